Background: an optimization exercise with open tools, aiming at small area. Do not read the settings as production practice. Where RTL was checked, it was by simulation tests only, not by an equivalence proof against the original. Runs are listed by start time; runs that overlapped did not see each other's results, and the first one shown may already differ from the original design. Some runs may be left out. An edit can pass the tests and still lose a function that they never use. Function not checked in runs 6 to 8 and 10: the RTL went through the layout flow alone. The flow treats the clock pin as an ideal source, which a real chip does not have.

==> design.v <==
module secure_xfer_engine #(
    parameter int               DATA_W      = 32,
    parameter int               ADDR_W      = 10,
    parameter int               KEY_W       = 16,
    parameter logic [KEY_W-1:0] KEY_VAL     = 16'h0032,
    parameter int               ADDR_THRESH = 128,
    parameter int               MAX_FAIL    = 3,
    parameter int               LOCK_CYCLES = 16
) (
    input  logic              clk,
    input  logic              rst,
    input  logic              wr_valid,
    input  logic [KEY_W-1:0]  wr_key,
    input  logic [ADDR_W-1:0] wr_addr,
    input  logic [DATA_W-1:0] wr_data,
    output logic              wr_ready,
    output logic              mem_valid,
    output logic [DATA_W-1:0] mem_data,
    input  logic              mem_ready,
    input  logic              rd_valid,
    input  logic [KEY_W-1:0]  rd_key,
    input  logic [ADDR_W-1:0] rd_addr,
    input  logic [DATA_W-1:0] rd_data,
    output logic              rd_ready,
    output logic              reg_valid,
    output logic [DATA_W-1:0] reg_data,
    input  logic              reg_ready,
    output logic        locked,
    output logic [1:0]  key_err,
    output logic [15:0] acc_cnt,
    output logic [15:0] rej_cnt
);
    localparam logic [ADDR_W-1:0] THRESH   = ADDR_W'(ADDR_THRESH);
    localparam int                FAIL_W   = $clog2(MAX_FAIL + 1);
    localparam logic [FAIL_W:0]   FAIL_MAX = (FAIL_W + 1)'(MAX_FAIL);
    localparam int                TMR_W    = (LOCK_CYCLES > 1) ? $clog2(LOCK_CYCLES) : 1;
    localparam logic [TMR_W-1:0]  TMR_LOAD = TMR_W'(LOCK_CYCLES - 1);
    typedef enum logic {OPEN, LOCKED} state_t;
    state_t            state;
    logic [FAIL_W-1:0] fail_cnt;
    logic [TMR_W-1:0]  lock_tmr;
    logic       wr_fire, rd_fire;
    logic       wr_good, wr_bad, rd_good, rd_bad;
    logic [1:0] n_bad;
    logic [FAIL_W:0] fail_sum, fail_sat;
    function automatic logic [DATA_W-1:0] wr_xform(input logic [DATA_W-1:0] d);
        logic [DATA_W-1:0] t;
        t = d - DATA_W'(3);
        wr_xform = (t * t + DATA_W'(9)) * DATA_W'(3);
    endfunction
    function automatic logic [DATA_W-1:0] rd_xform(input logic [DATA_W-1:0] d);
        logic [DATA_W-1:0] t;
        t = (d / DATA_W'(3)) - DATA_W'(9);
        rd_xform = ~(t * t + DATA_W'(3));
    endfunction
    assign wr_ready = !locked && (!mem_valid || mem_ready);
    assign rd_ready = !locked && (!reg_valid || reg_ready);
    assign wr_fire = wr_valid && wr_ready;
    assign rd_fire = rd_valid && rd_ready;
    assign wr_good = wr_fire && (wr_key == KEY_VAL);
    assign wr_bad  = wr_fire && (wr_key != KEY_VAL);
    assign rd_good = rd_fire && (rd_key == KEY_VAL);
    assign rd_bad  = rd_fire && (rd_key != KEY_VAL);
    assign n_bad    = {1'b0, wr_bad} + {1'b0, rd_bad};
    assign fail_sum = {1'b0, fail_cnt} + (FAIL_W + 1)'(n_bad);
    assign fail_sat = (fail_sum >= FAIL_MAX) ? FAIL_MAX : fail_sum;
    always_ff @(posedge clk or posedge rst) begin
        if (rst) begin
            state    <= OPEN;
            fail_cnt <= '0;
            lock_tmr <= '0;
            locked   <= 1'b0;
        end else begin
            case (state)
                OPEN: begin
                    if (n_bad != 2'd0) begin
                        fail_cnt <= fail_sat[FAIL_W-1:0];
                        if (fail_sat == FAIL_MAX) begin
                            state    <= LOCKED;
                            locked   <= 1'b1;
                            lock_tmr <= TMR_LOAD;
                        end
                    end else if (wr_good || rd_good) begin
                        fail_cnt <= '0;
                    end
                end
                LOCKED: begin
                    if (lock_tmr == '0) begin
                        state    <= OPEN;
                        locked   <= 1'b0;
                        fail_cnt <= '0;
                    end else begin
                        lock_tmr <= lock_tmr - 1'b1;
                    end
                end
                default: begin
                    state  <= OPEN;
                    locked <= 1'b0;
                end
            endcase
        end
    end
    always_ff @(posedge clk or posedge rst) begin
        if (rst) begin
            mem_valid <= 1'b0;
            mem_data  <= '0;
        end else if (wr_good) begin
            mem_valid <= 1'b1;
            mem_data  <= (wr_addr > THRESH) ? wr_xform(wr_data) : wr_data;
        end else if (mem_ready) begin
            mem_valid <= 1'b0;
        end
    end
    always_ff @(posedge clk or posedge rst) begin
        if (rst) begin
            reg_valid <= 1'b0;
            reg_data  <= '0;
        end else if (rd_good) begin
            reg_valid <= 1'b1;
            reg_data  <= (rd_addr > THRESH) ? rd_xform(rd_data) : rd_data;
        end else if (reg_ready) begin
            reg_valid <= 1'b0;
        end
    end
    always_ff @(posedge clk or posedge rst) begin
        if (rst) key_err <= 2'b00;
        else     key_err <= {rd_bad, wr_bad};
    end
    logic [1:0]  n_good;
    logic [16:0] acc_sum, rej_sum;
    assign n_good  = {1'b0, wr_good} + {1'b0, rd_good};
    assign acc_sum = {1'b0, acc_cnt} + 17'(n_good);
    assign rej_sum = {1'b0, rej_cnt} + 17'(n_bad);
    always_ff @(posedge clk or posedge rst) begin
        if (rst) begin
            acc_cnt <= '0;
            rej_cnt <= '0;
        end else begin
            acc_cnt <= acc_sum[16] ? 16'hFFFF : acc_sum[15:0];
            rej_cnt <= rej_sum[16] ? 16'hFFFF : rej_sum[15:0];
        end
    end
endmodule
==> run.sh <==
#!/bin/bash
# synth_recipe.tcl (not shown) runs the flow's synth.tcl, then flattens the netlist and writes it again
# the make line also repeats each setting of config.mk as NAME=value (left out here)
make -C /OpenROAD-flow-scripts/flow DESIGN_CONFIG=/design/flow/config.mk WORK_HOME=/design/flow/orfs CLKGATE_MAP_FILE= SYNTH_SCRIPT=/design/flow/synth_recipe.tcl finish
==> config.mk <==
export PLATFORM = sky130hd
export DESIGN_NAME = secure_xfer_engine
export DESIGN_NICKNAME = secure_xfer_engine
export VERILOG_FILES = /design/flow/design.v
export SDC_FILE = /design/flow/constraint.sdc
export NUM_CORES = 4
export LEC_CHECK = 0
export CAP_MARGIN = 20
export CORE_MARGIN = 2
export CORE_UTILIZATION = 40
export SLEW_MARGIN = 20
==> constraint.sdc <==
create_clock -name core_clock -period 30.0 [get_ports {clk}]
set_input_delay 6.0000 -clock core_clock [delete_from_list [all_inputs] [get_ports {clk}]]
set_output_delay 6.0000 -clock core_clock [all_outputs]
set_load 0.01 [all_outputs]
==> notes.md, run 1 <==
* Post-synth EDFFs at 0
* RSZ-0062 raised after global routing: false
* DRT iter0 DRCs at 1971
* Max cap viols at 0
* Final Wtd Congestion at 0.903
* Fmax at 0.0378 GHz
* Ys flop type: dfrtp_1
* FF-to-FF Start: locked
* Initial antenna violation count at 0
* Startpoint type of the worst setup path: input port
* Final setup TNS at 0 ns
* Worst-Margin Slew at 1.11 ns
* Final net count at 5632
* Synth cell types at 111
* Later-pin clock latency in the skew report at 0.44 ns
* Hold path start: mem_data[7]
* Avg Cell Area, Syn at 8.52 um2
* Share of cells above drive strength 1 at 0.0408
* Diode count at 0
* Grt ovf at 0
* Setup CP Type: input port to flip-flop
* Slew Limit Fails at 0
* Die Span Y at 308 um
* Worst setup EP type: flip-flop
* Outcome: finished clean
* Final worst-path cycle share at 0.883
* Synth Instances at 4343
* H-Tree Depth at 3
* Post-CTS resize count at 0
* FF-to-FF path depth at 14
* IO buf count at 224
* Clock tree buffer depth at 2
* Clk slew on worst S/H paths at 0.11 ns
* DRC at 0
* WP data required at 30.32 ns
* Internal reg-to-reg setup slack at 26.48 ns
* Syn nets at 5492
* Wirelength, routed at 102000 um
* GRT Util Overall at 0.224
* TritonCTS Buffers at 9
* Post-CTS Setup Inserts at 0
* CORE AREA at 91700 um2
* # clock sinks at 108
* Area Overhead vs Synth at 10.6%
* Most used cell, CP: o21ai_0
* Chip width at 308 um
* Detailed Place HPWL at 84900 um
* TritonRoute pass-1 iters at 5
* HP Class: flip-flop to flip-flop
* Seq/Total Area, Yosys at 0.0730
* Tmin final at 26.49 ns
* FILL cells at 9137
* Warnings, synthesis at 1
* Final hold violations at 0
* Reg-to-Reg End: rej_cnt[11]
* Die area at 95000 um2
* Final setup viols at 0
* Hold path cells at 2
* Hold endpoint: mem_data[7]
* First-pass GRT wire length at 166000 um
* Initial core utilization at 0.404
* #FFs+latches synth at 108
* Critical Path Slowest Stage Cell: clkdlybuf4s50_1
* I/O pins at 225
* Antenna Violating Nets Remaining at 0
* FFs w/ async S/R, synth at 1.00
* Rel. slew slack at 0.257
* Post-Syn Area at 37000 um2
* DR vias at 29100
* DR vias/cell at 5.12
* Cts hold-fix bufs at 0
* Skew final at 0.0273 ns
* Largest fanout on the critical path at 35
* WL per Instance at 18.0 um
* Largest net degree at the start of global routing at 69
* Root Buffer Master: clkbuf_16
* CTS tree: done
* Vias in the first global route at 30700
* CP peak stage delay at 0.92 ns
* Rows at 111
* Critical path arrival at 26.81 ns
routing by layer:
layer / global-route usage / vias to the layer above / routed length (um)
li1: - / 13600 / -
met1: 0.305 / 14500 / 45000
met2: 0.377 / 834 / 48900
met3: 0.0340 / 110 / 6090
met4: 0.0470 / 0 / 2130
met5: 0 / - / 0
placed cells by master, fill, tap and decap left out, types with 51 or more instances in the layout:
master / netlist / routed
nand2_1: 393 / 392
fa_1: 739 / 739
nand2b_1: 70 / 70
ha_1: 288 / 287
inv_1: 1011 / 1009
a21oi_1: 147 / 147
nand3_1: 51 / 51
nor2_1: 454 / 454
o21ai_0: 179 / 179
xnor2_1: 145 / 139
clkdlybuf4s50_1: 0 / 224
dfrtp_1: 108 / 108
buf_4: 4 / 54
synth_stat cells (all sizes together) (6+ instances only):
cell	instances	area [um2]
or3	22	138
o311ai	9	129
o211ai	8	65.1
a21o	22	166
a31oi	20	125
dfrtp	108	2700
inv	1017	3820
fa	739	14800
clkinv	8	30.0
o221ai	10	93.8
o31a	7	62.6
o21a	11	82.6
clkbuf	125	469
and3	23	144
nor2b	17	106
xor2	52	463
nand3	54	285
nor3b	7	52.6
ha	288	3600
buf	24	133
or4	9	67.6
a21boi	17	128
o31ai	17	156
nor4	22	180
nand4	19	119
o32ai	8	130
nor3	48	262
a311o	6	60.1
xnor2	146	1290
o21bai	10	75.1
o22ai	14	93.8
a221oi	6	58.8
nor2	459	1750
nand2b	70	438
and2	18	113
nand2	395	1490
or2	55	344
o21ai	187	940
a21oi	149	753
mux2i	9	90.1
a211oi	20	173
kinds of logic (layout without fill, tap and decap cells):
group	after synthesis	after routing	share of synthesized area
AO/OA/AOI/OAI	582	582	0.105
AND/OR/NAND/NOR	1241	1241	0.154
buffers and inverters	1174	1319	0.120
XOR/XNOR	198	198	0.0473
flip-flops	108	108	0.0730
adder cells (fa/ha/maj)	1028	1028	0.497
multiplexers	12	12	0.00335
through the flow:
stage	util	worst slack [ns]	std cells	instance area, um2	hold WS [ns]
after floorplan	-	8.25	4343	37000	0.444
after global placement	0.443	3.69	5658	40600	0.461
after detailed placement	0.443	3.16	5658	40600	0.467
after CTS	0.447	3.59	5674	40900	0.487
after global routing	0.447	1.87	5674	41000	0.510
final	0.447	3.51	5674	41000	0.479
area by class of cell:
type / count / area [um2] / area share
clock buffer: 9 / 225 / 0.00550
clock inverter: 7 / 103 / 0.00251
inverter: 1025 / 3850 / 0.0940
multi-input combinational: 3061 / 29900 / 0.731
sequential: 108 / 2700 / 0.0660
tap: 1186 / 1480 / 0.0362
timing repair buffer: 278 / 2650 / 0.0647
critical path, delay by kind of cell:
kind	cells	cell delay, ns
xor+xnor	3	0.53
compound gates	35	9.27
simple gates	12	3.59
buf+inv	12	2.91
fa+ha+maj	11	4.42
registers in the layout, summed over array words and instances (netlist names):
signal and count:
acc_cnt 16, lock_tmr 4, key_err 2, locked 1, mem_valid 1, rej_cnt 16
mem_data 32, reg_data 32, fail_cnt 2, state 1, reg_valid 1
worst max-delay path by stage:
stage                           start  slack, ns           end  depth (start not counted)
after detailed placement  rd_data[29]       3.16  reg_data[31]                         73
after CTS                 rd_data[29]       3.59  reg_data[31]                         73
after floorplan           rd_data[29]       8.25  reg_data[31]                         77
final                     rd_data[29]       3.51  reg_data[31]                         73
after global routing      rd_data[29]       1.87  reg_data[31]                         73
after global placement    rd_data[29]       3.69  reg_data[31]                         73
Power of run 1 is left out: the tool's default activity adds up to more than one toggle a clock period on the data nets, which glitch-free logic cannot reach.
--- run 2: outline of the changes from run 1 ---
design.v: 143 -> 1968 lines; modules unchanged: 0
  secure_xfer_engine: edited, 143 -> 1968 lines, shown in part
==> module secure_xfer_engine, changes in run 2, first 47 of 2062 lines <==
@@ -1,29 +1,21 @@
-module secure_xfer_engine #(
-    parameter int               DATA_W      = 32,
-    parameter int               ADDR_W      = 10,
-    parameter int               KEY_W       = 16,
-    parameter logic [KEY_W-1:0] KEY_VAL     = 16'h0032,
-    parameter int               ADDR_THRESH = 128,
-    parameter int               MAX_FAIL    = 3,
-    parameter int               LOCK_CYCLES = 16
-) (
-    input  logic              clk,
-    input  logic              rst,
-    input  logic              wr_valid,
-    input  logic [KEY_W-1:0]  wr_key,
-    input  logic [ADDR_W-1:0] wr_addr,
-    input  logic [DATA_W-1:0] wr_data,
-    output logic              wr_ready,
-    output logic              mem_valid,
-    output logic [DATA_W-1:0] mem_data,
-    input  logic              mem_ready,
-    input  logic              rd_valid,
-    input  logic [KEY_W-1:0]  rd_key,
-    input  logic [ADDR_W-1:0] rd_addr,
-    input  logic [DATA_W-1:0] rd_data,
-    output logic              rd_ready,
-    output logic              reg_valid,
-    output logic [DATA_W-1:0] reg_data,
-    input  logic              reg_ready,
+module secure_xfer_engine (
+    input  logic        clk,
+    input  logic        rst,
+    input  logic        wr_valid,
+    input  logic [15:0] wr_key,
+    input  logic [9:0]  wr_addr,
+    input  logic [31:0] wr_data,
+    output logic        wr_ready,
+    output logic        mem_valid,
+    output logic [31:0] mem_data,
+    input  logic        mem_ready,
+    input  logic        rd_valid,
+    input  logic [15:0] rd_key,
+    input  logic [9:0]  rd_addr,
+    input  logic [31:0] rd_data,
+    output logic        rd_ready,
+    output logic        reg_valid,
+    output logic [31:0] reg_data,
+    input  logic        reg_ready,
==> notes.md, run 2 <==
* Hold path cells at 2
* Diode count at 0
* Critical Path Slowest Stage Cell: ha_1
* Most numerous cell in the Yosys netlist: nor2_1
* FFs w/ async S/R, synth at 1.00
* WL per Instance at 17.2 um
* Largest net degree at the start of global routing at 66
* CP peak stage delay at 0.58 ns
* Final net count at 3410
* RSZ-0062 raised after global routing: false
* HP Class: flip-flop to flip-flop
* Largest fanout on the critical path at 27
* Worst setup EP type: output pin
* Largest regs: mem_data (32), rd_st (32)
* CTS tree: done
* CORE AREA at 56200 um2
* Clock tree buffer depth at 2
* Most common cell after layout, fill and taps aside: nor2_1
* Met1 Use GR at 0.278
* Antenna Violating Nets Remaining at 0
* WP data required at 24.00 ns
* Synth cell types at 91
* Leading area contributor after synthesis: fa_1
* Final hold violations at 0
* Final worst-path cycle share at 0.719
* Commonest cells post-synth: 424 x nor2_1, 392 x fa_1, 359 x inv_1
* Clk slew on worst S/H paths at 0.08 ns
* Fmax at 0.0464 GHz
* Area Overhead vs Synth at 13.2%
* Initial antenna violation count at 3
* FILL cells at 5492
* IO buf count at 224
* Detailed Place HPWL at 48700 um
* Slew Limit Fails at 0
* Final Wtd Congestion at 0.848
* Vias in the first global route at 18700
* I/O pins at 225
* Root Buffer Master: clkbuf_16
* Most used cell, CP: fa_1
* Worst path buffer plus inverter count at 9
* Post-CTS resize count at 0
* TritonRoute pass-1 iters at 7
* Cts hold-fix bufs at 0
* Rel. slew slack at 0.282
* Seq/Total Area, Yosys at 0.117
* # clock sinks at 106
* Tmin final at 21.57 ns
* Critical path arrival at 15.57 ns
* #FFs+latches synth at 106
* Internal reg-to-reg setup slack at 24.54 ns
* Worst-Margin Slew at 1.08 ns
* Later-pin clock latency in the skew report at 0.37 ns
* Rows at 87
* Synth top area cells: fa_1 35%, dfrtp_1 12%, ha_1 8.7%
* Yosys top cell area share at 0.347
* FF-to-FF path depth at 21
* Chip width at 242 um
* Synth Instances at 2651
* Hold endpoint: mem_data[4]
* Warnings, synthesis at 1
* DRC at 0
* GRT Util Overall at 0.208
* Startpoint type of the worst setup path: flip-flop
* Final design utilization at 0.457
* Outcome: finished clean
* H-Tree Depth at 3
* DR vias at 18100
* Wirelength, routed at 60100 um
* CP delay by family, top: adder cells
* Post-synth EDFFs at 0
* TritonCTS Buffers at 9
* Most frequent cells in the layout: 424 x nor2_1, 392 x fa_1, 358 x inv_1
* Post-CTS Setup Inserts at 0
* DRT iter0 DRCs at 1026
* Die area at 58500 um2
* Setup CP Type: flip-flop to output pin
* Syn nets at 3322
* Final setup TNS at 0 ns
* Avg Cell Area, Syn at 8.54 um2
* First-pass GRT wire length at 99400 um
* Post-Syn Area at 22600 um2
* Grt ovf at 0
* Reg-to-Reg End: acc_cnt[12]
* Met3 Use GR at 0.0278
* Ys flop type: dfrtp_1
* Max cap viols at 0
* Skew final at 0.00784 ns
* Hold path start: mem_data[4]
* Die Span Y at 242 um
* DR vias/cell at 5.16
* FF-to-FF Start: locked
* Initial core utilization at 0.403
* Share of cells above drive strength 1 at 0.0747
* Grt peak-use layer: met2
* Final setup viols at 0
* GR Util met2 at 0.364
run 2: changes by cell type in the layout (fill, tap and decap cells not counted), moves of 18 or more:
cell,delta
a21oi_1,-53
nand2_1,-248
and3_1,-18
ha_1,-130
nand3_1,-32
xor2_1,-35
buf_4,-29
o21ai_0,-45
nand2b_1,+21
xnor2_1,-49
or2_2,+99
nor2_1,-30
fa_1,-347
inv_1,-651
run 2: per-stage QoR:
stage / setup slack, ns / cells / hold slack (ns) / area [um2]
after floorplan: 9.62 / 2651 / 0.472 / 22600
after global placement: 8.71 / 3484 / 0.463 / 25300
after detailed placement: 8.62 / 3484 / 0.471 / 25300
after CTS: 8.31 / 3499 / 0.487 / 25600
after global routing: 7.68 / 3499 / 0.508 / 25600
final: 8.43 / 3499 / 0.482 / 25600
run 2: final cells by class:
class                           instances  area, um2  share of cell area
Timing Repair Buffer                  249       2430              0.0947
Inverter                              363       1370              0.0532
Sequential cell                       106       2650               0.103
Tap cell                              756        946              0.0369
Multi-Input combinational cell       2010      18000               0.700
Clock buffer                            9        225             0.00878
Clock inverter                          6       76.3             0.00298
run 2: cell families after synthesis:
logic type	after synthesis	share of synthesized area
compound gates	389	0.110
fa+ha+maj	549	0.433
mux	17	0.00762
flops	106	0.117
buf+inv	535	0.0910
simple gates	950	0.200
xor+xnor	105	0.0406
run 2: worst max-delay path by stage:
stage | start | end | slack [ns] | cells after the start
floorplan | rd_st[0] | reg_data[31] | 9.62 | 50
global placement | wr_data[0] | mem_data[31] | 8.71 | 48
detailed placement | wr_data[0] | mem_data[31] | 8.62 | 48
CTS | rd_st[1] | reg_data[31] | 8.31 | 48
global route | rd_st[1] | reg_data[31] | 7.68 | 48
finish | rd_st[1] | reg_data[31] | 8.43 | 48
run 2: layer usage:
layer / vias to the layer above / routed length, um / part of all wire
li1: 8544 / - / -
met1: 9100 / 26800 / 0.45
met2: 357 / 30200 / 0.50
met3: 54 / 2130 / 0.035
met4: 6 / 867 / 0.014
met5: - / 35 / 0.00058
run 2: worst min-delay path, delay by kind of cell, from the launching register on:
| kind | cells | cell delay, ns |
|---|---|---|
| simple gates | 1 | 0.05 |
| flops | 1 | 0.35 |
| compound gates | 1 | 0.06 |
Power of run 2 is not shown: the default activity estimate is doubtful for this run.
==> run 3, diff against run 2 <==
--- a/config.mk
+++ b/config.mk
@@ -6,6 +6,8 @@
 export NUM_CORES = 4
 export LEC_CHECK = 0
+export ABC_AREA = 1
 export CAP_MARGIN = 20
 export CORE_MARGIN = 2
-export CORE_UTILIZATION = 40
+export CORE_UTILIZATION = 70
+export PLACE_DENSITY = 0.8
 export SLEW_MARGIN = 20
==> notes.md, run 3 <==
* Critical Path Slowest Stage Cell: ha_1
* Cts hold-fix bufs at 0
* RSZ-0062 raised after global routing: false
* GRT Util Overall at 0.372
* Antenna Violating Nets Remaining at 0
* Grt ovf at 0
* Die area at 30200 um2
* Min Hold Slack at 0.493 ns
* Most common cell after layout, fill and taps aside: inv_1
* Max cap viols at 0
* Share of cells above drive strength 1 at 0.0216
* Chip width at 174 um
* #FFs+latches synth at 106
* Post-Syn Area at 20200 um2
* WP data required at 24.00 ns
* H-Tree Depth at 3
* Leading area contributor after synthesis: fa_1
* Hold path start: mem_data[15]
* Fmax at 0.0443 GHz
* Post-CTS Setup Inserts at 0
* CP peak stage delay at 0.73 ns
* Final worst-path cycle share at 0.753
* Die Span Y at 174 um
* IO buf count at 224
* Pre-CTS setup slack at 7.91 ns
* TritonCTS Buffers at 9
* Fin worst setup slack at 7.42 ns
* Largest fanout on the critical path at 31
* Tmin final at 22.58 ns
* Clock tree buffer depth at 2
* Final design utilization at 0.801
* Initial core utilization at 0.706
* Final setup viols at 0
* Post-CTS resize count at 0
* Seq/Total Area, Yosys at 0.132
* I/O pins at 225
* Root Buffer Master: clkbuf_16
* Skew final at 0.0112 ns
* Yosys top cell area share at 0.389
* TritonRoute pass-1 iters at 6
* Post-synth EDFFs at 0
* Rows at 62
* CORE AREA at 28500 um2
* Most frequent cells in the layout: 469 x inv_1, 419 x nand2_1, 392 x fa_1
* Outcome: finished clean
* Vias in the first global route at 17500
* DR vias/cell at 5.75
* Largest regs: mem_data (32), rd_st (32)
* First-pass GRT wire length at 88200 um
* Final net count at 3209
* Largest net degree at the start of global routing at 71
* Most numerous cell in the Yosys netlist: inv_1
* DRT iter0 DRCs at 1628
* Detailed Place HPWL at 44500 um
* Commonest cells post-synth: 470 x inv_1, 419 x nand2_1, 392 x fa_1
* Final Wtd Congestion at 0.971
* Final hold violations at 0
* FFs w/ async S/R, synth at 1.00
* Slew Limit Fails at 0
* Area Overhead vs Synth at 13.4%
* Rel. slew slack at 0.382
* FF-to-FF Start: locked
* WL per Instance at 18.5 um
* Wirelength, routed at 54300 um
* Synth Instances at 2405
* Initial antenna violation count at 1
* Synth cell types at 39
* DRC at 0
* Syn nets at 3076
* DR vias at 16800
* HP Class: flip-flop to flip-flop
* Warnings, synthesis at 1
* Synth top area cells: fa_1 39%, dfrtp_1 13%, ha_1 9.7%
* Setup CP Type: flip-flop to output pin
* Most used cell, CP: fa_1
* Final setup TNS at 0 ns
* # clock sinks at 106
* Later-pin clock latency in the skew report at 0.36 ns
* CTS tree: done
* Critical path arrival at 16.58 ns
* Worst-Margin Slew at 0.926 ns
* Startpoint type of the worst setup path: flip-flop
* Clk slew on worst S/H paths at 0.08 ns
* Ys flop type: dfrtp_1
* Critical path origin: rd_st[0]
* Avg Cell Area, Syn at 8.38 um2
* Worst setup EP type: output pin
[run 3: cell count changes after synthesis, moves of 33 or more]
cell | previous run | this run
a21oi_1 | 94 | 20
clkbuf_1 | 158 | 107
inv_1 | 359 | 470
nand2_1 | 145 | 419
nand2b_1 | 91 | 0
nand3_1 | 19 | 90
nor2_1 | 424 | 335
o21ai_0 | 134 | 88
or2_2 | 138 | 4
xnor2_1 | 90 | 57
[run 3: worst paths after layout]
kind	end	slack (ns)	depth (start not counted)
worst max register to register	acc_cnt[9]	23.69	23
worst min register to register	mem_data[15]	0.49	1
worst max-delay path	reg_data[31]	7.42	48
min in group asynchronous	rej_cnt[13]	6.01	2
worst min-delay path	mem_data[15]	0.49	1
max in group asynchronous	mem_data[1]	22.72	3
[run 3: metrics by stage]
stage	instances	area, um2
after floorplan	2405	20200
after global placement	2911	22500
after detailed placement	2911	22500
after CTS	2927	22900
after global routing	2928	22900
final	2928	22900
[run 3: final cells by class]
class                      count  area, um2
antenna                        1       2.50
clock buffer                   9        225
clock inverter                 7       91.3
fill                        1963       5690
inverter                     480       1800
multi-input combinational   1706      15300
sequential                   106       2650
tap                          384        480
timing repair buffer         235       2320
[run 3: layer usage]
metal	global-route usage	vias up	part of all wire
met4	0.114	0	0.032
li1	-	7460	-
met3	0.0680	137	0.10
met5	0	-	0
met2	0.608	924	0.47
met1	0.513	8312	0.39
[run 3: worst max-delay path: cells and delay by family, from the launching register on]
kind	cells	cell delay [ns]
adders and majority gates	30	12.37
buffers and inverters	11	2.04
xor gates and xnor gates	5	0.83
AOI/OAI and AO/OA	1	0.46
DFF	1	0.33
and+or+nand+nor	1	0.19
[run 3: logic make-up (layout without fill, tap and decap cells)]
group                    after synthesis  after routing  share of synthesized area
other                                  0              1                          0
AND/OR/NAND/NOR                      878            878                      0.174
XOR/XNOR                              92             92                     0.0400
AO/OA/AOI/OAI                        187            187                     0.0571
adder cells (fa/ha/maj)              549            549                      0.487
flip-flops                           106            106                      0.132
buffers and inverters                593            731                      0.111
Power of run 3 is not shown: the default activity estimate is doubtful for this run.
==> run 4, diff against run 3 <==
==> flow/run.sh (new file) <==
#!/bin/bash
# Standard layout, except that the port buffers use the smallest buffer cell.
set -euo pipefail
export BUFFER_PORTS_ARGS="-buffer_cell sky130_fd_sc_hd__buf_1"
bash standard.sh finish > standard_finish.log 2>&1
==> standard.sh (new file) <==
#!/bin/bash
# synth_recipe.tcl (not shown) runs the flow's synth.tcl, then flattens the netlist and writes it again
# the make line also repeats each setting of config.mk as NAME=value (left out here)
make -C /OpenROAD-flow-scripts/flow DESIGN_CONFIG=/design/flow/config.mk WORK_HOME=/design/flow/orfs CLKGATE_MAP_FILE= SYNTH_SCRIPT=/design/flow/synth_recipe.tcl "${@:-finish}"
removed: run.sh
==> notes.md, run 4 <==
* Critical path arrival at 15.96 ns
* Syn nets at 3076
* Rows at 62
* Min Hold Slack at 0.491 ns
* HP Class: flip-flop to flip-flop
* Antenna Violating Nets Remaining at 0
* End point of the critical path: reg_data[31]
* Clock tree buffer depth at 2
* Final net count at 3207
* Leading area contributor after synthesis: fa_1
* Die Span Y at 174 um
* Sequential Area at 2650 um2
* Ys flop type: dfrtp_1
* Final setup TNS at 0 ns
* Reg-to-Reg End: acc_cnt[1]
* Most frequent cells in the layout: 469 x inv_1, 419 x nand2_1, 392 x fa_1
* Post-synth EDFFs at 0
* DRC at 0
* Seq/Total Area, Yosys at 0.132
* First-pass GRT wire length at 84100 um
* Tmin final at 21.96 ns
* Post-CTS Setup Inserts at 0
* Yosys top cell area share at 0.389
* Initial core utilization at 0.706
* Later-pin clock latency in the skew report at 0.36 ns
* CORE AREA at 28500 um2
* Most numerous cell in the Yosys netlist: inv_1
* WP data required at 24.00 ns
* Fmax at 0.0455 GHz
* Final worst-path cycle share at 0.732
* Detailed Place HPWL at 42300 um
* Vias in the first global route at 16700
* TritonRoute pass-1 iters at 5
* Initial antenna violation count at 1
* FILL cells at 2226
* Largest fanout on the critical path at 31
* DR vias at 16600
* # clock sinks at 106
* Slew Limit Fails at 0
* Multi-input combinational cell area at 15300 um2
* DR vias/cell at 5.67
* Largest regs: mem_data (32), rd_st (32)
* Final setup viols at 0
* Wirelength, routed at 50800 um
* I/O pins at 225
* Critical path origin: rd_st[0]
* RSZ-0062 raised after global routing: false
* Final Wtd Congestion at 0.982
* Critical Path Slowest Stage Cell: ha_1
* Outcome: finished clean
* Most used cell, CP: fa_1
* Internal reg-to-reg setup slack at 23.84 ns
* FF-to-FF Start: locked
* H-Tree Depth at 3
* Avg Cell Area, Syn at 8.38 um2
* Share of cells above drive strength 1 at 0.0209
* Synth cell types at 39
* Largest net degree at the start of global routing at 61
* Grt ovf at 0
* #FFs+latches synth at 106
* Post-CTS resize count at 0
* Most common cell after layout, fill and taps aside: inv_1
* Setup CP Type: flip-flop to output pin
* FFs w/ async S/R, synth at 1.00
* Clk slew on worst S/H paths at 0.08 ns
* WL per Instance at 17.4 um
* Chip width at 174 um
* Synth Instances at 2405
* Commonest cells post-synth: 470 x inv_1, 419 x nand2_1, 392 x fa_1
* Rel. slew slack at 0.408
* Skew final at 0.0116 ns
* Post-Syn Area at 20200 um2
* CP peak stage delay at 0.65 ns
* Warnings, synthesis at 1
* Root Buffer Master: clkbuf_16
* Worst setup EP type: output pin
* Startpoint type of the worst setup path: flip-flop
* Final hold violations at 0
* Max cap viols at 0
* GRT Util Overall at 0.352
* IO buf count at 224
* Area Overhead vs Synth at 6.41%
* Synth top area cells: fa_1 39%, dfrtp_1 13%, ha_1 9.7%
* Die area at 30200 um2
* Worst-Margin Slew at 0.887 ns
* CTS tree: done
* Cts hold-fix bufs at 0
* TritonCTS Buffers at 9
* FF-to-FF path depth at 23
* DRT iter0 DRCs at 1413
==> run 4: cell counts after synthesis <==
No cell type changed its count.
==> run 4: layout make-up <==
cell class / count / area share
multi-input combinational: 1706 / 0.712
timing repair buffer: 233 / 0.0424
clock inverter: 7 / 0.00438
tap: 384 / 0.0224
clock buffer: 9 / 0.0105
sequential: 106 / 0.124
inverter: 480 / 0.0841
antenna: 1 / 0.000117
==> run 4: how the worst min path moves through the flow <==
| stage | start | to | cells after the start |
|---|---|---|---|
| after floorplan | rd_st[31] | rd_st[31] | 2 |
| final | mem_data[17] | mem_data[17] | 1 |
| after CTS | mem_data[4] | mem_data[4] | 2 |
| after detailed placement | mem_data[4] | mem_data[4] | 2 |
| after global routing | mem_data[28] | mem_data[28] | 1 |
| after global placement | mem_data[4] | mem_data[4] | 2 |
==> run 4: routing by layer <==
metal / global-route usage / wire [um] / part of all wire / vias up
li1: - / - / - / 7448
met1: 0.514 / 21500 / 0.42 / 8252
met2: 0.558 / 23600 / 0.46 / 794
met3: 0.0548 / 4370 / 0.086 / 92
met4: 0.0949 / 1340 / 0.026 / 0
met5: 0 / 0 / 0 / -
==> run 4: cell families after synthesis <==
logic type,Yosys count,share of synthesized area
AND/OR/NAND/NOR,878,0.174
buffers and inverters,593,0.111
adder cells (fa/ha/maj),549,0.487
AO/OA/AOI/OAI,187,0.0571
flip-flops,106,0.132
XOR/XNOR,92,0.0400
==> run 4: stage by stage <==
step | std cells | cell area, um2 | setup slack [ns] | utilization
finish | 2926 | 21400 | 8.04 | 0.751
floorplan | 2405 | 20200 | 9.86 | -
detailed placement | 2909 | 21100 | 8.48 | 0.740
CTS | 2925 | 21400 | 8.07 | 0.751
global placement | 2909 | 21100 | 8.75 | 0.740
global route | 2926 | 21400 | 7.34 | 0.751
==> run 4: worst max-delay path, delay by kind of cell (launching register included) <==
| family | cells | cell delay [ns] |
|---|---|---|
| adders and majority gates | 31 | 12.46 |
| buffers and inverters | 11 | 1.48 |
| xor gates and xnor gates | 5 | 0.80 |
| AOI/OAI and AO/OA | 1 | 0.35 |
| DFF | 1 | 0.33 |
| and+or+nand+nor | 1 | 0.17 |
Power of run 4 is not shown: the default activity estimate is doubtful for this run.
==> run 5, diff against run 4 <==
==> flow/run.sh (replaced) <==
#!/bin/bash
# Standard layout, except: Yosys synth runs without its early "abc -fast"
# (so the full-adder extraction sees the logic as written), and the port
# buffers use the smallest buffer cell.
set -euo pipefail
export SYNTH_ARGS="-noabc"
export BUFFER_PORTS_ARGS="-buffer_cell sky130_fd_sc_hd__buf_1"
bash standard.sh finish > standard_finish.log 2>&1
==> notes.md, run 5 <==
* Skew final at 0.0121 ns
* Post-synthesis simple-gate area fraction at 0.186
* Fmax at 0.0456 GHz
* Rows at 61
* Final setup TNS at 0 ns
* I/O pins at 225
* Chip width at 171 um
* Final Wtd Congestion at 0.928
* FFs w/ async S/R, synth at 1.00
* #FFs+latches synth at 106
* Die Span Y at 171 um
* Most numerous cell in the Yosys netlist: nor2_1
* H-Tree Depth at 3
* Final net count at 2994
* Synth Instances at 2153
* Avg Cell Area, Syn at 9.12 um2
* Post-Syn Area at 19600 um2
* Synth top area cells: fa_1 43%, dfrtp_1 14%, ha_1 10%
* IO buf count at 224
* Max cap viols at 0
* Clk slew on worst S/H paths at 0.09 ns
* # clock sinks at 106
* Yosys top cell area share at 0.430
* Startpoint type of the worst setup path: input port
* Rel. slew slack at 0.353
* Post-synth EDFFs at 0
* Worst setup EP type: flip-flop
* GRT Util Overall at 0.353
* Wirelength, routed at 49100 um
* First-pass GRT wire length at 81000 um
* Post-CTS Setup Inserts at 0
* Setup CP Type: input port to flip-flop
* FILL cells at 2004
* Area Overhead vs Synth at 6.71%
* Synth cell types at 37
* Largest family of logic cells by synthesized area: adder cells
* Worst-Margin Slew at 0.969 ns
* DR vias at 15500
* Clock tree buffer depth at 2
* Root Buffer Master: clkbuf_16
* DR vias/cell at 5.80
* Final Cell Area at 20900 um2
* Slew Limit Fails at 0
* Largest net degree at the start of global routing at 63
* Mux cell area share after synthesis at 0
* Hold path cells at 1
* Multi-input combinational cell area at 15600 um2
* Share of cells above drive strength 1 at 0.0327
* TritonRoute pass-1 iters at 8
* Post-CTS resize count at 0
* Routed wl met3 at 3780 um
* Outcome: finished clean
* Final hold violations at 0
* Largest fanout on the critical path at 31
* WP data required at 30.24 ns
* Pre-CTS setup slack at 7.69 ns
* Post-synthesis xor/xnor area fraction at 0.0277
* Final worst-path cycle share at 0.731
* Finished Layout Cells at 2675
* CP peak stage delay at 0.92 ns
* Top layer reached by signal wires: met4
* CORE AREA at 27700 um2
* Critical path arrival at 22.17 ns
* Initial antenna violation count at 4
* Post-synthesis compound-gate area fraction at 0.0496
* Fin worst setup slack at 8.07 ns
* TritonCTS Buffers at 9
* Initial core utilization at 0.708
* Leading area contributor after synthesis: fa_1
* Placement Cell Area at 20600 um2
* RSZ-0062 raised after global routing: false
* Wl on met1 at 21000 um
* Detailed Place HPWL at 40000 um
* Adder-cell share of the synthesized area at 0.534
* Warnings, synthesis at 1
* Most frequent cells in the layout: 439 x nor2_1, 422 x fa_1, 289 x nand2_1
* Later-pin clock latency in the skew report at 0.36 ns
* Sequential Area at 2650 um2
* Met2 wire length at 22900 um
* Die area at 29400 um2
* Critical Path Slowest Stage Cell: ha_1
* DRC at 0
* FF-to-FF path depth at 22
* Ys flop type: dfrtp_1
* Antenna Violating Nets Remaining at 0
* Tmin final at 21.93 ns
* CTS tree: done
* HP Class: flip-flop to flip-flop
* Commonest cells post-synth: 440 x nor2_1, 422 x fa_1, 289 x nand2_1
* Most used cell, CP: fa_1
* Seq/Total Area, Yosys at 0.135
* Cts hold-fix bufs at 0
* Largest regs: mem_data (32), rd_st (32)
* Most common cell after layout, fill and taps aside: nor2_1
* Final setup viols at 0
* Grt ovf at 0
* WL per Instance at 18.4 um
* Vias in the first global route at 16200
* DRT iter0 DRCs at 1192
* Syn nets at 2859
* Placed cells at 2655
-- run 5: cell types whose count changed after synthesis, moves of 9 or more --
| cell | previous run | this run |
|---|---|---|
| a31o_1 | 0 | 9 |
| a31o_2 | 10 | 1 |
| clkbuf_1 | 107 | 97 |
| clkinv_1 | 9 | 0 |
| fa_1 | 392 | 422 |
| inv_1 | 470 | 244 |
| nand2_1 | 419 | 289 |
| nor2_1 | 335 | 440 |
| o21ai_0 | 88 | 55 |
| or2_2 | 4 | 33 |
| xnor2_1 | 57 | 28 |
-- run 5: logic make-up (layout without fill, tap and decap cells) --
group                    Yosys count  in the layout
AO/OA/AOI/OAI                    153            153
other                              0              4
adder cells (fa/ha/maj)          584            584
flip-flops                       106            106
buffers and inverters            356            496
XOR/XNOR                          62             62
AND/OR/NAND/NOR                  892            892
-- run 5: area by class of cell --
cell class                      instances  share of cell area
Antenna cell                            4            0.000478
Clock buffer                            9              0.0108
Inverter                              247              0.0444
Tap cell                              378              0.0226
Multi-Input combinational cell       1691               0.747
Timing Repair Buffer                  233              0.0434
Clock inverter                          7             0.00472
Sequential cell                       106               0.127
-- run 5: worst paths after layout --
kind                           endpoint  slack [ns]         start
setup / recovery           mem_data[31]        8.07    wr_data[0]
hold / removal             mem_data[14]        0.50  mem_data[14]
setup reg to reg             acc_cnt[3]       24.37        locked
hold reg to reg            mem_data[14]        0.50  mem_data[14]
max in group asynchronous     rd_st[16]       23.06           rst
min in group asynchronous   rej_cnt[14]        5.70           rst
-- run 5: critical path: cells and delay by family --
kind	cells	cell delay [ns]
xor+xnor	4	0.67
buf+inv	5	0.74
fa+ha+maj	32	14.19
compound gates	1	0.18
simple gates	4	0.37
-- run 5: metrics by stage --
step	hold slack [ns]	util
floorplan	0.452	-
global placement	0.471	0.744
detailed placement	0.478	0.744
CTS	0.497	0.756
global route	0.516	0.756
finish	0.497	0.756
-- run 5: routing by layer --
metal | vias up | GRT usage
li1 | 6909 | -
met4 | 0 | 0.117
met3 | 103 | 0.0522
met2 | 653 | 0.566
met1 | 7860 | 0.501
met5 | - | 0
Power of run 5 is not shown: the default activity estimate is doubtful for this run.
==> run 6: too many edits to list; what changed since run 5 <==
design.v: 1968 -> 1935 lines; modules unchanged: 0
  secure_xfer_engine: edited, 1968 -> 1935 lines, shown in part
==> module secure_xfer_engine as of run 6, first 45 of 1935 lines <==
module secure_xfer_engine (
    input  logic        clk,
    input  logic        rst,
    input  logic        wr_valid,
    input  logic [15:0] wr_key,
    input  logic [9:0]  wr_addr,
    input  logic [31:0] wr_data,
    output logic        wr_ready,
    output logic        mem_valid,
    output logic [31:0] mem_data,
    input  logic        mem_ready,
    input  logic        rd_valid,
    input  logic [15:0] rd_key,
    input  logic [9:0]  rd_addr,
    input  logic [31:0] rd_data,
    output logic        rd_ready,
    output logic        reg_valid,
    output logic [31:0] reg_data,
    input  logic        reg_ready,
    output logic        locked,
    output logic [1:0]  key_err,
    output logic [15:0] acc_cnt,
    output logic [15:0] rej_cnt
);
    logic [3:0] lk_cnt;
    logic wr_fire, rd_fire, wr_kok, rd_kok;
    logic wr_good, wr_bad, rd_good, rd_bad;
    logic wr_big, rd_big;
    logic [31:0] wr_xf, rd_q, rd_xf, rd_st;
    logic rd_fl;
    assign wr_ready = !locked && (!mem_valid || mem_ready);
    assign rd_ready = !locked && (!reg_valid || reg_ready);
    assign wr_kok  = (wr_key == 16'h0032);
    assign rd_kok  = (rd_key == 16'h0032);
    assign wr_fire = wr_valid && wr_ready;
    assign rd_fire = rd_valid && rd_ready;
    assign wr_good = wr_fire && wr_kok;
    assign wr_bad  = wr_fire && !wr_kok;
    assign rd_good = rd_fire && rd_kok;
    assign rd_bad  = rd_fire && !rd_kok;
    assign wr_big = (wr_addr > 10'd128);
    assign rd_big = (rd_addr > 10'd128);
    logic n1, was2, wac3, was4, wac5, was6, wac7, was8, wac9, was10, wac11, was12;
    logic wac13, was14, wac15, was16, wac17, was18, wac19, was20, wac21, was22, wac23, was24;
    logic wac25, was26, wac27, was28, wac29, was30, wac31, was32, wac33, was34, wac35, was36;
--- a/config.mk
+++ b/config.mk
@@ -9,5 +9,5 @@
 export CAP_MARGIN = 20
 export CORE_MARGIN = 2
-export CORE_UTILIZATION = 70
-export PLACE_DENSITY = 0.8
+export CORE_UTILIZATION = 85
+export PLACE_DENSITY = 0.92
 export SLEW_MARGIN = 20
==> notes.md, run 6 <==
* Critical path arrival at 15.85 ns
* Worst-Margin Slew at 1.08 ns
* Commonest cells post-synth: 515 x nor2_1, 422 x fa_1, 239 x nand2_1
* Vias in the first global route at 17700
* Skew final at 0.00947 ns
* GRT Util Overall at 0.487
* Worst setup EP type: output pin
* Most frequent cells in the layout: 514 x nor2_1, 422 x fa_1, 239 x nand2_1
* Die Span Y at 155 um
* CORE AREA at 22400 um2
* WP data required at 24.00 ns
* Initial core utilization at 0.859
* RSZ-0062 raised after global routing: false
* H-Tree Depth at 3
* Syn nets at 2798
* IO buf count at 224
* Tmin final at 21.85 ns
* Final hold violations at 0
* Synth cell types at 41
* Rel. slew slack at 0.279
* Later-pin clock latency in the skew report at 0.36 ns
* #FFs+latches synth at 106
* Startpoint type of the worst setup path: flip-flop
* Final setup viols at 0
* Detailed Place HPWL at 42100 um
* Fmax at 0.0458 GHz
* Most common cell after layout, fill and taps aside: nor2_1
* Final worst-path cycle share at 0.728
* HP Class: flip-flop to flip-flop
* Ys flop type: dfrtp_1
* Grt ovf at 0
* First-pass GRT wire length at 89500 um
* Most used cell, CP: fa_1
* Setup CP Type: flip-flop to output pin
* Critical Path Slowest Stage Cell: ha_1
* Final Cell Area at 20400 um2
* Post-CTS Setup Inserts at 0
* Avg Cell Area, Syn at 9.09 um2
* Largest fanout on the critical path at 33
* Die area at 23900 um2
* Post-CTS resize count at 0
* Placed cells at 2516
* Clk slew on worst S/H paths at 0.08 ns
* Share of cells above drive strength 1 at 0.0343
* Min Hold Slack at 0.491 ns
* Antenna Violating Nets Remaining at 0
* I/O pins at 225
* Area Overhead vs Synth at 5.80%
* Clock tree buffer depth at 2
* Outcome: finished clean
* CP peak stage delay at 0.97 ns
* Final setup TNS at 0 ns
* Placement Cell Area at 20100 um2
* Largest regs: mem_data (32), rd_st (32)
* DRT iter0 DRCs at 2035
* DRC at 0
* Final net count at 2920
* Initial antenna violation count at 1
* Post-Syn Area at 19300 um2
* TritonRoute pass-1 iters at 8
* Cts hold-fix bufs at 0
* Wirelength, routed at 56300 um
* Diode count at 0
* CTS tree: done
* WL per Instance at 22.2 um
* Largest net degree at the start of global routing at 63
* TritonCTS Buffers at 9
* Chip width at 155 um
* Synth Instances at 2120
* Most numerous cell in the Yosys netlist: nor2_1
* FFs w/ async S/R, synth at 1.00
* DR vias at 16900
* Post-synth EDFFs at 0
* Root Buffer Master: clkbuf_16
* # clock sinks at 106
* Yosys top cell area share at 0.438
* Synth top area cells: fa_1 44%, dfrtp_1 14%, nor2_1 10%
* Warnings, synthesis at 1
* Leading area contributor after synthesis: fa_1
* Max cap viols at 0
* DR vias/cell at 6.66
* Finished Layout Cells at 2532
* Slew Limit Fails at 0
* Seq/Total Area, Yosys at 0.138
* Final Wtd Congestion at 1.00
* Rows at 55
[run 6: cell count changes in the layout (fill, tap and decap cells not counted), moves of 5 or more]
cell / before / now
inv_1: 243 / 192
buf_4: 9 / 14
o21ai_0: 55 / 50
nand2_1: 289 / 239
ha_1: 162 / 134
nor2_1: 439 / 514
xor2_1: 34 / 41
xnor2_1: 28 / 21
[run 6: through the flow]
step / utilization / worst slack [ns]
after CTS: 0.909 / 8.28
final: 0.909 / 8.15
after detailed placement: 0.896 / 7.91
after floorplan: - / 9.33
after global placement: 0.896 / 8.37
after global routing: 0.909 / 7.64
[run 6: path summary, 6_finish.rpt]
path / slack, ns / cells after the start / end / from
max reg2reg: 23.48 / 23 / acc_cnt[8] / locked
max: 8.15 / 42 / reg_data[31] / rd_st[0]
min: 0.49 / 1 / mem_data[19] / mem_data[19]
max in group asynchronous: 23.11 / 3 / rd_st[6] / rst
min reg2reg: 0.49 / 1 / mem_data[19] / mem_data[19]
min in group asynchronous: 5.72 / 2 / acc_cnt[6] / rst
[run 6: final cells by class]
class,count,area (um2)
clock inverters,7,71.3
fillers,965,2040
multi-input cells,1689,15400
clock buffers,9,225
inverters,198,746
repair buffers,238,946
well taps,285,357
flip-flops and latches,106,2650
[run 6: metal layers]
| layer | wire [um] | part of all wire | vias up | GRT usage |
|---|---|---|---|---|
| li1 | - | - | 6789 | - |
| met1 | 19100 | 0.34 | 8139 | 0.623 |
| met2 | 26800 | 0.48 | 1584 | 0.792 |
| met3 | 7480 | 0.13 | 349 | 0.134 |
| met4 | 2900 | 0.052 | 2 | 0.225 |
| met5 | 9 | 0.00016 | - | 0 |
[run 6: kinds of logic (layout without fill, tap and decap cells)]
logic type	after synthesis	in the layout	synth area share
and+or+nand+nor	915	915	0.193
DFF	106	106	0.138
adders and majority gates	556	556	0.525
buffers and inverters	325	452	0.0640
AOI/OAI and AO/OA	156	156	0.0515
xor gates and xnor gates	62	62	0.0282
[run 6: critical path, delay by kind of cell, from the launching register on]
family | cells | cell delay [ns]
AO/OA/AOI/OAI | 1 | 0.30
XOR/XNOR | 6 | 1.09
adder cells (fa/ha/maj) | 29 | 12.79
buffers and inverters | 5 | 0.79
flip-flops | 1 | 0.33
AND/OR/NAND/NOR | 1 | 0.18
Power of run 6 is not shown: the default activity estimate is doubtful for this run.
==> run 7, diff against run 6 <==
--- a/config.mk
+++ b/config.mk
@@ -9,5 +9,5 @@
 export CAP_MARGIN = 20
 export CORE_MARGIN = 2
-export CORE_UTILIZATION = 85
-export PLACE_DENSITY = 0.92
+export CORE_UTILIZATION = 70
+export PLACE_DENSITY = 0.8
 export SLEW_MARGIN = 20
==> notes.md, run 7 <==
* DRC at 0
* Most frequent cells in the layout: 514 x nor2_1, 422 x fa_1, 239 x nand2_1
* Setup CP Type: input port to flip-flop
* Avg Cell Area, Syn at 9.09 um2
* CTS tree: done
* CORE AREA at 27000 um2
* Final setup viols at 0
* Critical Path Slowest Stage Cell: ha_1
* # clock sinks at 106
* Final Wtd Congestion at 0.934
* Largest fanout on the critical path at 32
* Skew final at 0.0150 ns
* TritonCTS Buffers at 9
* Post-CTS resize count at 0
* Chip width at 170 um
* Cts hold-fix bufs at 0
* Largest regs: mem_data (32), rd_st (32)
* Min Hold Slack at 0.491 ns
* Multi-input combinational cell area at 15400 um2
* Sequential Area at 2650 um2
* Synth Instances at 2120
* Worst setup EP type: flip-flop
* FFs w/ async S/R, synth at 1.00
* Most numerous cell in the Yosys netlist: nor2_1
* Area Overhead vs Synth at 6.43%
* Share of cells above drive strength 1 at 0.0356
* Die Span Y at 170 um
* Outcome: finished clean
* Clock tree buffer depth at 2
* WL per Instance at 19.1 um
* Most used cell, CP: fa_1
* Die area at 28900 um2
* Commonest cells post-synth: 515 x nor2_1, 422 x fa_1, 239 x nand2_1
* Initial antenna violation count at 2
* I/O pins at 225
* Final worst-path cycle share at 0.720
* Tmin final at 21.59 ns
* Vias in the first global route at 16200
* Final hold violations at 0
* Rows at 60
* Later-pin clock latency in the skew report at 0.36 ns
* Yosys top cell area share at 0.438
* Post-CTS Setup Inserts at 0
* DR vias/cell at 6.02
* Initial core utilization at 0.713
* Final net count at 2923
* IO buf count at 224
* DR vias at 15600
* Most common cell after layout, fill and taps aside: nor2_1
* Post-synth EDFFs at 0
* Grt ovf at 0
* Synth top area cells: fa_1 44%, dfrtp_1 14%, nor2_1 10%
* FILL cells at 1947
* Clk slew on worst S/H paths at 0.09 ns
* Leading area contributor after synthesis: fa_1
* Warnings, synthesis at 1
* Max cap viols at 0
* DRT iter0 DRCs at 1397
* RSZ-0062 raised after global routing: false
* Syn nets at 2798
* TritonRoute pass-1 iters at 8
* Slew Limit Fails at 0
* Largest net degree at the start of global routing at 67
* Antenna Violating Nets Remaining at 0
* Seq/Total Area, Yosys at 0.138
* WP data required at 30.26 ns
* Wirelength, routed at 49400 um
* CP peak stage delay at 1.00 ns
* Worst-Margin Slew at 1.08 ns
* Rel. slew slack at 0.281
* GRT Util Overall at 0.357
* HP Class: flip-flop to flip-flop
* Ys flop type: dfrtp_1
* Post-Syn Area at 19300 um2
* Fmax at 0.0463 GHz
* Synth cell types at 41
* Startpoint type of the worst setup path: input port
* #FFs+latches synth at 106
* First-pass GRT wire length at 80500 um
* Detailed Place HPWL at 38100 um
* Final setup TNS at 0 ns
* Root Buffer Master: clkbuf_16
* H-Tree Depth at 3
* Critical path arrival at 21.84 ns
## run 7: cells by family (layout without fill, tap and decap cells)
kind of cell,after synthesis,count (layout),share of synthesized area
DFF,106,106,0.138
AOI/OAI and AO/OA,156,156,0.0515
adders and majority gates,556,556,0.525
buffers and inverters,325,455,0.0640
xor gates and xnor gates,62,62,0.0282
and+or+nand+nor,915,915,0.193
other,0,1,0
## run 7: path summary, 6_finish.rpt
kind / end / slack (ns) / from / cells past startpoint
worst max-delay path: mem_data[31] / 8.41 / wr_data[0] / 45
worst min-delay path: mem_data[22] / 0.49 / mem_data[22] / 1
worst max register to register: acc_cnt[0] / 23.85 / locked / 23
worst min register to register: mem_data[22] / 0.49 / mem_data[22] / 1
max in group asynchronous: rd_fl / 23.07 / rst / 3
min in group asynchronous: acc_cnt[4] / 5.67 / rst / 2
## run 7: stage by stage
stage          instances  utilization  area [um2]  setup slack (ns)
3_3_place_gp        2575        0.747       20200              8.29
6_report            2592        0.759       20500              8.41
3_5_place_dp        2575        0.747       20200              8.04
4_1_cts             2591        0.759       20500              8.41
5_1_grt             2591        0.759       20500              7.73
2_1_floorplan       2120            -       19300              9.33
## run 7: cell type report
cell class	count	share of cell area
well taps	341	0.0208
clock buffers	9	0.0110
inverters	198	0.0364
repair buffers	241	0.0472
diodes	1	0.000122
multi-input cells	1689	0.751
flip-flops and latches	106	0.129
clock inverters	7	0.00470
## run 7: metal layers
metal  vias to the layer above  part of all wire  GRT usage
li1                       6793                 -          -
met1                      7859              0.41      0.509
met2                       834              0.46      0.572
met3                       103              0.10     0.0693
met4                         2             0.025     0.0974
met5                         -           0.00026          0
## run 7: worst max-delay path: cells and delay by family
kind,cells,cell delay (ns)
XOR/XNOR,6,1.07
adder cells (fa/ha/maj),32,13.87
AND/OR/NAND/NOR,3,0.35
buffers and inverters,3,0.43
AO/OA/AOI/OAI,1,0.12
Power of run 7 is not shown: the default activity estimate is doubtful for this run.
==> run 8, diff against run 7 <==
==> flow/run.sh (replaced) <==
#!/bin/bash
# Standard layout, except: Yosys synth runs without its early "abc -fast"
# (so the full-adder extraction sees the logic as written), the port
# buffers use the smallest buffer cell, and CTS adds no dummy loads.
set -euo pipefail
export SYNTH_ARGS="-noabc"
export BUFFER_PORTS_ARGS="-buffer_cell sky130_fd_sc_hd__buf_1"
export CTS_ARGS="-sink_clustering_enable -repair_clock_nets -dont_use_dummy_load"
bash standard.sh finish > standard_finish.log 2>&1
--- a/config.mk
+++ b/config.mk
@@ -9,5 +9,5 @@
 export CAP_MARGIN = 20
 export CORE_MARGIN = 2
-export CORE_UTILIZATION = 70
-export PLACE_DENSITY = 0.8
+export CORE_UTILIZATION = 85
+export PLACE_DENSITY = 0.92
 export SLEW_MARGIN = 20
==> notes.md, run 8 <==
* Commonest cells post-synth: 515 x nor2_1, 422 x fa_1, 239 x nand2_1
* Area Overhead vs Synth at 5.43%
* FILL cells at 978
* Worst path buffer plus inverter count at 3
* CTS tree: done
* Slew Limit Fails at 0
* Warnings, synthesis at 1
* RSZ-0062 raised after global routing: false
* Seq/Total Area, Yosys at 0.138
* Post-synthesis compound-gate area fraction at 0.0515
* Most used cell, CP: fa_1
* DRC at 0
* Final setup TNS at 0 ns
* Synth top area cells: fa_1 44%, dfrtp_1 14%, nor2_1 10%
* Wirelength, routed at 55100 um
* TritonCTS Buffers at 9
* Clk slew on worst S/H paths at 0.07 ns
* Setup CP Type: input port to flip-flop
* GRT Util Overall at 0.479
* Worst setup EP type: flip-flop
* IO buf count at 224
* CP delay by family, top: adder cells
* Rel. slew slack at 0.273
* Initial antenna violation count at 1
* Die area at 23900 um2
* Final hold violations at 0
* Synth Instances at 2120
* Adder-cell share of the synthesized area at 0.525
* Syn nets at 2798
* Grt ovf at 0
* Later-pin clock latency in the skew report at 0.36 ns
* Post-CTS Setup Inserts at 0
* Sequential Area at 2650 um2
* Fin worst setup slack at 8.12 ns
* I/O pins at 225
* Initial core utilization at 0.859
* H-Tree Depth at 3
* Largest family of logic cells by synthesized area: adder cells
* Root Buffer Master: clkbuf_16
* Synth cell types at 41
* Post-synth EDFFs at 0
* Skew final at 0.0219 ns
* #FFs+latches synth at 106
* Critical path arrival at 22.11 ns
* Chip width at 155 um
* Clock tree buffer depth at 2
* Yosys top cell area share at 0.438
* DR vias/cell at 6.62
* Worst-Margin Slew at 1.09 ns
* Post-synthesis simple-gate area fraction at 0.193
* Mux cell area share after synthesis at 0
* Outcome: finished clean
* WL per Instance at 21.8 um
* Rows at 55
* Final Wtd Congestion at 1.00
* DR vias at 16700
* Avg Cell Area, Syn at 9.09 um2
* Largest fanout on the critical path at 32
* WP data required at 30.24 ns
* HP Class: flip-flop to flip-flop
* Final worst-path cycle share at 0.729
* Multi-input combinational cell area at 15400 um2
* Most numerous cell in the Yosys netlist: nor2_1
* Diode count at 0
* Tmin final at 21.88 ns
* Cts hold-fix bufs at 0
* Placed cells at 2516
* First-pass GRT wire length at 88200 um
* Most frequent cells in the layout: 514 x nor2_1, 422 x fa_1, 239 x nand2_1
* Share of cells above drive strength 1 at 0.0313
* Post-Syn Area at 19300 um2
* Die Span Y at 155 um
* # clock sinks at 106
* Final setup viols at 0
* Largest net degree at the start of global routing at 63
* Finished Layout Cells at 2525
* TritonRoute pass-1 iters at 6
* Final net count at 2920
* Most common cell after layout, fill and taps aside: nor2_1
* Fmax at 0.0457 GHz
* Leading area contributor after synthesis: fa_1
* Critical Path Slowest Stage Cell: ha_1
* Vias in the first global route at 17700
* Largest regs: mem_data (32), rd_st (32)
* Post-synthesis xor/xnor area fraction at 0.0282
* FFs w/ async S/R, synth at 1.00
* Max cap viols at 0
* CORE AREA at 22400 um2
* DRT iter0 DRCs at 1970
* Detailed Place HPWL at 42100 um
* Startpoint type of the worst setup path: input port
* CP peak stage delay at 0.99 ns
* Pre-CTS setup slack at 7.91 ns
* Antenna Violating Nets Remaining at 0
* Ys flop type: dfrtp_1
* Post-CTS resize count at 0
==> run 8: area by class of cell <==
cell class              count  share of cell area
inverters                 198              0.0367
repair buffers            238              0.0466
multi-input cells        1689               0.758
flip-flops and latches    106               0.131
well taps                 285              0.0175
clock buffers               9              0.0111
==> run 8: kinds of logic after synthesis <==
group,Yosys count
and+or+nand+nor,915
adders and majority gates,556
buffers and inverters,325
AOI/OAI and AO/OA,156
DFF,106
xor gates and xnor gates,62
==> run 8: metrics by stage <==
step | hold slack (ns) | instance area, um2 | utilization
floorplan | 0.452 | 19300 | -
global placement | 0.472 | 20100 | 0.896
detailed placement | 0.476 | 20100 | 0.896
CTS | 0.491 | 20300 | 0.906
global route | 0.502 | 20300 | 0.906
finish | 0.489 | 20300 | 0.906
==> run 8: layer usage <==
layer / global-route usage / share of wire / vias to the layer above
li1: - / - / 6787
met1: 0.606 / 0.34 / 8134
met2: 0.785 / 0.48 / 1464
met3: 0.135 / 0.13 / 337
met4: 0.214 / 0.051 / 2
met5: 0 / 0.00020 / -
==> run 8: final timing paths <==
check	endpoint	from	cells after the start	slack (ns)
setup / recovery	mem_data[31]	wr_data[0]	45	8.12
hold / removal	mem_data[24]	mem_data[24]	1	0.49
setup reg to reg	acc_cnt[1]	locked	23	23.78
hold reg to reg	mem_data[24]	mem_data[24]	1	0.49
max in group asynchronous	rd_st[8]	rst	3	23.09
min in group asynchronous	acc_cnt[6]	rst	2	5.72
Power of run 8 is not shown: the default activity estimate is doubtful for this run.
==> run 9, diff against run 8 <==
--- a/design.v
+++ b/design.v
@@ -27,6 +27,6 @@
     logic wr_good, wr_bad, rd_good, rd_bad;
     logic wr_big, rd_big;
-    logic [31:0] wr_xf, rd_q, rd_xf, rd_st;
-    logic rd_fl;
+    logic [31:0] wr_xf, wr_st, rd_q, rd_xf, rd_st;
+    logic wr_fl, wr_nz, rd_fl, rd_nz;
     assign wr_ready = !locked && (!mem_valid || mem_ready);
     assign rd_ready = !locked && (!reg_valid || reg_ready);
@@ -109,66 +109,66 @@
     logic wms793, wmc794, wms795, wmc796, wms797, wmc798, wms799, wmc800, wms801, wmc802, wms803, wmc804;
     logic wms805, wmc806, wms807, wmc808, wms809, wmc810, wms811, wmc812, wms813, wmc814, wms815;
-    assign n1 = ~wr_data[0];
-    assign was2 = wr_data[1] ^ wr_data[0];
-    assign wac3 = wr_data[1] & wr_data[0];
-    assign was4 = ~(wr_data[2] ^ wac3);
-    assign wac5 = wr_data[2] | wac3;
-    assign was6 = ~(wr_data[3] ^ wac5);
-    assign wac7 = wr_data[3] | wac5;
-    assign was8 = ~(wr_data[4] ^ wac7);
-    assign wac9 = wr_data[4] | wac7;
-    assign was10 = ~(wr_data[5] ^ wac9);
-    assign wac11 = wr_data[5] | wac9;
-    assign was12 = ~(wr_data[6] ^ wac11);
-    assign wac13 = wr_data[6] | wac11;
-    assign was14 = ~(wr_data[7] ^ wac13);
-    assign wac15 = wr_data[7] | wac13;
-    assign was16 = ~(wr_data[8] ^ wac15);
-    assign wac17 = wr_data[8] | wac15;
-    assign was18 = ~(wr_data[9] ^ wac17);
-    assign wac19 = wr_data[9] | wac17;
-    assign was20 = ~(wr_data[10] ^ wac19);
-    assign wac21 = wr_data[10] | wac19;
-    assign was22 = ~(wr_data[11] ^ wac21);
-    assign wac23 = wr_data[11] | wac21;
-    assign was24 = ~(wr_data[12] ^ wac23);
-    assign wac25 = wr_data[12] | wac23;
-    assign was26 = ~(wr_data[13] ^ wac25);
-    assign wac27 = wr_data[13] | wac25;
-    assign was28 = ~(wr_data[14] ^ wac27);
-    assign wac29 = wr_data[14] | wac27;
-    assign was30 = ~(wr_data[15] ^ wac29);
-    assign wac31 = wr_data[15] | wac29;
-    assign was32 = ~(wr_data[16] ^ wac31);
-    assign wac33 = wr_data[16] | wac31;
-    assign was34 = ~(wr_data[17] ^ wac33);
-    assign wac35 = wr_data[17] | wac33;
-    assign was36 = ~(wr_data[18] ^ wac35);
-    assign wac37 = wr_data[18] | wac35;
-    assign was38 = ~(wr_data[19] ^ wac37);
-    assign wac39 = wr_data[19] | wac37;
-    assign was40 = ~(wr_data[20] ^ wac39);
-    assign wac41 = wr_data[20] | wac39;
-    assign was42 = ~(wr_data[21] ^ wac41);
-    assign wac43 = wr_data[21] | wac41;
-    assign was44 = ~(wr_data[22] ^ wac43);
-    assign wac45 = wr_data[22] | wac43;
-    assign was46 = ~(wr_data[23] ^ wac45);
-    assign wac47 = wr_data[23] | wac45;
-    assign was48 = ~(wr_data[24] ^ wac47);
-    assign wac49 = wr_data[24] | wac47;
-    assign was50 = ~(wr_data[25] ^ wac49);
-    assign wac51 = wr_data[25] | wac49;
-    assign was52 = ~(wr_data[26] ^ wac51);
-    assign wac53 = wr_data[26] | wac51;
-    assign was54 = ~(wr_data[27] ^ wac53);
-    assign wac55 = wr_data[27] | wac53;
-    assign was56 = ~(wr_data[28] ^ wac55);
-    assign wac57 = wr_data[28] | wac55;
-    assign was58 = ~(wr_data[29] ^ wac57);
-    assign wac59 = wr_data[29] | wac57;
-    assign was60 = ~(wr_data[30] ^ wac59);
-    assign wac61 = wr_data[30] | wac59;
-    assign was62 = wr_data[31] ^ wac61;
+    assign n1 = ~wr_st[0];
+    assign was2 = wr_st[1] ^ wr_st[0];
+    assign wac3 = wr_st[1] & wr_st[0];
+    assign was4 = ~(wr_st[2] ^ wac3);
+    assign wac5 = wr_st[2] | wac3;
+    assign was6 = ~(wr_st[3] ^ wac5);
+    assign wac7 = wr_st[3] | wac5;
+    assign was8 = ~(wr_st[4] ^ wac7);
+    assign wac9 = wr_st[4] | wac7;
+    assign was10 = ~(wr_st[5] ^ wac9);
+    assign wac11 = wr_st[5] | wac9;
+    assign was12 = ~(wr_st[6] ^ wac11);
+    assign wac13 = wr_st[6] | wac11;
+    assign was14 = ~(wr_st[7] ^ wac13);
+    assign wac15 = wr_st[7] | wac13;
+    assign was16 = ~(wr_st[8] ^ wac15);
+    assign wac17 = wr_st[8] | wac15;
+    assign was18 = ~(wr_st[9] ^ wac17);
+    assign wac19 = wr_st[9] | wac17;
+    assign was20 = ~(wr_st[10] ^ wac19);
+    assign wac21 = wr_st[10] | wac19;
+    assign was22 = ~(wr_st[11] ^ wac21);
+    assign wac23 = wr_st[11] | wac21;
+    assign was24 = ~(wr_st[12] ^ wac23);
+    assign wac25 = wr_st[12] | wac23;
+    assign was26 = ~(wr_st[13] ^ wac25);
+    assign wac27 = wr_st[13] | wac25;
+    assign was28 = ~(wr_st[14] ^ wac27);
+    assign wac29 = wr_st[14] | wac27;
+    assign was30 = ~(wr_st[15] ^ wac29);
+    assign wac31 = wr_st[15] | wac29;
+    assign was32 = ~(wr_st[16] ^ wac31);
+    assign wac33 = wr_st[16] | wac31;
+    assign was34 = ~(wr_st[17] ^ wac33);
+    assign wac35 = wr_st[17] | wac33;
+    assign was36 = ~(wr_st[18] ^ wac35);
+    assign wac37 = wr_st[18] | wac35;
+    assign was38 = ~(wr_st[19] ^ wac37);
+    assign wac39 = wr_st[19] | wac37;
+    assign was40 = ~(wr_st[20] ^ wac39);
+    assign wac41 = wr_st[20] | wac39;
+    assign was42 = ~(wr_st[21] ^ wac41);
+    assign wac43 = wr_st[21] | wac41;
+    assign was44 = ~(wr_st[22] ^ wac43);
+    assign wac45 = wr_st[22] | wac43;
+    assign was46 = ~(wr_st[23] ^ wac45);
+    assign wac47 = wr_st[23] | wac45;
+    assign was48 = ~(wr_st[24] ^ wac47);
+    assign wac49 = wr_st[24] | wac47;
+    assign was50 = ~(wr_st[25] ^ wac49);
+    assign wac51 = wr_st[25] | wac49;
+    assign was52 = ~(wr_st[26] ^ wac51);
+    assign wac53 = wr_st[26] | wac51;
+    assign was54 = ~(wr_st[27] ^ wac53);
+    assign wac55 = wr_st[27] | wac53;
+    assign was56 = ~(wr_st[28] ^ wac55);
+    assign wac57 = wr_st[28] | wac55;
+    assign was58 = ~(wr_st[29] ^ wac57);
+    assign wac59 = wr_st[29] | wac57;
+    assign was60 = ~(wr_st[30] ^ wac59);
+    assign wac61 = wr_st[30] | wac59;
+    assign was62 = wr_st[31] ^ wac61;
     assign n63 = ~was62;
     assign n64 = n1 & was2;
@@ -1877,26 +1877,35 @@
         if (rst) begin
             mem_valid <= 1'b0;
-            mem_data  <= '0;
+            wr_fl     <= 1'b0;
+            wr_nz     <= 1'b0;
         end else if (wr_good) begin
             mem_valid <= 1'b1;
-            mem_data  <= wr_big ? wr_xf : wr_data;
+            wr_fl     <= wr_big;
+            wr_nz     <= 1'b1;
         end else if (mem_ready) begin
             mem_valid <= 1'b0;
         end
     end
+    always_ff @(posedge clk) begin
+        if (wr_good) wr_st <= wr_data;
+    end
+    assign mem_data = wr_fl ? wr_xf : (wr_st & {32{wr_nz}});
     always_ff @(posedge clk or posedge rst) begin
         if (rst) begin
             reg_valid <= 1'b0;
             rd_fl     <= 1'b0;
-            rd_st     <= '0;
+            rd_nz     <= 1'b0;
         end else if (rd_good) begin
             reg_valid <= 1'b1;
             rd_fl     <= rd_big;
-            rd_st     <= rd_big ? rd_q : rd_data;
+            rd_nz     <= 1'b1;
         end else if (reg_ready) begin
             reg_valid <= 1'b0;
         end
     end
-    assign reg_data = rd_fl ? rd_xf : rd_st;
+    always_ff @(posedge clk) begin
+        if (rd_good) rd_st <= rd_big ? rd_q : rd_data;
+    end
+    assign reg_data = rd_fl ? rd_xf : (rd_st & {32{rd_nz}});
     always_ff @(posedge clk or posedge rst) begin
         if (rst) key_err <= 2'b00;
==> notes.md, run 9 <==
* Max cap viols at 0
* DRT iter0 DRCs at 3354
* Wl on met1 at 18300 um
* Tmin final at 23.05 ns
* Final setup TNS at 0 ns
* First-pass GRT wire length at 104000 um
* Slew Limit Fails at 0
* Rows at 54
* Critical Path Slowest Stage Cell: ha_1
* Met2 wire length at 29400 um
* Ys flop type: edfxtp_1
* HP Class: flip-flop to flip-flop
* Final net count at 2781
* Final setup viols at 0
* CORE AREA at 21900 um2
* Largest net degree at the start of global routing at 46
* Largest fanout on the critical path at 32
* Warnings, synthesis at 1
* Cts hold-fix bufs at 0
* Placement Cell Area at 19900 um2
* Die area at 23600 um2
* FFs w/ async S/R, synth at 0.413
* Most frequent cells in the layout: 509 x nor2_1, 422 x fa_1, 224 x buf_1
* Top layer reached by signal wires: met5
* DR vias at 17500
* IO buf count at 224
* # clock sinks at 109
* FILL cells at 774
* Vias in the first global route at 18900
* Syn nets at 2644
* Fmax at 0.0434 GHz
* Final Wtd Congestion at 1.07
* Initial antenna violation count at 6
* Root Buffer Master: clkbuf_16
* Share of cells above drive strength 1 at 0.0619
* I/O pins at 225
* Chip width at 154 um
* Post-synth EDFFs at 64
* Final hold violations at 0
* Rel. slew slack at 0.213
* WP data required at 24.00 ns
* RSZ-0062 raised after global routing: false
* Leading area contributor after synthesis: fa_1
* Seq/Total Area, Yosys at 0.160
* Most common cell after layout, fill and taps aside: nor2_1
* Avg Cell Area, Syn at 9.68 um2
* Clock tree buffer depth at 2
* CTS tree: done
* Post-CTS Setup Inserts at 0
* Post-Syn Area at 19000 um2
* Wirelength, routed at 67400 um
* Worst-Margin Slew at 1.18 ns
* TritonCTS Buffers at 9
* Clk slew on worst S/H paths at 0.07 ns
* Initial core utilization at 0.870
* Setup CP Type: flip-flop to output pin
* Startpoint type of the worst setup path: flip-flop
* Commonest cells post-synth: 511 x nor2_1, 422 x fa_1, 175 x inv_1
* Worst setup EP type: output pin
* Detailed Place HPWL at 44600 um
* Yosys top cell area share at 0.444
* GRT Util Overall at 0.597
* Outcome: finished clean
* Die Span Y at 154 um
* Grt ovf at 0
* Synth cell types at 33
* Skew final at 0.0193 ns
* DRC at 0
* Antenna Violating Nets Remaining at 0
* Synth Instances at 1966
* Most used cell, CP: fa_1
* Critical path arrival at 17.05 ns
* Final worst-path cycle share at 0.768
* Routed wl met3 at 10800 um
* WL per Instance at 28.3 um
* Area Overhead vs Synth at 6.08%
* Post-CTS resize count at 0
* Most numerous cell in the Yosys netlist: nor2_1
* TritonRoute pass-1 iters at 13
* Final Cell Area at 20200 um2
* H-Tree Depth at 3
* Later-pin clock latency in the skew report at 0.37 ns
* CP peak stage delay at 1.02 ns
* Synth top area cells: fa_1 44%, edfxtp_1 10%, nor2_1 10%
* #FFs+latches synth at 109
* Largest regs: rd_st (32), wr_st (32)
* DR vias/cell at 7.33
-- run 9: cell type report --
cell class                 instances  area [um2]  share of cell area
antenna                            6        15.0            0.000744
clock buffer                       9         225              0.0112
inverter                         186         699              0.0346
multi-input combinational       1558       14900               0.737
sequential                       109        3050               0.151
tap                              280         350              0.0173
timing repair buffer             239         973              0.0482
-- run 9: layer usage --
| layer | up-vias | global-route usage |
|---|---|---|
| met5 | - | 0.145 |
| met2 | 2076 | 0.873 |
| met1 | 8104 | 0.600 |
| met4 | 10 | 0.511 |
| met3 | 907 | 0.342 |
| li1 | 6388 | - |
-- run 9: metrics by stage --
stage                     utilization  hold slack [ns]  setup WS (ns)  cells
after global routing            0.922            0.566           6.60   2385
final                           0.922            0.539           6.95   2387
after global placement          0.910            0.488           8.31   2371
after floorplan                     -            0.506           9.22   1966
after CTS                       0.920            0.537           7.30   2380
after detailed placement        0.910            0.508           7.75   2371
-- run 9: worst max-delay path, delay by kind of cell, from the launching register on --
kind                     cells  cell delay [ns]
adder cells (fa/ha/maj)     32            14.20
flip-flops                   1             0.32
AO/OA/AOI/OAI                2             0.36
buffers and inverters        3             0.59
AND/OR/NAND/NOR              2             0.32
XOR/XNOR                     5             0.87
-- run 9: cell families (layout without fill, tap and decap cells) --
kind of cell,after synthesis,after routing,synth area share
XOR/XNOR,58,58,0.0267
adder cells (fa/ha/maj),556,556,0.532
flip-flops,109,109,0.160
other,0,6,0
AND/OR/NAND/NOR,812,812,0.182
buffers and inverters,299,434,0.0590
AO/OA/AOI/OAI,132,132,0.0402
-- run 9: worst paths after layout --
path | from | to | slack, ns | cells after the start
worst min register to register | mem_valid | mem_valid | 0.54 | 2
worst min-delay path | mem_valid | mem_valid | 0.54 | 2
worst max-delay path | wr_st[0] | mem_data[31] | 6.95 | 44
min in group asynchronous | rst | lk_cnt[1] | 5.76 | 2
worst max register to register | locked | acc_cnt[8] | 23.81 | 22
max in group asynchronous | rst | rej_cnt[0] | 23.74 | 2
Power of run 9 is not shown: the default activity estimate is doubtful for this run.
==> run 10, diff against run 9 <==
--- a/design.v
+++ b/design.v
@@ -28,4 +28,6 @@
     logic wr_big, rd_big;
     logic [31:0] wr_xf, wr_st, rd_q, rd_xf, rd_st;
+    logic [31:0] rd_stn;   
+    assign rd_st = ~rd_stn;
     logic wr_fl, wr_nz, rd_fl, rd_nz;
     assign wr_ready = !locked && (!mem_valid || mem_ready);
@@ -1905,5 +1907,5 @@
     end
     always_ff @(posedge clk) begin
-        if (rd_good) rd_st <= rd_big ? rd_q : rd_data;
+        if (rd_good) rd_stn <= ~(rd_big ? rd_q : rd_data);
     end
     assign reg_data = rd_fl ? rd_xf : (rd_st & {32{rd_nz}});
==> flow/run.sh (replaced) <==
#!/bin/bash
# Layout flow: the standard layout (standard.sh) with these changes:
#  - Yosys synth runs without its early "abc -fast" (SYNTH_ARGS=-noabc), so
#    the full-adder extraction sees the adder logic as written;
#  - after synthesis, the logic other than full/half adders, flip-flops and
#    tie cells is mapped again with an area-oriented ABC script
#    (reopt.tcl); registers keep their cells and names;
#  - the port buffers use the smallest buffer cell;
#  - CTS adds no dummy loads and builds the tree from clkbuf_8, in
#    clusters of at most 12 sinks.
set -euo pipefail
export SYNTH_ARGS="-noabc"
export BUFFER_PORTS_ARGS="-buffer_cell sky130_fd_sc_hd__buf_1"
export CTS_ARGS="-sink_clustering_enable -repair_clock_nets -dont_use_dummy_load -sink_clustering_size 12 -buf_list sky130_fd_sc_hd__clkbuf_8"

bash standard.sh synth > standard_synth.log 2>&1

RES=orfs/results/$FLOW_PLATFORM/secure_xfer_engine/base
PLAT=$FLOW_HOME/platforms/$FLOW_PLATFORM
YOSYS=${YOSYS_EXE:-$FLOW_HOME/../tools/install/yosys/bin/yosys}
cp $RES/1_2_yosys.v $RES/1_2_yosys.standard.v
export REOPT_LIB=$PLAT/lib/sky130_fd_sc_hd__tt_025C_1v80.lib
export REOPT_IN=$RES/1_2_yosys.standard.v
export REOPT_OUT=$RES/1_2_yosys.reopt.v
export REOPT_TOP=$FLOW_TOP
export REOPT_ABC="+strash;dc2;dch,-f;amap;topo;dnsize"
export REOPT_DONT_USE=$(awk '/DONT_USE_CELLS \+=/{f=1} f{for(i=1;i<=NF;i++) if($i ~ /^sky130/) printf "-dont_use %s ", $i} f&&!/\\$/{f=0}' $PLAT/config.mk)
"$YOSYS" -c flow/reopt.tcl > reopt.log 2>&1
cp $REOPT_OUT $RES/1_2_yosys.v
rm -f $RES/1_synth.odb $RES/1_synth.sdc

bash standard.sh finish > standard_finish.log 2>&1
==> flow/reopt.tcl (new file) <==
# Re-map the combinational logic of the standard synthesis netlist with an
# area-oriented ABC script. Full/half adders, flip-flops and tie cells are
# kept as they are (same instances, same names); every other cell is
# expanded to its liberty function and mapped again.
yosys read_liberty -ignore_miss_func $::env(REOPT_LIB)
yosys read_verilog $::env(REOPT_IN)
yosys hierarchy -top $::env(REOPT_TOP)
yosys setattr -mod -set keep_hierarchy 1 sky130_fd_sc_hd__fa_* sky130_fd_sc_hd__ha_* sky130_fd_sc_hd__df* sky130_fd_sc_hd__edf* sky130_fd_sc_hd__conb_1
yosys flatten
yosys opt_clean -purge
yosys abc -script $::env(REOPT_ABC) -liberty $::env(REOPT_LIB) {*}$::env(REOPT_DONT_USE) -D 30000 $::env(REOPT_TOP)
yosys opt_clean -purge
yosys select $::env(REOPT_TOP)
yosys rename -hide w:*.* w:*$*
yosys opt_clean -purge
yosys write_verilog -noattr -noexpr -selected $::env(REOPT_OUT)
==> notes.md, run 10 <==
* Chip width at 149 um
* Largest net degree at the start of global routing at 46
* Rows at 53
* Detailed Place HPWL at 41800 um
* Placement Cell Area at 19400 um2
* Root Buffer Master: clkbuf_8
* IO buf count at 224
* I/O pins at 225
* Die Span Y at 149 um
* Cts hold-fix bufs at 0
* Initial antenna violation count at 6
* Syn nets at 2401
* Log Error: [ERROR DPL-0033] detailed placement checks failed during check placement.
* Avg Cell Area, Syn at 10.4 um2
* Post-Syn Area at 18000 um2
* Warnings, synthesis at 1
* Synth Instances at 1723
* Final Wtd Congestion at 0.956
* TritonCTS Buffers at 9
* Initial core utilization at 0.861
* Halt Stage: 5_1_grt
* Outcome: stopped before the end
* Post-CTS resize count at 0
* Clock tree buffer depth at 2
* H-Tree Depth at 3
* Post-CTS Setup Inserts at 0
## run 10: stage by stage
stage | setup slack [ns] | cells
2_1_floorplan | 8.98 | 1723
3_3_place_gp | 8.75 | 2243
3_5_place_dp | 8.40 | 2243
4_1_cts | 7.69 | 2252
## run 10: worst min path at each step
stage	to	slack [ns]	depth (start not counted)
detailed placement	rd_nz	0.50	1
CTS	rd_nz	0.52	1
global placement	rd_nz	0.46	1
floorplan	rd_nz	0.44	1
==> run 11, diff against run 10 <==
--- a/design.v
+++ b/design.v
@@ -28,6 +28,4 @@
     logic wr_big, rd_big;
     logic [31:0] wr_xf, wr_st, rd_q, rd_xf, rd_st;
-    logic [31:0] rd_stn;   
-    assign rd_st = ~rd_stn;
     logic wr_fl, wr_nz, rd_fl, rd_nz;
     assign wr_ready = !locked && (!mem_valid || mem_ready);
@@ -1907,5 +1905,5 @@
     end
     always_ff @(posedge clk) begin
-        if (rd_good) rd_stn <= ~(rd_big ? rd_q : rd_data);
+        if (rd_good) rd_st <= rd_big ? rd_q : rd_data;
     end
     assign reg_data = rd_fl ? rd_xf : (rd_st & {32{rd_nz}});
==> flow/run.sh (replaced) <==
#!/bin/bash
# Layout flow: the standard layout (standard.sh) with these changes:
#  - Yosys synth runs without its early "abc -fast" (SYNTH_ARGS=-noabc), so
#    the full-adder extraction sees the adder logic as written;
#  - after synthesis, the logic other than full adders, flip-flops and
#    tie cells is mapped again with an area-oriented ABC script
#    (reopt.tcl, then fixconst.py for constant pins); registers keep their
#    cells and names;
#  - the port buffers use the smallest buffer cell;
#  - CTS adds no dummy loads.
set -euo pipefail
export SYNTH_ARGS="-noabc"
export BUFFER_PORTS_ARGS="-buffer_cell sky130_fd_sc_hd__buf_1"
export CTS_ARGS="-sink_clustering_enable -repair_clock_nets -dont_use_dummy_load"

bash standard.sh synth > standard_synth.log 2>&1

RES=orfs/results/$FLOW_PLATFORM/secure_xfer_engine/base
PLAT=$FLOW_HOME/platforms/$FLOW_PLATFORM
YOSYS=${YOSYS_EXE:-$FLOW_HOME/../tools/install/yosys/bin/yosys}
cp $RES/1_2_yosys.v $RES/1_2_yosys.standard.v
export REOPT_LIB=$PLAT/lib/sky130_fd_sc_hd__tt_025C_1v80.lib
export REOPT_IN=$RES/1_2_yosys.standard.v
export REOPT_OUT=$RES/1_2_yosys.reopt.v
export REOPT_TOP=$FLOW_TOP
export REOPT_ABC="+strash;&get,-n;&deepsyn,-T,30;&put;dch;amap;topo;dnsize"
export REOPT_DONT_USE=$(awk '/DONT_USE_CELLS \+=/{f=1} f{for(i=1;i<=NF;i++) if($i ~ /^sky130/) printf "-dont_use %s ", $i} f&&!/\\$/{f=0}' $PLAT/config.mk)
"$YOSYS" -c flow/reopt.tcl > reopt.log 2>&1
python3 flow/fixconst.py $REOPT_OUT $RES/1_2_yosys.v > fixconst.log 2>&1
rm -f $RES/1_synth.odb $RES/1_synth.sdc

bash standard.sh finish > standard_finish.log 2>&1
==> flow/fixconst.py (new file) <==
#!/usr/bin/env python3
"""Post-pass on the re-mapped netlist: a full adder with a constant-0 input
becomes a half adder on its other two inputs, and any other constant pin is
tied to a tie cell (sky130 conb_1), as Yosys' hilomap does in ORFS."""
import re
import sys

src, dst = sys.argv[1], sys.argv[2]
text = open(src).read()
cell_re = re.compile(r"(\n\s*)(sky130_fd_sc_hd__\w+)(\s+\S+\s*)\((.*?)\);", re.S)
pin_re = re.compile(r"\.(\w+)\(([^()]*)\)")
ZERO = ("1'h0", "1'b0")
ONE = ("1'h1", "1'b1")
nha = 0
need = set()


def fix(m):
    global nha
    lead, typ, name, body = m.groups()
    pins = [(p, n.strip()) for p, n in pin_re.findall(body)]
    d = dict(pins)
    if re.fullmatch(r"sky130_fd_sc_hd__fa_\d+", typ):
        ins = [d["A"], d["B"], d["CIN"]]
        zeros = [x for x in ins if x in ZERO]
        if len(zeros) == 1:
            a, b = [x for x in ins if x not in ZERO]
            nha += 1
            typ = "sky130_fd_sc_hd__ha_1"
            pins = [("A", a), ("B", b), ("COUT", d["COUT"]), ("SUM", d["SUM"])]
    out = []
    for p, n in pins:
        if n in ZERO:
            n = "_tie_lo_"
            need.add("lo")
        elif n in ONE:
            n = "_tie_hi_"
            need.add("hi")
        out.append(f".{p}({n})")
    return f"{lead}{typ}{name}(\n    " + ",\n    ".join(out) + "\n  );"


text = cell_re.sub(fix, text)
if re.search(r"1'[hb][01]", text):
    sys.exit("fixconst: a constant is left outside a cell pin")
add = ""
if need:
    add += "  wire _tie_lo_;\n  wire _tie_hi_;\n"
    add += "  sky130_fd_sc_hd__conb_1 _tie_cell_ (\n    .HI(_tie_hi_),\n    .LO(_tie_lo_)\n  );\n"
i = text.rindex("endmodule")
text = text[:i] + add + text[i:]
open(dst, "w").write(text)
print(f"fixconst: {nha} full adders with a constant 0 made half adders; tie cell: {bool(need)}",
      file=sys.stderr)
==> flow/reopt.tcl (replaced) <==
# Re-map the combinational logic of the standard synthesis netlist with an
# area-oriented ABC script. Full adders, flip-flops and tie cells are kept
# as they are (same instances, same names); every other cell (half adders
# included) is expanded to its liberty function and mapped again.
yosys read_liberty -ignore_miss_func $::env(REOPT_LIB)
yosys read_verilog $::env(REOPT_IN)
yosys hierarchy -top $::env(REOPT_TOP)
yosys setattr -mod -set keep_hierarchy 1 sky130_fd_sc_hd__fa_* sky130_fd_sc_hd__df* sky130_fd_sc_hd__edf* sky130_fd_sc_hd__conb_1
yosys flatten
yosys opt_clean -purge
yosys abc -script $::env(REOPT_ABC) -liberty $::env(REOPT_LIB) {*}$::env(REOPT_DONT_USE) -D 30000 $::env(REOPT_TOP)
yosys opt_clean -purge
yosys select $::env(REOPT_TOP)
yosys rename -hide w:*.* w:*$*
yosys opt_clean -purge
yosys write_verilog -noattr -noexpr -selected $::env(REOPT_OUT)
--- a/config.mk
+++ b/config.mk
@@ -9,5 +9,5 @@
 export CAP_MARGIN = 20
 export CORE_MARGIN = 2
-export CORE_UTILIZATION = 85
-export PLACE_DENSITY = 0.92
+export CORE_UTILIZATION = 75
+export PLACE_DENSITY = 0.85
 export SLEW_MARGIN = 20
==> notes.md, run 11 <==
* Outcome: finished clean
* Root Buffer Master: clkbuf_16
* Detailed Place HPWL at 38000 um
* Synth Instances at 1879
* Rows at 56
* Area Overhead vs Synth at 9.66%
* Final net count at 2683
* Die area at 24700 um2
* I/O pins at 225
* Final setup viols at 0
* First-pass GRT wire length at 78700 um
* IO buf count at 224
* Tmin final at 23.42 ns
* Final Wtd Congestion at 0.894
* Critical path arrival at 17.42 ns
* # clock sinks at 109
* Worst setup EP type: output pin
* Clock tree buffer depth at 2
* Syn nets at 2423
* FF-to-FF Start: locked
* Rel. slew slack at 0.238
* Post-CTS resize count at 0
* HP Class: flip-flop to flip-flop
* Critical Path Slowest Stage Cell: clkinv_1
* Post-CTS Setup Inserts at 0
* RSZ-0062 raised after global routing: false
* Largest regs: rd_st (32), wr_st (32)
* Hold path cells at 1
* DRC at 0
* CORE AREA at 23300 um2
* Grt ovf at 0
* Initial antenna violation count at 0
* Setup CP Type: flip-flop to output pin
* WP data required at 24.00 ns
* Worst-Margin Slew at 1.14 ns
* Skew final at 0.0259 ns
* Antenna Violating Nets Remaining at 0
* Share of cells above drive strength 1 at 0.0206
* Placed cells at 2447
* Final setup TNS at 0 ns
* Startpoint type of the worst setup path: flip-flop
* Chip width at 157 um
* Most common cell after layout, fill and taps aside: nor2_1
* Fmax at 0.0427 GHz
* Wirelength, routed at 49400 um
* Largest net degree at the start of global routing at 61
* Final worst-path cycle share at 0.781
* DR vias/cell at 6.34
* Internal reg-to-reg setup slack at 26.11 ns
* H-Tree Depth at 3
* DRT iter0 DRCs at 1569
* Largest fanout on the critical path at 29
* Die Span Y at 157 um
* Clk slew on worst S/H paths at 0.10 ns
* FF-to-FF path depth at 14
* CTS tree: done
* FILL cells at 1462
* Warnings, synthesis at 1
* TritonCTS Buffers at 9
* Max cap viols at 0
* Cts hold-fix bufs at 0
* Vias in the first global route at 15800
* DR vias at 15600
* Final hold violations at 0
* Later-pin clock latency in the skew report at 0.37 ns
* Slew Limit Fails at 0
* Most frequent cells in the layout: 641 x nor2_1, 421 x fa_1, 224 x buf_1
* CP peak stage delay at 0.78 ns
* TritonRoute pass-1 iters at 6
* Post-Syn Area at 17600 um2
* Hold path start: rej_cnt[15]
* WL per Instance at 20.1 um
* Finished Layout Cells at 2457
* Reg-to-Reg End: acc_cnt[1]
* Initial core utilization at 0.755
* GRT Util Overall at 0.419
* Avg Cell Area, Syn at 9.35 um2
* Most used cell, CP: fa_1
* Hold endpoint: rej_cnt[15]
[run 11: worst max-delay path by stage]
stage                  start            to  slack (ns)  depth (start not counted)
global route        wr_st[0]  mem_data[31]        5.73                         51
floorplan           rd_st[0]  reg_data[31]        8.03                         48
finish              wr_st[0]  mem_data[31]        6.58                         51
detailed placement  wr_st[0]  mem_data[31]        7.50                         50
global placement    wr_st[0]  mem_data[31]        7.81                         50
CTS                 wr_st[0]  mem_data[31]        7.02                         51
[run 11: critical path: cells and delay by family (launching register included)]
kind | cells | cell delay, ns
XOR/XNOR | 1 | 0.20
buffers and inverters | 5 | 1.47
flip-flops | 1 | 0.36
AO/OA/AOI/OAI | 6 | 0.99
AND/OR/NAND/NOR | 13 | 2.20
adder cells (fa/ha/maj) | 26 | 11.82
[run 11: per-layer routing]
metal	routed length, um	track usage	up-vias	share of wire
met5	0	0	-	0
met4	3410	0.241	0	0.069
met3	4290	0.0721	272	0.087
met2	24100	0.677	987	0.49
met1	17600	0.547	7677	0.36
li1	-	-	6649	-
[run 11: stage by stage]
step	hold slack, ns	area [um2]	util	setup WS (ns)
global route	0.558	19300	0.828	5.73
finish	0.541	19300	0.828	6.58
global placement	0.488	19000	0.818	7.81
floorplan	0.466	17600	-	8.03
detailed placement	0.509	19000	0.818	7.50
CTS	0.533	19200	0.827	7.02
[run 11: final cells by class]
| cell class | count | area, um2 | area share |
|---|---|---|---|
| Tap cell | 319 | 399 | 0.0207 |
| Sequential cell | 109 | 3050 | 0.158 |
| Timing Repair Buffer | 249 | 1030 | 0.0534 |
| Clock buffer | 9 | 225 | 0.0117 |
| Inverter | 176 | 661 | 0.0343 |
| Multi-Input combinational cell | 1594 | 13900 | 0.722 |
| Antenna cell | 1 | 2.50 | 0.000130 |
Power of run 11 is not shown: the default activity estimate is doubtful for this run.
==> run 12, diff against run 11 <==
--- a/flow/run.sh
+++ b/flow/run.sh
@@ -5,6 +5,6 @@
 #  - after synthesis, the logic other than full adders, flip-flops and
 #    tie cells is mapped again with an area-oriented ABC script
-#    (reopt.tcl, then fixconst.py for constant pins); registers keep their
-#    cells and names;
+#    (haprep.py marks the half adders to keep, reopt.tcl maps, fixconst.py
+#    handles constant pins); registers keep their cells and names;
 #  - the port buffers use the smallest buffer cell;
 #  - CTS adds no dummy loads.
@@ -21,5 +21,6 @@
 cp $RES/1_2_yosys.v $RES/1_2_yosys.standard.v
 export REOPT_LIB=$PLAT/lib/sky130_fd_sc_hd__tt_025C_1v80.lib
-export REOPT_IN=$RES/1_2_yosys.standard.v
+python3 flow/haprep.py $RES/1_2_yosys.standard.v $RES/1_2_yosys.haprep.v > haprep.log 2>&1
+export REOPT_IN=$RES/1_2_yosys.haprep.v
 export REOPT_OUT=$RES/1_2_yosys.reopt.v
 export REOPT_TOP=$FLOW_TOP
--- a/flow/fixconst.py
+++ b/flow/fixconst.py
@@ -1,11 +1,12 @@
 #!/usr/bin/env python3
-"""Post-pass on the re-mapped netlist: a full adder with a constant-0 input
-becomes a half adder on its other two inputs, and any other constant pin is
-tied to a tie cell (sky130 conb_1), as Yosys' hilomap does in ORFS."""
+"""Post-pass on the re-mapped netlist: the half adders haprep.py marked as
+ha_2 go back to ha_1, a full adder with a constant-0 input becomes a half
+adder on its other two inputs, and any other constant pin is tied to a tie
+cell (sky130 conb_1), as Yosys' hilomap does in ORFS."""
 import re
 import sys
 
 src, dst = sys.argv[1], sys.argv[2]
-text = open(src).read()
+text = open(src).read().replace("sky130_fd_sc_hd__ha_2 ", "sky130_fd_sc_hd__ha_1 ")
 cell_re = re.compile(r"(\n\s*)(sky130_fd_sc_hd__\w+)(\s+\S+\s*)\((.*?)\);", re.S)
 pin_re = re.compile(r"\.(\w+)\(([^()]*)\)")
==> flow/haprep.py (new file) <==
#!/usr/bin/env python3
"""Before the re-mapping: a half adder whose two inputs both come from full
adders is kept as a cell (its type is set to ha_2 here, which reopt.tcl
keeps, and fixconst.py sets back to ha_1); the other half adders are left
for ABC to map with the logic around them."""
import re
import sys

src, dst = sys.argv[1], sys.argv[2]
t = open(src).read()
cells = re.findall(r"(sky130_fd_sc_hd__\w+)\s+(\S+)\s*\((.*?)\);", t, re.S)
drv = {}
for typ, n, b in cells:
    for p, net in re.findall(r"\.(\w+)\(([^()]*)\)", b):
        if p in ("X", "Y", "Q", "COUT", "SUM", "Q_N"):
            drv[net.strip()] = typ
if any(re.fullmatch(r"sky130_fd_sc_hd__ha_2", typ) for typ, _, _ in cells):
    sys.exit("haprep: the netlist already has ha_2 cells")
keep = set()
for typ, n, b in cells:
    if typ != "sky130_fd_sc_hd__ha_1":
        continue
    d = dict((p, net.strip()) for p, net in re.findall(r"\.(\w+)\(([^()]*)\)", b))
    if all(re.fullmatch(r"sky130_fd_sc_hd__fa_\d+", drv.get(d[p], "")) for p in ("A", "B")):
        keep.add(n)


def sub(m):
    return ("sky130_fd_sc_hd__ha_2 " if m.group(2) in keep else m.group(1) + " ") + m.group(2)


t = re.sub(r"(sky130_fd_sc_hd__ha_1)\s+(\S+)", sub, t)
open(dst, "w").write(t)
print(f"haprep: {len(keep)} half adders kept as cells", file=sys.stderr)
==> flow/reopt.tcl (replaced) <==
# Re-map the combinational logic of the standard synthesis netlist with an
# area-oriented ABC script. Full adders, flip-flops, tie cells and the half
# adders haprep.py marked (as ha_2) are kept as they are (same instances,
# same names); every other cell is expanded to its liberty function and
# mapped again.
yosys read_liberty -ignore_miss_func $::env(REOPT_LIB)
yosys read_verilog $::env(REOPT_IN)
yosys hierarchy -top $::env(REOPT_TOP)
yosys setattr -mod -set keep_hierarchy 1 sky130_fd_sc_hd__fa_* sky130_fd_sc_hd__ha_2 sky130_fd_sc_hd__df* sky130_fd_sc_hd__edf* sky130_fd_sc_hd__conb_1
yosys flatten
yosys opt_clean -purge
yosys abc -script $::env(REOPT_ABC) -liberty $::env(REOPT_LIB) {*}$::env(REOPT_DONT_USE) -D 30000 $::env(REOPT_TOP)
yosys opt_clean -purge
yosys select $::env(REOPT_TOP)
yosys rename -hide w:*.* w:*$*
yosys opt_clean -purge
yosys write_verilog -noattr -noexpr -selected $::env(REOPT_OUT)
==> notes.md, run 12 <==
* Pre-CTS setup slack at 7.10 ns
* Critical path arrival at 17.58 ns
* Detailed Place HPWL at 37500 um
* Initial core utilization at 0.767
* HP Class: flip-flop to flip-flop
* Clk slew on worst S/H paths at 0.08 ns
* Fmax at 0.0424 GHz
* Placement Cell Area at 19000 um2
* DRT iter0 DRCs at 1549
* Final Cell Area at 19200 um2
* Skew final at 0.0300 ns
* Internal reg-to-reg setup slack at 26.07 ns
* Most frequent cells in the layout: 618 x nor2_1, 421 x fa_1, 224 x buf_1
* WP data required at 24.00 ns
* Later-pin clock latency in the skew report at 0.38 ns
* Setup CP Type: flip-flop to output pin
* Diode count at 0
* Antenna Violating Nets Remaining at 0
* DR vias at 15100
* Root Buffer Master: clkbuf_16
* Clock tree buffer depth at 2
* Largest net degree at the start of global routing at 59
* Grt ovf at 0
* Largest fanout on the critical path at 29
* Worst-Margin Slew at 0.986 ns
* Most common cell after layout, fill and taps aside: nor2_1
* Final net count at 2643
* Rel. slew slack at 0.343
* Wirelength, routed at 48800 um
* Tmin final at 23.58 ns
* Post-CTS Setup Inserts at 0
* Outcome: finished clean
* Final worst-path cycle share at 0.786
* I/O pins at 225
* Final setup viols at 0
* Slew Limit Fails at 0
* Die Span Y at 157 um
* CP peak stage delay at 0.73 ns
* Die area at 24500 um2
* # clock sinks at 109
* Area Overhead vs Synth at 10.0%
* Fin worst setup slack at 6.42 ns
* First-pass GRT wire length at 78800 um
* CTS tree: done
* Post-CTS resize count at 0
* Post-Syn Area at 17500 um2
* GRT Util Overall at 0.427
* Syn nets at 2376
* Largest regs: rd_st (32), wr_st (32)
* Final hold violations at 0
* TritonCTS Buffers at 9
* Worst setup EP type: output pin
* Max cap viols at 0
* Hold path cells at 1
* RSZ-0062 raised after global routing: false
* FILL cells at 1336
* Synth Instances at 1806
* H-Tree Depth at 3
* Critical Path Slowest Stage Cell: clkinv_1
* Cts hold-fix bufs at 0
* DRC at 0
* IO buf count at 224
* Avg Cell Area, Syn at 9.68 um2
* CORE AREA at 22800 um2
* DR vias/cell at 6.33
* Final Wtd Congestion at 0.979
* Share of cells above drive strength 1 at 0.0246
* Vias in the first global route at 15700
* Initial antenna violation count at 2
* WL per Instance at 20.5 um
* Final setup TNS at 0 ns
* Warnings, synthesis at 1
* Rows at 55
* TritonRoute pass-1 iters at 6
* Most used cell, CP: fa_1
* Startpoint type of the worst setup path: flip-flop
* Chip width at 157 um
* FF-to-FF path depth at 16
-- run 12: worst paths after layout --
check | startpoint | to
worst max-delay path | wr_st[0] | mem_data[31]
worst min-delay path | lk_cnt[3] | lk_cnt[3]
worst max register to register | reg_valid | acc_cnt[1]
worst min register to register | lk_cnt[3] | lk_cnt[3]
max in group asynchronous | rst | locked
min in group asynchronous | rst | rej_cnt[15]
-- run 12: layer usage --
metal / vias up / share of wire / track usage
li1: 6483 / - / -
met1: 7368 / 0.35 / 0.533
met2: 1017 / 0.47 / 0.686
met4: 2 / 0.046 / 0.170
met5: - / 0.00029 / 0
met3: 232 / 0.13 / 0.159
-- run 12: critical path: cells and delay by family (launching register included) --
| family | cells | cell delay (ns) |
|---|---|---|
| flip-flops | 1 | 0.36 |
| AND/OR/NAND/NOR | 14 | 1.89 |
| buffers and inverters | 5 | 1.46 |
| adder cells (fa/ha/maj) | 27 | 12.10 |
| AO/OA/AOI/OAI | 9 | 1.42 |
-- run 12: metrics by stage --
| step | cells | hold slack (ns) | utilization |
|---|---|---|---|
| floorplan | 1806 | 0.466 | - |
| global placement | 2373 | 0.489 | 0.833 |
| detailed placement | 2374 | 0.499 | 0.833 |
| CTS | 2383 | 0.516 | 0.843 |
| global route | 2384 | 0.540 | 0.844 |
| finish | 2384 | 0.517 | 0.844 |
-- run 12: cell type report --
class | instances | area, um2 | share of cell area
Multi-Input combinational cell | 1568 | 14000 | 0.728
Sequential cell | 109 | 3050 | 0.158
Timing Repair Buffer | 256 | 1090 | 0.0566
Inverter | 129 | 484 | 0.0252
Tap cell | 313 | 392 | 0.0204
Clock buffer | 9 | 225 | 0.0117
Power of run 12 is not shown: the default activity estimate is doubtful for this run.
==> run 13, diff against run 12 <==
--- a/config.mk
+++ b/config.mk
@@ -9,5 +9,5 @@
 export CAP_MARGIN = 20
 export CORE_MARGIN = 2
-export CORE_UTILIZATION = 75
-export PLACE_DENSITY = 0.85
+export CORE_UTILIZATION = 80
+export PLACE_DENSITY = 0.88
 export SLEW_MARGIN = 20
==> notes.md, run 13 <==
* Outcome: finished clean
* # clock sinks at 109
* Final worst-path cycle share at 0.805
* Die area at 23000 um2
* Cts hold-fix bufs at 0
* WP data required at 24.00 ns
* TritonRoute pass-1 iters at 9
* H-Tree Depth at 3
* DRT iter0 DRCs at 1887
* Avg Cell Area, Syn at 9.68 um2
* Initial core utilization at 0.808
* Final net count at 2646
* Slew Limit Fails at 0
* Root Buffer Master: clkbuf_16
* IO buf count at 224
* Synth Instances at 1806
* GR Util met2 at 0.769
* Critical Path Slowest Stage Cell: clkinv_1
* HP Class: flip-flop to flip-flop
* Final hold violations at 0
* Setup CP Type: flip-flop to output pin
* Initial antenna violation count at 2
* Warnings, synthesis at 1
* Min Hold Slack at 0.521 ns
* Detailed Place HPWL at 39200 um
* Max cap viols at 0
* Fin worst setup slack at 5.84 ns
* Antenna Violating Nets Remaining at 0
* CTS tree: done
* Fmax at 0.0414 GHz
* Most common cell after layout, fill and taps aside: nor2_1
* Final setup viols at 0
* Largest net degree at the start of global routing at 59
* Worst-Margin Slew at 1.07 ns
* Startpoint type of the worst setup path: flip-flop
* Rel. slew slack at 0.286
* First-pass GRT wire length at 85500 um
* Later-pin clock latency in the skew report at 0.37 ns
* Grt ovf at 0
* Skew final at 0.0277 ns
* Vias in the first global route at 16800
* Syn nets at 2376
* Post-Syn Area at 17500 um2
* CP peak stage delay at 0.68 ns
* Most frequent cells in the layout: 618 x nor2_1, 421 x fa_1, 224 x buf_1
* DRC at 0
* Chip width at 152 um
* Critical path arrival at 18.16 ns
* DR vias at 16000
* Clk slew on worst S/H paths at 0.09 ns
* Post-CTS resize count at 0
* Largest regs: rd_st (32), wr_st (32)
* WL per Instance at 22.7 um
* Post-CTS Setup Inserts at 0
* Grt peak-use layer: met2
* Final design utilization at 0.889
* Rows at 54
* Met1 Use GR at 0.569
* Worst setup EP type: output pin
* GRT Util Overall at 0.478
* Largest fanout on the critical path at 29
* CORE AREA at 21600 um2
* Met3 Use GR at 0.122
* I/O pins at 225
* Clock tree buffer depth at 2
* Area Overhead vs Synth at 9.94%
* Die Span Y at 152 um
* Share of cells above drive strength 1 at 0.0265
* TritonCTS Buffers at 9
* Pre-CTS setup slack at 6.77 ns
* Final Wtd Congestion at 0.963
* Wirelength, routed at 53400 um
* RSZ-0062 raised after global routing: false
* Most used cell, CP: fa_1
* Tmin final at 24.16 ns
* Final setup TNS at 0 ns
* DR vias/cell at 6.81
==> run 13: changes by cell type in the layout (fill, tap and decap cells not counted) <==
cell / previous run / this run
a21oi_1: 86 / 85
a21oi_2: 4 / 5
buf_4: 30 / 35
buf_8: 1 / 0
clkbuf_4: 1 / 0
diode_2: 0 / 2
==> run 13: area by class of cell <==
type / count / area, um2
fillers: 1056 / 2400
inverters: 129 / 484
diodes: 2 / 5.00
multi-input cells: 1568 / 14000
repair buffers: 259 / 1100
well taps: 280 / 350
clock buffers: 9 / 225
flip-flops and latches: 109 / 3050
==> run 13: worst paths after layout <==
| path | depth (start not counted) | slack (ns) | startpoint | end |
|---|---|---|---|---|
| min | 1 | 0.52 | lk_cnt[3] | lk_cnt[3] |
| min in group asynchronous | 3 | 5.74 | rst | reg_valid |
| max | 56 | 5.84 | wr_st[0] | mem_data[31] |
| max reg2reg | 14 | 26.02 | locked | acc_cnt[1] |
| max in group asynchronous | 3 | 23.83 | rst | wr_fl |
| min reg2reg | 1 | 0.52 | lk_cnt[3] | lk_cnt[3] |
==> run 13: stage by stage <==
stage | std cells | area (um2)
2_1_floorplan | 1806 | 17500
3_3_place_gp | 2345 | 19000
3_5_place_dp | 2345 | 19000
4_1_cts | 2354 | 19200
5_1_grt | 2356 | 19200
6_report | 2356 | 19200
==> run 13: critical path, delay by kind of cell (launching register included) <==
| family | cells | cell delay [ns] |
|---|---|---|
| buffers and inverters | 5 | 1.44 |
| DFF | 1 | 0.35 |
| and+or+nand+nor | 16 | 2.35 |
| adders and majority gates | 26 | 12.16 |
| AOI/OAI and AO/OA | 9 | 1.48 |
==> run 13: routing by layer <==
layer / part of all wire / vias to the layer above
met3: 0.12 / 411
li1: - / 6491
met2: 0.48 / 1448
met4: 0.093 / 0
met5: 0 / -
met1: 0.31 / 7694
Power of run 13 is not shown: the default activity estimate is doubtful for this run.
==> run 14, diff against run 13 <==
--- a/flow/run.sh
+++ b/flow/run.sh
@@ -8,9 +8,9 @@
 #    handles constant pins); registers keep their cells and names;
 #  - the port buffers use the smallest buffer cell;
-#  - CTS adds no dummy loads.
+#  - CTS adds no dummy loads and uses large sink clusters.
 set -euo pipefail
 export SYNTH_ARGS="-noabc"
 export BUFFER_PORTS_ARGS="-buffer_cell sky130_fd_sc_hd__buf_1"
-export CTS_ARGS="-sink_clustering_enable -repair_clock_nets -dont_use_dummy_load"
+export CTS_ARGS="-sink_clustering_enable -repair_clock_nets -dont_use_dummy_load -sink_clustering_size 40 -sink_clustering_max_diameter 300"
 
 bash standard.sh synth > standard_synth.log 2>&1
--- a/config.mk
+++ b/config.mk
@@ -7,7 +7,7 @@
 export LEC_CHECK = 0
 export ABC_AREA = 1
-export CAP_MARGIN = 20
+export CAP_MARGIN = 5
 export CORE_MARGIN = 2
-export CORE_UTILIZATION = 80
-export PLACE_DENSITY = 0.88
-export SLEW_MARGIN = 20
+export CORE_UTILIZATION = 75
+export PLACE_DENSITY = 0.85
+export SLEW_MARGIN = 5
==> notes.md, run 14 <==
* Final hold violations at 0
* Fmax at 0.0424 GHz
* DRC at 0
* Synth Instances at 1806
* Detailed Place HPWL at 37400 um
* Final worst-path cycle share at 0.786
* Post-CTS Setup Inserts at 0
* Diode count at 0
* DR vias at 15200
* Critical path arrival at 17.57 ns
* Warnings, synthesis at 1
* Rel. slew slack at 0.194
* Final Wtd Congestion at 0.979
* Post-Syn Area at 17500 um2
* H-Tree Depth at 3
* Final setup TNS at 0 ns
* Initial core utilization at 0.767
* Die Span Y at 157 um
* DR vias/cell at 6.37
* GRT Util Overall at 0.429
* Most used cell, CP: fa_1
* Share of cells above drive strength 1 at 0.0232
* IO buf count at 224
* Final net count at 2641
* Slew Limit Fails at 0
* CTS tree: done
* Root Buffer Master: clkbuf_16
* Most common cell after layout, fill and taps aside: nor2_1
* Outcome: finished clean
* Die area at 24500 um2
* Startpoint type of the worst setup path: flip-flop
* HP Class: flip-flop to flip-flop
* CP peak stage delay at 0.72 ns
* CORE AREA at 22800 um2
* Largest regs: rd_st (32), wr_st (32)
* Placed cells at 2373
* TritonCTS Buffers at 9
* Syn nets at 2376
* Largest net degree at the start of global routing at 59
* Most frequent cells in the layout: 618 x nor2_1, 421 x fa_1, 224 x buf_1
* Final setup viols at 0
* Antenna Violating Nets Remaining at 0
* WL per Instance at 20.4 um
* TritonRoute pass-1 iters at 6
* Max cap viols at 0
* Finished Layout Cells at 2382
* Critical Path Slowest Stage Cell: clkinv_1
* Grt ovf at 0
* First-pass GRT wire length at 79400 um
* Avg Cell Area, Syn at 9.68 um2
* Post-CTS resize count at 0
* Setup CP Type: flip-flop to output pin
* RSZ-0062 raised after global routing: false
* DRT iter0 DRCs at 1394
* Worst setup EP type: output pin
* Worst-Margin Slew at 1.21 ns
* # clock sinks at 109
* WP data required at 24.00 ns
* Chip width at 157 um
* Later-pin clock latency in the skew report at 0.38 ns
* Rows at 55
* Clk slew on worst S/H paths at 0.08 ns
* Area Overhead vs Synth at 9.89%
* Clock tree buffer depth at 2
* Vias in the first global route at 16100
* I/O pins at 225
* Skew final at 0.0292 ns
* Largest fanout on the critical path at 29
* Cts hold-fix bufs at 0
* Tmin final at 23.57 ns
* Initial antenna violation count at 0
* Wirelength, routed at 48600 um
-- run 14: changes by cell type in the layout (fill, tap and decap cells not counted) --
cell,before,now
diode_2,2,0
a21oi_2,5,3
a21oi_1,85,87
buf_4,35,30
-- run 14: critical path: cells and delay by family, from the launching register on --
kind	cells	cell delay (ns)
DFF	1	0.36
AOI/OAI and AO/OA	9	1.35
buffers and inverters	5	1.49
and+or+nand+nor	14	1.89
adders and majority gates	27	12.11
-- run 14: stage by stage --
step / hold slack, ns / utilization / worst slack (ns) / area [um2]
after floorplan: 0.466 / - / 7.71 / 17500
after global placement: 0.489 / 0.833 / 7.61 / 19000
after detailed placement: 0.499 / 0.833 / 7.08 / 19000
after CTS: 0.518 / 0.842 / 6.66 / 19200
after global routing: 0.552 / 0.843 / 5.39 / 19200
final: 0.516 / 0.843 / 6.43 / 19200
-- run 14: final cells by class --
class,instances,area (um2)
timing repair buffer,254,1070
fill,1344,3570
sequential,109,3050
multi-input combinational,1568,14000
tap,313,392
clock buffer,9,225
inverter,129,484
-- run 14: final timing paths --
kind,cells past startpoint,startpoint,to,slack [ns]
setup / recovery,55,wr_st[0],mem_data[31],6.43
max in group asynchronous,2,rst,locked,23.60
min in group asynchronous,2,rst,rej_cnt[13],5.79
hold reg to reg,1,acc_cnt[15],acc_cnt[15],0.52
setup reg to reg,18,mem_valid,rej_cnt[1],26.06
hold / removal,1,acc_cnt[15],acc_cnt[15],0.52
-- run 14: metal layers --
layer	part of all wire	global-route usage	vias up	wire, um
met1	0.35	0.545	7464	17100
met4	0.048	0.194	0	2330
li1	-	-	6471	-
met2	0.47	0.678	1035	22800
met5	0	0	-	0
met3	0.13	0.146	210	6290
Power of run 14 is not shown: the default activity estimate is doubtful for this run.
==> run 15, diff against run 14 <==
--- a/flow/run.sh
+++ b/flow/run.sh
@@ -8,9 +8,9 @@
 #    handles constant pins); registers keep their cells and names;
 #  - the port buffers use the smallest buffer cell;
-#  - CTS adds no dummy loads and uses large sink clusters.
+#  - CTS adds no dummy loads.
 set -euo pipefail
 export SYNTH_ARGS="-noabc"
 export BUFFER_PORTS_ARGS="-buffer_cell sky130_fd_sc_hd__buf_1"
-export CTS_ARGS="-sink_clustering_enable -repair_clock_nets -dont_use_dummy_load -sink_clustering_size 40 -sink_clustering_max_diameter 300"
+export CTS_ARGS="-sink_clustering_enable -repair_clock_nets -dont_use_dummy_load"
 
 bash standard.sh synth > standard_synth.log 2>&1
==> notes.md, run 15 <==
* Warnings, synthesis at 1
* RSZ-0062 raised after global routing: false
* Initial core utilization at 0.767
* Post-CTS resize count at 0
* Clock tree buffer depth at 2
* Syn nets at 2376
* # clock sinks at 109
* DR vias at 15200
* Chip width at 157 um
* I/O pins at 225
* Initial antenna violation count at 0
* Most frequent cells in the layout: 618 x nor2_1, 421 x fa_1, 224 x buf_1
* Die area at 24500 um2
* Skew final at 0.0292 ns
* TritonRoute pass-1 iters at 6
* Startpoint type of the worst setup path: flip-flop
* Worst-Margin Slew at 1.21 ns
* Tmin final at 23.57 ns
* Later-pin clock latency in the skew report at 0.38 ns
* Final Cell Area at 19200 um2
* Diode count at 0
* Root Buffer Master: clkbuf_16
* Grt ovf at 0
* H-Tree Depth at 3
* Most common cell after layout, fill and taps aside: nor2_1
* WP data required at 24.00 ns
* Post-Syn Area at 17500 um2
* TritonCTS Buffers at 9
* Met3 Use GR at 0.146
* HP Class: flip-flop to flip-flop
* WL per Instance at 20.4 um
* CTS tree: done
* DRT iter0 DRCs at 1394
* Wirelength, routed at 48600 um
* Rel. slew slack at 0.194
* Critical path arrival at 17.57 ns
* Share of cells above drive strength 1 at 0.0232
* Setup CP Type: flip-flop to output pin
* Pre-CTS setup slack at 7.08 ns
* Critical Path Slowest Stage Cell: clkinv_1
* Post-CTS Setup Inserts at 0
* Met1 Use GR at 0.545
* Final Wtd Congestion at 0.979
* DR vias/cell at 6.37
* Area Overhead vs Synth at 9.89%
* Min Hold Slack at 0.516 ns
* Fin worst setup slack at 6.43 ns
* Worst path buffer plus inverter count at 5
* Most used cell, CP: fa_1
* Vias in the first global route at 16100
* Max cap viols at 0
* Final setup TNS at 0 ns
* Cts hold-fix bufs at 0
* CORE AREA at 22800 um2
* Final net count at 2641
* Final hold violations at 0
* Rows at 55
* Detailed Place HPWL at 37400 um
* Largest net degree at the start of global routing at 59
* Placement Cell Area at 19000 um2
* CP delay by family, top: adder cells
* Fmax at 0.0424 GHz
* Final setup viols at 0
* Slew Limit Fails at 0
* Largest fanout on the critical path at 29
* Antenna Violating Nets Remaining at 0
* CP peak stage delay at 0.72 ns
* Outcome: finished clean
* Grt peak-use layer: met2
* Synth Instances at 1806
* Die Span Y at 157 um
* IO buf count at 224
* Largest regs: rd_st (32), wr_st (32)
* Clk slew on worst S/H paths at 0.08 ns
* First-pass GRT wire length at 79400 um
* GR Util met2 at 0.678
* Final worst-path cycle share at 0.786
* Worst setup EP type: output pin
* DRC at 0
* GRT Util Overall at 0.429
* Avg Cell Area, Syn at 9.68 um2
run 15: final cells by class:
| cell class | instances | area (um2) |
|---|---|---|
| clock buffer | 9 | 225 |
| fill | 1344 | 3570 |
| inverter | 129 | 484 |
| multi-input combinational | 1568 | 14000 |
| sequential | 109 | 3050 |
| tap | 313 | 392 |
| timing repair buffer | 254 | 1070 |
run 15: routing by layer:
metal  vias up  wire length, um
li1       6471                -
met1      7464            17100
met2      1035            22800
met3       210             6290
met4         0             2330
met5         -                0
run 15: per-stage QoR:
step | cells | util
3_5_place_dp | 2373 | 0.833
2_1_floorplan | 1806 | -
3_3_place_gp | 2373 | 0.833
4_1_cts | 2382 | 0.842
6_report | 2382 | 0.843
5_1_grt | 2382 | 0.843
run 15: final timing paths:
check	startpoint	cells after the start	to	slack, ns
max	wr_st[0]	55	mem_data[31]	6.43
min in group asynchronous	rst	2	rej_cnt[13]	5.79
max reg2reg	mem_valid	18	rej_cnt[1]	26.06
min	acc_cnt[15]	1	acc_cnt[15]	0.52
max in group asynchronous	rst	2	locked	23.60
min reg2reg	acc_cnt[15]	1	acc_cnt[15]	0.52
Power of run 15 is not shown: the default activity estimate is doubtful for this run.
==> run 16, diff against run 15 <==
--- a/flow/run.sh
+++ b/flow/run.sh
@@ -25,5 +25,5 @@
 export REOPT_OUT=$RES/1_2_yosys.reopt.v
 export REOPT_TOP=$FLOW_TOP
-export REOPT_ABC="+strash;&get,-n;&deepsyn,-T,30;&put;dch;amap;topo;dnsize"
+export REOPT_ABC="+strash;&get,-n;&deepsyn,-T,30;&put;dch,-f;amap;mfs3,-a;topo;dnsize"
 export REOPT_DONT_USE=$(awk '/DONT_USE_CELLS \+=/{f=1} f{for(i=1;i<=NF;i++) if($i ~ /^sky130/) printf "-dont_use %s ", $i} f&&!/\\$/{f=0}' $PLAT/config.mk)
 "$YOSYS" -c flow/reopt.tcl > reopt.log 2>&1
==> notes.md, run 16 <==
* Slew Limit Fails at 0
* Vias in the first global route at 16300
* Most frequent cells in the layout: 612 x nor2_1, 421 x fa_1, 224 x buf_1
* Largest regs: rd_st (32), wr_st (32)
* DRC at 0
* Largest fanout on the critical path at 29
* Antenna Violating Nets Remaining at 0
* First-pass GRT wire length at 81800 um
* Rel. slew slack at 0.138
* Max cap viols at 0
* Final setup TNS at 0 ns
* RSZ-0062 raised after global routing: false
* DRT iter0 DRCs at 1741
* Die Span Y at 156 um
* Final Wtd Congestion at 0.964
* Final hold violations at 0
* Synth Instances at 1789
* Initial core utilization at 0.767
* Tmin final at 23.38 ns
* H-Tree Depth at 3
* Post-CTS resize count at 0
* Post-Syn Area at 17400 um2
* Setup CP Type: flip-flop to output pin
* Wirelength, routed at 51800 um
* Largest net degree at the start of global routing at 59
* Worst setup EP type: output pin
* Most used cell, CP: fa_1
* IO buf count at 224
* Skew final at 0.0435 ns
* FILL cells at 1312
* Clock tree buffer depth at 2
* Later-pin clock latency in the skew report at 0.38 ns
* Syn nets at 2359
* Grt ovf at 0
* GRT Util Overall at 0.445
* Hold path cells at 1
* DR vias at 15500
* TritonCTS Buffers at 9
* # clock sinks at 109
* Final worst-path cycle share at 0.779
* TritonRoute pass-1 iters at 6
* Critical path arrival at 17.38 ns
* Clk slew on worst S/H paths at 0.10 ns
* Final setup viols at 0
* Share of cells above drive strength 1 at 0.0253
* Root Buffer Master: clkbuf_16
* CP peak stage delay at 0.98 ns
* FF-to-FF path depth at 14
* CORE AREA at 22700 um2
* Startpoint type of the worst setup path: flip-flop
* Internal reg-to-reg setup slack at 26.25 ns
* Outcome: finished clean
* Detailed Place HPWL at 40300 um
* I/O pins at 225
* WL per Instance at 22.1 um
* Critical Path Slowest Stage Cell: a21oi_2
* Final net count at 2626
* Warnings, synthesis at 1
* Post-CTS Setup Inserts at 0
* Avg Cell Area, Syn at 9.73 um2
* Worst-Margin Slew at 1.29 ns
* Die area at 24400 um2
* HP Class: flip-flop to flip-flop
* Fmax at 0.0428 GHz
* Area Overhead vs Synth at 9.98%
* Rows at 55
* CTS tree: done
* Most common cell after layout, fill and taps aside: nor2_1
* Chip width at 156 um
* Initial antenna violation count at 5
* DR vias/cell at 6.62
* Cts hold-fix bufs at 0
* WP data required at 24.00 ns
run 16: cell type report:
type	instances	area [um2]	share of cell area
Timing Repair Buffer	256	1100	0.0575
Clock buffer	9	225	0.0118
Sequential cell	109	3050	0.159
Inverter	114	428	0.0224
Antenna cell	3	7.51	0.000392
Multi-Input combinational cell	1566	14000	0.730
Tap cell	285	357	0.0186
run 16: critical path: cells and delay by family (launching register included):
kind	cells	cell delay [ns]
and+or+nand+nor	10	1.40
AOI/OAI and AO/OA	5	1.64
buffers and inverters	4	0.72
DFF	1	0.37
xor gates and xnor gates	3	0.60
adders and majority gates	27	12.27
run 16: routing by layer:
layer / track usage / wire (um) / vias up
met5: 0 / 12 / -
met2: 0.690 / 24300 / 1250
met1: 0.572 / 17700 / 7501
li1: - / - / 6450
met4: 0.226 / 3120 / 2
met3: 0.143 / 6650 / 290
run 16: worst paths after layout:
check	start	endpoint
setup / recovery	wr_st[0]	mem_data[31]
hold / removal	acc_cnt[15]	acc_cnt[15]
setup reg to reg	locked	acc_cnt[10]
hold reg to reg	acc_cnt[15]	acc_cnt[15]
max in group asynchronous	rst	locked
min in group asynchronous	rst	rej_cnt[3]
run 16: metrics by stage:
stage	utilization	std cells	hold slack [ns]	setup WS, ns	cell area (um2)
after floorplan	-	1789	0.466	7.93	17400
after global placement	0.831	2329	0.496	7.80	18900
after global routing	0.843	2341	0.544	5.91	19100
after CTS	0.841	2338	0.529	6.85	19100
final	0.843	2342	0.533	6.62	19100
after detailed placement	0.831	2329	0.506	7.25	18900
Power of run 16 is not shown: the default activity estimate is doubtful for this run.
==> run 17, diff against run 16 <==
--- a/config.mk
+++ b/config.mk
@@ -7,7 +7,7 @@
 export LEC_CHECK = 0
 export ABC_AREA = 1
-export CAP_MARGIN = 5
+export CAP_MARGIN = 0
 export CORE_MARGIN = 2
 export CORE_UTILIZATION = 75
 export PLACE_DENSITY = 0.85
-export SLEW_MARGIN = 5
+export SLEW_MARGIN = 0
==> notes.md, run 17 <==
* Post-Syn Area at 17400 um2
* Critical path arrival at 17.26 ns
* Grt ovf at 0
* FILL cells at 1325
* Later-pin clock latency in the skew report at 0.37 ns
* Rows at 55
* TritonRoute pass-1 iters at 6
* Post-CTS Setup Inserts at 0
* Synth Instances at 1789
* Rel. slew slack at 0.114
* Initial core utilization at 0.767
* Post-CTS resize count at 0
* CP delay by family, top: adder cells
* Antenna Violating Nets Remaining at 0
* Final design utilization at 0.842
* Critical Path Slowest Stage Cell: a21oi_2
* Outcome: finished clean
* Tmin final at 23.26 ns
* RSZ-0062 raised after global routing: false
* Clk slew on worst S/H paths at 0.10 ns
* Syn nets at 2359
* H-Tree Depth at 3
* Worst-Margin Slew at 1.33 ns
* GRT Util Overall at 0.445
* Slew Limit Fails at 0
* WP data required at 24.00 ns
* Final Cell Area at 19100 um2
* IO buf count at 224
* Worst path buffer plus inverter count at 4
* Clock tree buffer depth at 2
* DRT iter0 DRCs at 1842
* Vias in the first global route at 16300
* Most frequent cells in the layout: 612 x nor2_1, 421 x fa_1, 224 x buf_1
* Area Overhead vs Synth at 9.79%
* Largest fanout on the critical path at 29
* Final setup viols at 0
* Root Buffer Master: clkbuf_16
* Placement Cell Area at 18900 um2
* DR vias/cell at 6.59
* DR vias at 15400
* Warnings, synthesis at 1
* Most common cell after layout, fill and taps aside: nor2_1
* Chip width at 156 um
* # clock sinks at 109
* Final Wtd Congestion at 0.964
* WL per Instance at 22.0 um
* Die area at 24400 um2
* Detailed Place HPWL at 40300 um
* Wirelength, routed at 51400 um
* Die Span Y at 156 um
* Avg Cell Area, Syn at 9.73 um2
* Min Hold Slack at 0.533 ns
* Share of cells above drive strength 1 at 0.0248
* Largest net degree at the start of global routing at 59
* First-pass GRT wire length at 81800 um
* CORE AREA at 22700 um2
* Worst setup EP type: output pin
* I/O pins at 225
* CP peak stage delay at 0.95 ns
* TritonCTS Buffers at 9
* CTS tree: done
* Max cap viols at 0
* Skew final at 0.0424 ns
* Final worst-path cycle share at 0.775
* Most used cell, CP: fa_1
* Cts hold-fix bufs at 0
* Final net count at 2625
* Final setup TNS at 0 ns
* Final hold violations at 0
* Largest regs: rd_st (32), wr_st (32)
* Initial antenna violation count at 5
* DRC at 0
* Setup CP Type: flip-flop to output pin
* Fmax at 0.0430 GHz
* HP Class: flip-flop to flip-flop
* Startpoint type of the worst setup path: flip-flop
run 17: metal layers:
| layer | track usage | vias to the layer above | wire (um) |
|---|---|---|---|
| met5 | 0 | - | 12 |
| met4 | 0.226 | 2 | 3190 |
| met3 | 0.143 | 285 | 6510 |
| met2 | 0.690 | 1237 | 24000 |
| met1 | 0.572 | 7471 | 17700 |
| li1 | - | 6442 | - |
run 17: area by class of cell:
cell class                      instances  area, um2  share of cell area
Inverter                              114        428              0.0224
Antenna cell                            4       10.0            0.000524
Multi-Input combinational cell       1566      14000               0.731
Timing Repair Buffer                  255       1070              0.0562
Clock buffer                            9        225              0.0118
Tap cell                              285        357              0.0187
Sequential cell                       109       3050               0.159
run 17: worst register-to-register path: stages, from the launching register on:
cell     delay [ns]
dfrtp_1        0.45
nor2_1         0.25
nand3_1        0.29
nor2_1         0.27
a21oi_1        0.08
and2_0         0.21
fa_1           0.43
and3_1         0.19
and3_1         0.18
and3_1         0.19
and3_1         0.19
and3_1         0.20
and3_1         0.21
nand3_1        0.33
o21ai_0        0.16
run 17: worst paths after layout:
path,from,end,slack [ns],cells past startpoint
max,wr_st[0],mem_data[31],6.74,49
min,acc_cnt[15],acc_cnt[15],0.53,1
max reg2reg,locked,acc_cnt[10],26.25,14
min reg2reg,acc_cnt[15],acc_cnt[15],0.53,1
max in group asynchronous,rst,locked,23.57,2
min in group asynchronous,rst,rej_cnt[4],5.81,2
run 17: through the flow:
stage | setup WS, ns | cells
2_1_floorplan | 7.93 | 1789
3_3_place_gp | 7.80 | 2329
3_5_place_dp | 7.25 | 2329
4_1_cts | 6.85 | 2338
5_1_grt | 6.05 | 2340
6_report | 6.74 | 2342
Power of run 17 is not shown: the default activity estimate is doubtful for this run.
==> run 18, diff against run 17 <==
--- a/flow/run.sh
+++ b/flow/run.sh
@@ -8,9 +8,11 @@
 #    handles constant pins); registers keep their cells and names;
 #  - the port buffers use the smallest buffer cell;
-#  - CTS adds no dummy loads.
+#  - CTS adds no dummy loads, and its buffers are then downsized where the
+#    clock-pin slew allows (cts_downsize.tcl).
 set -euo pipefail
 export SYNTH_ARGS="-noabc"
 export BUFFER_PORTS_ARGS="-buffer_cell sky130_fd_sc_hd__buf_1"
 export CTS_ARGS="-sink_clustering_enable -repair_clock_nets -dont_use_dummy_load"
+export POST_CTS_TCL=$PWD/flow/cts_downsize.tcl
 
 bash standard.sh synth > standard_synth.log 2>&1
==> flow/cts_downsize.tcl (new file) <==
proc my_worst_ck_slew {} {
  set w 0
  foreach p [get_pins -hierarchical */CLK] {
    set s [get_property $p slew_max]
    if {$s > $w} { set w $s }
  }
  return $w
}
estimate_parasitics -placement
puts "cts_downsize: worst clock-pin slew before [my_worst_ck_slew]"
foreach c [get_cells clkbuf*] {
  set keep [get_property [get_lib_cells -of $c] name]
  if {![string match "*clkbuf_16" $keep]} { continue }
  foreach m {sky130_fd_sc_hd__clkbuf_8 sky130_fd_sc_hd__clkbuf_4} {
    replace_cell $c $m
    estimate_parasitics -placement
    if {[my_worst_ck_slew] > 0.105} {
      replace_cell $c $keep
      estimate_parasitics -placement
      break
    }
    set keep $m
  }
  puts "cts_downsize: [get_name $c] -> $keep"
}
puts "cts_downsize: worst clock-pin slew after [my_worst_ck_slew]"
detailed_placement
check_placement -verbose
==> notes.md, run 18 <==
* Outcome: finished clean
* Initial core utilization at 0.767
* CTS tree: done
* Critical Path Slowest Stage Cell: a21oi_2
* WL per Instance at 22.0 um
* Fmax at 0.0426 GHz
* Vias in the first global route at 16300
* Post-Syn Area at 17400 um2
* Wirelength, routed at 51600 um
* Final design utilization at 0.839
* DR vias/cell at 6.61
* Most frequent cells in the layout: 612 x nor2_1, 421 x fa_1, 224 x buf_1
* Area Overhead vs Synth at 9.49%
* Tmin final at 23.46 ns
* Final Wtd Congestion at 0.964
* Startpoint type of the worst setup path: flip-flop
* Initial antenna violation count at 6
* Skew final at 0.0284 ns
* DRC at 0
* Multi-input combinational cell area at 14000 um2
* Max cap viols at 0
* CP peak stage delay at 0.96 ns
* RSZ-0062 raised after global routing: false
* IO buf count at 224
* Largest fanout on the critical path at 29
* GRT Util Overall at 0.445
* DR vias at 15500
* Synth Instances at 1789
* DRT iter0 DRCs at 1907
* Clk slew on worst S/H paths at 0.11 ns
* HP Class: flip-flop to flip-flop
* Chip width at 156 um
* Min Hold Slack at 0.533 ns
* Rows at 55
* Rel. slew slack at 0.161
* Worst path buffer plus inverter count at 4
* Avg Cell Area, Syn at 9.73 um2
* Largest net degree at the start of global routing at 59
* Final net count at 2626
* # clock sinks at 109
* Final hold violations at 0
* Die Span Y at 156 um
* Slew Limit Fails at 0
* First-pass GRT wire length at 81800 um
* Share of cells above drive strength 1 at 0.0253
* Detailed Place HPWL at 40300 um
* Most common cell after layout, fill and taps aside: nor2_1
* CORE AREA at 22700 um2
* Warnings, synthesis at 1
* CP delay by family, top: adder cells
* Syn nets at 2359
* Antenna Violating Nets Remaining at 0
* Sequential Area at 3050 um2
* Grt ovf at 0
* Worst-Margin Slew at 1.26 ns
* Critical path arrival at 17.46 ns
* TritonRoute pass-1 iters at 8
* Final worst-path cycle share at 0.782
* Worst setup EP type: output pin
* Final setup TNS at 0 ns
* Die area at 24400 um2
* Most used cell, CP: fa_1
* Setup CP Type: flip-flop to output pin
* Largest regs: rd_st (32), wr_st (32)
* Final setup viols at 0
* Later-pin clock latency in the skew report at 0.52 ns
* FILL cells at 1328
* I/O pins at 225
* WP data required at 24.00 ns
[run 18: stage by stage]
stage | area (um2) | setup slack [ns] | instances
after floorplan | 17400 | 7.93 | 1789
after global placement | 18900 | 7.80 | 2329
after detailed placement | 18900 | 7.25 | 2329
after global routing | 19100 | 5.86 | 2342
final | 19100 | 6.54 | 2344
[run 18: final cells by class]
| cell class | count | area share |
|---|---|---|
| diodes | 5 | 0.000656 |
| clock buffers | 9 | 0.00821 |
| inverters | 114 | 0.0224 |
| multi-input cells | 1566 | 0.733 |
| flip-flops and latches | 109 | 0.160 |
| well taps | 285 | 0.0187 |
| repair buffers | 256 | 0.0571 |
[run 18: routing by layer]
| metal | global-route usage | part of all wire |
|---|---|---|
| met4 | 0.218 | 0.060 |
| met3 | 0.150 | 0.13 |
| met1 | 0.570 | 0.34 |
| met2 | 0.691 | 0.47 |
| met5 | 0 | 0 |
[run 18: worst paths after layout]
check	startpoint	endpoint	slack, ns	depth (start not counted)
max	wr_st[0]	mem_data[31]	6.54	49
min	acc_cnt[15]	acc_cnt[15]	0.53	1
max reg2reg	locked	acc_cnt[10]	26.18	14
min reg2reg	acc_cnt[15]	acc_cnt[15]	0.53	1
max in group asynchronous	rst	rd_fl	23.73	2
min in group asynchronous	rst	rej_cnt[1]	5.66	2
Power of run 18 is not shown: the default activity estimate is doubtful for this run.
==> run 19, diff against run 18 <==
--- a/flow/cts_downsize.tcl
+++ b/flow/cts_downsize.tcl
@@ -12,5 +12,5 @@
   set keep [get_property [get_lib_cells -of $c] name]
   if {![string match "*clkbuf_16" $keep]} { continue }
-  foreach m {sky130_fd_sc_hd__clkbuf_8 sky130_fd_sc_hd__clkbuf_4} {
+  foreach m {sky130_fd_sc_hd__clkbuf_8 sky130_fd_sc_hd__clkbuf_4 sky130_fd_sc_hd__clkbuf_2} {
     replace_cell $c $m
     estimate_parasitics -placement
==> notes.md, run 19 <==
* Post-Syn Area at 17400 um2
* Grt ovf at 0
* DRT iter0 DRCs at 1907
* Detailed Place HPWL at 40300 um
* Slew Limit Fails at 0
* Warnings, synthesis at 1
* Hold path start: acc_cnt[15]
* Reg-to-Reg End: acc_cnt[10]
* CTS tree: done
* Avg Cell Area, Syn at 9.73 um2
* Initial core utilization at 0.767
* DR vias/cell at 6.61
* Die area at 24400 um2
* CP peak stage delay at 0.96 ns
* Wirelength, routed at 51600 um
* Vias in the first global route at 16300
* RSZ-0062 raised after global routing: false
* Final setup TNS at 0 ns
* CORE AREA at 22700 um2
* Critical Path Slowest Stage Cell: a21oi_2
* Final worst-path cycle share at 0.782
* Fmax at 0.0426 GHz
* Critical path arrival at 17.46 ns
* Die Span Y at 156 um
* Initial antenna violation count at 6
* Final hold violations at 0
* DR vias at 15500
* Later-pin clock latency in the skew report at 0.52 ns
* Clk slew on worst S/H paths at 0.11 ns
* Final net count at 2626
* Syn nets at 2359
* I/O pins at 225
* Placed cells at 2329
* HP Class: flip-flop to flip-flop
* Largest regs: rd_st (32), wr_st (32)
* Synth Instances at 1789
* First-pass GRT wire length at 81800 um
* Most used cell, CP: fa_1
* TritonRoute pass-1 iters at 8
* Hold path cells at 1
* Outcome: finished clean
* DRC at 0
* GRT Util Overall at 0.445
* Internal reg-to-reg setup slack at 26.18 ns
* Rows at 55
* Largest net degree at the start of global routing at 59
* Largest fanout on the critical path at 29
* Worst-Margin Slew at 1.26 ns
* Chip width at 156 um
* Final Wtd Congestion at 0.964
* Finished Layout Cells at 2344
* Multi-input combinational cell area at 14000 um2
* Rel. slew slack at 0.161
* End point of the critical path: mem_data[31]
* Most common cell after layout, fill and taps aside: nor2_1
* Critical path origin: wr_st[0]
* IO buf count at 224
* Final setup viols at 0
* Sequential Area at 3050 um2
* Setup CP Type: flip-flop to output pin
* # clock sinks at 109
* Startpoint type of the worst setup path: flip-flop
* WP data required at 24.00 ns
* Tmin final at 23.46 ns
* FF-to-FF path depth at 14
* Most frequent cells in the layout: 612 x nor2_1, 421 x fa_1, 224 x buf_1
* Antenna Violating Nets Remaining at 0
* WL per Instance at 22.0 um
* Skew final at 0.0284 ns
* Share of cells above drive strength 1 at 0.0253
* FILL cells at 1328
* Worst setup EP type: output pin
* Max cap viols at 0
* FF-to-FF Start: locked
* Area Overhead vs Synth at 9.49%
## run 19: final cells by class
class                   instances  area share
well taps                     285      0.0187
inverters                     114      0.0224
repair buffers                256      0.0571
flip-flops and latches        109       0.160
clock buffers                   9     0.00821
diodes                          5    0.000656
multi-input cells            1566       0.733
## run 19: how the worst min path moves through the flow
stage,endpoint
global route,lk_cnt[3]
finish,acc_cnt[15]
global placement,lk_cnt[3]
detailed placement,acc_cnt[15]
floorplan,rd_nz
## run 19: metrics by stage
stage | utilization | cell area (um2) | hold WS [ns] | setup slack [ns]
finish | 0.839 | 19100 | 0.533 | 6.54
global route | 0.839 | 19100 | 0.558 | 5.86
detailed placement | 0.831 | 18900 | 0.506 | 7.25
global placement | 0.831 | 18900 | 0.496 | 7.80
floorplan | - | 17400 | 0.466 | 7.93
## run 19: worst max-delay path, delay by kind of cell, from the launching register on
kind            cells  cell delay [ns]
buf+inv             4             0.69
fa+ha+maj          27            12.28
simple gates       10             1.34
compound gates      5             1.62
flops               1             0.39
xor+xnor            3             0.60
## run 19: per-layer routing
layer / part of all wire / track usage
met4: 0.060 / 0.218
met5: 0 / 0
met1: 0.34 / 0.570
met2: 0.47 / 0.691
met3: 0.13 / 0.150
Power of run 19 is not shown: the default activity estimate is doubtful for this run.
==> run 20, diff against run 19 <==
--- a/flow/run.sh
+++ b/flow/run.sh
@@ -27,5 +27,5 @@
 export REOPT_OUT=$RES/1_2_yosys.reopt.v
 export REOPT_TOP=$FLOW_TOP
-export REOPT_ABC="+strash;&get,-n;&deepsyn,-T,30;&put;dch,-f;amap;mfs3,-a;topo;dnsize"
+export REOPT_ABC="+strash;&get,-n;&deepsyn,-T,30;&put;dch,-f;amap;mfs3,-a;mfs3,-a;topo;dnsize"
 export REOPT_DONT_USE=$(awk '/DONT_USE_CELLS \+=/{f=1} f{for(i=1;i<=NF;i++) if($i ~ /^sky130/) printf "-dont_use %s ", $i} f&&!/\\$/{f=0}' $PLAT/config.mk)
 "$YOSYS" -c flow/reopt.tcl > reopt.log 2>&1
--- a/flow/cts_downsize.tcl
+++ b/flow/cts_downsize.tcl
@@ -12,5 +12,5 @@
   set keep [get_property [get_lib_cells -of $c] name]
   if {![string match "*clkbuf_16" $keep]} { continue }
-  foreach m {sky130_fd_sc_hd__clkbuf_8 sky130_fd_sc_hd__clkbuf_4 sky130_fd_sc_hd__clkbuf_2} {
+  foreach m {sky130_fd_sc_hd__clkbuf_8 sky130_fd_sc_hd__clkbuf_4} {
     replace_cell $c $m
     estimate_parasitics -placement
--- a/config.mk
+++ b/config.mk
@@ -7,7 +7,7 @@
 export LEC_CHECK = 0
 export ABC_AREA = 1
-export CAP_MARGIN = 0
+export CAP_MARGIN = 20
 export CORE_MARGIN = 2
 export CORE_UTILIZATION = 75
 export PLACE_DENSITY = 0.85
-export SLEW_MARGIN = 0
+export SLEW_MARGIN = 20
==> notes.md, run 20 <==
* DRT iter0 DRCs at 1624
* Placement Cell Area at 18900 um2
* Most used cell, CP: fa_1
* Max cap viols at 0
* Outcome: finished clean
* Post-Syn Area at 17400 um2
* Multi-input combinational cell area at 14000 um2
* Die Span Y at 156 um
* Warnings, synthesis at 1
* TritonRoute pass-1 iters at 6
* Skew final at 0.0252 ns
* IO buf count at 224
* Setup CP Type: flip-flop to output pin
* Pre-CTS setup slack at 7.36 ns
* WP data required at 24.00 ns
* # clock sinks at 109
* HP Class: flip-flop to flip-flop
* Slew Limit Fails at 0
* Final Wtd Congestion at 0.938
* CORE AREA at 22700 um2
* GRT Util Overall at 0.439
* Avg Cell Area, Syn at 9.73 um2
* Most common cell after layout, fill and taps aside: nor2_1
* Initial antenna violation count at 4
* Largest fanout on the critical path at 29
* Vias in the first global route at 16000
* First-pass GRT wire length at 80900 um
* Final hold violations at 0
* Critical path arrival at 17.02 ns
* Area Overhead vs Synth at 9.29%
* Detailed Place HPWL at 39400 um
* Worst path buffer plus inverter count at 4
* Worst setup EP type: output pin
* Antenna Violating Nets Remaining at 0
* DR vias at 15200
* Final Cell Area at 19000 um2
* Final design utilization at 0.838
* Final setup TNS at 0 ns
* Die area at 24400 um2
* Fmax at 0.0434 GHz
* DR vias/cell at 6.52
* FILL cells at 1315
* DRC at 0
* Final setup viols at 0
* Rows at 55
* Grt ovf at 0
* Largest net degree at the start of global routing at 59
* Tmin final at 23.02 ns
* Wirelength, routed at 51100 um
* CP peak stage delay at 0.82 ns
* RSZ-0062 raised after global routing: false
* Final worst-path cycle share at 0.767
* CP delay by family, top: adder cells
* Rel. slew slack at 0.191
* I/O pins at 225
* Worst-Margin Slew at 1.21 ns
* Initial core utilization at 0.766
* Critical Path Slowest Stage Cell: o21a_1
* Startpoint type of the worst setup path: flip-flop
* Final net count at 2622
* WL per Instance at 21.9 um
* Syn nets at 2359
* Clk slew on worst S/H paths at 0.09 ns
* Later-pin clock latency in the skew report at 0.52 ns
* Fin worst setup slack at 6.98 ns
* Chip width at 156 um
* Most frequent cells in the layout: 612 x nor2_1, 421 x fa_1, 224 x buf_1
* Share of cells above drive strength 1 at 0.0263
* Synth Instances at 1789
* Largest regs: rd_st (32), wr_st (32)
* CTS tree: done
* Sequential Area at 3050 um2
==> run 20: per-layer routing <==
| layer | share of wire | wire, um | global-route usage |
|---|---|---|---|
| met5 | 0.00025 | 13 | 0 |
| met4 | 0.052 | 2680 | 0.218 |
| met3 | 0.14 | 7060 | 0.149 |
| met2 | 0.47 | 24100 | 0.687 |
| met1 | 0.34 | 17300 | 0.555 |
==> run 20: worst paths after layout <==
check                      startpoint           end  slack (ns)  depth (start not counted)
setup / recovery             wr_st[0]  mem_data[31]        6.98                         49
setup reg to reg               locked    acc_cnt[3]       26.11                         14
hold reg to reg             lk_cnt[3]     lk_cnt[3]        0.52                          1
hold / removal              lk_cnt[3]     lk_cnt[3]        0.52                          1
min in group asynchronous         rst   acc_cnt[11]        5.58                          2
max in group asynchronous         rst    key_err[1]       23.94                          2
==> run 20: area by class of cell <==
class	count	share of cell area
Multi-Input combinational cell	1566	0.735
Sequential cell	109	0.160
Timing Repair Buffer	252	0.0553
Inverter	114	0.0226
Tap cell	285	0.0187
Clock buffer	9	0.00737
Antenna cell	3	0.000395
==> run 20: through the flow <==
step	hold WS [ns]	cells
after global routing	0.545	2338
after detailed placement	0.498	2326
final	0.516	2338
after floorplan	0.466	1789
after global placement	0.493	2326
Power of run 20 is not shown: the default activity estimate is doubtful for this run.

-- afterwards: timing with drivers on the ports --
No port has a modelled driver above. Below, the same layouts with a new extraction and two added sets of constraints.
Step 1 sets driving cells, clkbuf_16 on the clock port and buf_2 on the other inputs (assumed; they add their load-dependent delay and slew).
Step 2, shift: input delay + t, output delay - t, t = (earliest + latest rising clock arrival at the registers) / 2. This alone moves slack from input paths to output paths.
a / b / c = no drivers / after step 1 / after step 2; a / b = the first two.
run | shift t [ns] | slack for setup (ns) | hold WS [ns] | clock arrival spread, ns | worst slew at a driven data input, ns
run 1 | 0.493 | 3.514 / 3.555 / 3.061 | 0.479 / 0.479 / 0.479 | 0.029 / 0.029 | 0.07
run 2 | 0.413 | 8.428 / 8.382 / 8.740 | 0.482 / 0.482 / 0.482 | 0.010 / 0.009 | 0.13
run 3 | 0.405 | 7.421 / 7.374 / 7.779 | 0.493 / 0.493 / 0.493 | 0.019 / 0.019 | 0.08
run 4 | 0.396 | 8.044 / 7.999 / 8.395 | 0.491 / 0.491 / 0.491 | 0.015 / 0.015 | 0.09
run 5 | 0.400 | 8.073 / 8.083 / 7.683 | 0.497 / 0.497 / 0.497 | 0.017 / 0.017 | 0.10
run 6 | 0.400 | 8.153 / 8.109 / 7.779 | 0.491 / 0.491 / 0.491 | 0.015 / 0.015 | 0.08
run 7 | 0.402 | 8.414 / 8.435 / 8.033 | 0.491 / 0.491 / 0.491 | 0.020 / 0.020 | 0.09
run 8 | 0.390 | 8.123 / 8.140 / 7.750 | 0.489 / 0.489 / 0.489 | 0.030 / 0.030 | 0.08
run 9 | 0.392 | 6.947 / 6.912 / 7.304 | 0.539 / 0.539 / 0.539 | 0.025 / 0.025 | 0.11
run 11 | 0.414 | 6.583 / 6.531 / 6.946 | 0.541 / 0.541 / 0.541 | 0.031 / 0.031 | 0.09
run 12 | 0.415 | 6.422 / 6.373 / 6.788 | 0.517 / 0.517 / 0.517 | 0.037 / 0.036 | 0.18
run 13 | 0.402 | 5.836 / 5.791 / 6.193 | 0.521 / 0.521 / 0.521 | 0.030 / 0.030 | 0.08
run 14 | 0.411 | 6.428 / 6.378 / 6.789 | 0.516 / 0.516 / 0.516 | 0.034 / 0.034 | 0.11
run 15 | 0.411 | 6.428 / 6.378 / 6.789 | 0.516 / 0.516 / 0.516 | 0.034 / 0.034 | 0.11
run 16 | 0.404 | 6.624 / 6.575 / 6.979 | 0.533 / 0.533 / 0.533 | 0.044 / 0.044 | 0.11
run 17 | 0.403 | 6.736 / 6.686 / 7.089 | 0.533 / 0.533 / 0.533 | 0.042 / 0.042 | 0.12
run 18 | 0.548 | 6.542 / 6.497 / 7.044 | 0.533 / 0.533 / 0.533 | 0.028 / 0.029 | 0.11
run 19 | 0.548 | 6.542 / 6.497 / 7.044 | 0.533 / 0.533 / 0.533 | 0.028 / 0.029 | 0.11
run 20 | 0.550 | 6.975 / 6.930 / 7.480 | 0.516 / 0.516 / 0.516 | 0.026 / 0.026 | 0.09
After both steps setup and hold are still met in every run listed. The setup slack of run 1, which loses most, moves by +0.041 ns with the drivers and by -0.453 ns with both steps.
